Context: an optimization exercise on an open-source flow, tuned for small area, a short achievable clock period and few clock cycles. The choices shown serve that exercise and are no tape-out recipe.
Where RTL was checked, it was by simulation tests only, not by an equivalence proof against the original.
Order is by start time. A run may have started before the one above it ended, and the first run may already hold edits.
The series may have gaps, and a smaller design here may also do less where the tests do not look.
The RTL of runs 3 to 6, 8 and 9 was laid out without a check of its function.

==> flow/design.v <==
package dcnt_pkg;
	localparam int VAL_W     = 48;
	localparam int CMD_W     = 2;
	localparam int COUNT_W   = 16;
	localparam int UNIT_W    = 2;
	localparam int CFG_IDX_W = 2;
	localparam int DIV_W     = 32;
	localparam int MAG_W     = VAL_W + 1;
	localparam logic [CMD_W-1:0] CMD_INC  = 2'd0;
	localparam logic [CMD_W-1:0] CMD_DEC  = 2'd1;
	localparam logic [CMD_W-1:0] CMD_PEEK = 2'd2;
	localparam logic [UNIT_W-1:0] UNIT_MS  = 2'd0;
	localparam logic [UNIT_W-1:0] UNIT_SEC = 2'd1;
	localparam logic [UNIT_W-1:0] UNIT_MIN = 2'd2;
	localparam logic [UNIT_W-1:0] UNIT_BAD = 2'd3;
	localparam logic [CFG_IDX_W-1:0] REG_RATE  = 2'd0;
	localparam logic [CFG_IDX_W-1:0] REG_COUNT = 2'd1;
	localparam logic [CFG_IDX_W-1:0] REG_UNIT  = 2'd2;
	localparam logic [VAL_W-1:0] VAL_MAX   = {1'b0, {(VAL_W-1){1'b1}}};
	localparam logic [VAL_W-1:0] VAL_MIN   = {1'b1, {(VAL_W-1){1'b0}}};
	localparam logic [MAG_W-1:0] DEG_LIMIT = {1'b1, {VAL_W{1'b0}}};
	typedef struct packed {
		logic [CMD_W-1:0]        cmd;
		logic signed [VAL_W-1:0] amount;
		logic [VAL_W-1:0]        now_ms;
	} req_t;
	typedef struct packed {
		logic                    status;
		logic signed [VAL_W-1:0] result_value;
	} rsp_t;
	typedef struct packed {
		logic signed [VAL_W-1:0] decay_step;
		logic [COUNT_W-1:0]      interval_count;
		logic [UNIT_W-1:0]       interval_unit;
	} cfg_t;
endpackage
module dcnt_alu #(
	parameter int AW = 52
) (
	input  logic [AW-1:0] a,
	input  logic [AW-1:0] b,
	input  logic          sub,
	output logic [AW-1:0] sum
);
	assign sum = a + (sub ? ~b : b) + AW'(sub);
endmodule
import dcnt_pkg::*;
module dcnt_cfg #(
	parameter int FRAC_BITS = 16
) (
	input  logic                           clk,
	input  logic                           arst_n,
	input  logic                           cfg_valid,
	output logic                           cfg_ready,
	input  logic [dcnt_pkg::CFG_IDX_W-1:0] cfg_index,
	input  logic [dcnt_pkg::VAL_W-1:0]     cfg_data,
	output dcnt_pkg::cfg_t                 regs
);
	localparam logic [VAL_W-1:0] RATE_RST = VAL_W'(1) << FRAC_BITS;
	dcnt_pkg::cfg_t regs_q;
	assign cfg_ready = 1'b1;
	assign regs      = regs_q;
	always_ff @(posedge clk or negedge arst_n) begin
		if (!arst_n) begin
			regs_q.decay_step     <= RATE_RST;
			regs_q.interval_count <= COUNT_W'(1);
			regs_q.interval_unit  <= UNIT_MS;
		end else if (cfg_valid && cfg_ready) begin
			case (cfg_index)
				REG_RATE:  regs_q.decay_step     <= cfg_data;
				REG_COUNT: regs_q.interval_count <= cfg_data[COUNT_W-1:0];
				REG_UNIT:  regs_q.interval_unit  <= cfg_data[UNIT_W-1:0];
				default: begin
				end
			endcase
		end
	end
endmodule
import dcnt_pkg::*;
module dcnt_core #(
	parameter int TIME_WIDTH = 48
) (
	input  logic           clk,
	input  logic           arst_n,
	input  logic           req_valid,
	input  dcnt_pkg::req_t req,
	output logic           req_stall,
	input  dcnt_pkg::cfg_t regs,
	input  logic           slot_free,
	output logic           done,
	output dcnt_pkg::rsp_t rsp_d
);
	localparam int TW = TIME_WIDTH;
	localparam int AW = ((TW > 50) ? TW : 50) + 2;
	localparam int CW = $clog2(TW);
	localparam logic [3:0] S_IDLE   = 4'd0;
	localparam logic [3:0] S_DISP   = 4'd1;
	localparam logic [3:0] S_SUBAMT = 4'd2;
	localparam logic [3:0] S_AGE    = 4'd3;
	localparam logic [3:0] S_DIV    = 4'd4;
	localparam logic [3:0] S_ABS    = 4'd5;
	localparam logic [3:0] S_MUL    = 4'd6;
	localparam logic [3:0] S_APPLY  = 4'd7;
	localparam logic [3:0] S_ADDAMT = 4'd8;
	localparam logic [3:0] S_REPLY  = 4'd9;
	logic [3:0]       state_q;
	logic [CMD_W-1:0] cmd_q;
	logic [VAL_W-1:0] amt_q;
	logic [TW-1:0]    now_q;
	logic             exists_q;
	logic [VAL_W-1:0] raw_q;
	logic [TW-1:0]    created_q;
	logic [DIV_W-1:0] rem_q;
	logic [DIV_W-1:0] div_q;
	logic [TW-1:0]    q_q;
	logic [VAL_W-1:0] rabs_q;
	logic [MAG_W-1:0] acc_q;
	logic [CW-1:0]    cnt_q;
	logic             pass_q;
	logic             status_q;
	logic [VAL_W-1:0] res_q;
	logic [AW-1:0]    alu_a, alu_b, sum;
	logic             alu_sub;
	logic             neg, hi, all1;
	logic [VAL_W-1:0] clamp0, clamp_full, deg;
	logic [MAG_W-1:0] acc_next;
	logic [63:0]      now_wide;
	logic [COUNT_W-1:0] cnt_eff;
	logic [15:0]      unit_len;
	function automatic logic [AW-1:0] sx(input logic [VAL_W-1:0] x);
		sx = {{(AW-VAL_W){x[VAL_W-1]}}, x};
	endfunction
	dcnt_alu #(.AW(AW)) u_alu (
		.a   (alu_a),
		.b   (alu_b),
		.sub (alu_sub),
		.sum (sum)
	);
	always_comb begin
		alu_a   = '0;
		alu_b   = '0;
		alu_sub = 1'b0;
		case (state_q)
			S_SUBAMT: begin
				alu_a   = sx(raw_q);
				alu_b   = sx(amt_q);
				alu_sub = 1'b1;
			end
			S_AGE: begin
				alu_a   = AW'(now_q);
				alu_b   = AW'(created_q);
				alu_sub = 1'b1;
			end
			S_DIV: begin
				alu_a   = AW'({rem_q, q_q[TW-1]});
				alu_b   = AW'(div_q);
				alu_sub = 1'b1;
			end
			S_ABS: begin
				alu_b   = sx(regs.decay_step);
				alu_sub = regs.decay_step[VAL_W-1];
			end
			S_MUL: begin
				alu_a = AW'({acc_q, 1'b0});
				alu_b = q_q[TW-1] ? AW'(rabs_q) : '0;
			end
			S_APPLY: begin
				alu_a   = sx(raw_q);
				alu_b   = AW'(acc_q);
				alu_sub = !regs.decay_step[VAL_W-1];
			end
			S_ADDAMT: begin
				alu_a = sx(raw_q);
				alu_b = sx(amt_q);
			end
			default: begin
			end
		endcase
	end
	always_comb begin
		neg        = sum[AW-1];
		hi         = |sum[AW-2:VAL_W-1];
		all1       = &sum[AW-2:VAL_W-1];
		clamp0     = neg ? '0 : (hi ? VAL_MAX : sum[VAL_W-1:0]);
		clamp_full = neg ? (all1 ? sum[VAL_W-1:0] : VAL_MIN)
		                 : (hi ? VAL_MAX : sum[VAL_W-1:0]);
		deg        = (regs.interval_unit == UNIT_BAD) ? '0 : clamp0;
		acc_next   = ((|sum[AW-1:MAG_W]) || (sum[MAG_W-1] && (|sum[MAG_W-2:0])))
		             ? DEG_LIMIT : sum[MAG_W-1:0];
		now_wide   = 64'(req.now_ms);
		cnt_eff    = (regs.interval_count == '0) ? COUNT_W'(1) : regs.interval_count;
		case (regs.interval_unit)
			UNIT_SEC: unit_len = 16'd1000;
			UNIT_MIN: unit_len = 16'd60000;
			default:  unit_len = 16'd1;
		endcase
	end
	assign req_stall = (state_q != S_IDLE);
	assign done      = (state_q == S_REPLY) && slot_free;
	assign rsp_d     = {status_q, res_q};
	always_ff @(posedge clk or negedge arst_n) begin
		if (!arst_n) begin
			state_q   <= S_IDLE;
			exists_q  <= 1'b0;
			raw_q     <= '0;
			created_q <= '0;
			pass_q    <= 1'b0;
			cnt_q     <= '0;
			acc_q     <= '0;
		end else begin
			case (state_q)
				S_IDLE: begin
					if (req_valid) begin
						cmd_q   <= req.cmd;
						amt_q   <= req.amount;
						now_q   <= now_wide[TW-1:0];
						state_q <= S_DISP;
					end
				end
				S_DISP: begin
					status_q <= 1'b1;
					res_q    <= '0;
					pass_q   <= 1'b0;
					state_q  <= S_REPLY;
					case (cmd_q)
						CMD_INC: begin
							if (!exists_q) begin
								exists_q  <= 1'b1;
								raw_q     <= amt_q;
								created_q <= now_q;
								res_q     <= amt_q;
								status_q  <= 1'b0;
							end else begin
								state_q <= S_AGE;
							end
						end
						CMD_DEC:  if (exists_q) state_q <= S_SUBAMT;
						CMD_PEEK: if (exists_q) state_q <= S_AGE;
						default: begin
						end
					endcase
				end
				S_SUBAMT: begin
					if (clamp0 == '0) begin
						exists_q <= 1'b0;
						status_q <= 1'b0;
						res_q    <= '0;
						state_q  <= S_REPLY;
					end else begin
						raw_q   <= clamp0;
						state_q <= S_AGE;
					end
				end
				S_AGE: begin
					q_q     <= neg ? '0 : sum[TW-1:0];
					rem_q   <= '0;
					div_q   <= DIV_W'(unit_len) * DIV_W'(cnt_eff);
					cnt_q   <= CW'(TW - 1);
					state_q <= (regs.interval_unit == UNIT_BAD) ? S_APPLY : S_DIV;
				end
				S_DIV: begin
					rem_q <= neg ? {rem_q[DIV_W-2:0], q_q[TW-1]} : sum[DIV_W-1:0];
					q_q   <= {q_q[TW-2:0], !neg};
					cnt_q <= cnt_q - CW'(1);
					if (cnt_q == '0) state_q <= S_ABS;
				end
				S_ABS: begin
					rabs_q  <= sum[VAL_W-1:0];
					acc_q   <= '0;
					cnt_q   <= CW'(TW - 1);
					state_q <= S_MUL;
				end
				S_MUL: begin
					acc_q <= acc_next;
					q_q   <= {q_q[TW-2:0], 1'b0};
					cnt_q <= cnt_q - CW'(1);
					if (cnt_q == '0) state_q <= S_APPLY;
				end
				S_APPLY: begin
					status_q <= 1'b0;
					state_q  <= S_REPLY;
					if (cmd_q == CMD_INC && !pass_q) begin
						if (deg == '0) begin
							raw_q     <= amt_q;
							created_q <= now_q;
							res_q     <= amt_q;
						end else begin
							state_q <= S_ADDAMT;
						end
					end else begin
						res_q <= deg;
						if (cmd_q == CMD_PEEK && deg == '0) exists_q <= 1'b0;
					end
				end
				S_ADDAMT: begin
					raw_q   <= clamp_full;
					pass_q  <= 1'b1;
					state_q <= S_APPLY;
				end
				S_REPLY: begin
					if (slot_free) state_q <= S_IDLE;
				end
				default: state_q <= S_IDLE;
			endcase
		end
	end
endmodule
import dcnt_pkg::*;
module decaying_counter #(
	parameter int TIME_WIDTH = 48,
	parameter int FRAC_BITS  = 16
) (
	input  logic                           clk,
	input  logic                           arst_n,
	input  logic                           cfg_valid,
	output logic                           cfg_ready,
	input  logic [dcnt_pkg::CFG_IDX_W-1:0] cfg_index,
	input  logic [dcnt_pkg::VAL_W-1:0]     cfg_data,
	input  logic                           req_valid,
	output logic                           req_stall,
	input  logic [dcnt_pkg::CMD_W-1:0]     req_cmd,
	input  logic [dcnt_pkg::VAL_W-1:0]     req_amount,
	input  logic [dcnt_pkg::VAL_W-1:0]     req_now_ms,
	output logic                           rsp_valid,
	input  logic                           rsp_stall,
	output logic                           rsp_status,
	output logic [dcnt_pkg::VAL_W-1:0]     rsp_result_value
);
	dcnt_pkg::cfg_t regs;
	dcnt_pkg::req_t req;
	dcnt_pkg::rsp_t rsp_d, rsp_q;
	logic rsp_valid_q;
	logic slot_free;
	logic done;
	dcnt_cfg #(.FRAC_BITS(FRAC_BITS)) u_cfg (
		.clk       (clk),
		.arst_n    (arst_n),
		.cfg_valid (cfg_valid),
		.cfg_ready (cfg_ready),
		.cfg_index (cfg_index),
		.cfg_data  (cfg_data),
		.regs      (regs)
	);
	dcnt_core #(.TIME_WIDTH(TIME_WIDTH)) u_core (
		.clk       (clk),
		.arst_n    (arst_n),
		.req_valid (req_valid),
		.req       (req),
		.req_stall (req_stall),
		.regs      (regs),
		.slot_free (slot_free),
		.done      (done),
		.rsp_d     (rsp_d)
	);
	assign slot_free = !rsp_valid_q || !rsp_stall;
	assign rsp_valid = rsp_valid_q;
	assign req              = {req_cmd, req_amount, req_now_ms};
	assign rsp_status       = rsp_q.status;
	assign rsp_result_value = rsp_q.result_value;
	always_ff @(posedge clk or negedge arst_n) begin
		if (!arst_n) begin
			rsp_valid_q <= 1'b0;
		end else if (done) begin
			rsp_valid_q <= 1'b1;
		end else if (!rsp_stall) begin
			rsp_valid_q <= 1'b0;
		end
	end
	always_ff @(posedge clk) begin
		if (done) begin
			rsp_q <= rsp_d;
		end
	end
endmodule
==> flow/run.sh <==
#!/bin/bash
# synth_recipe.tcl (not shown) runs the flow's synth.tcl, then flattens the netlist and writes it again
# the make line also repeats each setting of config.mk as NAME=value (left out here)
make -C /OpenROAD-flow-scripts/flow DESIGN_CONFIG=/design/flow/config.mk WORK_HOME=/design/flow/orfs CLKGATE_MAP_FILE= SYNTH_SCRIPT=/design/flow/synth_recipe.tcl finish
==> flow/config.mk <==
export PLATFORM = sky130hd
export DESIGN_NAME = decaying_counter
export DESIGN_NICKNAME = decaying_counter
export VERILOG_FILES = /design/flow/design.v
export SDC_FILE = /design/flow/constraint.sdc
export NUM_CORES = 4
export LEC_CHECK = 0
export CAP_MARGIN = 20
export CORE_MARGIN = 2
export CORE_UTILIZATION = 40
export SLEW_MARGIN = 20
==> flow/constraint.sdc <==
create_clock -name core_clock -period 10.0 [get_ports {clk}]
set_input_delay 2.0000 -clock core_clock [delete_from_list [all_inputs] [get_ports {clk}]]
set_output_delay 2.0000 -clock core_clock [all_outputs]
set_load 0.01 [all_outputs]
==> results of run 1 <==
## layout by cell type (no fill, tap or decap), types with 16 or more instances in the layout
cell type,count
a21o_1,31
a21oi_1,123
a222oi_1,62
a22oi_1,144
and2_1,43
buf_4,49
clkbuf_16,61
clkdlybuf4s50_1,202
clkinv_2,16
dfrtp_1,222
edfxtp_1,356
fa_1,119
ha_1,198
inv_1,265
mux2_1,40
mux2_2,122
nand2_1,392
nand3_1,57
nor2_1,124
nor2b_1,25
nor3_1,33
o21a_1,16
o21ai_0,212
o31ai_1,21
xnor2_1,96
xor2_1,19
## routing by layer
layer	vias up	share of wire, %	global-route usage (%)
met5	-	0	0
met4	0	2.9	7.49
met3	164	6.4	3.32
met2	942	49	41.4
met1	12600	42	31.7
li1	11600	-	-
## synth_stat cells (10+ instances only)
master    number  share of area (%)
a21o_1        31               0.68
a21oi_1      124                1.8
a222oi_1      62                1.8
a22oi_1      144                3.2
a31oi_1       13               0.24
and2_1        45               0.82
and3_1        16               0.29
buf_1         15               0.16
buf_2         10               0.15
clkbuf_1     125                1.4
dfrtp_1      222                 16
edfxtp_1     356                 31
fa_1         119                7.0
ha_1         198                7.2
inv_1        265                2.9
mux2_1        40                1.3
mux2_2       122                4.0
nand2_1      393                4.3
nand2b_1      14               0.26
nand3_1       58               0.85
nor2_1       130                1.4
nor2b_1       26               0.48
nor3_1        35               0.51
nor4_1        11               0.20
o21a_1        17               0.37
o21ai_0      214                3.1
o21bai_1      15               0.33
o221ai_1      10               0.26
o31ai_1       21               0.46
xnor2_1       96                2.5
xor2_1        19               0.49
## layout make-up
type | count | area (um^2) | area share (%)
Clock inverter | 41 | 410 | 1.03
Clock buffer | 75 | 1630 | 4.11
Multi-Input combinational cell | 2121 | 16500 | 41.5
Tap cell | 1144 | 1430 | 3.61
Sequential cell | 580 | 16300 | 41.1
Inverter | 267 | 1000 | 2.53
Timing Repair Buffer | 254 | 2440 | 6.14
## flip-flops by register name, summed over array words and instances, names as in the netlist, 2 cells and up
register,count
rsp_q,49
u_cfg.regs_q,66
u_core.acc_q,49
u_core.amt_q,48
u_core.cmd_q,2
u_core.cnt_q,6
u_core.created_q,48
u_core.div_q,32
u_core.now_q,48
u_core.q_q,48
u_core.rabs_q,48
u_core.raw_q,48
u_core.rem_q,32
u_core.res_q,48
u_core.state_q,4
## stage by stage
| stage | cells | utilization (%) | area [um^2] |
|---|---|---|---|
| 6_report | 4482 | 46.7 | 39700 |
| 2_1_floorplan | 3126 | - | 34200 |
| 3_5_place_dp | 4366 | 44.3 | 37600 |
| 3_3_place_gp | 4366 | 44.3 | 37600 |
| 4_1_cts | 4482 | 46.7 | 39700 |
| 5_1_grt | 4482 | 46.7 | 39700 |
## cell families after synthesis
family / after synthesis
AOI/OAI and AO/OA: 738
xor gates and xnor gates: 117
adders and majority gates: 317
buffers and inverters: 425
DFF: 580
muxes: 163
other: 1
and+or+nand+nor: 785
## worst paths after layout
path | depth (start not counted) | from | to | slack [ns]
worst max-delay path | 21 | u_core.state_q[3] | u_core.res_q[23] | 1.39
max in group asynchronous | 3 | arst_n | u_core.created_q[22] | 6.67
worst max register to register | 21 | u_core.state_q[3] | u_core.res_q[23] | 1.39
min in group asynchronous | 1 | arst_n | u_cfg.regs_q[65] | 1.27
worst min register to register | 0 | u_core.res_q[8] | rsp_q[8] | 0.42
worst min-delay path | 0 | u_core.res_q[8] | rsp_q[8] | 0.42
==> flow_summary.ini, run 1 <==
[outcome]
run_status = timing/DRC/antenna clean

[synthesis]
sequential_element_share_of_the_synthesized_area_pct = 47.6
syn_avg_cell_area_um2 = 11.0
synth_comb_area_leader = compound AO/OA/AOI/OAI gates
synth_simple_gate_area_share_pct = 10.5
post_synth_mux_area_share_pct = 5.36
synth_warn = 3
yosys.area_share.xor_xnor_pct = 3.04
post_synth_inst_count = 3126
ys_dominant_reg_cell = edfxtp_1
synth-edff-count = 356
synthesis.area_mm2 = 0.0342
post_synth_num_cell_types = 91
postSynth.asyncResetShare_pct = 38.6
share_of_the_synthesized_area_in_compound_gates_ao_oa_aoi_oai_pct = 14.5
synth_seq_cells = 580
syn-num-nets = 3596
synth-adder-area-share_pct = 14.2

[sta]
timing.hold.ws_ns = 0.418
fmax_mhz = 116
max-slew-margin-rel_pct = 30.2
final_period_minus_worst_setup_slack_ns = 8.61
setup_total_negative_slack_ns = 0
grt_setup_unrepaired = false
final_hold_viol_count = 0
drv_slew = 0
worst_tran_pin_value_ns = 1.05
timing.final.setup_violations = 0
clk_skew_ns = 0.0452
final.setup.worst_slack_ns = 1.39
timing.final.crit_share_pct = 86.1

[grt]
track_usage_pct = 24.1
grt_max_degree = 99
grt_overflow_total = 0
wire_length_of_the_first_global_routing_pass_um = 160000
antenna_found_initial = 2
first_global_vias = 25600

[floorplanning]
initial_core_util_pct = 40.3
die-width_um = 297
num_io_pins = 205
fp.dieArea_mm2 = 0.0879
die_h_um = 297
rows = 107
core_mm2 = 0.0850

[placed_design]
io_buffers = 203
dp.final_hpwl_um = 76100
gp_routability_congestion = 0.914
dp_worst_setup_slack_ns = 1.50

[clocking]
clk_pin_slew_ns = 0.06
cts_root_buf = clkbuf_16
worstSkewPairLatency_ns = 0.66
cts_resized = 0
cts.sink_count = 580
cts-buffers-inserted = 61
tritoncts = built
count_of_hold_buffers_inserted_by_post_cts_repair = 0
number_of_buffers_inserted_by_post_cts_setup_repair = 0
ctsHtreeMaxLevel = 2
clock_path_buffers = 3

[setup_path]
timing.critical_path.slowest_stage_cell = dfrtp_1
startpoint_type = flop
worst_ep_arrival_time_ns = 8.92
critical_path.max_fanout = 31
worst_path_largest_cell_delay_ns = 0.87
worst-endpoint-required_ns = 10.31
cp.buffers_inverters = 1
cp_top_family = simple AND/OR/NAND/NOR gates
crit_type = reg -> reg
cp_cell_sequence = nor4b_1 -> or2_2 -> a22oi_1 -> nand3_1 -> xnor2_1 -> ha_1 -> nand4_1 -> nor2_1 -> nand2_1 -> or4_1 -> o32ai_1 -> o211ai_1 -> a21oi_1 -> o21a_1 -> o211ai_1 -> a2111oi_0 -> and4bb_4 -> a21oi_1 -> o21ai_0 -> o31a_2 -> buf_12
end_kind = flop

[route]
route.final.wire_length_um = 106000
post_dr_vias_cell = 5.64
routed_wire_length_per_instance_um = 23.7
detailroute.via_count = 25300
drt_drc_violations_left = 0
drt_iter0_markers = 2698
ant_nets_after_route = 0
first_pass_iters = 7

[hold_path]
hp-class = reg -> reg

[finish]
n_antenna_cell = 0
nets = 3755
layout-drive-gt1-share_pct = 9.86
final.fill_count = 7813
layout_stage_area_growth_over_the_synthesis_result_pct = 15.9

[job]
maxCapViolations = 0
Testbench counts, summed over its fixed seeds: cycles 489,982.
Power of run 1 is left out: the tool's default activity adds up to more than one toggle a clock period on the data nets, which glitch-free logic cannot reach.
==> run 2: changes to the inputs <==
==> flow/design.v (replaced) <==
package dcnt_pkg;
	localparam int VAL_W     = 48;
	localparam int CMD_W     = 2;
	localparam int COUNT_W   = 16;
	localparam int UNIT_W    = 2;
	localparam int CFG_IDX_W = 2;
	localparam int DIV_W     = 32;
	localparam int MAG_W     = VAL_W + 1;
	localparam logic [CMD_W-1:0] CMD_INC  = 2'd0;
	localparam logic [CMD_W-1:0] CMD_DEC  = 2'd1;
	localparam logic [CMD_W-1:0] CMD_PEEK = 2'd2;
	localparam logic [UNIT_W-1:0] UNIT_MS  = 2'd0;
	localparam logic [UNIT_W-1:0] UNIT_SEC = 2'd1;
	localparam logic [UNIT_W-1:0] UNIT_MIN = 2'd2;
	localparam logic [UNIT_W-1:0] UNIT_BAD = 2'd3;
	localparam logic [CFG_IDX_W-1:0] REG_RATE  = 2'd0;
	localparam logic [CFG_IDX_W-1:0] REG_COUNT = 2'd1;
	localparam logic [CFG_IDX_W-1:0] REG_UNIT  = 2'd2;
	localparam logic [VAL_W-1:0] VAL_MAX   = {1'b0, {(VAL_W-1){1'b1}}};
	localparam logic [VAL_W-1:0] VAL_MIN   = {1'b1, {(VAL_W-1){1'b0}}};
	localparam logic [MAG_W-1:0] DEG_LIMIT = {1'b1, {VAL_W{1'b0}}};
	typedef struct packed {
		logic [CMD_W-1:0]        cmd;
		logic signed [VAL_W-1:0] amount;
		logic [VAL_W-1:0]        now_ms;
	} req_t;
	typedef struct packed {
		logic                    status;
		logic signed [VAL_W-1:0] result_value;
	} rsp_t;
	typedef struct packed {
		logic signed [VAL_W-1:0] decay_step;
		logic [COUNT_W-1:0]      interval_count;
		logic [UNIT_W-1:0]       interval_unit;
	} cfg_t;
endpackage
module dcnt_alu (
	input  logic [49:0] d,       
	output logic [47:0] q        
);
	assign q = d[49] ? 48'd0 : ((|d[48:47]) ? 48'h7FFF_FFFF_FFFF : d[47:0]);
endmodule
import dcnt_pkg::*;
module dcnt_cfg (
	input  logic                           clk,
	input  logic                           arst_n,
	input  logic                           cfg_valid,
	output logic                           cfg_ready,
	input  logic [dcnt_pkg::CFG_IDX_W-1:0] cfg_index,
	input  logic [dcnt_pkg::VAL_W-1:0]     cfg_data,
	output logic                           cfg_wr,
	output logic                           rneg,     
	output logic [47:0]                    rmag,     
	output logic                           ubad,     
	output logic [31:0]                    per       
);
	logic [15:0] cnt_q;
	logic [1:0]  unit_q;
	logic [15:0] cnt_eff;
	logic [31:0] p1000, p_next;
	assign cfg_ready = 1'b1;
	assign cfg_wr    = cfg_valid;
	assign ubad      = (unit_q == UNIT_BAD);
	always_comb begin
		cnt_eff = (cnt_q == 16'd0) ? 16'd1 : cnt_q;
		p1000 = {6'd0, cnt_eff, 10'd0} - {13'd0, cnt_eff, 3'd0} - {12'd0, cnt_eff, 4'd0};
		case (unit_q)
			UNIT_SEC: p_next = p1000;
			UNIT_MIN: p_next = {p1000[25:0], 6'd0} - {p1000[29:0], 2'd0};
			default:  p_next = {16'd0, cnt_eff};
		endcase
	end
	always_ff @(posedge clk or negedge arst_n) begin
		if (!arst_n) begin
			rneg   <= 1'b0;
			rmag   <= 48'd65536;
			cnt_q  <= 16'd1;
			unit_q <= UNIT_MS;
			per    <= 32'd1;
		end else begin
			per <= p_next;
			if (cfg_valid) begin
				case (cfg_index)
					REG_RATE: begin
						rneg <= cfg_data[47];
						rmag <= cfg_data[47] ? (48'd0 - cfg_data) : cfg_data;
					end
					REG_COUNT: cnt_q  <= cfg_data[15:0];
					REG_UNIT:  unit_q <= cfg_data[1:0];
					default: begin
					end
				endcase
			end
		end
	end
endmodule
import dcnt_pkg::*;
module dcnt_core (
	input  logic        clk,
	input  logic        arst_n,
	input  logic        req_valid,
	input  logic [1:0]  req_cmd,
	input  logic [47:0] req_amount,
	input  logic [47:0] req_now_ms,
	output logic        req_stall,
	input  logic        cfg_wr,
	input  logic        rneg,
	input  logic [47:0] rmag,
	input  logic        ubad,
	input  logic [31:0] per,
	output logic        rsp_valid,
	input  logic        rsp_stall,
	output logic        rsp_status,
	output logic [47:0] rsp_result_value
);
	localparam logic [1:0] K_ZERO = 2'd0;
	localparam logic [1:0] K_RAW  = 2'd1;
	localparam logic [1:0] K_DEC  = 2'd2;
	localparam logic [48:0] SAT = {1'b1, 48'd0};
	logic        exists_q, cval_q, t0_q, slow_q, qnz_q;
	logic [47:0] raw_q, born_q, bnd_q, sh_q;
	logic [48:0] mag_q;
	logic [5:0]  sc_q;
	logic [2:0]  wc_q;
	logic        rsp_v_q, rsp_st_q;
	logic [1:0]  rsp_k_q;
	logic        go, accept, need, ready0, ready1, ready_lt, walk_ok;
	logic [48:0] age, dl;
	logic [49:0] e1, e2;
	logic        ltb, ge0, c1, c2;
	logic [49:0] d0, d1;
	logic [47:0] dval;
	logic        dz0, dz1, dz, vz;
	logic [49:0] mp_sum, mm_sum;
	logic [48:0] mag_p;
	logic [48:0] ad;
	logic [47:0] v_dec, v_inc;
	logic [32:0] dsub;
	logic        skip8;
	logic [49:0] hsum;
	logic [48:0] mag_h, mag_s8;
	dcnt_alu u_clamp (.d(d0), .q(dval));
	assign go = !rsp_v_q || !rsp_stall;
	always_comb begin
		age = {1'b0, req_now_ms} - {1'b0, born_q};
		dl  = {1'b0, req_now_ms} - {1'b0, bnd_q};
		e1  = {2'b0, req_now_ms} - {2'b0, bnd_q} - {18'd0, per};
		e2  = {2'b0, req_now_ms} - {2'b0, bnd_q} - {17'd0, per, 1'b0};
		ltb = age[48];
		ge0 = !dl[48];
		c1  = !e1[49];
		c2  = !e2[49];
		d0  = rneg ? ({{2{raw_q[47]}}, raw_q} + {1'b0, mag_q})
		           : ({{2{raw_q[47]}}, raw_q} - {1'b0, mag_q});
		d1  = rneg ? (d0 + {2'b0, rmag}) : (d0 - {2'b0, rmag});
		dz0 = d0[49] || (d0 == 50'd0);
		dz1 = d1[49] || (d1 == 50'd0);
		mp_sum = {1'b0, mag_q} + {2'b0, rmag};
		mag_p  = (mp_sum > {1'b0, SAT}) ? SAT : mp_sum[48:0];
		mm_sum = {1'b0, mag_q} - {2'b0, rmag};
		ad    = (req_cmd == CMD_DEC) ? ({raw_q[47], raw_q} - {req_amount[47], req_amount})
		                             : ({raw_q[47], raw_q} + {req_amount[47], req_amount});
		v_inc = (ad[48] != ad[47]) ? (ad[48] ? VAL_MIN : VAL_MAX) : ad[47:0];
		v_dec = ad[48] ? 48'd0 : (ad[47] ? VAL_MAX : ad[47:0]);
		vz    = (v_dec == 48'd0);
		need     = exists_q && (req_cmd != 2'd3) && !ubad;
		ready0   = cval_q && ge0 && !c1;
		ready1   = cval_q && c1 && !c2;
		ready_lt = cval_q && t0_q && ltb;
		dz       = ready1 ? dz1 : dz0;
		accept   = req_valid && go && !slow_q && (!need || ready0 || ready1 || ready_lt);
		walk_ok  = (wc_q != 3'd7);
		dsub   = {bnd_q[31:0], sh_q[47]} - {1'b0, per};
		skip8  = (sc_q >= 6'd8) && (bnd_q[31:24] == 8'd0) && ({bnd_q[23:0], sh_q[47:40]} < per);
		hsum   = {mag_q, 1'b0} + ((!dsub[32]) ? {2'b0, rmag} : 50'd0);
		mag_h  = (hsum > {1'b0, SAT}) ? SAT : hsum[48:0];
		mag_s8 = (|mag_q[48:40]) ? SAT : {mag_q[40:0], 8'd0};
	end
	assign req_stall        = !accept;
	assign rsp_valid        = rsp_v_q;
	assign rsp_status       = rsp_st_q;
	assign rsp_result_value = (rsp_k_q == K_RAW) ? raw_q : ((rsp_k_q == K_DEC) ? dval : 48'd0);
	always_ff @(posedge clk or negedge arst_n) begin
		if (!arst_n) begin
			exists_q <= 1'b0;
			cval_q   <= 1'b0;
			t0_q     <= 1'b0;
			slow_q   <= 1'b0;
			qnz_q    <= 1'b0;
			raw_q    <= '0;
			born_q   <= '0;
			bnd_q    <= '0;
			sh_q     <= '0;
			mag_q    <= '0;
			sc_q     <= '0;
			wc_q     <= '0;
			rsp_v_q  <= 1'b0;
			rsp_st_q <= 1'b0;
			rsp_k_q  <= K_ZERO;
		end else begin
			if (accept) begin
				rsp_v_q <= 1'b1;
			end else if (!rsp_stall) begin
				rsp_v_q <= 1'b0;
			end
			if (cfg_wr) begin
				cval_q <= 1'b0;
				slow_q <= 1'b0;
			end else if (go && slow_q) begin
				if (sc_q == 6'd0) begin
					bnd_q  <= dl[47:0];
					cval_q <= 1'b1;
					t0_q   <= !qnz_q;
					slow_q <= 1'b0;
				end else if (skip8) begin
					bnd_q <= {bnd_q[23:0], sh_q[47:40]};
					sh_q  <= {sh_q[39:0], 8'd0};
					mag_q <= mag_s8;
					sc_q  <= sc_q - 6'd8;
				end else begin
					bnd_q <= dsub[32] ? {bnd_q[46:0], sh_q[47]} : {15'd0, dsub};
					sh_q  <= {sh_q[46:0], 1'b0};
					mag_q <= mag_h;
					qnz_q <= qnz_q || !dsub[32];
					sc_q  <= sc_q - 6'd1;
				end
			end else if (accept) begin
				wc_q     <= '0;
				rsp_st_q <= 1'b0;
				rsp_k_q  <= K_ZERO;
				if (req_cmd == 2'd3) begin
					rsp_st_q <= 1'b1;
				end else if (!exists_q || (req_cmd == CMD_INC && (ubad || dz))) begin
					if (req_cmd == CMD_INC) begin
						exists_q <= 1'b1;
						raw_q    <= req_amount;
						born_q   <= req_now_ms;
						bnd_q    <= req_now_ms;
						mag_q    <= '0;
						cval_q   <= 1'b1;
						t0_q     <= 1'b1;
						rsp_k_q  <= K_RAW;
					end else begin
						rsp_st_q <= 1'b1;
					end
				end else begin
					if (!ubad && ready1) begin
						bnd_q <= bnd_q + {16'd0, per};
						mag_q <= mag_p;
						t0_q  <= 1'b0;
					end
					case (req_cmd)
						CMD_INC: begin
							raw_q   <= v_inc;
							rsp_k_q <= K_DEC;
						end
						CMD_DEC: begin
							if (vz) begin
								exists_q <= 1'b0;
							end else begin
								raw_q   <= v_dec;
								rsp_k_q <= ubad ? K_ZERO : K_DEC;
							end
						end
						default: begin
							if (ubad || dz) begin
								exists_q <= 1'b0;
							end else begin
								rsp_k_q <= K_DEC;
							end
						end
					endcase
				end
			end else if (go && req_valid && need) begin
				if (ltb) begin
					bnd_q  <= born_q;
					mag_q  <= '0;
					cval_q <= 1'b1;
					t0_q   <= 1'b1;
				end else if (!cval_q || !walk_ok || (!ge0 && mag_q[48])) begin
					slow_q <= 1'b1;
					qnz_q  <= 1'b0;
					bnd_q  <= '0;
					sh_q   <= age[47:0];
					mag_q  <= '0;
					sc_q   <= 6'd48;
				end else if (c2) begin
					bnd_q <= bnd_q + {16'd0, per};
					mag_q <= mag_p;
					t0_q  <= 1'b0;
					wc_q  <= wc_q + 3'd1;
				end else begin
					bnd_q <= bnd_q - {16'd0, per};
					mag_q <= mm_sum[48:0];
					wc_q  <= wc_q + 3'd1;
				end
			end
		end
	end
endmodule
import dcnt_pkg::*;
module decaying_counter #(
	parameter int TIME_WIDTH = 48,
	parameter int FRAC_BITS  = 16
) (
	input  logic                           clk,
	input  logic                           arst_n,
	input  logic                           cfg_valid,
	output logic                           cfg_ready,
	input  logic [dcnt_pkg::CFG_IDX_W-1:0] cfg_index,
	input  logic [dcnt_pkg::VAL_W-1:0]     cfg_data,
	input  logic                           req_valid,
	output logic                           req_stall,
	input  logic [dcnt_pkg::CMD_W-1:0]     req_cmd,
	input  logic [dcnt_pkg::VAL_W-1:0]     req_amount,
	input  logic [dcnt_pkg::VAL_W-1:0]     req_now_ms,
	output logic                           rsp_valid,
	input  logic                           rsp_stall,
	output logic                           rsp_status,
	output logic [dcnt_pkg::VAL_W-1:0]     rsp_result_value
);
	logic        cfg_wr, rneg, ubad;
	logic [47:0] rmag;
	logic [31:0] per;
	dcnt_cfg u_cfg (
		.clk       (clk),
		.arst_n    (arst_n),
		.cfg_valid (cfg_valid),
		.cfg_ready (cfg_ready),
		.cfg_index (cfg_index),
		.cfg_data  (cfg_data),
		.cfg_wr    (cfg_wr),
		.rneg      (rneg),
		.rmag      (rmag),
		.ubad      (ubad),
		.per       (per)
	);
	dcnt_core u_core (
		.clk              (clk),
		.arst_n           (arst_n),
		.req_valid        (req_valid),
		.req_cmd          (req_cmd),
		.req_amount       (req_amount),
		.req_now_ms       (req_now_ms),
		.req_stall        (req_stall),
		.cfg_wr           (cfg_wr),
		.rneg             (rneg),
		.rmag             (rmag),
		.ubad             (ubad),
		.per              (per),
		.rsp_valid        (rsp_valid),
		.rsp_stall        (rsp_stall),
		.rsp_status       (rsp_status),
		.rsp_result_value (rsp_result_value)
	);
endmodule
==> flow_summary.ini, run 2 <==
[synthesis]
synth_seq_cells = 358
sequential_element_share_of_the_synthesized_area_pct = 15.5
postSynth.asyncResetShare_pct = 100
ys_dominant_reg_cell = dfrtp_1
synth_warn = 2
synth.area.top_cells = dfrtp_1, ha_1, a21oi_1
synth-edff-count = 0
synth_largest_area_cell = dfrtp_1
synthesis.area_mm2 = 0.0577
post_synth_num_cell_types = 109
syn-num-nets = 8656
synth_most_common_cell = a21oi_1
post_synth_inst_count = 7852
synthTopCellsByCount = a21oi_1, nand2_1, nor2_1
syn_avg_cell_area_um2 = 7.35
yosys.area.top_type_share_pct = 15.4

[floorplanning]
fp.dieArea_mm2 = 0.147
core_mm2 = 0.143
num_io_pins = 205
die_h_um = 384
die-width_um = 384
rows = 139
initial_core_util_pct = 40.2

[sta]
clk_skew_ns = 0.0569
final_period_minus_worst_setup_slack_ns = 9.76
drv_slew = 0
timing.hold.ws_ns = 0.512
fmax_mhz = 102
worst_tran_pin_value_ns = 1.19
timing.final.crit_share_pct = 97.6
timing.final.setup_violations = 0
final_hold_viol_count = 0
max-slew-margin-rel_pct = 20.0

[setup_path]
worst-endpoint-required_ns = 8.00
worst_ep_arrival_time_ns = 7.76
worstRegToRegCells = 45
critical_path.reg2reg.endpoint = u_core.mag_q[25]
critical_path.max_fanout = 17
startpoint_type = flop
reg2reg_setup_slack_ns = 0.28
end_kind = primary output
crit_type = reg -> out
timing.rr.start = u_cfg.per[0]

[hold_path]
hold_depth = 2
worstHoldStart = u_core.sh_q[7]
holdPathEnd = u_core.sh_q[7]
hp-class = reg -> reg

[route]
ant_nets_after_route = 0
post_dr_vias_cell = 6.31
routed_wire_length_per_instance_um = 25.9
route.final.wire_length_um = 261000
drt_drc_violations_left = 0
drt_iter0_markers = 6662
detailroute.via_count = 63800
first_pass_iters = 9

[finish]
n_antenna_cell = 0
layout-drive-gt1-share_pct = 10.2
final_instance_area_mm2 = 0.0668
layout.cells.most_common = a21oi_1
nets = 8965
max_reg_flops = 49
layout.core_utilization_pct = 46.6
mostFrequentLayoutCells = a21oi_1, nand2_1, nor2_1
layout_stage_area_growth_over_the_synthesis_result_pct = 15.9
largest_register = u_core.mag_q
final-instance-count-excl-fill = 10100

[grt]
track_usage_pct = 33.9
grt_overflow_total = 0
wire_length_of_the_first_global_routing_pass_um = 383000
antenna_found_initial = 3
grt_max_degree = 145
first_global_vias = 59500

[clocking]
ctsHtreeMaxLevel = 2
cts-buffers-inserted = 51
worstSkewPairLatency_ns = 0.69
clk_pin_slew_ns = 0.06
tritoncts = built
cts_root_buf = clkbuf_16
clock_path_buffers = 3
cts.sink_count = 358

[placed_design]
gp_routability_congestion = 1.04
io_buffers = 203
dp.final_hpwl_um = 208000
postPlaceCellArea_mm2 = 0.0641
dpl.cell_count = 9975

[outcome]
run_status = timing/DRC/antenna clean

[job]
maxCapViolations = 0
[run 2: repair_timing]
action                                  4_1_cts  5_1_grt
resized for setup                            11       95
hold buffers                                  0        0
endpoints found under the setup margin      147      248
setup buffers                                 2       25
gates cloned                                  1        8
pin swaps                                     4       59
[run 2: layout make-up]
cell class	instances	area, um^2
repair buffers	646	5870
inverters	445	1680
well taps	1903	2380
clock buffers	64	1440
fillers	14500	76500
flip-flops and latches	358	8960
clock inverters	31	484
multi-input cells	6659	46000
[run 2: worst max-delay path by stage]
stage	startpoint	end	slack, ns
after floorplan	u_cfg.per[0]	u_core.mag_q[39]	0.11
after global placement	u_cfg.per[0]	u_core.mag_q[15]	-0.12
after detailed placement	u_cfg.per[0]	u_core.mag_q[35]	-0.15
after CTS	u_core.mag_q[13]	u_core.bnd_q[12]	0.009
after global routing	u_cfg.per[0]	u_core.mag_q[15]	-0.11
final	u_core.mag_q[13]	rsp_result_value[43]	0.24
[run 2: stage by stage]
step / setup slack, ns / TNS, ns
floorplan: 0.108 / 0
global route: -0.106 / -6.05
global placement: -0.124 / -2.10
CTS: 0.00949 / 0
finish: 0.243 / 0
detailed placement: -0.153 / -7.34
[run 2: kinds of logic (layout without fill, tap and decap cells)]
kind of cell | Yosys count | in the layout | synth area share [%]
compound gates | 2712 | 2712 | 30.4
simple gates | 2426 | 2426 | 20.2
buf+inv | 835 | 1186 | 5.59
fa+ha+maj | 652 | 652 | 14.3
xor+xnor | 648 | 648 | 9.88
flops | 358 | 358 | 15.5
mux | 220 | 220 | 4.09
other cells | 1 | 1 | 0.00650
[run 2: layer usage]
| metal | share of wire (%) | track usage, % | vias up |
|---|---|---|---|
| met3 | 7.4 | 4.41 | 628 |
| li1 | - | - | 29500 |
| met1 | 41 | 44.0 | 30800 |
| met4 | 7.1 | 20.2 | 0 |
| met2 | 44 | 53.6 | 2891 |
| met5 | 0 | 0 | - |
[run 2: critical path, cell delays in order (launching register included)]
cell and delay (ns):
dfrtp_1 0.37, or4_4 0.55, or3_4 0.39, or3b_1 0.39, or3_4 0.39, nor3_4 0.14
buf_6 0.14, a21oi_1 0.07, xor2_1 0.20, buf_4 0.15, ha_1 0.29, nand4_1 0.12
o31ai_2 0.40, nor3b_1 0.30, o21a_1 0.27, nor2_2 0.06, o21ai_1 0.27, a21oi_2 0.13
o31ai_1 0.31, xor2_1 0.36, nand2b_2 0.42, buf_12 0.22, nor2_1 0.06, o21ai_0 0.44
clkdlybuf4s50_1 0.64
Testbench counts for the RTL of run 2, summed over its fixed seeds: cycles 7,378.
Power of run 2 is left out for the same reason.
==> run 3: changes to the inputs <==
==> flow/design.v (replaced) <==
package dcnt_pkg;
	localparam int VAL_W     = 48;
	localparam int CMD_W     = 2;
	localparam int COUNT_W   = 16;
	localparam int UNIT_W    = 2;
	localparam int CFG_IDX_W = 2;
	localparam int DIV_W     = 32;
	localparam int MAG_W     = VAL_W + 1;
	localparam logic [CMD_W-1:0] CMD_INC  = 2'd0;
	localparam logic [CMD_W-1:0] CMD_DEC  = 2'd1;
	localparam logic [CMD_W-1:0] CMD_PEEK = 2'd2;
	localparam logic [UNIT_W-1:0] UNIT_MS  = 2'd0;
	localparam logic [UNIT_W-1:0] UNIT_SEC = 2'd1;
	localparam logic [UNIT_W-1:0] UNIT_MIN = 2'd2;
	localparam logic [UNIT_W-1:0] UNIT_BAD = 2'd3;
	localparam logic [CFG_IDX_W-1:0] REG_RATE  = 2'd0;
	localparam logic [CFG_IDX_W-1:0] REG_COUNT = 2'd1;
	localparam logic [CFG_IDX_W-1:0] REG_UNIT  = 2'd2;
	localparam logic [VAL_W-1:0] VAL_MAX   = {1'b0, {(VAL_W-1){1'b1}}};
	localparam logic [VAL_W-1:0] VAL_MIN   = {1'b1, {(VAL_W-1){1'b0}}};
	localparam logic [MAG_W-1:0] DEG_LIMIT = {1'b1, {VAL_W{1'b0}}};
	typedef struct packed {
		logic [CMD_W-1:0]        cmd;
		logic signed [VAL_W-1:0] amount;
		logic [VAL_W-1:0]        now_ms;
	} req_t;
	typedef struct packed {
		logic                    status;
		logic signed [VAL_W-1:0] result_value;
	} rsp_t;
	typedef struct packed {
		logic signed [VAL_W-1:0] decay_step;
		logic [COUNT_W-1:0]      interval_count;
		logic [UNIT_W-1:0]       interval_unit;
	} cfg_t;
endpackage
module dcnt_alu #(
	parameter int W = 48
) (
	input  logic [W-1:0] a,
	input  logic [W-1:0] b,
	input  logic         ci,
	output logic [W-1:0] s
);
	localparam int L = $clog2(W);
	logic [W-1:0] g [0:L];
	logic [W-1:0] p [0:L];
	logic [W-1:0] gg, pp;
	always_comb begin
		g[0] = a & b;
		p[0] = a ^ b;
		g[0][0] = (a[0] & b[0]) | (ci & (a[0] ^ b[0]));
		for (int l = 1; l <= L; l++) begin
			g[l] = g[l-1];
			p[l] = p[l-1];
			for (int i = 0; i < W; i++) begin
				if (((i + 1) % (1 << l)) == 0) begin
					g[l][i] = g[l-1][i] | (p[l-1][i] & g[l-1][i - (1 << (l-1))]);
					p[l][i] = p[l-1][i] & p[l-1][i - (1 << (l-1))];
				end
			end
		end
		gg = g[L];
		pp = p[L];
		for (int l = L - 1; l >= 1; l--) begin
			for (int i = 0; i < W; i++) begin
				if (((i + 1) % (1 << l)) == (1 << (l-1)) && i >= (1 << l)) begin
					gg[i] = gg[i] | (pp[i] & gg[i - (1 << (l-1))]);
					pp[i] = pp[i] & pp[i - (1 << (l-1))];
				end
			end
		end
		s[0] = p[0][0] ^ ci;
		for (int i = 1; i < W; i++) begin
			s[i] = p[0][i] ^ gg[i-1];
		end
	end
endmodule
module dcnt_cmp #(
	parameter int W = 48
) (
	input  logic [W-1:0] a,
	input  logic [W-1:0] b,
	output logic         ge
);
	localparam int L = $clog2(W);
	localparam int N = 1 << L;
	logic [N-1:0] g [0:L];
	logic [N-1:0] p [0:L];
	always_comb begin
		g[0] = '0;
		p[0] = '1;
		for (int i = 0; i < W; i++) begin
			g[0][i] = a[i] & !b[i];
			p[0][i] = a[i] | !b[i];
		end
		for (int l = 1; l <= L; l++) begin
			g[l] = '0;
			p[l] = '1;
			for (int i = 0; i < (N >> l); i++) begin
				g[l][i] = g[l-1][2*i+1] | (p[l-1][2*i+1] & g[l-1][2*i]);
				p[l][i] = p[l-1][2*i+1] & p[l-1][2*i];
			end
		end
		ge = g[L][0] | p[L][0];
	end
endmodule
import dcnt_pkg::*;
module dcnt_cfg (
	input  logic                           clk,
	input  logic                           arst_n,
	input  logic                           cfg_valid,
	output logic                           cfg_ready,
	input  logic [dcnt_pkg::CFG_IDX_W-1:0] cfg_index,
	input  logic [dcnt_pkg::VAL_W-1:0]     cfg_data,
	output logic                           cfg_wr,
	output logic [47:0]                    rate,
	output logic                           ubad,     
	output logic                           pbusy,    
	output logic [31:0]                    per       
);
	logic [15:0] cnt_q;
	logic [1:0]  unit_q;
	logic [1:0]  pst_q;
	logic [15:0] c;
	logic [29:0] sa, sb, sd;
	assign cfg_ready = 1'b1;
	assign cfg_wr    = cfg_valid;
	assign ubad      = (unit_q == UNIT_BAD);
	assign pbusy     = (pst_q != 2'd0);
	always_comb begin
		c = (cnt_q == 16'd0) ? 16'd1 : cnt_q;
		case (pst_q)
			2'd1:    begin sa = {12'd0, c, 2'd0};  sb = {14'd0, c};   end
			2'd2:    begin sa = {4'd0, c, 10'd0};  sb = per[29:0];    end
			default: begin sa = {per[25:0], 4'd0}; sb = per[29:0];    end
		endcase
	end
	dcnt_alu #(.W(30)) u_sub (.a(sa), .b(~sb), .ci(1'b1), .s(sd));
	always_ff @(posedge clk or negedge arst_n) begin
		if (!arst_n) begin
			rate   <= 48'd65536;
			cnt_q  <= 16'd1;
			unit_q <= UNIT_MS;
			per    <= 32'd1;
			pst_q  <= 2'd0;
		end else begin
			case (pst_q)
				2'd1: begin
					if (unit_q == UNIT_SEC || unit_q == UNIT_MIN) begin
						per   <= {8'd0, sd[20:0], 3'd0};
						pst_q <= 2'd2;
					end else begin
						per   <= {16'd0, c};
						pst_q <= 2'd0;
					end
				end
				2'd2: begin
					per   <= {2'd0, sd};
					pst_q <= (unit_q == UNIT_MIN) ? 2'd3 : 2'd0;
				end
				2'd3: begin
					per   <= {sd, 2'd0};
					pst_q <= 2'd0;
				end
				default: begin
				end
			endcase
			if (cfg_valid) begin
				case (cfg_index)
					REG_RATE: rate <= cfg_data;
					REG_COUNT: begin
						cnt_q <= cfg_data[15:0];
						pst_q <= 2'd1;
					end
					REG_UNIT: begin
						unit_q <= cfg_data[1:0];
						pst_q  <= 2'd1;
					end
					default: begin
					end
				endcase
			end
		end
	end
endmodule
import dcnt_pkg::*;
module dcnt_core (
	input  logic        clk,
	input  logic        arst_n,
	input  logic        req_valid,
	input  logic [1:0]  req_cmd,
	input  logic [47:0] req_amount,
	input  logic [47:0] req_now_ms,
	output logic        req_stall,
	input  logic        cfg_wr,
	input  logic [47:0] rate,
	input  logic        ubad,
	input  logic        pbusy,
	input  logic [31:0] per,
	output logic        rsp_valid,
	input  logic        rsp_stall,
	output logic        rsp_status,
	output logic [47:0] rsp_result_value
);
	localparam logic [1:0] K_ZERO = 2'd0;
	localparam logic [1:0] K_RAW  = 2'd1;
	localparam logic [1:0] K_DEC  = 2'd2;
	localparam logic [49:0] MS_MAX = 50'h1_0000_0000_0000;
	localparam logic [49:0] MS_MIN = 50'h3_0000_0000_0000;
	logic        exists_q, cval_q, slow_q, sload_q, bk_q, qb_q, send_q;
	logic [47:0] raw_q, born_q, bnd_q, sh_q;
	logic [49:0] ms_q;
	logic [5:0]  sc_q;
	logic [2:0]  wc_q;
	logic        rsp_v_q, rsp_st_q;
	logic [1:0]  rsp_k_q;
	logic        go, accept, need, ready0, ready1, readylt, eqb, ms_sat;
	logic        ge0, c1, c2, dz0, dz1, dz, vz, qb, skip8, lt8;
	logic [48:0] bp, b2p, dl;
	logic [49:0] d0;
	logic [47:0] dval;
	logic [48:0] ad;
	logic [47:0] v_dec, v_inc;
	logic [32:0] dsub;
	logic [50:0] wa, wb, wsum;
	logic [49:0] ms_w, ms_s8;
	logic [49:0] rate_x;
	assign go     = !rsp_v_q || !rsp_stall;
	assign rate_x = {{2{rate[47]}}, rate};
	assign bp  = {1'b0, bnd_q} + {17'd0, per};
	assign b2p = {1'b0, bnd_q} + (bk_q ? ~{17'd0, per} + 49'd1 : {16'd0, per, 1'b0});
	assign ge0 = (req_now_ms >= bnd_q);
	assign c1  = ({1'b0, req_now_ms} >= bp);
	assign c2  = ({1'b0, req_now_ms} >= b2p);
	dcnt_alu #(.W(49)) u_dl (.a({1'b0, req_now_ms}), .b(~{1'b0, bnd_q}), .ci(1'b1), .s(dl));
	assign d0 = {{2{raw_q[47]}}, raw_q} - ms_q;
	assign dz1 = ($signed(d0) <= $signed(rate_x));
	assign dz0  = d0[49] || (d0 == 50'd0);
	assign dval = d0[49] ? 48'd0 : ((|d0[48:47]) ? VAL_MAX : d0[47:0]);
	assign ad    = {raw_q[47], raw_q} + ({req_amount[47], req_amount} ^ {49{req_cmd == CMD_DEC}})
	               + {48'd0, req_cmd == CMD_DEC};
	assign v_inc = (ad[48] != ad[47]) ? (ad[48] ? VAL_MIN : VAL_MAX) : ad[47:0];
	assign v_dec = ad[48] ? 48'd0 : (ad[47] ? VAL_MAX : ad[47:0]);
	assign vz    = (v_dec == 48'd0);
	dcnt_alu #(.W(33)) u_dsub (.a({bnd_q[31:0], sh_q[47]}), .b(~{1'b0, per}), .ci(1'b1), .s(dsub));
	assign qb = !dsub[32];
	dcnt_cmp #(.W(32)) u_lt8 (.a({bnd_q[23:0], sh_q[47:40]}), .b(per), .ge(lt8));
	assign skip8 = (sc_q >= 6'd8) && (bnd_q[31:24] == 8'd0) && !lt8;
	always_comb begin
		if (slow_q) begin
			wa = {ms_q, 1'b0};
			wb = qb_q ? {rate_x[49], rate_x} : 51'd0;
		end else begin
			wa = {ms_q[49], ms_q};
			wb = {rate_x[49], rate_x} ^ {51{bk_q}};
		end
	end
	dcnt_alu #(.W(51)) u_ms (.a(wa), .b(wb), .ci(!slow_q && bk_q), .s(wsum));
	always_comb begin
		if (!wsum[50] && (wsum[49:0] > MS_MAX))
			ms_w = MS_MAX;
		else if (wsum[50] && (wsum[49:0] < MS_MIN))
			ms_w = MS_MIN;
		else
			ms_w = wsum[49:0];
		if (!ms_q[49] && (|ms_q[48:40]))
			ms_s8 = MS_MAX;
		else if (ms_q[49] && !(&ms_q[48:40]))
			ms_s8 = MS_MIN;
		else
			ms_s8 = {ms_q[41:0], 8'd0};
	end
	assign ms_sat = ms_q[48] && (ms_q[47:0] == 48'd0);
	always_comb begin
		eqb     = (bnd_q == born_q);
		need    = exists_q && (req_cmd != 2'd3) && !ubad;
		ready0  = cval_q && ge0 && (bk_q || !c1);
		ready1  = cval_q && !bk_q && c1 && !c2;
		readylt = cval_q && !ge0 && eqb;
		dz      = ready1 ? dz1 : dz0;
		accept  = req_valid && go && !slow_q && !pbusy && (!need || ready0 || ready1 || readylt);
	end
	assign req_stall        = !accept;
	assign rsp_valid        = rsp_v_q;
	assign rsp_status       = rsp_st_q;
	assign rsp_result_value = (rsp_k_q == K_RAW) ? raw_q : ((rsp_k_q == K_DEC) ? dval : 48'd0);
	always_ff @(posedge clk or negedge arst_n) begin
		if (!arst_n) begin
			exists_q <= 1'b0;
			cval_q   <= 1'b0;
			slow_q   <= 1'b0;
			sload_q  <= 1'b0;
			bk_q     <= 1'b0;
			qb_q     <= 1'b0;
			send_q   <= 1'b0;
			raw_q    <= '0;
			born_q   <= '0;
			bnd_q    <= '0;
			sh_q     <= '0;
			ms_q     <= '0;
			sc_q     <= '0;
			wc_q     <= '0;
			rsp_v_q  <= 1'b0;
			rsp_st_q <= 1'b0;
			rsp_k_q  <= K_ZERO;
		end else begin
			if (accept) begin
				rsp_v_q <= 1'b1;
			end else if (!rsp_stall) begin
				rsp_v_q <= 1'b0;
			end
			if (cfg_wr) begin
				cval_q <= 1'b0;
				slow_q <= 1'b0;
				bk_q   <= 1'b0;
			end else if (go && slow_q) begin
				if (sload_q) begin
					sload_q <= 1'b0;
					ms_q    <= '0;
					qb_q    <= 1'b0;
					send_q  <= 1'b0;
					if (dl[48]) begin
						cval_q <= 1'b1;
						slow_q <= 1'b0;
					end else begin
						sh_q  <= dl[47:0];
						bnd_q <= '0;
						sc_q  <= 6'd48;
					end
				end else if (sc_q == 6'd0) begin
					if (send_q) begin
						bnd_q  <= dl[47:0];
						cval_q <= 1'b1;
						slow_q <= 1'b0;
						send_q <= 1'b0;
					end else begin
						ms_q   <= ms_w;
						qb_q   <= 1'b0;
						send_q <= 1'b1;
					end
				end else if (skip8 && !qb_q) begin
					bnd_q <= {16'd0, bnd_q[23:0], sh_q[47:40]};
					sh_q  <= {sh_q[39:0], 8'd0};
					ms_q  <= ms_s8;
					sc_q  <= sc_q - 6'd8;
				end else begin
					bnd_q <= qb ? {16'd0, dsub[31:0]} : {15'd0, bnd_q[31:0], sh_q[47]};
					sh_q  <= {sh_q[46:0], 1'b0};
					ms_q  <= ms_w;
					qb_q  <= qb;
					sc_q  <= sc_q - 6'd1;
				end
			end else if (accept) begin
				wc_q     <= '0;
				bk_q     <= 1'b0;
				rsp_st_q <= 1'b0;
				rsp_k_q  <= K_ZERO;
				if (req_cmd == 2'd3) begin
					rsp_st_q <= 1'b1;
				end else if (!exists_q || (req_cmd == CMD_INC && (ubad || dz))) begin
					if (req_cmd == CMD_INC) begin
						exists_q <= 1'b1;
						raw_q    <= req_amount;
						born_q   <= req_now_ms;
						bnd_q    <= req_now_ms;
						ms_q     <= '0;
						cval_q   <= 1'b1;
						rsp_k_q  <= K_RAW;
					end else begin
						rsp_st_q <= 1'b1;
					end
				end else begin
					if (!ubad && ready1) begin
						bnd_q <= bp[47:0];
						ms_q  <= ms_w;
					end
					case (req_cmd)
						CMD_INC: begin
							raw_q   <= v_inc;
							rsp_k_q <= K_DEC;
						end
						CMD_DEC: begin
							if (vz) begin
								exists_q <= 1'b0;
							end else begin
								raw_q   <= v_dec;
								rsp_k_q <= ubad ? K_ZERO : K_DEC;
							end
						end
						default: begin
							if (ubad || dz) begin
								exists_q <= 1'b0;
							end else begin
								rsp_k_q <= K_DEC;
							end
						end
					endcase
				end
			end else if (go && req_valid && need && !pbusy) begin
				if (!cval_q || (wc_q == 3'd7) || (!ge0 && ms_sat)) begin
					slow_q  <= 1'b1;
					sload_q <= 1'b1;
					bnd_q   <= born_q;
					bk_q    <= 1'b0;
				end else if (ge0) begin
					bk_q  <= 1'b0;
					if (!bk_q) begin
						bnd_q <= bp[47:0];
						ms_q  <= ms_w;
						wc_q  <= wc_q + 3'd1;
					end
				end else if (!bk_q) begin
					bk_q <= 1'b1;
				end else begin
					bnd_q <= b2p[47:0];
					ms_q  <= ms_w;
					wc_q  <= wc_q + 3'd1;
				end
			end
		end
	end
endmodule
import dcnt_pkg::*;
module decaying_counter #(
	parameter int TIME_WIDTH = 48,
	parameter int FRAC_BITS  = 16
) (
	input  logic                           clk,
	input  logic                           arst_n,
	input  logic                           cfg_valid,
	output logic                           cfg_ready,
	input  logic [dcnt_pkg::CFG_IDX_W-1:0] cfg_index,
	input  logic [dcnt_pkg::VAL_W-1:0]     cfg_data,
	input  logic                           req_valid,
	output logic                           req_stall,
	input  logic [dcnt_pkg::CMD_W-1:0]     req_cmd,
	input  logic [dcnt_pkg::VAL_W-1:0]     req_amount,
	input  logic [dcnt_pkg::VAL_W-1:0]     req_now_ms,
	output logic                           rsp_valid,
	input  logic                           rsp_stall,
	output logic                           rsp_status,
	output logic [dcnt_pkg::VAL_W-1:0]     rsp_result_value
);
	logic        cfg_wr, ubad, pbusy;
	logic [47:0] rate;
	logic [31:0] per;
	dcnt_cfg u_cfg (
		.clk       (clk),
		.arst_n    (arst_n),
		.cfg_valid (cfg_valid),
		.cfg_ready (cfg_ready),
		.cfg_index (cfg_index),
		.cfg_data  (cfg_data),
		.cfg_wr    (cfg_wr),
		.rate      (rate),
		.ubad      (ubad),
		.pbusy     (pbusy),
		.per       (per)
	);
	dcnt_core u_core (
		.clk              (clk),
		.arst_n           (arst_n),
		.req_valid        (req_valid),
		.req_cmd          (req_cmd),
		.req_amount       (req_amount),
		.req_now_ms       (req_now_ms),
		.req_stall        (req_stall),
		.cfg_wr           (cfg_wr),
		.rate             (rate),
		.ubad             (ubad),
		.pbusy            (pbusy),
		.per              (per),
		.rsp_valid        (rsp_valid),
		.rsp_stall        (rsp_stall),
		.rsp_status       (rsp_status),
		.rsp_result_value (rsp_result_value)
	);
endmodule
==> flow_summary.ini, run 3 <==
[placed_design]
dp_worst_setup_slack_ns = -0.450
gp_routability_congestion = 1.04
io_buffers = 203
dp.final_hpwl_um = 158000

[hold_path]
hold_depth = 2
hp-class = reg -> reg
holdPathEnd = u_core.sh_q[36]
worstHoldStart = u_core.sh_q[36]

[clocking]
cts.sink_count = 362
worstSkewPairLatency_ns = 0.67
clk_pin_slew_ns = 0.06
clock_path_buffers = 3
count_of_hold_buffers_inserted_by_post_cts_repair = 0
ctsHtreeMaxLevel = 2
tritoncts = built
cts_root_buf = clkbuf_16
cts-buffers-inserted = 50

[synthesis]
synth.area.top_cells = dfrtp_1, ha_1, a21oi_1
ys_dominant_reg_cell = dfrtp_1
syn-num-nets = 6650
synth_most_common_cell = nand2_1
synth-edff-count = 0
syn_avg_cell_area_um2 = 7.87
postSynth.asyncResetShare_pct = 100
synth_warn = 17
yosys.area.top_type_share_pct = 19.3
post_synth_num_cell_types = 111
synth_largest_area_cell = dfrtp_1
synthTopCellsByCount = nand2_1, ha_1, a21oi_1
post_synth_inst_count = 5918
sequential_element_share_of_the_synthesized_area_pct = 19.5
synthesis.area_mm2 = 0.0466
synth_seq_cells = 362

[setup_path]
crit_type = reg -> out
worstRegToRegCells = 31
critical_path.reg2reg.endpoint = u_core.ms_q[36]
reg2reg_setup_slack_ns = 0.98
timing.critical_path.slowest_stage_cell = or4b_4
worst-endpoint-required_ns = 8.00
critical_path.max_fanout = 5
startpoint_type = flop
worst_path_largest_cell_delay_ns = 0.52
end_kind = primary output
worst_ep_arrival_time_ns = 7.88
timing.rr.start = u_core.bk_q

[sta]
fmax_mhz = 101
final.setup.worst_slack_ns = 0.118
clk_skew_ns = 0.0359
timing.final.crit_share_pct = 98.8
drv_slew = 0
final_period_minus_worst_setup_slack_ns = 9.88
final_hold_viol_count = 0
max-slew-margin-rel_pct = 19.6
timing.final.setup_violations = 0
worst_tran_pin_value_ns = 1.18

[grt]
first_global_vias = 45300
track_usage_pct = 32.6
met3_usage_pct = 4.39
top_usage_layer = met2
grt_max_degree = 113
antenna_found_initial = 3
grt_overflow_total = 0
grt_use_met1_pct = 41.8
grt.met2_usage_pct = 52.5
wire_length_of_the_first_global_routing_pass_um = 296000

[finish]
combined_area_of_the_multi_input_logic_cells_mm2 = 0.0352
layout_stage_area_growth_over_the_synthesis_result_pct = 13.7
area.sequential_mm2 = 0.00907
nets = 6764
max_reg_flops = 50
mostFrequentLayoutCells = nand2_1, ha_1, a21oi_1
layout-drive-gt1-share_pct = 9.01
layout.cells.most_common = nand2_1
largest_register = u_core.ms_q
final.fill_count = 11600

[route]
ant_nets_after_route = 0
drt_drc_violations_left = 0
post_dr_vias_cell = 6.28
routed_wire_length_per_instance_um = 26.5
first_pass_iters = 7
detailroute.via_count = 47700
route.final.wire_length_um = 201000
drt_iter0_markers = 4981

[floorplanning]
die-width_um = 345
core_mm2 = 0.116
rows = 125
die_h_um = 345
num_io_pins = 205
fp.dieArea_mm2 = 0.119
initial_core_util_pct = 40.2

[job]
maxCapViolations = 0

[outcome]
run_status = timing/DRC/antenna clean
[run 3: cell types whose count changed in the layout (fill, tap and decap cells not counted), sizes merged, moves of 57 or more]
cell	delta
a21oi	-266
buf	-260
nor2	-239
o21ai	-207
xnor2	-188
ha	-144
nand2	-96
nor3	-96
a211oi	+76
xor2	-75
fa	+72
nand2b	-68
nand3	-57
[run 3: timing repair]
action | in CTS | in global routing
resized for setup | 41 | 35
setup buffers | 8 | 8
setup endpoints to repair | 1 | 1
pin swaps | 13 | 19
[run 3: layout make-up]
type	instances	share of cell area [%]
inverters	408	2.89
well taps	1524	3.60
multi-input cells	4829	66.4
repair buffers	381	6.61
clock buffers	63	2.65
flip-flops and latches	362	17.1
diodes	7	0.0331
clock inverters	28	0.676
[run 3: cell families (layout without fill, tap and decap cells)]
kind of cell | count (synthesis) | in the layout | synth area share, %
XOR/XNOR | 384 | 384 | 7.22
multiplexers | 254 | 254 | 5.88
buffers and inverters | 727 | 880 | 6.08
AND/OR/NAND/NOR | 1693 | 1693 | 17.3
flip-flops | 362 | 362 | 19.5
other | 1 | 8 | 0.00805
AO/OA/AOI/OAI | 1912 | 1912 | 27.0
adder cells (fa/ha/maj) | 585 | 585 | 17.0
[run 3: worst max-delay path by stage]
stage                 startpoint   endpoint  slack [ns]  cells after the start
floorplan           u_cfg.per[4]  req_stall        0.63                     35
global placement    u_cfg.per[0]  req_stall       -0.56                     29
detailed placement  u_cfg.per[2]  req_stall       -0.45                     29
CTS                 u_cfg.per[4]  req_stall        0.01                     36
global route        u_cfg.per[3]  req_stall       -0.05                     35
finish              u_cfg.per[1]  req_stall        0.12                     31
[run 3: per-stage QoR]
| step | TNS [ns] | util [%] | area [um^2] | std cells | hold WS [ns] |
|---|---|---|---|---|---|
| finish | 0 | 45.7 | 53000 | 7602 | 0.506 |
| global route | -0.0467 | 45.7 | 53000 | 7596 | 0.533 |
| CTS | 0 | 45.5 | 52700 | 7586 | 0.507 |
| detailed placement | -0.450 | 43.8 | 50700 | 7487 | 0.493 |
| global placement | -0.556 | 43.8 | 50700 | 7487 | 0.485 |
| floorplan | 0 | - | 46600 | 5918 | 0.461 |
[run 3: layer usage]
metal  part of all wire [%]  vias to the layer above  routed length [um]
li1                       -                    21900                   -
met1                     41                    23100               82100
met2                     45                     2237               90200
met3                    7.6                      540               15300
met4                    6.8                        4               13600
met5                  0.014                        -                  28
[run 3: critical path: cells and delay by family (launching register included)]
| family | cells | cell delay (ns) |
|---|---|---|
| AO/OA/AOI/OAI | 14 | 2.95 |
| XOR/XNOR | 1 | 0.10 |
| adder cells (fa/ha/maj) | 3 | 0.86 |
| buffers and inverters | 6 | 0.85 |
| flip-flops | 1 | 0.38 |
| AND/OR/NAND/NOR | 7 | 2.06 |
Power of run 3 is not shown: the default activity estimate is doubtful for this run.
==> run 4: changes to the inputs <==
--- a/flow/design.v
+++ b/flow/design.v
@@ -208,16 +208,22 @@
 	localparam logic [1:0] K_DEC  = 2'd2;
 	localparam logic [49:0] MS_MAX = 50'h1_0000_0000_0000;
 	localparam logic [49:0] MS_MIN = 50'h3_0000_0000_0000;
+	logic        full_q;
+	logic [1:0]  cmd_q;
+	logic [47:0] amt_q, now_q;
 	logic        exists_q, cval_q, slow_q, sload_q, bk_q, qb_q, send_q;
 	logic [47:0] raw_q, born_q, bnd_q, sh_q;
 	logic [49:0] ms_q;
 	logic [5:0]  sc_q;
 	logic [2:0]  wc_q;
-	logic        rsp_v_q, rsp_st_q;
-	logic [1:0]  rsp_k_q;
-	logic        go, accept, need, ready0, ready1, readylt, eqb, ms_sat;
+	logic        r1_v_q, r1_st_q, r2_v_q, r2_st_q;
+	logic [1:0]  r1_k_q;
+	logic [47:0] r2_val_q;
+	logic        go, r1_mv, fin, need, ready0, ready1, readylt, eqb, ms_sat;
 	logic        ge0, c1, c2, dz0, dz1, dz, vz, qb, skip8, lt8;
-	logic [48:0] bp, b2p, dl;
+	logic [49:0] x1, y1, x2, y2, z1, z2;
+	logic [50:0] xd, yd, zd;
+	logic [48:0] bx, dl;
 	logic [49:0] d0;
 	logic [47:0] dval;
 	logic [48:0] ad;
@@ -226,20 +232,47 @@
 	logic [50:0] wa, wb, wsum;
 	logic [49:0] ms_w, ms_s8;
 	logic [49:0] rate_x;
-	assign go     = !rsp_v_q || !rsp_stall;
+	logic [49:0] ca, cb, cp1, cp2;
+	logic [50:0] da, db, dc;
 	assign rate_x = {{2{rate[47]}}, rate};
-	assign bp  = {1'b0, bnd_q} + {17'd0, per};
-	assign b2p = {1'b0, bnd_q} + (bk_q ? ~{17'd0, per} + 49'd1 : {16'd0, per, 1'b0});
-	assign ge0 = (req_now_ms >= bnd_q);
-	assign c1  = ({1'b0, req_now_ms} >= bp);
-	assign c2  = ({1'b0, req_now_ms} >= b2p);
-	dcnt_alu #(.W(49)) u_dl (.a({1'b0, req_now_ms}), .b(~{1'b0, bnd_q}), .ci(1'b1), .s(dl));
-	assign d0 = {{2{raw_q[47]}}, raw_q} - ms_q;
-	assign dz1 = ($signed(d0) <= $signed(rate_x));
-	assign dz0  = d0[49] || (d0 == 50'd0);
+	assign r1_mv  = r1_v_q && (!r2_v_q || !rsp_stall);
+	assign go     = !r1_v_q || r1_mv;
+	always_comb begin
+		ca  = {2'b00, now_q};
+		cb  = ~{2'b00, bnd_q};
+		cp1 = ~{18'd0, per};
+		cp2 = ~{17'd0, per, 1'b0};
+		x1  = ca ^ cb ^ cp1;
+		y1  = (ca & cb) | (ca & cp1) | (cb & cp1);
+		x2  = ca ^ cb ^ cp2;
+		y2  = (ca & cb) | (ca & cp2) | (cb & cp2);
+	end
+	assign z1  = x1 - ~{y1[48:0], 1'b1};
+	assign z2  = x2 - ~{y2[48:0], 1'b1};
+	assign c1  = !z1[49];
+	assign c2  = !z2[49];
+	assign ge0 = (now_q >= bnd_q);
+	assign dz0 = ($signed({raw_q[47], raw_q[47], raw_q}) <= $signed(ms_q));
+	always_comb begin
+		da = {{3{raw_q[47]}}, raw_q};
+		db = ~{ms_q[49], ms_q};
+		dc = ~{rate_x[49], rate_x};
+		xd = da ^ db ^ dc;
+		yd = (da & db) | (da & dc) | (db & dc);
+	end
+	assign zd  = xd + {yd[49:0], 1'b1};
+	assign dz1 = zd[50];
+	dcnt_alu #(.W(49)) u_bx (
+		.a  ({1'b0, bnd_q}),
+		.b  (bk_q ? ~{17'd0, per} : {17'd0, per}),
+		.ci (bk_q),
+		.s  (bx)
+	);
+	dcnt_alu #(.W(49)) u_dl (.a({1'b0, now_q}), .b(~{1'b0, bnd_q}), .ci(1'b1), .s(dl));
+	dcnt_alu #(.W(50)) u_d0 (.a({{2{raw_q[47]}}, raw_q}), .b(~ms_q), .ci(1'b1), .s(d0));
 	assign dval = d0[49] ? 48'd0 : ((|d0[48:47]) ? VAL_MAX : d0[47:0]);
-	assign ad    = {raw_q[47], raw_q} + ({req_amount[47], req_amount} ^ {49{req_cmd == CMD_DEC}})
-	               + {48'd0, req_cmd == CMD_DEC};
+	assign ad    = {raw_q[47], raw_q} + ({amt_q[47], amt_q} ^ {49{cmd_q == CMD_DEC}})
+	               + {48'd0, cmd_q == CMD_DEC};
 	assign v_inc = (ad[48] != ad[47]) ? (ad[48] ? VAL_MIN : VAL_MAX) : ad[47:0];
 	assign v_dec = ad[48] ? 48'd0 : (ad[47] ? VAL_MAX : ad[47:0]);
 	assign vz    = (v_dec == 48'd0);
@@ -258,9 +291,9 @@
 	end
 	dcnt_alu #(.W(51)) u_ms (.a(wa), .b(wb), .ci(!slow_q && bk_q), .s(wsum));
 	always_comb begin
-		if (!wsum[50] && (wsum[49:0] > MS_MAX))
+		if (!wsum[50] && (wsum[49] || wsum[48]))
 			ms_w = MS_MAX;
-		else if (wsum[50] && (wsum[49:0] < MS_MIN))
+		else if (wsum[50] && !(wsum[49] && wsum[48]))
 			ms_w = MS_MIN;
 		else
 			ms_w = wsum[49:0];
@@ -274,17 +307,56 @@
 	assign ms_sat = ms_q[48] && (ms_q[47:0] == 48'd0);
 	always_comb begin
 		eqb     = (bnd_q == born_q);
-		need    = exists_q && (req_cmd != 2'd3) && !ubad;
+		need    = exists_q && (cmd_q != 2'd3) && !ubad;
 		ready0  = cval_q && ge0 && (bk_q || !c1);
 		ready1  = cval_q && !bk_q && c1 && !c2;
 		readylt = cval_q && !ge0 && eqb;
 		dz      = ready1 ? dz1 : dz0;
-		accept  = req_valid && go && !slow_q && !pbusy && (!need || ready0 || ready1 || readylt);
+		fin     = full_q && go && !slow_q && !pbusy && (!need || ready0 || ready1 || readylt);
+	end
+	assign req_stall        = full_q && !fin;
+	assign rsp_valid        = r2_v_q;
+	assign rsp_status       = r2_st_q;
+	assign rsp_result_value = r2_val_q;
+	always_ff @(posedge clk or negedge arst_n) begin
+		if (!arst_n) begin
+			full_q <= 1'b0;
+		end else if (req_valid && !req_stall) begin
+			full_q <= 1'b1;
+		end else if (fin) begin
+			full_q <= 1'b0;
+		end
+	end
+	always_ff @(posedge clk) begin
+		if (req_valid && !req_stall) begin
+			cmd_q <= req_cmd;
+			amt_q <= req_amount;
+			now_q <= req_now_ms;
+		end
+	end
+	always_ff @(posedge clk or negedge arst_n) begin
+		if (!arst_n) begin
+			r1_v_q <= 1'b0;
+			r2_v_q <= 1'b0;
+		end else begin
+			if (fin) begin
+				r1_v_q <= 1'b1;
+			end else if (r1_mv) begin
+				r1_v_q <= 1'b0;
+			end
+			if (r1_mv) begin
+				r2_v_q <= 1'b1;
+			end else if (!rsp_stall) begin
+				r2_v_q <= 1'b0;
+			end
+		end
+	end
+	always_ff @(posedge clk) begin
+		if (r1_mv) begin
+			r2_st_q  <= r1_st_q;
+			r2_val_q <= (r1_k_q == K_RAW) ? raw_q : ((r1_k_q == K_DEC) ? dval : 48'd0);
+		end
 	end
-	assign req_stall        = !accept;
-	assign rsp_valid        = rsp_v_q;
-	assign rsp_status       = rsp_st_q;
-	assign rsp_result_value = (rsp_k_q == K_RAW) ? raw_q : ((rsp_k_q == K_DEC) ? dval : 48'd0);
 	always_ff @(posedge clk or negedge arst_n) begin
 		if (!arst_n) begin
 			exists_q <= 1'b0;
@@ -301,15 +373,9 @@
 			ms_q     <= '0;
 			sc_q     <= '0;
 			wc_q     <= '0;
-			rsp_v_q  <= 1'b0;
-			rsp_st_q <= 1'b0;
-			rsp_k_q  <= K_ZERO;
+			r1_st_q  <= 1'b0;
+			r1_k_q   <= K_ZERO;
 		end else begin
-			if (accept) begin
-				rsp_v_q <= 1'b1;
-			end else if (!rsp_stall) begin
-				rsp_v_q <= 1'b0;
-			end
 			if (cfg_wr) begin
 				cval_q <= 1'b0;
 				slow_q <= 1'b0;
@@ -351,69 +417,69 @@
 					qb_q  <= qb;
 					sc_q  <= sc_q - 6'd1;
 				end
-			end else if (accept) begin
-				wc_q     <= '0;
-				bk_q     <= 1'b0;
-				rsp_st_q <= 1'b0;
-				rsp_k_q  <= K_ZERO;
-				if (req_cmd == 2'd3) begin
-					rsp_st_q <= 1'b1;
-				end else if (!exists_q || (req_cmd == CMD_INC && (ubad || dz))) begin
-					if (req_cmd == CMD_INC) begin
+			end else if (fin) begin
+				wc_q    <= '0;
+				bk_q    <= 1'b0;
+				r1_st_q <= 1'b0;
+				r1_k_q  <= K_ZERO;
+				if (cmd_q == 2'd3) begin
+					r1_st_q <= 1'b1;
+				end else if (!exists_q || (cmd_q == CMD_INC && (ubad || dz))) begin
+					if (cmd_q == CMD_INC) begin
 						exists_q <= 1'b1;
-						raw_q    <= req_amount;
-						born_q   <= req_now_ms;
-						bnd_q    <= req_now_ms;
+						raw_q    <= amt_q;
+						born_q   <= now_q;
+						bnd_q    <= now_q;
 						ms_q     <= '0;
 						cval_q   <= 1'b1;
-						rsp_k_q  <= K_RAW;
+						r1_k_q   <= K_RAW;
 					end else begin
-						rsp_st_q <= 1'b1;
+						r1_st_q <= 1'b1;
 					end
 				end else begin
 					if (!ubad && ready1) begin
-						bnd_q <= bp[47:0];
+						bnd_q <= bx[47:0];
 						ms_q  <= ms_w;
 					end
-					case (req_cmd)
+					case (cmd_q)
 						CMD_INC: begin
-							raw_q   <= v_inc;
-							rsp_k_q <= K_DEC;
+							raw_q  <= v_inc;
+							r1_k_q <= K_DEC;
 						end
 						CMD_DEC: begin
+							raw_q <= v_dec;
 							if (vz) begin
 								exists_q <= 1'b0;
 							end else begin
-								raw_q   <= v_dec;
-								rsp_k_q <= ubad ? K_ZERO : K_DEC;
+								r1_k_q <= ubad ? K_ZERO : K_DEC;
 							end
 						end
 						default: begin
 							if (ubad || dz) begin
 								exists_q <= 1'b0;
 							end else begin
-								rsp_k_q <= K_DEC;
+								r1_k_q <= K_DEC;
 							end
 						end
 					endcase
 				end
-			end else if (go && req_valid && need && !pbusy) begin
+			end else if (go && full_q && need && !pbusy) begin
 				if (!cval_q || (wc_q == 3'd7) || (!ge0 && ms_sat)) begin
 					slow_q  <= 1'b1;
 					sload_q <= 1'b1;
 					bnd_q   <= born_q;
 					bk_q    <= 1'b0;
 				end else if (ge0) begin
-					bk_q  <= 1'b0;
+					bk_q <= 1'b0;
 					if (!bk_q) begin
-						bnd_q <= bp[47:0];
+						bnd_q <= bx[47:0];
 						ms_q  <= ms_w;
 						wc_q  <= wc_q + 3'd1;
 					end
 				end else if (!bk_q) begin
 					bk_q <= 1'b1;
 				end else begin
-					bnd_q <= b2p[47:0];
+					bnd_q <= bx[47:0];
 					ms_q  <= ms_w;
 					wc_q  <= wc_q + 3'd1;
 				end
==> flow_summary.ini, run 4 <==
[placed_design]
io_buffers = 203
dp.final_hpwl_um = 126000
dpl.cell_count = 6552
postPlaceCellArea_mm2 = 0.0504
gp_routability_congestion = 0.927

[route]
drt_drc_violations_left = 0
route.met2.wl_um = 77100
ant_nets_after_route = 0
routed_wire_length_per_instance_um = 24.6
first_pass_iters = 6
drt_iter0_markers = 3633
detailroute.via_count = 39800
highest_layer = met4
post_dr_vias_cell = 5.95
met3RoutedLength_um = 10200
wl_met1_um = 66800
route.final.wire_length_um = 164000

[synthesis]
post_synth_inst_count = 5010
syn_avg_cell_area_um2 = 9.35
postSynth.asyncResetShare_pct = 71.2
ys_dominant_reg_cell = dfrtp_1
synth-edff-count = 147
synthesis.area_mm2 = 0.0469
synth.area.top_cells = dfrtp_1, ha_1, fa_1
synth_warn = 20
synth_most_common_cell = ha_1
yosys.area.top_type_share_pct = 19.3
syn-num-nets = 5865
synth_largest_area_cell = dfrtp_1
synthTopCellsByCount = ha_1, inv_1, a21oi_1
post_synth_num_cell_types = 94
sequential_element_share_of_the_synthesized_area_pct = 28.9
synth_seq_cells = 511

[floorplanning]
die-width_um = 346
die_h_um = 346
num_io_pins = 205
core_mm2 = 0.116
initial_core_util_pct = 40.3
rows = 125
fp.dieArea_mm2 = 0.120

[outcome]
run_status = timing/DRC/antenna clean

[clocking]
ctsHtreeMaxLevel = 3
clock_path_buffers = 3
cts_resized = 0
count_of_hold_buffers_inserted_by_post_cts_repair = 0
tritoncts = built
cts.sink_count = 511
worstSkewPairLatency_ns = 0.65
cts-buffers-inserted = 68
clk_pin_slew_ns = 0.06
cts_root_buf = clkbuf_16
number_of_buffers_inserted_by_post_cts_setup_repair = 0

[finish]
layout.cells.most_common = ha_1
final-instance-count-excl-fill = 6681
max_reg_flops = 50
largest_register = u_core.ms_q
final_instance_area_mm2 = 0.0527
mostFrequentLayoutCells = ha_1, inv_1, a21oi_1
nets = 5954
layout-drive-gt1-share_pct = 6.89
layout_stage_area_growth_over_the_synthesis_result_pct = 12.5

[grt]
wire_length_of_the_first_global_routing_pass_um = 249000
first_global_vias = 39400
grt_overflow_total = 0
antenna_found_initial = 5
track_usage_pct = 27.1
grt_max_degree = 141

[setup_path]
worst_path_largest_cell_delay_ns = 0.78
worst-endpoint-required_ns = 8.00
critical_path.max_fanout = 7
crit_type = reg -> out
end_kind = primary output
worst_ep_arrival_time_ns = 6.13
cp_cell_sequence = inv_1 -> fa_1 -> ha_1 -> a2111o_1 -> a31oi_1 -> o21ai_1 -> a2111oi_0 -> buf_4 -> o211ai_1 -> a211o_1 -> a21boi_2 -> nor2_2 -> nand2_1 -> inv_1 -> clkdlybuf4s50_1
crit_top_cell = inv_1
cp_top_family = compound AO/OA/AOI/OAI gates
timing.critical_path.slowest_stage_cell = a2111oi_0
startpoint_type = flop
cp.buffers_inverters = 4

[sta]
timing.final.setup_violations = 0
grt_setup_unrepaired = false
worst_tran_pin_value_ns = 1.23
final_period_minus_worst_setup_slack_ns = 8.13
setup_total_negative_slack_ns = 0
clk_skew_ns = 0.0268
max-slew-margin-rel_pct = 16.0
final_hold_viol_count = 0
fmax_mhz = 123
timing.final.crit_share_pct = 81.3
drv_slew = 0

[job]
maxCapViolations = 0

[hold_path]
hp-class = reg -> reg
==> run 4: per-stage QoR <==
stage / setup WS [ns] / hold slack, ns / util, %
after floorplan: 3.75 / 0.421 / -
after global placement: 2.48 / 0.462 / 43.4
after detailed placement: 2.46 / 0.472 / 43.4
after CTS: 1.92 / 0.469 / 45.3
after global routing: 1.72 / 0.497 / 45.3
final: 1.87 / 0.474 / 45.4
==> run 4: worst reg2reg max path, delay by kind of cell, from the launching register on <==
family,cells,cell delay [ns]
compound gates,8,3.53
buf+inv,3,1.28
fa+ha+maj,2,0.84
simple gates,1,0.66
flops,1,0.51
mux,1,0.44
==> run 4: logic make-up (layout without fill, tap and decap cells) <==
group	after synthesis	count (layout)	share of synthesized area, %
DFF	511	511	28.9
adders and majority gates	706	706	22.7
AOI/OAI and AO/OA	1490	1490	20.8
other	1	3	0.00800
xor gates and xnor gates	341	341	6.40
buffers and inverters	646	791	5.31
and+or+nand+nor	1094	1094	10.9
muxes	221	221	5.06
==> run 4: area by class of cell <==
| type | instances | area [um^2] |
|---|---|---|
| fill | 11200 | 63500 |
| clock buffer | 97 | 1990 |
| multi-input combinational | 3853 | 31000 |
| antenna | 2 | 5.00 |
| sequential | 511 | 13500 |
| inverter | 412 | 1550 |
| clock inverter | 29 | 273 |
| tap | 1524 | 1910 |
| timing repair buffer | 253 | 2450 |
==> run 4: path summary, 6_finish.rpt <==
check	startpoint	end	slack, ns	depth (start not counted)
worst min-delay path	u_core.r1_v_q	u_core.r2_v_q	0.47	1
worst max register to register	u_core.bnd_q[6]	u_core.bnd_q[35]	2.64	15
worst max-delay path	u_core.bnd_q[6]	req_stall	1.87	15
max in group asynchronous	arst_n	u_core.bnd_q[29]	7.17	2
worst min register to register	u_core.r1_v_q	u_core.r2_v_q	0.47	1
min in group asynchronous	arst_n	u_core.raw_q[25]	1.34	1
==> run 4: per-layer routing <==
metal | global-route usage (%) | vias to the layer above
li1 | - | 18200
met1 | 34.5 | 19600
met2 | 44.7 | 1487
met3 | 3.56 | 385
met4 | 14.9 | 0
met5 | 0 | -
Power of run 4 is not shown: the default activity estimate is doubtful for this run.
==> run 5: changes to the inputs <==
--- a/flow/config.mk
+++ b/flow/config.mk
@@ -8,4 +8,5 @@
 export CAP_MARGIN = 20
 export CORE_MARGIN = 2
 export CORE_UTILIZATION = 40
+export SETUP_SLACK_MARGIN = 4
 export SLEW_MARGIN = 20
==> flow_summary.ini, run 5 <==
[sta]
drv_slew = 0
grt_setup_unrepaired = true
timing.final.crit_share_pct = 63.9
max-slew-margin-rel_pct = 26.4
final_hold_viol_count = 0
final_period_minus_worst_setup_slack_ns = 6.39
clk_skew_ns = 0.0232
fmax_mhz = 156
timing.hold.ws_ns = 0.496
setup_total_negative_slack_ns = 0
worst_tran_pin_value_ns = 1.10
timing.final.setup_violations = 0

[grt]
track_usage_pct = 28.1
grt_max_degree = 126
grt_use_met1_pct = 34.7
top_usage_layer = met2
antenna_found_initial = 7
first_global_vias = 39800
wire_length_of_the_first_global_routing_pass_um = 256000
grt.met2_usage_pct = 46.8
met3_usage_pct = 4.24
grt_overflow_total = 0

[finish]
layout.core_utilization_pct = 46.9
nets = 6067
layout.cells.most_common = ha_1
mostFrequentLayoutCells = ha_1, a21oi_1, inv_1
max_reg_flops = 50
layout_stage_area_growth_over_the_synthesis_result_pct = 16.4
largest_register = u_core.ms_q
final.fill_count = 11000
layout-drive-gt1-share_pct = 11.7

[placed_design]
dp.final_hpwl_um = 128000
gp_routability_congestion = 0.966
io_buffers = 203

[setup_path]
worst-endpoint-required_ns = 8.00
worst_ep_arrival_time_ns = 4.39
worst_path_largest_cell_delay_ns = 0.55
crit_type = reg -> out
timing.critical_path.slowest_stage_cell = dfrtp_2
startpoint_type = flop
critical_path.max_fanout = 8
cp_cell_sequence = clkinvlp_4 -> fa_1 -> ha_1 -> o2111ai_1 -> o21ai_2 -> a2111oi_4 -> buf_4 -> o211ai_1 -> a211o_2 -> a21boi_4 -> nor2_2 -> nand2_2 -> inv_1 -> buf_2
end_kind = primary output

[floorplanning]
num_io_pins = 205
fp.dieArea_mm2 = 0.120
rows = 125
core_mm2 = 0.116
initial_core_util_pct = 40.3
die_h_um = 346
die-width_um = 346

[synthesis]
synth_largest_area_cell = dfrtp_1
synth.area.top_cells = dfrtp_1, ha_1, fa_1
synthTopCellsByCount = ha_1, inv_1, a21oi_1
synth_most_common_cell = ha_1
yosys.area.top_type_share_pct = 19.3
post_synth_inst_count = 5010
postSynth.asyncResetShare_pct = 71.2
synth_warn = 20
sequential_element_share_of_the_synthesized_area_pct = 28.9
synthesis.area_mm2 = 0.0469
synth-edff-count = 147
synth_seq_cells = 511
ys_dominant_reg_cell = dfrtp_1
syn_avg_cell_area_um2 = 9.35
post_synth_num_cell_types = 94
syn-num-nets = 5865

[clocking]
worstSkewPairLatency_ns = 0.65
ctsHtreeMaxLevel = 3
cts.sink_count = 511
cts-buffers-inserted = 67
count_of_hold_buffers_inserted_by_post_cts_repair = 0
cts_root_buf = clkbuf_16
tritoncts = built
clock_path_buffers = 3
clk_pin_slew_ns = 0.06

[route]
post_dr_vias_cell = 5.96
first_pass_iters = 6
route.final.wire_length_um = 171000
drt_drc_violations_left = 0
routed_wire_length_per_instance_um = 25.2
drt_iter0_markers = 3533
ant_nets_after_route = 0
detailroute.via_count = 40500

[hold_path]
hp-class = reg -> reg

[outcome]
run_status = timing/DRC/antenna clean

[job]
maxCapViolations = 0
-- run 5: cell counts after synthesis --
Identical to the previous run, type by type.
-- run 5: kinds of logic after synthesis --
family | synth area share [%]
other cells | 0.00800
fa+ha+maj | 22.7
compound gates | 20.8
buf+inv | 5.31
mux | 5.06
simple gates | 10.9
flops | 28.9
xor+xnor | 6.40
-- run 5: path summary, 6_finish.rpt --
check	start	to	slack, ns	cells past startpoint
worst max-delay path	u_core.bnd_q[3]	req_stall	3.61	14
worst min-delay path	u_core.r1_v_q	u_core.r2_v_q	0.50	1
worst max register to register	u_core.raw_q[47]	u_core.born_q[14]	4.14	15
worst min register to register	u_core.r1_v_q	u_core.r2_v_q	0.50	1
max in group asynchronous	arst_n	u_cfg.per[26]	6.61	3
min in group asynchronous	arst_n	u_core.raw_q[29]	1.35	1
-- run 5: through the flow --
step / cells / instance area [um^2] / worst slack, ns
after floorplan: 5010 / 46900 / 4.15
after global placement: 6552 / 50400 / 2.80
after detailed placement: 6552 / 50400 / 2.86
after CTS: 6731 / 53600 / 3.46
after global routing: 6791 / 54500 / 3.51
final: 6792 / 54500 / 3.61
-- run 5: layout make-up --
| type | instances | area, um^2 | area share, % |
|---|---|---|---|
| antenna | 1 | 2.50 | 0.00459 |
| clock buffer | 97 | 2030 | 3.72 |
| clock inverter | 27 | 369 | 0.677 |
| inverter | 412 | 1650 | 3.02 |
| multi-input combinational | 3863 | 31600 | 58.0 |
| sequential | 511 | 13600 | 24.9 |
| tap | 1524 | 1910 | 3.50 |
| timing repair buffer | 357 | 3360 | 6.17 |
-- run 5: critical path, delay by kind of cell (launching register included) --
family | cells | cell delay [ns]
and+or+nand+nor | 2 | 0.17
adders and majority gates | 2 | 0.77
DFF | 1 | 0.55
buffers and inverters | 4 | 0.65
AOI/OAI and AO/OA | 6 | 1.57
-- run 5: repair_timing --
| item | 4_1_cts | 5_1_grt |
|---|---|---|
| setup buffers | 45 | 59 |
| pin swaps | 17 | 20 |
| gates cloned | 10 | 1 |
| resized for setup | 103 | 111 |
| setup endpoints to repair | 306 | 218 |
-- run 5: routing by layer --
metal / vias up / share of wire, %
li1: 18500 / -
met1: 19900 / 39
met2: 1610 / 47
met3: 466 / 6.7
met4: 6 / 6.6
met5: - / 0.020
Power of run 5 is not shown: the default activity estimate is doubtful for this run.
==> run 6: changes to the inputs <==
--- a/flow/design.v
+++ b/flow/design.v
@@ -219,7 +219,7 @@
 	logic        r1_v_q, r1_st_q, r2_v_q, r2_st_q;
 	logic [1:0]  r1_k_q;
 	logic [47:0] r2_val_q;
-	logic        go, r1_mv, fin, need, ready0, ready1, readylt, eqb, ms_sat;
+	logic        go, r1_mv, fin, need, eqb, ms_sat;
 	logic        ge0, c1, c2, dz0, dz1, dz, vz, qb, skip8, lt8;
 	logic [49:0] x1, y1, x2, y2, z1, z2;
 	logic [50:0] xd, yd, zd;
@@ -308,11 +308,9 @@
 	always_comb begin
 		eqb     = (bnd_q == born_q);
 		need    = exists_q && (cmd_q != 2'd3) && !ubad;
-		ready0  = cval_q && ge0 && (bk_q || !c1);
-		ready1  = cval_q && !bk_q && c1 && !c2;
-		readylt = cval_q && !ge0 && eqb;
-		dz      = ready1 ? dz1 : dz0;
-		fin     = full_q && go && !slow_q && !pbusy && (!need || ready0 || ready1 || readylt);
+		dz      = (c1 && !bk_q) ? dz1 : dz0;
+		fin     = full_q && go && !slow_q && !pbusy
+		          && (!need || (cval_q && (ge0 ? (bk_q || !c2) : eqb)));
 	end
 	assign req_stall        = full_q && !fin;
 	assign rsp_valid        = r2_v_q;
@@ -437,7 +435,7 @@
 						r1_st_q <= 1'b1;
 					end
 				end else begin
-					if (!ubad && ready1) begin
+					if (!ubad && c1 && !bk_q) begin
 						bnd_q <= bx[47:0];
 						ms_q  <= ms_w;
 					end
==> flow_summary.ini, run 6 <==
[floorplanning]
initial_core_util_pct = 40.4
fp.dieArea_mm2 = 0.120
die-width_um = 347
rows = 125
core_mm2 = 0.117
die_h_um = 347
num_io_pins = 205

[placed_design]
dp.final_hpwl_um = 126000
gp_routability_congestion = 0.950
io_buffers = 203

[hold_path]
holdPathEnd = u_core.wc_q[1]
hold_depth = 2
worstHoldStart = u_core.wc_q[1]
hp-class = reg -> reg

[synthesis]
synthesis.area_mm2 = 0.0471
post_synth_num_cell_types = 105
ys_dominant_reg_cell = dfrtp_1
synth.area.top_cells = dfrtp_1, ha_1, fa_1
synth_most_common_cell = nand2_1
sequential_element_share_of_the_synthesized_area_pct = 28.7
syn-num-nets = 5846
syn_avg_cell_area_um2 = 9.43
postSynth.asyncResetShare_pct = 71.2
synthTopCellsByCount = nand2_1, ha_1, inv_1
post_synth_inst_count = 4991
yosys.area.top_type_share_pct = 19.2
synth-edff-count = 147
synth_largest_area_cell = dfrtp_1
synth_seq_cells = 511
synth_warn = 20

[clocking]
clock_path_buffers = 3
tritoncts = built
cts_root_buf = clkbuf_16
worstSkewPairLatency_ns = 0.69
clk_pin_slew_ns = 0.05
cts.sink_count = 511
cts-buffers-inserted = 71
count_of_hold_buffers_inserted_by_post_cts_repair = 0
ctsHtreeMaxLevel = 3

[grt]
grt_overflow_total = 0
track_usage_pct = 27.8
grt_max_degree = 143
first_global_vias = 40200
antenna_found_initial = 2
wire_length_of_the_first_global_routing_pass_um = 255000

[route]
routed_wire_length_per_instance_um = 25.1
drt_drc_violations_left = 0
first_pass_iters = 9
detailroute.via_count = 40700
route.final.wire_length_um = 171000
drt_iter0_markers = 4141
post_dr_vias_cell = 5.97
ant_nets_after_route = 0

[finish]
nets = 6091
final.fill_count = 11100
mostFrequentLayoutCells = nand2_1, ha_1, inv_1
max_reg_flops = 50
n_antenna_cell = 0
layout-drive-gt1-share_pct = 13.7
layout.cells.most_common = nand2_1
largest_register = u_core.ms_q
layout_stage_area_growth_over_the_synthesis_result_pct = 16.7

[sta]
worst_tran_pin_value_ns = 1.28
timing.final.setup_violations = 0
final_period_minus_worst_setup_slack_ns = 6.13
drv_slew = 0
setup_total_negative_slack_ns = 0
final_hold_viol_count = 0
clk_skew_ns = 0.0441
fmax_mhz = 163
timing.final.crit_share_pct = 61.3
max-slew-margin-rel_pct = 14.3
grt_setup_unrepaired = true

[setup_path]
timing.critical_path.slowest_stage_cell = dfrtp_1
startpoint_type = flop
end_kind = primary output
timing.rr.start = u_cfg.per[28]
worstRegToRegCells = 14
reg2reg_setup_slack_ns = 3.98
worst-endpoint-required_ns = 8.00
critical_path.max_fanout = 5
critical_path.reg2reg.endpoint = u_core.bnd_q[20]
worst_ep_arrival_time_ns = 4.13
cp_cell_sequence = inv_1 -> fa_1 -> ha_1 -> nand4_1 -> o21ai_1 -> a311oi_1 -> a211o_4 -> inv_4 -> nand2_4 -> inv_2 -> buf_6
crit_type = reg -> out
worst_path_largest_cell_delay_ns = 0.61

[job]
maxCapViolations = 0

[outcome]
run_status = timing/DRC/antenna clean
[run 6: changes by cell type after synthesis, moves of 34 or more]
cell	previous run	this run
a22oi_1	78	24
nand2_1	377	501
mux2_2	125	161
o221ai_2	1	38
mux2i_1	96	46
o211ai_1	23	59
nor2_1	302	243
o21ai_0	299	265
[run 6: repair_timing]
action / 4_1_cts / 5_1_grt
endpoints found under the setup margin: 225 / 215
resized for setup: 162 / 61
gates cloned: 2 / 4
pin swaps: 20 / 30
setup buffers: 93 / 44
[run 6: critical path: cells and delay by family, from the launching register on]
kind                     cells  cell delay [ns]
AO/OA/AOI/OAI                3             1.07
buffers and inverters        4             0.58
flip-flops                   1             0.61
adder cells (fa/ha/maj)      2             0.84
AND/OR/NAND/NOR              2             0.36
[run 6: how the worst max path moves through the flow]
stage                startpoint              end
3_5_place_dp      u_core.slow_q  u_core.ms_q[10]
6_report          u_cfg.per[28]        req_stall
4_1_cts         u_core.bnd_q[9]        req_stall
3_3_place_gp      u_core.slow_q   u_core.ms_q[8]
5_1_grt        u_core.bnd_q[19]        req_stall
2_1_floorplan       u_core.bk_q  u_core.ms_q[16]
[run 6: layout make-up]
class                           instances  area, um^2  share of cell area [%]
Multi-Input combinational cell       3831       31500                    57.4
Clock buffer                          100        2060                    3.75
Tap cell                             1524        1910                    3.47
Timing Repair Buffer                  397        3750                    6.82
Sequential cell                       511       13600                    24.7
Inverter                              424        1730                    3.15
Clock inverter                         30         337                   0.613
[run 6: kinds of logic (layout without fill, tap and decap cells)]
family	after synthesis	in the layout	share of synthesized area, %
adder cells (fa/ha/maj)	705	705	22.6
AND/OR/NAND/NOR	1129	1131	11.0
AO/OA/AOI/OAI	1436	1436	20.9
XOR/XNOR	346	346	6.44
flip-flops	511	511	28.7
buffers and inverters	651	951	5.41
other	1	1	0.00797
multiplexers	212	212	4.95
[run 6: metal layers]
layer / GRT usage, % / up-vias / share of wire, %
met1: 33.7 / 20000 / 39
met5: 0 / - / 0.0076
met4: 16.2 / 2 / 6.8
met2: 46.6 / 1722 / 48
met3: 4.52 / 502 / 6.6
li1: - / 18500 / -
[run 6: metrics by stage]
step	hold slack [ns]	util (%)	std cells	cell area, um^2	setup slack (ns)
2_1_floorplan	0.426	-	4991	47100	4.03
4_1_cts	0.497	46.6	6769	54300	3.93
6_report	0.496	47.1	6817	54900	3.87
3_3_place_gp	0.463	43.4	6544	50600	3.06
3_5_place_dp	0.484	43.4	6544	50600	2.96
5_1_grt	0.519	47.1	6817	54900	3.83
Power of run 6 is not shown: the default activity estimate is doubtful for this run.
==> run 7: changes to the inputs <==
--- a/flow/design.v
+++ b/flow/design.v
@@ -252,7 +252,7 @@
 	assign c1  = !z1[49];
 	assign c2  = !z2[49];
 	assign ge0 = (now_q >= bnd_q);
-	assign dz0 = ($signed({raw_q[47], raw_q[47], raw_q}) <= $signed(ms_q));
+	assign dz0 = ({!raw_q[47], raw_q[47], raw_q} <= {!ms_q[49], ms_q[48:0]});
 	always_comb begin
 		da = {{3{raw_q[47]}}, raw_q};
 		db = ~{ms_q[49], ms_q};
==> flow_summary.ini, run 7 <==
[hold_path]
hp-class = reg -> reg

[setup_path]
critical_path.max_fanout = 7
worst_ep_arrival_time_ns = 3.95
startpoint_type = flop
crit_type = reg -> out
worst-endpoint-required_ns = 8.00
end_kind = primary output

[finish]
mostFrequentLayoutCells = nand2_1, ha_1, a21oi_1
area.sequential_mm2 = 0.0136
layout.cells.most_common = nand2_1
layout_stage_area_growth_over_the_synthesis_result_pct = 15.5
final.fill_count = 11200
combined_area_of_the_multi_input_logic_cells_mm2 = 0.0323
max_reg_flops = 50
nets = 6231
n_antenna_cell = 0
layout-drive-gt1-share_pct = 11.7
largest_register = u_core.ms_q

[clocking]
cts-buffers-inserted = 68
clock_path_buffers = 3
count_of_hold_buffers_inserted_by_post_cts_repair = 0
ctsHtreeMaxLevel = 3
worstSkewPairLatency_ns = 0.66
cts_root_buf = clkbuf_16
clk_pin_slew_ns = 0.06
cts.sink_count = 511
tritoncts = built

[grt]
grt_overflow_total = 0
wire_length_of_the_first_global_routing_pass_um = 256000
grt_max_degree = 151
track_usage_pct = 27.6
antenna_found_initial = 1
first_global_vias = 40500

[floorplanning]
core_mm2 = 0.118
initial_core_util_pct = 40.4
die-width_um = 350
num_io_pins = 205
rows = 126
die_h_um = 350
fp.dieArea_mm2 = 0.122

[route]
drt_drc_violations_left = 0
route.met2.wl_um = 81200
routed_wire_length_per_instance_um = 24.6
ant_nets_after_route = 0
detailroute.via_count = 41500
first_pass_iters = 7
met3RoutedLength_um = 9880
drt_iter0_markers = 3730
post_dr_vias_cell = 5.96
highest_layer = met4
wl_met1_um = 70100
route.final.wire_length_um = 171000

[sta]
timing.final.setup_violations = 0
timing.final.crit_share_pct = 59.5
drv_slew = 0
max-slew-margin-rel_pct = 23.5
grt_setup_unrepaired = true
fmax_mhz = 168
timing.hold.ws_ns = 0.493
clk_skew_ns = 0.0263
setup_total_negative_slack_ns = 0
final.setup.worst_slack_ns = 4.05
final_hold_viol_count = 0
final_period_minus_worst_setup_slack_ns = 5.95
worst_tran_pin_value_ns = 1.12

[synthesis]
synth_largest_area_cell = dfrtp_1
synth_warn = 20
synthesis.area_mm2 = 0.0478
ys_dominant_reg_cell = dfrtp_1
syn_avg_cell_area_um2 = 9.24
post_synth_num_cell_types = 96
sequential_element_share_of_the_synthesized_area_pct = 28.3
post_synth_inst_count = 5173
synth.area.top_cells = dfrtp_1, ha_1, fa_1
synth_seq_cells = 511
syn-num-nets = 6028
synth-edff-count = 147
synthTopCellsByCount = nand2_1, ha_1, a21oi_1
postSynth.asyncResetShare_pct = 71.2
synth_most_common_cell = nand2_1
yosys.area.top_type_share_pct = 18.9

[outcome]
run_status = timing/DRC/antenna clean

[job]
maxCapViolations = 0

[placed_design]
gp_routability_congestion = 0.948
dp.final_hpwl_um = 130000
dp_worst_setup_slack_ns = 2.85
io_buffers = 203
## run 7: cell types whose count changed in the layout (fill, tap and decap cells not counted), moves of 21 or more
cell	delta
a222oi_1	-24
nand2_1	-32
a21oi_1	+21
o211ai_1	+28
o22ai_1	-24
o221ai_2	-36
a211oi_1	-23
mux2_2	-28
mux2i_1	+57
nand3_1	+74
inv_1	-21
nor2_1	+82
## run 7: worst max-delay path: stages (launching register included)
cell and delay, ns:
dfrtp_2 0.50, clkinvlp_4 0.20, fa_1 0.60, ha_4 0.21, a21o_1 0.16, a21oi_2 0.13
o21ai_2 0.07, a21oi_2 0.15, o21ai_4 0.13, a211o_4 0.42, a211oi_4 0.34, a21oi_4 0.12
and2_4 0.16, buf_6 0.11
## run 7: final cells by class
class,count,share of cell area (%)
Sequential cell,511,24.6
Clock buffer,97,3.67
Inverter,390,2.84
Timing Repair Buffer,387,6.47
Multi-Input combinational cell,4018,58.4
Tap cell,1536,3.48
Clock inverter,28,0.528
## run 7: worst paths after layout
check	startpoint	end	slack [ns]	cells after the start
max in group asynchronous	arst_n	u_core.bnd_q[16]	7.04	2
min reg2reg	u_core.wc_q[2]	u_core.wc_q[2]	0.49	2
max	u_core.bnd_q[10]	req_stall	4.05	13
min in group asynchronous	arst_n	u_core.raw_q[39]	1.37	1
max reg2reg	u_core.cmd_q[1]	u_core.r1_k_q[1]	4.16	17
min	u_core.wc_q[2]	u_core.wc_q[2]	0.49	2
## run 7: what timing repair did
item	4_1_cts	5_1_grt
pin swaps	8	21
setup buffers	20	107
gates resized for setup	66	112
cloned	1	0
setup endpoints to repair	197	147
endpoints found under the hold margin	0	0
## run 7: logic make-up after synthesis
family / share of synthesized area (%)
AO/OA/AOI/OAI: 19.7
AND/OR/NAND/NOR: 12.9
adder cells (fa/ha/maj): 22.5
buffers and inverters: 5.21
flip-flops: 28.3
XOR/XNOR: 6.15
multiplexers: 5.29
other: 0.00784
## run 7: per-layer routing
layer / GRT usage [%] / vias to the layer above
met1: 35.1 / 20400
li1: - / 19000
met2: 46.1 / 1581
met3: 3.31 / 455
met4: 14.5 / 0
met5: 0 / -
## run 7: metrics by stage
step | utilization (%) | instance area, um^2 | cells
2_1_floorplan | - | 47800 | 5173
3_3_place_gp | 43.4 | 51300 | 6714
3_5_place_dp | 43.4 | 51300 | 6714
4_1_cts | 45.7 | 54000 | 6860
5_1_grt | 46.7 | 55200 | 6967
6_report | 46.7 | 55200 | 6967
Testbench counts for the RTL of run 7, summed over its fixed seeds: cycles 7,641.
Power of run 7 is not shown: the default activity estimate is doubtful for this run.
==> run 8: changes to the inputs <==
--- a/flow/design.v
+++ b/flow/design.v
@@ -252,7 +252,6 @@
 	assign c1  = !z1[49];
 	assign c2  = !z2[49];
 	assign ge0 = (now_q >= bnd_q);
-	assign dz0 = ({!raw_q[47], raw_q[47], raw_q} <= {!ms_q[49], ms_q[48:0]});
 	always_comb begin
 		da = {{3{raw_q[47]}}, raw_q};
 		db = ~{ms_q[49], ms_q};
@@ -263,21 +262,26 @@
 	assign zd  = xd + {yd[49:0], 1'b1};
 	assign dz1 = zd[50];
 	dcnt_alu #(.W(49)) u_bx (
-		.a  ({1'b0, bnd_q}),
-		.b  (bk_q ? ~{17'd0, per} : {17'd0, per}),
-		.ci (bk_q),
+		.a  (slow_q ? {16'd0, bnd_q[31:0], sh_q[47]} : {1'b0, bnd_q}),
+		.b  ((bk_q || slow_q) ? ~{17'd0, per} : {17'd0, per}),
+		.ci (bk_q || slow_q),
 		.s  (bx)
 	);
 	dcnt_alu #(.W(49)) u_dl (.a({1'b0, now_q}), .b(~{1'b0, bnd_q}), .ci(1'b1), .s(dl));
 	dcnt_alu #(.W(50)) u_d0 (.a({{2{raw_q[47]}}, raw_q}), .b(~ms_q), .ci(1'b1), .s(d0));
 	assign dval = d0[49] ? 48'd0 : ((|d0[48:47]) ? VAL_MAX : d0[47:0]);
-	assign ad    = {raw_q[47], raw_q} + ({amt_q[47], amt_q} ^ {49{cmd_q == CMD_DEC}})
-	               + {48'd0, cmd_q == CMD_DEC};
+	assign dz0  = d0[49] || (d0 == 50'd0);
+	dcnt_alu #(.W(49)) u_ad (
+		.a  ({raw_q[47], raw_q}),
+		.b  ({amt_q[47], amt_q} ^ {49{cmd_q == CMD_DEC}}),
+		.ci (cmd_q == CMD_DEC),
+		.s  (ad)
+	);
 	assign v_inc = (ad[48] != ad[47]) ? (ad[48] ? VAL_MIN : VAL_MAX) : ad[47:0];
 	assign v_dec = ad[48] ? 48'd0 : (ad[47] ? VAL_MAX : ad[47:0]);
 	assign vz    = (v_dec == 48'd0);
-	dcnt_alu #(.W(33)) u_dsub (.a({bnd_q[31:0], sh_q[47]}), .b(~{1'b0, per}), .ci(1'b1), .s(dsub));
-	assign qb = !dsub[32];
+	assign dsub = bx[32:0];
+	assign qb   = !bx[48];
 	dcnt_cmp #(.W(32)) u_lt8 (.a({bnd_q[23:0], sh_q[47:40]}), .b(per), .ge(lt8));
 	assign skip8 = (sc_q >= 6'd8) && (bnd_q[31:24] == 8'd0) && !lt8;
 	always_comb begin
==> flow_summary.ini, run 8 <==
[grt]
track_usage_pct = 27.8
grt_max_degree = 136
antenna_found_initial = 1
first_global_vias = 39100
wire_length_of_the_first_global_routing_pass_um = 247000
grt_overflow_total = 0

[placed_design]
gp_routability_congestion = 0.940
postPlaceCellArea_mm2 = 0.0490
dpl.cell_count = 6361
io_buffers = 203
dp.final_hpwl_um = 116000

[finish]
max_reg_flops = 50
layout.cells.most_common = ha_1
final_instance_area_mm2 = 0.0555
final-instance-count-excl-fill = 6640
largest_register = u_core.ms_q
layout-drive-gt1-share_pct = 15.2
layout_stage_area_growth_over_the_synthesis_result_pct = 22.0
mostFrequentLayoutCells = ha_1, inv_1, nand2_1
nets = 5914

[clocking]
tritoncts = built
clk_pin_slew_ns = 0.07
cts_root_buf = clkbuf_16
ctsHtreeMaxLevel = 2
cts.sink_count = 511
cts-buffers-inserted = 61
clock_path_buffers = 3
count_of_hold_buffers_inserted_by_post_cts_repair = 0
worstSkewPairLatency_ns = 0.72

[route]
routed_wire_length_per_instance_um = 25.2
post_dr_vias_cell = 6.05
ant_nets_after_route = 0
drt_iter0_markers = 4339
route.final.wire_length_um = 168000
first_pass_iters = 8
drt_drc_violations_left = 0
detailroute.via_count = 40200

[synthesis]
post_synth_inst_count = 4850
post_synth_num_cell_types = 92
yosys.area_share.xor_xnor_pct = 6.04
synth_simple_gate_area_share_pct = 11.0
synth_largest_area_cell = dfrtp_1
sequential_element_share_of_the_synthesized_area_pct = 29.7
syn_avg_cell_area_um2 = 9.38
synthTopCellsByCount = ha_1, inv_1, nand2_1
yosys.area.top_type_share_pct = 19.9
synth_warn = 17
synth_most_common_cell = ha_1
synth_comb_area_leader = adder cells
post_synth_mux_area_share_pct = 4.82
postSynth.asyncResetShare_pct = 71.2
syn-num-nets = 5678
synth-adder-area-share_pct = 22.8
synth_seq_cells = 511
share_of_the_synthesized_area_in_compound_gates_ao_oa_aoi_oai_pct = 19.9
synthesis.area_mm2 = 0.0455
synth.area.top_cells = dfrtp_1, ha_1, fa_1
ys_dominant_reg_cell = dfrtp_1
synth-edff-count = 147

[setup_path]
crit_type = reg -> reg
worst_ep_arrival_time_ns = 6.80
worst_path_largest_cell_delay_ns = 0.57
critical_path.max_fanout = 34
timing.critical_path.slowest_stage_cell = edfxtp_1
startpoint_type = flop
end_kind = flop
critical_path.reg2reg.endpoint = u_core.raw_q[0]
worst-endpoint-required_ns = 10.52
reg2reg_setup_slack_ns = 3.72
worstRegToRegCells = 27
timing.rr.start = u_core.cmd_q[1]

[floorplanning]
rows = 123
num_io_pins = 205
die_h_um = 341
core_mm2 = 0.113
die-width_um = 341
initial_core_util_pct = 40.4
fp.dieArea_mm2 = 0.116

[sta]
worst_tran_pin_value_ns = 1.32
clk_skew_ns = 0.0469
final_period_minus_worst_setup_slack_ns = 6.28
timing.final.setup_violations = 0
timing.final.crit_share_pct = 62.8
final_hold_viol_count = 0
drv_slew = 0
grt_setup_unrepaired = true
max-slew-margin-rel_pct = 12.0
fmax_mhz = 159
setup_total_negative_slack_ns = 0

[outcome]
run_status = timing/DRC/antenna clean

[hold_path]
hp-class = reg -> reg
hold_depth = 1
holdPathEnd = u_core.r2_v_q
worstHoldStart = u_core.r1_v_q

[job]
maxCapViolations = 0
-- run 8: logic make-up after synthesis --
logic type               Yosys count
AO/OA/AOI/OAI                   1402
XOR/XNOR                         314
adder cells (fa/ha/maj)          682
buffers and inverters            663
flip-flops                       511
multiplexers                     206
other                              1
AND/OR/NAND/NOR                 1071
-- run 8: final cells by class --
type / count / area (um^2)
timing repair buffer: 407 / 4830
tap: 1500 / 1880
sequential: 511 / 13500
clock inverter: 35 / 559
fill: 10300 / 57200
antenna: 2 / 5.00
multi-input combinational: 3685 / 31400
inverter: 420 / 1590
clock buffer: 80 / 1670
-- run 8: how the worst max path moves through the flow --
stage,start,to,cells past startpoint
6_report,u_core.cmd_q[1],u_core.raw_q[0],27
5_1_grt,u_core.cmd_q[1],u_core.raw_q[11],27
4_1_cts,u_core.ms_q[0],u_core.born_q[8],26
3_5_place_dp,u_core.raw_q[0],u_core.ms_q[43],30
3_3_place_gp,u_core.raw_q[0],u_core.born_q[21],27
2_1_floorplan,u_core.raw_q[0],u_core.born_q[21],27
-- run 8: stage by stage --
step / setup WS [ns] / hold WS [ns] / util (%)
global route: 3.49 / 0.522 / 49.3
global placement: 2.08 / 0.469 / 43.5
CTS: 3.60 / 0.485 / 47.9
detailed placement: 2.00 / 0.466 / 43.5
finish: 3.72 / 0.484 / 49.3
floorplan: 3.96 / 0.425 / -
-- run 8: routing by layer --
layer / vias to the layer above / share of wire (%) / track usage [%]
met2: 1952 / 43 / 41.9
met3: 349 / 9.2 / 4.94
met5: - / 0 / 0
li1: 17900 / - / -
met1: 20000 / 43 / 39.7
met4: 0 / 4.0 / 10.6
-- run 8: critical path, delay by kind of cell, from the launching register on --
family                   cells  cell delay, ns
buffers and inverters        8            1.41
flip-flops                   1            0.57
AO/OA/AOI/OAI                9            1.45
XOR/XNOR                     2            0.29
AND/OR/NAND/NOR              5            1.16
adder cells (fa/ha/maj)      3            1.17
-- run 8: timing repair --
action / CTS / global route
setup buffers: 81 / 30
setup endpoints to repair: 199 / 203
gates cloned: 39 / 10
pin swaps: 95 / 141
gates resized for setup: 253 / 291
Power of run 8 is not shown: the default activity estimate is doubtful for this run.
==> run 9: changes to the inputs <==
--- a/flow/config.mk
+++ b/flow/config.mk
@@ -8,5 +8,7 @@
 export CAP_MARGIN = 20
 export CORE_MARGIN = 2
 export CORE_UTILIZATION = 40
+export CTS_CLUSTER_DIAMETER = 100
+export CTS_CLUSTER_SIZE = 30
 export SETUP_SLACK_MARGIN = 4
 export SLEW_MARGIN = 20
==> flow_summary.ini, run 9 <==
[outcome]
run_status = timing/DRC/antenna clean

[finish]
n_antenna_cell = 0
max_reg_flops = 50
layout_stage_area_growth_over_the_synthesis_result_pct = 19.3
layout.cells.most_common = ha_1
largest_register = u_core.ms_q
nets = 5898
mostFrequentLayoutCells = ha_1, inv_1, nand2_1
final.fill_count = 10500
layout-drive-gt1-share_pct = 14.2

[setup_path]
crit_type = reg -> reg
worst_path_largest_cell_delay_ns = 0.53
worst-endpoint-required_ns = 10.52
critical_path.max_fanout = 6
reg2reg_setup_slack_ns = 3.78
startpoint_type = flop
timing.critical_path.slowest_stage_cell = fa_1
worst_ep_arrival_time_ns = 6.75
end_kind = flop

[synthesis]
synth.area.top_cells = dfrtp_1, ha_1, fa_1
syn_avg_cell_area_um2 = 9.38
synth_largest_area_cell = dfrtp_1
synth_seq_cells = 511
post_synth_num_cell_types = 92
syn-num-nets = 5678
synthesis.area_mm2 = 0.0455
postSynth.asyncResetShare_pct = 71.2
yosys.area.top_type_share_pct = 19.9
synthTopCellsByCount = ha_1, inv_1, nand2_1
sequential_element_share_of_the_synthesized_area_pct = 29.7
synth-edff-count = 147
post_synth_inst_count = 4850
synth_warn = 17
synth_most_common_cell = ha_1
ys_dominant_reg_cell = dfrtp_1

[sta]
worst_tran_pin_value_ns = 1.39
max-slew-margin-rel_pct = 7.47
final_hold_viol_count = 0
drv_slew = 0
timing.final.setup_violations = 0
fmax_mhz = 161
final_period_minus_worst_setup_slack_ns = 6.22
timing.final.crit_share_pct = 62.2
clk_skew_ns = 0.0548
grt_setup_unrepaired = true
setup_total_negative_slack_ns = 0

[floorplanning]
num_io_pins = 205
die_h_um = 341
rows = 123
core_mm2 = 0.113
die-width_um = 341
fp.dieArea_mm2 = 0.116
initial_core_util_pct = 40.4

[route]
detailroute.via_count = 40000
routed_wire_length_per_instance_um = 25.3
first_pass_iters = 6
met3RoutedLength_um = 15600
ant_nets_after_route = 0
drt_drc_violations_left = 0
post_dr_vias_cell = 6.07
route.met2.wl_um = 72700
drt_iter0_markers = 4614
highest_layer = met4
wl_met1_um = 72400
route.final.wire_length_um = 167000

[job]
maxCapViolations = 0

[clocking]
clk_pin_slew_ns = 0.11
cts_root_buf = clkbuf_16
worstSkewPairLatency_ns = 0.71
ctsHtreeMaxLevel = 1
cts-buffers-inserted = 31
cts.sink_count = 511
tritoncts = built
clock_path_buffers = 3

[placed_design]
gp_routability_congestion = 0.940
io_buffers = 203
dp.final_hpwl_um = 116000

[grt]
grt_overflow_total = 0
track_usage_pct = 27.4
first_global_vias = 38400
antenna_found_initial = 1
grt_max_degree = 136
wire_length_of_the_first_global_routing_pass_um = 244000

[hold_path]
hp-class = reg -> reg
-- run 9: routing by layer --
layer,up-vias,global-route usage [%]
li1,17800,-
met1,19900,39.2
met2,1981,41.8
met3,367,4.71
met4,0,9.02
met5,-,0
-- run 9: kinds of logic after synthesis --
family / count (synthesis) / share of synthesized area [%]
compound gates: 1402 / 19.9
simple gates: 1071 / 11.0
fa+ha+maj: 682 / 22.8
buf+inv: 663 / 5.64
flops: 511 / 29.7
xor+xnor: 314 / 6.04
mux: 206 / 4.82
other cells: 1 / 0.00824
-- run 9: what timing repair did --
item                                    4_1_cts  5_1_grt
pin swaps                                    99      117
hold buffers                                  0        0
resized for setup                           221      270
gates cloned                                 29       15
setup buffers                                64       65
endpoints found under the setup margin      199      203
-- run 9: area by class of cell --
cell class | instances | area, um^2 | share of cell area [%]
Multi-Input combinational cell | 3687 | 31300 | 57.7
Inverter | 420 | 1610 | 2.97
Sequential cell | 511 | 13600 | 25.0
Timing Repair Buffer | 419 | 4730 | 8.72
Tap cell | 1500 | 1880 | 3.46
Clock buffer | 34 | 787 | 1.45
Clock inverter | 22 | 407 | 0.749
-- run 9: critical path, delay by kind of cell, from the launching register on --
kind,cells,cell delay (ns)
AO/OA/AOI/OAI,14,2.68
AND/OR/NAND/NOR,8,1.17
adder cells (fa/ha/maj),3,1.06
buffers and inverters,4,0.69
flip-flops,1,0.45
-- run 9: path summary, 6_finish.rpt --
path                       cells after the start                to            from
setup / recovery                              29   u_core.raw_q[0]  u_core.ms_q[0]
hold / removal                                 1     u_core.r2_v_q   u_core.r1_v_q
setup reg to reg                              29   u_core.raw_q[0]  u_core.ms_q[0]
hold reg to reg                                1     u_core.r2_v_q   u_core.r1_v_q
max in group asynchronous                      2     u_cfg.per[13]          arst_n
min in group asynchronous                      1  u_core.bnd_q[39]          arst_n
-- run 9: stage by stage --
stage               hold WS, ns  cells  utilization [%]  area, um^2  setup WS, ns
finish                    0.492   6593             48.2       54300          3.78
global route              0.522   6593             48.2       54300          3.50
CTS                       0.494   6510             46.4       52300          3.56
detailed placement        0.466   6361             43.5       49000          2.00
global placement          0.469   6360             43.5       49000          2.08
floorplan                 0.425   4850                -       45500          3.96
Power of run 9 is not shown: the default activity estimate is doubtful for this run.
==> run 10: changes to the inputs <==
--- a/flow/design.v
+++ b/flow/design.v
@@ -252,6 +252,7 @@
 	assign c1  = !z1[49];
 	assign c2  = !z2[49];
 	assign ge0 = (now_q >= bnd_q);
+	assign dz0 = ({!raw_q[47], raw_q[47], raw_q} <= {!ms_q[49], ms_q[48:0]});
 	always_comb begin
 		da = {{3{raw_q[47]}}, raw_q};
 		db = ~{ms_q[49], ms_q};
@@ -262,26 +263,21 @@
 	assign zd  = xd + {yd[49:0], 1'b1};
 	assign dz1 = zd[50];
 	dcnt_alu #(.W(49)) u_bx (
-		.a  (slow_q ? {16'd0, bnd_q[31:0], sh_q[47]} : {1'b0, bnd_q}),
-		.b  ((bk_q || slow_q) ? ~{17'd0, per} : {17'd0, per}),
-		.ci (bk_q || slow_q),
+		.a  ({1'b0, bnd_q}),
+		.b  (bk_q ? ~{17'd0, per} : {17'd0, per}),
+		.ci (bk_q),
 		.s  (bx)
 	);
 	dcnt_alu #(.W(49)) u_dl (.a({1'b0, now_q}), .b(~{1'b0, bnd_q}), .ci(1'b1), .s(dl));
 	dcnt_alu #(.W(50)) u_d0 (.a({{2{raw_q[47]}}, raw_q}), .b(~ms_q), .ci(1'b1), .s(d0));
 	assign dval = d0[49] ? 48'd0 : ((|d0[48:47]) ? VAL_MAX : d0[47:0]);
-	assign dz0  = d0[49] || (d0 == 50'd0);
-	dcnt_alu #(.W(49)) u_ad (
-		.a  ({raw_q[47], raw_q}),
-		.b  ({amt_q[47], amt_q} ^ {49{cmd_q == CMD_DEC}}),
-		.ci (cmd_q == CMD_DEC),
-		.s  (ad)
-	);
+	assign ad    = {raw_q[47], raw_q} + ({amt_q[47], amt_q} ^ {49{cmd_q == CMD_DEC}})
+	               + {48'd0, cmd_q == CMD_DEC};
 	assign v_inc = (ad[48] != ad[47]) ? (ad[48] ? VAL_MIN : VAL_MAX) : ad[47:0];
 	assign v_dec = ad[48] ? 48'd0 : (ad[47] ? VAL_MAX : ad[47:0]);
 	assign vz    = (v_dec == 48'd0);
-	assign dsub = bx[32:0];
-	assign qb   = !bx[48];
+	dcnt_alu #(.W(33)) u_dsub (.a({bnd_q[31:0], sh_q[47]}), .b(~{1'b0, per}), .ci(1'b1), .s(dsub));
+	assign qb = !dsub[32];
 	dcnt_cmp #(.W(32)) u_lt8 (.a({bnd_q[23:0], sh_q[47:40]}), .b(per), .ge(lt8));
 	assign skip8 = (sc_q >= 6'd8) && (bnd_q[31:24] == 8'd0) && !lt8;
 	always_comb begin
--- a/flow/config.mk
+++ b/flow/config.mk
@@ -7,8 +7,7 @@
 export LEC_CHECK = 0
 export CAP_MARGIN = 20
 export CORE_MARGIN = 2
-export CORE_UTILIZATION = 40
-export CTS_CLUSTER_DIAMETER = 100
-export CTS_CLUSTER_SIZE = 30
+export CORE_UTILIZATION = 50
+export PLACE_DENSITY = 0.65
 export SETUP_SLACK_MARGIN = 4
 export SLEW_MARGIN = 20
==> flow_summary.ini, run 10 <==
[setup_path]
cp_cell_sequence = inv_1 -> fa_1 -> ha_1 -> nand4_1 -> a21oi_1 -> a211oi_1 -> o311ai_0 -> a211o_4 -> a211oi_4 -> a21oi_4 -> and2_4 -> buf_6
worstRegToRegCells = 18
setup.worst_path.end = req_stall
cp_top_family = compound AO/OA/AOI/OAI gates
end_kind = primary output
crit_type = reg -> out
reg2reg_setup_slack_ns = 4.17
worst-endpoint-required_ns = 8.00
wp_depth = 12
worst_ep_arrival_time_ns = 4.02
critical_path.max_fanout = 7
worst_path_largest_cell_delay_ns = 0.50
cp.buffers_inverters = 2
startpoint_type = flop
timing.critical_path.slowest_stage_cell = dfrtp_1
setup.worst_path.start = u_core.bnd_q[24]
critical_path.reg2reg.endpoint = u_core.raw_q[28]
timing.rr.start = u_core.bnd_q[15]

[finish]
combined_area_of_the_multi_input_logic_cells_mm2 = 0.0322
area.sequential_mm2 = 0.0136
layout.cells.most_common = nand2_1
largest_register = u_core.ms_q
layout_stage_area_growth_over_the_synthesis_result_pct = 14.3
final.fill_count = 8450
layout-drive-gt1-share_pct = 11.2
final_instance_area_mm2 = 0.0546
nets = 6221
mostFrequentLayoutCells = nand2_1, ha_1, a21oi_1
max_reg_flops = 50

[clocking]
clk_pin_slew_ns = 0.06
cts-buffers-inserted = 68
clock_path_buffers = 3
worstSkewPairLatency_ns = 0.66
cts.sink_count = 511
tritoncts = built
ctsHtreeMaxLevel = 3
count_of_hold_buffers_inserted_by_post_cts_repair = 0
cts_root_buf = clkbuf_16

[floorplanning]
num_io_pins = 205
rows = 113
die-width_um = 313
fp.dieArea_mm2 = 0.0981
core_mm2 = 0.0949
initial_core_util_pct = 50.4
die_h_um = 313

[sta]
clk_skew_ns = 0.0328
fmax_mhz = 166
timing.final.crit_share_pct = 60.2
worst_tran_pin_value_ns = 1.15
final_period_minus_worst_setup_slack_ns = 6.02
timing.final.setup_violations = 0
drv_slew = 0
grt_setup_unrepaired = true
max-slew-margin-rel_pct = 23.2
final_hold_viol_count = 0
setup_total_negative_slack_ns = 0

[outcome]
run_status = timing/DRC/antenna clean

[synthesis]
synth.area.top_cells = dfrtp_1, ha_1, fa_1
postSynth.asyncResetShare_pct = 71.2
synth_largest_area_cell = dfrtp_1
sequential_element_share_of_the_synthesized_area_pct = 28.3
synthesis.area_mm2 = 0.0478
synth_warn = 20
post_synth_inst_count = 5173
syn_avg_cell_area_um2 = 9.24
ys_dominant_reg_cell = dfrtp_1
post_synth_num_cell_types = 96
synthTopCellsByCount = nand2_1, ha_1, a21oi_1
syn-num-nets = 6028
yosys.area.top_type_share_pct = 18.9
synth_most_common_cell = nand2_1
synth-edff-count = 147
synth_seq_cells = 511

[route]
drt_drc_violations_left = 0
routed_wire_length_per_instance_um = 25.4
route.final.wire_length_um = 170000
post_dr_vias_cell = 6.27
ant_nets_after_route = 0
drt_iter0_markers = 4037
first_pass_iters = 6
detailroute.via_count = 41900

[grt]
wire_length_of_the_first_global_routing_pass_um = 256000
track_usage_pct = 34.4
first_global_vias = 41300
grt_max_degree = 106
antenna_found_initial = 2
grt_overflow_total = 0

[placed_design]
dp.final_hpwl_um = 127000
io_buffers = 203
postPlaceCellArea_mm2 = 0.0510
gp_routability_congestion = 0.975

[job]
maxCapViolations = 0

[hold_path]
hp-class = reg -> reg
[run 10: cell types whose count changed in the layout (fill, tap and decap cells not counted), moves of 29 or more]
cell,change
a21oi_1,+72
inv_1,-43
mux2_2,+29
a22oi_1,-36
ha_1,+47
clkbuf_16,+30
a31oi_1,-43
nor2_1,+58
o21ai_0,-35
o21ai_2,-71
o211ai_1,+69
nand2_1,+94
nand3_1,+71
[run 10: worst reg2reg max path: cells and delay by family (launching register included)]
family          cells  cell delay [ns]
compound gates      8             2.16
simple gates        3             0.54
fa+ha+maj           2             0.76
flops               1             0.46
buf+inv             5             1.76
[run 10: logic make-up (layout without fill, tap and decap cells)]
family / count (synthesis) / count (layout) / synth area share [%]
compound gates: 1410 / 1410 / 19.7
flops: 511 / 511 / 28.3
mux: 236 / 236 / 5.29
other cells: 1 / 2 / 0.00784
simple gates: 1318 / 1320 / 12.9
buf+inv: 645 / 890 / 5.21
fa+ha+maj: 716 / 716 / 22.5
xor+xnor: 336 / 336 / 6.15
[run 10: worst min path at each step]
stage / from / endpoint / slack (ns) / cells after the start
global route: u_cfg.rate[1] / u_cfg.rate[1] / 0.52 / 1
finish: u_core.wc_q[2] / u_core.wc_q[2] / 0.49 / 2
CTS: u_core.wc_q[2] / u_core.wc_q[2] / 0.49 / 2
floorplan: u_core.r1_st_q / u_core.r2_st_q / 0.42 / 0
global placement: u_core.wc_q[2] / u_core.wc_q[2] / 0.47 / 2
detailed placement: u_core.r1_v_q / u_core.r2_v_q / 0.48 / 1
[run 10: layout make-up]
class	instances	share of cell area [%]
Antenna cell	1	0.00458
Sequential cell	511	24.9
Multi-Input combinational cell	4019	59.0
Clock inverter	30	0.472
Timing Repair Buffer	376	6.42
Tap cell	1265	2.90
Clock buffer	94	3.54
Inverter	390	2.85
[run 10: metrics by stage]
stage | hold slack [ns] | util, % | setup WS (ns) | instances
3_5_place_dp | 0.480 | 53.7 | 2.92 | 6438
3_3_place_gp | 0.470 | 53.7 | 2.96 | 6438
4_1_cts | 0.494 | 56.3 | 3.88 | 6582
2_1_floorplan | 0.425 | - | 4.03 | 5173
5_1_grt | 0.517 | 57.6 | 3.95 | 6685
6_report | 0.492 | 57.6 | 3.98 | 6686
[run 10: per-layer routing]
metal / GRT usage (%) / routed length (um)
met4: 22.3 / 13200
met5: 0 / 0
met3: 4.84 / 11200
met1: 41.5 / 64600
met2: 57.6 / 81100
[run 10: timing repair]
item	in CTS	in global routing
setup buffers	18	101
gates cloned	2	0
endpoints found under the setup margin	182	228
gates resized for setup	52	108
pin swaps	4	21
Testbench counts for the RTL of run 10, summed over its fixed seeds: cycles 7,641.
Power of run 10 is not shown: the default activity estimate is doubtful for this run.
==> run 11: changes to the inputs <==
--- a/flow/config.mk
+++ b/flow/config.mk
@@ -7,7 +7,6 @@
 export LEC_CHECK = 0
 export CAP_MARGIN = 20
 export CORE_MARGIN = 2
-export CORE_UTILIZATION = 50
-export PLACE_DENSITY = 0.65
-export SETUP_SLACK_MARGIN = 4
+export CORE_UTILIZATION = 40
+export SETUP_SLACK_MARGIN = 4.3
 export SLEW_MARGIN = 20
==> flow_summary.ini, run 11 <==
[setup_path]
cp_top_family = buffers and inverters
cp.buffers_inverters = 29
worst_ep_arrival_time_ns = 6.53
end_kind = flop
timing.rr.start = u_core.bnd_q[18]
crit_top_cell = buf_4
critical_path.reg2reg.endpoint = u_core.bk_q
timing.critical_path.slowest_stage_cell = nor4_1
reg2reg_setup_slack_ns = 4.02
critical_path.max_fanout = 6
worstRegToRegCells = 37
worst-endpoint-required_ns = 10.54
crit_type = reg -> reg
worst_path_largest_cell_delay_ns = 0.54
startpoint_type = flop

[floorplanning]
initial_core_util_pct = 40.4
fp.dieArea_mm2 = 0.122
rows = 126
num_io_pins = 205
core_mm2 = 0.118
die-width_um = 350
die_h_um = 350

[route]
detailroute.via_count = 42100
drt_iter0_markers = 3822
post_dr_vias_cell = 6.03
wl_met1_um = 70000
route.final.wire_length_um = 178000
routed_wire_length_per_instance_um = 25.5
met3RoutedLength_um = 12200
drt_drc_violations_left = 0
highest_layer = met4
ant_nets_after_route = 0
first_pass_iters = 5
route.met2.wl_um = 84300

[synthesis]
ys_dominant_reg_cell = dfrtp_1
synth_largest_area_cell = dfrtp_1
yosys.area.top_type_share_pct = 18.9
syn-num-nets = 6028
synth.area.top_cells = dfrtp_1, ha_1, fa_1
postSynth.asyncResetShare_pct = 71.2
synth_seq_cells = 511
sequential_element_share_of_the_synthesized_area_pct = 28.3
post_synth_num_cell_types = 96
syn_avg_cell_area_um2 = 9.24
synth_warn = 20
synth-edff-count = 147
post_synth_inst_count = 5173
synthesis.area_mm2 = 0.0478
synth_most_common_cell = nand2_1
synthTopCellsByCount = nand2_1, ha_1, a21oi_1

[sta]
grt_setup_unrepaired = true
final_period_minus_worst_setup_slack_ns = 5.98
clk_skew_ns = 0.0320
final_hold_viol_count = 0
timing.final.setup_violations = 0
max-slew-margin-rel_pct = 31.6
fmax_mhz = 167
worst_tran_pin_value_ns = 1.00
setup_total_negative_slack_ns = 0
drv_slew = 0
timing.final.crit_share_pct = 59.8

[placed_design]
io_buffers = 203
gp_routability_congestion = 0.973
dp.final_hpwl_um = 131000

[clocking]
clk_pin_slew_ns = 0.06
count_of_hold_buffers_inserted_by_post_cts_repair = 0
clock_path_buffers = 3
cts-buffers-inserted = 67
cts_root_buf = clkbuf_16
ctsHtreeMaxLevel = 3
tritoncts = built
worstSkewPairLatency_ns = 0.68
cts.sink_count = 511

[finish]
layout_stage_area_growth_over_the_synthesis_result_pct = 16.9
nets = 6248
layout-drive-gt1-share_pct = 13.0
final.fill_count = 11300
largest_register = u_core.ms_q
max_reg_flops = 50
mostFrequentLayoutCells = nand2_1, ha_1, a21oi_1
layout.cells.most_common = nand2_1

[hold_path]
hp-class = reg -> reg
holdPathEnd = u_core.wc_q[1]
hold_depth = 2
worstHoldStart = u_core.wc_q[1]

[grt]
grt_overflow_total = 0
track_usage_pct = 28.6
grt_max_degree = 141
antenna_found_initial = 4
first_global_vias = 41100
wire_length_of_the_first_global_routing_pass_um = 263000

[job]
maxCapViolations = 0

[outcome]
run_status = timing/DRC/antenna clean
run 11: cell counts after synthesis:
Identical to the previous run, type by type.
run 11: repair_timing:
item                       CTS  global route
resized for setup          172           114
cloned                       3             3
pin swaps                   28            26
setup buffers              116            27
setup endpoints to repair  183           206
run 11: cell type report:
| cell class | instances | area [um^2] | share of cell area, % |
|---|---|---|---|
| multi-input cells | 4019 | 32500 | 58.2 |
| clock buffers | 91 | 1970 | 3.53 |
| flip-flops and latches | 511 | 13600 | 24.3 |
| repair buffers | 404 | 3900 | 6.98 |
| clock inverters | 33 | 413 | 0.739 |
| well taps | 1536 | 1920 | 3.44 |
| diodes | 1 | 2.50 | 0.00448 |
| inverters | 390 | 1580 | 2.83 |
run 11: worst max-delay path by stage:
stage / endpoint / slack [ns] / cells after the start / startpoint
global placement: req_stall / 2.60 / 11 / rsp_stall
global route: u_core.bk_q / 4.00 / 37 / rsp_stall
detailed placement: u_core.ms_q[8] / 2.56 / 16 / rsp_stall
CTS: req_stall / 4.13 / 12 / u_core.bnd_q[1]
floorplan: u_core.bnd_q[47] / 4.30 / 24 / u_core.bk_q
finish: u_core.bk_q / 4.02 / 37 / u_core.bnd_q[18]
run 11: stage by stage:
step	instances	area (um^2)	setup WS (ns)	hold slack, ns	utilization (%)
global placement	6711	51300	2.60	0.461	43.4
global route	6984	55900	4.00	0.526	47.3
floorplan	5173	47800	4.30	0.425	-
finish	6985	55900	4.02	0.494	47.3
detailed placement	6711	51300	2.56	0.470	43.4
CTS	6954	55100	4.13	0.497	46.6
run 11: worst reg2reg max path, delay by kind of cell, from the launching register on:
family | cells | cell delay, ns
compound gates | 1 | 0.17
simple gates | 6 | 1.19
buf+inv | 29 | 3.59
xor+xnor | 1 | 0.48
flops | 1 | 0.45
run 11: cell families (layout without fill, tap and decap cells):
| logic type | count (synthesis) | after routing | share of synthesized area [%] |
|---|---|---|---|
| flops | 511 | 511 | 28.3 |
| xor+xnor | 336 | 336 | 6.15 |
| simple gates | 1318 | 1319 | 12.9 |
| mux | 236 | 236 | 5.29 |
| fa+ha+maj | 716 | 716 | 22.5 |
| compound gates | 1410 | 1411 | 19.7 |
| buf+inv | 645 | 918 | 5.21 |
| other cells | 1 | 2 | 0.00784 |
run 11: routing by layer:
metal  vias to the layer above  track usage (%)
met5                         -                0
met4                         0             15.8
met3                       513             4.17
met2                      1852             48.0
met1                     20700             35.3
li1                      19000                -
Power of run 11 is not shown: the default activity estimate is doubtful for this run.
==> run 12: changes to the inputs <==
--- a/flow/design.v
+++ b/flow/design.v
@@ -263,9 +263,9 @@
 	assign zd  = xd + {yd[49:0], 1'b1};
 	assign dz1 = zd[50];
 	dcnt_alu #(.W(49)) u_bx (
-		.a  ({1'b0, bnd_q}),
-		.b  (bk_q ? ~{17'd0, per} : {17'd0, per}),
-		.ci (bk_q),
+		.a  (slow_q ? {16'd0, bnd_q[31:0], sh_q[47]} : {1'b0, bnd_q}),
+		.b  ((bk_q || slow_q) ? ~{17'd0, per} : {17'd0, per}),
+		.ci (bk_q || slow_q),
 		.s  (bx)
 	);
 	dcnt_alu #(.W(49)) u_dl (.a({1'b0, now_q}), .b(~{1'b0, bnd_q}), .ci(1'b1), .s(dl));
@@ -276,8 +276,8 @@
 	assign v_inc = (ad[48] != ad[47]) ? (ad[48] ? VAL_MIN : VAL_MAX) : ad[47:0];
 	assign v_dec = ad[48] ? 48'd0 : (ad[47] ? VAL_MAX : ad[47:0]);
 	assign vz    = (v_dec == 48'd0);
-	dcnt_alu #(.W(33)) u_dsub (.a({bnd_q[31:0], sh_q[47]}), .b(~{1'b0, per}), .ci(1'b1), .s(dsub));
-	assign qb = !dsub[32];
+	assign dsub = bx[32:0];
+	assign qb   = !bx[48];
 	dcnt_cmp #(.W(32)) u_lt8 (.a({bnd_q[23:0], sh_q[47:40]}), .b(per), .ge(lt8));
 	assign skip8 = (sc_q >= 6'd8) && (bnd_q[31:24] == 8'd0) && !lt8;
 	always_comb begin
--- a/flow/config.mk
+++ b/flow/config.mk
@@ -8,5 +8,5 @@
 export CAP_MARGIN = 20
 export CORE_MARGIN = 2
 export CORE_UTILIZATION = 40
-export SETUP_SLACK_MARGIN = 4.3
+export SETUP_SLACK_MARGIN = 4
 export SLEW_MARGIN = 20
==> flow_summary.ini, run 12 <==
[outcome]
run_status = timing/DRC/antenna clean

[finish]
max_reg_flops = 50
final-instance-count-excl-fill = 6838
layout-drive-gt1-share_pct = 8.60
layout_stage_area_growth_over_the_synthesis_result_pct = 14.1
n_antenna_cell = 0
final.fill_count = 11100
layout.cells.most_common = nand2_1
mostFrequentLayoutCells = nand2_1, ha_1, a21oi_1
largest_register = u_core.ms_q
nets = 6085
final_instance_area_mm2 = 0.0529

[grt]
grt_overflow_total = 0
antenna_found_initial = 4
grt_max_degree = 152
track_usage_pct = 28.2
first_global_vias = 39600
wire_length_of_the_first_global_routing_pass_um = 254000

[sta]
drv_slew = 0
timing.hold.ws_ns = 0.473
timing.final.crit_share_pct = 62.1
clk_skew_ns = 0.0436
worst_tran_pin_value_ns = 1.18
grt_setup_unrepaired = true
timing.final.setup_violations = 0
setup_total_negative_slack_ns = 0
max-slew-margin-rel_pct = 21.2
fmax_mhz = 161
final_hold_viol_count = 0
final_period_minus_worst_setup_slack_ns = 6.21

[synthesis]
synthesis.area_mm2 = 0.0463
post_synth_inst_count = 5150
yosys.area.top_type_share_pct = 19.5
synth-edff-count = 147
ys_dominant_reg_cell = dfrtp_1
synth_seq_cells = 511
post_synth_num_cell_types = 95
synth.area.top_cells = dfrtp_1, ha_1, fa_1
synthTopCellsByCount = nand2_1, ha_1, inv_1
synth_largest_area_cell = dfrtp_1
synth_warn = 17
sequential_element_share_of_the_synthesized_area_pct = 29.2
synth_most_common_cell = nand2_1
postSynth.asyncResetShare_pct = 71.2
syn_avg_cell_area_um2 = 9.00
syn-num-nets = 5958

[setup_path]
startpoint_type = flop
end_kind = primary output
crit_type = reg -> out
worst_ep_arrival_time_ns = 4.21
worst-endpoint-required_ns = 8.00
critical_path.max_fanout = 6

[route]
routed_wire_length_per_instance_um = 24.9
route.final.wire_length_um = 170000
detailroute.via_count = 41200
first_pass_iters = 8
post_dr_vias_cell = 6.03
drt_iter0_markers = 4392
drt_drc_violations_left = 0
ant_nets_after_route = 0

[clocking]
clk_pin_slew_ns = 0.06
clock_path_buffers = 3
worstSkewPairLatency_ns = 0.67
cts.sink_count = 511
tritoncts = built
cts-buffers-inserted = 67
cts_root_buf = clkbuf_16
count_of_hold_buffers_inserted_by_post_cts_repair = 0
ctsHtreeMaxLevel = 3

[placed_design]
gp_routability_congestion = 0.940
dpl.cell_count = 6664
dp.final_hpwl_um = 127000
postPlaceCellArea_mm2 = 0.0498
io_buffers = 203

[floorplanning]
num_io_pins = 205
fp.dieArea_mm2 = 0.119
die_h_um = 344
die-width_um = 344
core_mm2 = 0.115
rows = 124
initial_core_util_pct = 40.4

[job]
maxCapViolations = 0

[hold_path]
hp-class = reg -> reg
==> run 12: changes by cell type in the layout (fill, tap and decap cells not counted), sizes merged, moves of 49 or more <==
cell,before,now
mux2,133,77
o211ai,88,35
nand3,121,70
inv,366,415
nand2,472,651
buf,199,104
==> run 12: final cells by class <==
type	instances	area (um^2)	area share, %
timing repair buffer	307	2930	5.54
tap	1512	1890	3.58
clock buffer	93	1930	3.65
clock inverter	25	277	0.523
sequential	511	13600	25.7
multi-input combinational	3967	30600	57.9
inverter	423	1650	3.13
==> run 12: path summary, 6_finish.rpt <==
| check | cells after the start | startpoint | endpoint | slack (ns) |
|---|---|---|---|---|
| min | 0 | u_core.r1_st_q | u_core.r2_st_q | 0.47 |
| min reg2reg | 0 | u_core.r1_st_q | u_core.r2_st_q | 0.47 |
| max reg2reg | 17 | u_cfg.per[13] | u_core.born_q[25] | 4.05 |
| min in group asynchronous | 1 | arst_n | u_cfg.rate[30] | 1.34 |
| max in group asynchronous | 2 | arst_n | u_core.slow_q | 6.97 |
| max | 11 | u_core.bnd_q[21] | req_stall | 3.79 |
==> run 12: metal layers <==
metal | vias up | track usage, % | share of wire (%)
met5 | - | 0 | 0.012
met4 | 2 | 8.13 | 3.2
met3 | 280 | 4.73 | 8.9
met2 | 1905 | 42.6 | 43
met1 | 20400 | 41.5 | 45
li1 | 18700 | - | -
==> run 12: cell families (layout without fill, tap and decap cells) <==
family                   count (synthesis)  count (layout)  synth area share [%]
adder cells (fa/ha/maj)                667             667                  21.6
other                                    1               1               0.00809
XOR/XNOR                               329             329                  6.22
AO/OA/AOI/OAI                         1431            1432                  20.4
flip-flops                             511             511                  29.2
multiplexers                           147             147                  3.38
AND/OR/NAND/NOR                       1385            1391                  13.6
buffers and inverters                  679             848                  5.60
==> run 12: repair_timing <==
action | 4_1_cts | 5_1_grt
cloned | 3 | 5
pin swaps | 9 | 8
setup endpoints to repair | 220 | 192
resized for setup | 100 | 48
setup buffers | 26 | 22
==> run 12: stage by stage <==
step / utilization, % / worst slack (ns)
global route: 46.1 / 3.64
floorplan: - / 4.14
CTS: 45.8 / 3.79
global placement: 43.5 / 3.15
finish: 46.1 / 3.79
detailed placement: 43.5 / 3.07
==> run 12: critical path: stages (launching register included) <==
cell	delay, ns
dfrtp_2	0.41
clkinvlp_4	0.17
fa_1	0.46
ha_1	0.30
nand4_1	0.20
nor4_4	0.40
inv_4	0.13
a2111oi_4	0.61
o211ai_1	0.21
a31oi_2	0.28
and3_4	0.26
buf_6	0.11
Testbench counts for the RTL of run 12, summed over its fixed seeds: cycles 7,641.
Power of run 12 is not shown: the default activity estimate is doubtful for this run.
==> run 13: changes to the inputs <==
--- a/flow/design.v
+++ b/flow/design.v
@@ -211,7 +211,7 @@
 	logic        full_q;
 	logic [1:0]  cmd_q;
 	logic [47:0] amt_q, now_q;
-	logic        exists_q, cval_q, slow_q, sload_q, bk_q, qb_q, send_q;
+	logic        exists_q, cval_q, slow_q, sload_q, bk_q, qb_q;
 	logic [47:0] raw_q, born_q, bnd_q, sh_q;
 	logic [49:0] ms_q;
 	logic [5:0]  sc_q;
@@ -363,7 +363,6 @@
 			sload_q  <= 1'b0;
 			bk_q     <= 1'b0;
 			qb_q     <= 1'b0;
-			send_q   <= 1'b0;
 			raw_q    <= '0;
 			born_q   <= '0;
 			bnd_q    <= '0;
@@ -383,7 +382,6 @@
 					sload_q <= 1'b0;
 					ms_q    <= '0;
 					qb_q    <= 1'b0;
-					send_q  <= 1'b0;
 					if (dl[48]) begin
 						cval_q <= 1'b1;
 						slow_q <= 1'b0;
@@ -393,16 +391,11 @@
 						sc_q  <= 6'd48;
 					end
 				end else if (sc_q == 6'd0) begin
-					if (send_q) begin
-						bnd_q  <= dl[47:0];
-						cval_q <= 1'b1;
-						slow_q <= 1'b0;
-						send_q <= 1'b0;
-					end else begin
-						ms_q   <= ms_w;
-						qb_q   <= 1'b0;
-						send_q <= 1'b1;
-					end
+					ms_q   <= ms_w;
+					qb_q   <= 1'b0;
+					bnd_q  <= dl[47:0];
+					cval_q <= 1'b1;
+					slow_q <= 1'b0;
 				end else if (skip8 && !qb_q) begin
 					bnd_q <= {16'd0, bnd_q[23:0], sh_q[47:40]};
 					sh_q  <= {sh_q[39:0], 8'd0};
==> flow_summary.ini, run 13 <==
[outcome]
run_status = timing/DRC/antenna clean

[grt]
grt_overflow_total = 0
grt_max_degree = 77
antenna_found_initial = 2
met3_usage_pct = 4.07
wire_length_of_the_first_global_routing_pass_um = 243000
track_usage_pct = 26.0
top_usage_layer = met2
first_global_vias = 39400
grt_use_met1_pct = 34.9
grt.met2_usage_pct = 42.6

[finish]
layout_stage_area_growth_over_the_synthesis_result_pct = 14.4
largest_register = u_core.ms_q
layout-drive-gt1-share_pct = 11.5
n_antenna_cell = 0
layout.cells.most_common = nand2_1
nets = 5989
mostFrequentLayoutCells = nand2_1, ha_1, inv_1
final.fill_count = 11100
max_reg_flops = 50
layout.core_utilization_pct = 46.2
final-instance-count-excl-fill = 6758

[synthesis]
post_synth_num_cell_types = 111
synth.area.top_cells = dfrtp_1, ha_1, fa_1
yosys.area.top_type_share_pct = 19.2
ys_dominant_reg_cell = dfrtp_1
syn_avg_cell_area_um2 = 9.31
sequential_element_share_of_the_synthesized_area_pct = 28.7
synth_warn = 17
synthesis.area_mm2 = 0.0470
post_synth_inst_count = 5048
synth_most_common_cell = nand2_1
synth_seq_cells = 510
synthTopCellsByCount = nand2_1, ha_1, inv_1
synth-edff-count = 147
synth_largest_area_cell = dfrtp_1
postSynth.asyncResetShare_pct = 71.2
syn-num-nets = 5856

[route]
route.final.wire_length_um = 160000
drt_iter0_markers = 3447
ant_nets_after_route = 0
detailroute.via_count = 39800
post_dr_vias_cell = 5.89
first_pass_iters = 6
drt_drc_violations_left = 0
routed_wire_length_per_instance_um = 23.7

[sta]
setup_total_negative_slack_ns = 0
worst_tran_pin_value_ns = 1.27
grt_setup_unrepaired = true
timing.final.crit_share_pct = 59.4
clk_skew_ns = 0.0336
fmax_mhz = 168
final_hold_viol_count = 0
timing.final.setup_violations = 0
max-slew-margin-rel_pct = 15.4
drv_slew = 0
final_period_minus_worst_setup_slack_ns = 5.94

[floorplanning]
initial_core_util_pct = 40.4
core_mm2 = 0.116
die-width_um = 347
num_io_pins = 205
die_h_um = 347
rows = 125
fp.dieArea_mm2 = 0.120

[setup_path]
crit_type = in -> out
worst-endpoint-required_ns = 8.00
startpoint_type = primary input
cp_cell_sequence = dlygate4sd2_1 -> nand3_4 -> nand3_2 -> nor2_2 -> nand2_1 -> a31oi_1 -> nand4b_1 -> o21ai_4 -> inv_2 -> nand2_2 -> inv_1 -> dlygate4sd2_1
timing.critical_path.slowest_stage_cell = dlygate4sd2_1
critical_path.reg2reg.endpoint = u_core.ms_q[13]
worstRegToRegCells = 18
cp.buffers_inverters = 4
critical_path.max_fanout = 6
worst_path_largest_cell_delay_ns = 0.30
end_kind = primary output
timing.rr.start = u_core.bnd_q[10]
worst_ep_arrival_time_ns = 3.94
cp_top_family = simple AND/OR/NAND/NOR gates
crit_top_cell = dlygate4sd2_1
reg2reg_setup_slack_ns = 4.25

[clocking]
ctsHtreeMaxLevel = 3
worstSkewPairLatency_ns = 0.66
cts.sink_count = 510
clk_pin_slew_ns = 0.06
clock_path_buffers = 3
cts-buffers-inserted = 68
cts_root_buf = clkbuf_16
tritoncts = built
count_of_hold_buffers_inserted_by_post_cts_repair = 0

[hold_path]
hold_depth = 0
holdPathEnd = u_core.r2_st_q
hp-class = reg -> reg
worstHoldStart = u_core.r1_st_q

[placed_design]
io_buffers = 203
dpl.cell_count = 6565
gp_routability_congestion = 0.950
dp.final_hpwl_um = 120000

[job]
maxCapViolations = 0
run 13: changes by cell type after synthesis, sizes merged, moves of 19 or more:
cell and delta:
a211oi +48, a22oi +33, buf +33, a221o -37
nand4 -22, mux2 +74, a21o +62, clkbuf -27
o2111ai +19, nor2 -66, nand2 -150, a31oi -38
mux2i +21, a21oi -49
run 13: final cells by class:
class | count | area (um^2) | area share (%)
multi-input cells | 3849 | 31300 | 58.1
flip-flops and latches | 510 | 13500 | 25.2
well taps | 1524 | 1910 | 3.55
inverters | 430 | 1670 | 3.11
clock inverters | 28 | 418 | 0.777
repair buffers | 322 | 3020 | 5.62
clock buffers | 95 | 1950 | 3.62
run 13: layer usage:
| metal | part of all wire (%) | vias to the layer above | wire length (um) |
|---|---|---|---|
| met4 | 3.8 | 2 | 6070 |
| li1 | - | 18400 | - |
| met5 | 0.0075 | - | 12 |
| met2 | 47 | 1560 | 75000 |
| met3 | 6.9 | 307 | 11000 |
| met1 | 42 | 19500 | 67900 |
run 13: worst max-delay path by stage:
stage,end,slack [ns],startpoint,cells past startpoint
after floorplan,u_core.amt_q[0],4.02,rsp_stall,11
after global placement,u_core.bnd_q[28],2.74,rsp_stall,17
after detailed placement,u_core.bnd_q[6],2.63,rsp_stall,17
after CTS,req_stall,4.04,rsp_stall,12
after global routing,u_cfg.per[28],3.87,u_cfg.pst_q[0],19
final,req_stall,4.06,rsp_stall,12
run 13: kinds of logic after synthesis:
| logic type | Yosys count | synth area share [%] |
|---|---|---|
| AO/OA/AOI/OAI | 1445 | 20.8 |
| XOR/XNOR | 334 | 6.22 |
| adder cells (fa/ha/maj) | 665 | 21.3 |
| buffers and inverters | 692 | 5.83 |
| flip-flops | 510 | 28.7 |
| multiplexers | 242 | 5.56 |
| other | 1 | 0.00798 |
| AND/OR/NAND/NOR | 1159 | 11.6 |
run 13: worst register-to-register path, delay by kind of cell (launching register included):
kind	cells	cell delay, ns
AO/OA/AOI/OAI	8	3.01
AND/OR/NAND/NOR	4	0.97
adder cells (fa/ha/maj)	2	0.76
buffers and inverters	4	0.60
flip-flops	1	0.35
run 13: repair_timing:
| item | CTS | global route |
|---|---|---|
| gates cloned | 0 | 3 |
| endpoints found under the setup margin | 187 | 161 |
| pin swaps | 15 | 11 |
| resized for setup | 122 | 42 |
| endpoints found under the hold margin | 0 | 0 |
| setup buffers | 40 | 26 |
run 13: stage by stage:
step / instance area [um^2] / hold WS, ns / worst slack, ns
after global placement: 50400 / 0.430 / 2.74
after detailed placement: 50400 / 0.440 / 2.63
after global routing: 53800 / 0.468 / 3.87
final: 53800 / 0.453 / 4.06
after floorplan: 47000 / 0.421 / 4.02
after CTS: 53400 / 0.448 / 4.04
Testbench counts for the RTL of run 13, summed over its fixed seeds: cycles 7,609.
Power of run 13 is left out: the tool's default activity adds up to more than one toggle a clock period on the data nets, which glitch-free logic cannot reach.
==> run 14: changes to the inputs <==
--- a/flow/config.mk
+++ b/flow/config.mk
@@ -8,5 +8,5 @@
 export CAP_MARGIN = 20
 export CORE_MARGIN = 2
 export CORE_UTILIZATION = 40
-export SETUP_SLACK_MARGIN = 4
+export SETUP_SLACK_MARGIN = 4.3
 export SLEW_MARGIN = 20
==> flow_summary.ini, run 14 <==
[outcome]
run_status = timing/DRC/antenna clean

[synthesis]
syn-num-nets = 5856
syn_avg_cell_area_um2 = 9.31
synth.area.top_cells = dfrtp_1, ha_1, fa_1
ys_dominant_reg_cell = dfrtp_1
synth_seq_cells = 510
postSynth.asyncResetShare_pct = 71.2
sequential_element_share_of_the_synthesized_area_pct = 28.7
synthesis.area_mm2 = 0.0470
synthTopCellsByCount = nand2_1, ha_1, inv_1
post_synth_inst_count = 5048
synth_most_common_cell = nand2_1
yosys.area.top_type_share_pct = 19.2
synth_warn = 17
synth-edff-count = 147
post_synth_num_cell_types = 111
synth_largest_area_cell = dfrtp_1

[finish]
mostFrequentLayoutCells = nand2_1, ha_1, inv_1
final-instance-count-excl-fill = 6773
layout.cells.most_common = nand2_1
layout-drive-gt1-share_pct = 11.9
n_antenna_cell = 0
final.fill_count = 11200
layout_stage_area_growth_over_the_synthesis_result_pct = 15.2
largest_register = u_core.ms_q
max_reg_flops = 50
nets = 6000

[floorplanning]
core_mm2 = 0.116
fp.dieArea_mm2 = 0.120
num_io_pins = 205
rows = 125
die_h_um = 347
die-width_um = 347
initial_core_util_pct = 40.4

[grt]
grt_max_degree = 124
wire_length_of_the_first_global_routing_pass_um = 243000
grt_overflow_total = 0
antenna_found_initial = 2
track_usage_pct = 26.1
first_global_vias = 39400

[clocking]
cts_root_buf = clkbuf_16
tritoncts = built
clock_path_buffers = 3
cts-buffers-inserted = 70
ctsHtreeMaxLevel = 3
clk_pin_slew_ns = 0.07
cts.sink_count = 510
worstSkewPairLatency_ns = 0.66

[setup_path]
crit_type = reg -> out
worst-endpoint-required_ns = 8.00
timing.critical_path.slowest_stage_cell = dfrtp_2
worst_path_largest_cell_delay_ns = 0.49
startpoint_type = flop
critical_path.max_fanout = 8
cp_cell_sequence = inv_4 -> fa_1 -> ha_1 -> a21o_1 -> a21o_1 -> a21oi_2 -> o21ai_4 -> a32oi_2 -> nand4b_1 -> o21ai_4 -> buf_6 -> clkinvlp_4 -> nand2_2 -> inv_1 -> buf_2
end_kind = primary output
cp.buffers_inverters = 5
cp_top_family = compound AO/OA/AOI/OAI gates
worst_ep_arrival_time_ns = 3.87

[sta]
final.setup.worst_slack_ns = 4.13
max-slew-margin-rel_pct = 24.4
timing.hold.ws_ns = 0.486
final_period_minus_worst_setup_slack_ns = 5.87
timing.final.setup_violations = 0
clk_skew_ns = 0.0357
worst_tran_pin_value_ns = 1.13
drv_slew = 0
final_hold_viol_count = 0
fmax_mhz = 170
timing.final.crit_share_pct = 58.7
grt_setup_unrepaired = true
setup_total_negative_slack_ns = 0

[route]
drt_drc_violations_left = 0
route.final.wire_length_um = 160000
first_pass_iters = 6
detailroute.via_count = 40000
drt_iter0_markers = 3371
ant_nets_after_route = 0
routed_wire_length_per_instance_um = 23.7
post_dr_vias_cell = 5.90

[placed_design]
dp_worst_setup_slack_ns = 2.60
io_buffers = 203
dpl.cell_count = 6564
gp_routability_congestion = 0.951
dp.final_hpwl_um = 120000

[hold_path]
hp-class = reg -> reg

[job]
maxCapViolations = 0
-- run 14: cell counts after synthesis --
Identical to the previous run, type by type.
-- run 14: cell families (layout without fill, tap and decap cells) --
group	Yosys count	count (layout)	share of synthesized area [%]
other	1	1	0.00798
xor gates and xnor gates	334	334	6.22
adders and majority gates	665	665	21.3
and+or+nand+nor	1159	1163	11.6
buffers and inverters	692	889	5.83
AOI/OAI and AO/OA	1445	1445	20.8
muxes	242	242	5.56
DFF	510	510	28.7
-- run 14: cell type report --
class / count / area [um^2] / area share [%]
inverters: 430 / 1690 / 3.11
repair buffers: 330 / 3170 / 5.86
flip-flops and latches: 510 / 13600 / 25.0
well taps: 1524 / 1910 / 3.52
clock inverters: 36 / 508 / 0.938
clock buffers: 93 / 2020 / 3.74
multi-input cells: 3850 / 31300 / 57.8
-- run 14: per-layer routing --
layer / track usage [%] / vias to the layer above / wire length (um)
li1: - / 18400 / -
met1: 34.7 / 19700 / 67900
met2: 42.2 / 1565 / 74300
met3: 4.16 / 321 / 11000
met4: 10.8 / 0 / 7140
met5: 0 / - / 0
-- run 14: tightest hold or removal path: stages, from the launching register on --
cell     delay [ns]
dfrtp_1        0.34
nand2_1        0.04
o21ai_0        0.06
-- run 14: path summary, 6_finish.rpt --
check	start	to	slack (ns)	cells after the start
setup / recovery	u_core.bnd_q[22]	req_stall	4.13	15
hold / removal	u_core.wc_q[1]	u_core.wc_q[1]	0.49	2
setup reg to reg	u_core.bnd_q[5]	u_core.bnd_q[31]	4.48	22
hold reg to reg	u_core.wc_q[1]	u_core.wc_q[1]	0.49	2
max in group asynchronous	arst_n	u_cfg.per[18]	7.20	2
min in group asynchronous	arst_n	u_core.raw_q[45]	1.37	1
-- run 14: through the flow --
stage	util, %	cell area [um^2]
after floorplan	-	47000
after global placement	43.3	50400
after detailed placement	43.3	50400
after CTS	46.2	53700
after global routing	46.5	54100
final	46.5	54100
-- run 14: what timing repair did --
action | 4_1_cts | 5_1_grt
resized for setup | 147 | 36
pin swaps | 19 | 13
hold buffers | 0 | 0
setup endpoints to repair | 255 | 234
setup buffers | 58 | 17
gates cloned | 0 | 4
Power of run 14 is left out for the same reason.
==> run 15: changes to the inputs <==
--- a/flow/config.mk
+++ b/flow/config.mk
@@ -8,5 +8,7 @@
 export CAP_MARGIN = 20
 export CORE_MARGIN = 2
 export CORE_UTILIZATION = 40
-export SETUP_SLACK_MARGIN = 4.3
+export CTS_CLUSTER_DIAMETER = 100
+export CTS_CLUSTER_SIZE = 30
+export SETUP_SLACK_MARGIN = 4
 export SLEW_MARGIN = 20
==> flow_summary.ini, run 15 <==
[outcome]
run_status = timing/DRC/antenna clean

[floorplanning]
rows = 125
initial_core_util_pct = 40.4
core_mm2 = 0.116
die_h_um = 347
die-width_um = 347
num_io_pins = 205
fp.dieArea_mm2 = 0.120

[synthesis]
synth_warn = 17
yosys.area.top_type_share_pct = 19.2
synth_seq_cells = 510
syn-num-nets = 5856
synthTopCellsByCount = nand2_1, ha_1, inv_1
synth-edff-count = 147
synth_most_common_cell = nand2_1
synthesis.area_mm2 = 0.0470
syn_avg_cell_area_um2 = 9.31
post_synth_inst_count = 5048
ys_dominant_reg_cell = dfrtp_1
postSynth.asyncResetShare_pct = 71.2
synth.area.top_cells = dfrtp_1, ha_1, fa_1
sequential_element_share_of_the_synthesized_area_pct = 28.7
synth_largest_area_cell = dfrtp_1
post_synth_num_cell_types = 111

[sta]
fmax_mhz = 169
max-slew-margin-rel_pct = 31.6
clk_skew_ns = 0.0538
worst_tran_pin_value_ns = 1.03
setup_total_negative_slack_ns = 0
timing.final.crit_share_pct = 59.2
drv_slew = 0
timing.final.setup_violations = 0
final_hold_viol_count = 0
final.setup.worst_slack_ns = 4.08
grt_setup_unrepaired = false
final_period_minus_worst_setup_slack_ns = 5.92

[grt]
grt_max_degree = 77
grt_overflow_total = 0
track_usage_pct = 25.9
wire_length_of_the_first_global_routing_pass_um = 242000
first_global_vias = 39100
antenna_found_initial = 4

[finish]
layout.cells.most_common = nand2_1
final-instance-count-excl-fill = 6703
mostFrequentLayoutCells = nand2_1, ha_1, inv_1
max_reg_flops = 50
layout-drive-gt1-share_pct = 10.9
largest_register = u_core.ms_q
nets = 5961
combined_area_of_the_multi_input_logic_cells_mm2 = 0.0313
area.sequential_mm2 = 0.0136
final_instance_area_mm2 = 0.0527
final.fill_count = 11200
layout_stage_area_growth_over_the_synthesis_result_pct = 12.2
n_antenna_cell = 0

[clocking]
count_of_hold_buffers_inserted_by_post_cts_repair = 0
cts-buffers-inserted = 35
tritoncts = built
cts.sink_count = 510
clock_path_buffers = 3
clk_pin_slew_ns = 0.10
worstSkewPairLatency_ns = 0.67
cts_root_buf = clkbuf_16
ctsHtreeMaxLevel = 2

[setup_path]
worst-endpoint-required_ns = 8.00
crit_type = in -> out
startpoint_type = primary input
critical_path.max_fanout = 6
end_kind = primary output
worstRegToRegCells = 18
worst_ep_arrival_time_ns = 3.92

[route]
drt_iter0_markers = 3378
post_dr_vias_cell = 5.92
detailroute.via_count = 39700
highest_layer = met5
wl_met1_um = 67200
drt_drc_violations_left = 0
first_pass_iters = 6
route.met2.wl_um = 75100
route.final.wire_length_um = 159000
routed_wire_length_per_instance_um = 23.8
ant_nets_after_route = 0
met3RoutedLength_um = 11100

[hold_path]
hp-class = reg -> reg
hold_depth = 0

[placed_design]
dpl.cell_count = 6565
postPlaceCellArea_mm2 = 0.0504
io_buffers = 203
dp_worst_setup_slack_ns = 2.63
gp_routability_congestion = 0.950
dp.final_hpwl_um = 120000

[job]
maxCapViolations = 0
-- run 15: cell counts after synthesis --
No cell type changed its count.
-- run 15: through the flow --
step	hold slack [ns]	util, %
6_report	0.468	45.3
5_1_grt	0.481	45.3
4_1_cts	0.459	45.0
3_5_place_dp	0.440	43.3
3_3_place_gp	0.430	43.3
2_1_floorplan	0.421	-
-- run 15: worst max-delay path, cell delays in order --
cell	delay, ns
dlygate4sd2_1	0.30
nand3_4	0.14
nand3_2	0.12
nor2_2	0.14
nand2_1	0.11
a31oi_1	0.18
nand4b_1	0.19
o21ai_4	0.23
inv_4	0.09
nand2_2	0.09
inv_1	0.05
dlygate4sd2_1	0.27
-- run 15: final cells by class --
type | count | share of cell area [%]
Clock inverter | 23 | 0.524
Inverter | 430 | 3.20
Multi-Input combinational cell | 3850 | 59.3
Sequential cell | 510 | 25.7
Clock buffer | 40 | 1.82
Timing Repair Buffer | 326 | 5.82
Tap cell | 1524 | 3.62
-- run 15: metal layers --
layer  up-vias  GRT usage, %
li1      18300             -
met1     19500          34.9
met2      1587          42.3
met3       281          3.42
met4         4          9.42
met5         -        0.0800
-- run 15: cell families after synthesis --
kind of cell               share of synthesized area (%)
AOI/OAI and AO/OA                                   20.8
and+or+nand+nor                                     11.6
buffers and inverters                               5.83
adders and majority gates                           21.3
DFF                                                 28.7
xor gates and xnor gates                            6.22
muxes                                               5.56
other                                            0.00798
-- run 15: path summary, 6_finish.rpt --
check                                     start               to  slack [ns]
worst max-delay path                  rsp_stall        req_stall        4.08
worst max register to register  u_core.cmd_q[1]  u_core.raw_q[2]        4.22
min in group asynchronous                arst_n  u_core.ms_q[41]        1.33
worst min register to register   u_core.r1_st_q   u_core.r2_st_q        0.47
max in group asynchronous                arst_n    u_cfg.per[25]        6.43
worst min-delay path             u_core.r1_st_q   u_core.r2_st_q        0.47
-- run 15: what timing repair did --
| action | in CTS | in global routing |
|---|---|---|
| setup buffers | 52 | 17 |
| pin swaps | 14 | 14 |
| hold endpoints to repair | 0 | 0 |
| endpoints found under the setup margin | 187 | 162 |
| cloned | 0 | 4 |
| gates resized for setup | 133 | 32 |
Power of run 15 is left out for the same reason.

==> re-timing with driven ports <==
No port has a modelled driver above. Below, the same layouts with a new extraction and two added sets of constraints. Step 1 (the two cells are an assumption about what drives the block):
set clk [get_ports {clk}]
set_driving_cell -lib_cell sky130_fd_sc_hd__clkbuf_16 $clk
set_driving_cell -lib_cell sky130_fd_sc_hd__buf_2 [delete_from_list [all_inputs] $clk]
Step 2 moves the port delays by t, midway between the first and last clock arrival at a register: inputs arrive t later, outputs are due t later. That takes back most of the time a late clock gives input paths. Slacks: ideal / step 1 / step 2; pairs: ideal / step 1.
run | shift t [ns] | slack for setup (ns) | hold WS [ns] | worst data-port slew with drivers (ns)
run 1 | 0.702 | 1.388 / 1.388 / 1.388 | 0.418 / 0.418 / 0.418 | 0.06
run 2 | 0.756 | 0.243 / 0.153 / 0.121 | 0.512 / 0.512 / 0.512 | 0.10
run 3 | 0.737 | 0.118 / 0.038 / 0.706 | 0.506 / 0.506 / 0.506 | 0.08
run 4 | 0.716 | 1.874 / 1.797 / 2.512 | 0.474 / 0.474 / 0.474 | 0.19
run 5 | 0.716 | 3.610 / 3.534 / 3.850 | 0.496 / 0.496 / 0.496 | 0.19
run 6 | 0.733 | 3.866 / 3.800 / 3.402 | 0.496 / 0.496 / 0.496 | 0.06
run 7 | 0.722 | 4.045 / 3.967 / 4.054 | 0.493 / 0.493 / 0.493 | 0.09
run 8 | 0.770 | 3.724 / 3.724 / 3.724 | 0.484 / 0.484 / 0.484 | 0.07
run 9 | 0.755 | 3.776 / 3.764 / 3.776 | 0.492 / 0.492 / 0.492 | 0.06
run 10 | 0.722 | 3.979 / 3.903 / 3.833 | 0.492 / 0.492 / 0.492 | 0.07
run 11 | 0.745 | 4.018 / 4.018 / 3.324 | 0.494 / 0.494 / 0.494 | 0.10
run 12 | 0.721 | 3.788 / 3.711 / 3.471 | 0.473 / 0.473 / 0.473 | 0.07
run 13 | 0.715 | 4.062 / 4.012 / 3.661 | 0.453 / 0.453 / 0.453 | 0.13
run 14 | 0.712 | 4.129 / 4.055 / 3.909 | 0.486 / 0.486 / 0.486 | 0.14
run 15 | 0.716 | 4.077 / 4.001 / 3.649 | 0.468 / 0.468 / 0.468 | 0.13
After both steps setup and hold are still met in every run listed. The setup slack of run 11, which loses most, moves by 0.000 ns with the drivers and by -0.694 ns with both steps.
